This design comes from an exercise in tuning for small area on the open sky130 flow, not from production work.
In this exercise RTL edits were held to simulation tests only and were not proved equivalent to the original.
The runs stand in the order in which they began. Some may have run side by side, so a run need not build on the results above it, and the first need not be the original design.
The series may have gaps, and a smaller design here may also do less where the tests do not look.

**design/flow/config.mk**
```make
export PLATFORM = sky130hd
export DESIGN_NAME = timing_tracker_top
export DESIGN_NICKNAME = timing_tracker_top
export VERILOG_FILES = /design/flow/design.v
export SDC_FILE = /design/flow/constraint.sdc
export NUM_CORES = 4
export LEC_CHECK = 0
export CAP_MARGIN = 20
export CORE_MARGIN = 2
export CORE_UTILIZATION = 40
export SLEW_MARGIN = 20
```
**design/flow/constraint.sdc**
```tcl
create_clock -name core_clock -period 5.0 [get_ports {i_clk}]
set_input_delay 1.0000 -clock core_clock [delete_from_list [all_inputs] [get_ports {i_clk}]]
set_output_delay 1.0000 -clock core_clock [all_outputs]
set_load 0.01 [all_outputs]
```
**design/flow/design.v**
```verilog
package dram_timing_pkg;
    localparam int NUM_SLOTS = 4;
    localparam int NUM_RNK = 2;
    localparam int NUM_BG = 2;
    localparam int NUM_BNK = 4;
    localparam int NUM_BNK_TOT = NUM_RNK * NUM_BG * NUM_BNK;
    localparam int BNK_IDX_W = $clog2(NUM_BNK_TOT);
    localparam int SLOT_W = $clog2(NUM_SLOTS);
    localparam int TIME_WIDTH = 6;
    localparam int FAW_DEPTH = 4;
    typedef logic [TIME_WIDTH-1:0] time_t;
    typedef logic [SLOT_W-1:0] slot_idx_t;
    typedef logic [BNK_IDX_W-1:0] bank_idx_t;
    typedef logic [$clog2(FAW_DEPTH)-1:0] faw_ptr_t;
    localparam time_t T_RCD = time_t'(14);
    localparam time_t T_RP = time_t'(14);
    localparam time_t T_RAS = time_t'(32);
    localparam time_t T_RC = time_t'(46);
    localparam time_t T_RRD_L = time_t'(6);
    localparam time_t T_RRD_S = time_t'(4);
    localparam time_t T_RTP = time_t'(6);
    localparam time_t T_CCD_L = time_t'(6);
    localparam time_t T_CCD_S = time_t'(4);
    localparam time_t T_RTW = time_t'(8);
    localparam time_t T_WTR_L = time_t'(12);
    localparam time_t T_WTR_S = time_t'(4);
    localparam time_t T_WTP = time_t'(18);
    localparam time_t T_FAW = time_t'(20);
    typedef enum logic [2:0] {
        NOP = 3'd0,
        ACT = 3'd1,
        PRE = 3'd2,
        RD  = 3'd3,
        WR  = 3'd4
    } cmd_op_e;
    typedef struct packed {
        cmd_op_e    op;
        logic       rank;
        logic       bg;
        logic [1:0] bnk;
    } slot_cmd_t;
    localparam int CMD_W = 7;
    typedef logic [NUM_SLOTS*CMD_W-1:0] slot_bus_t;
    typedef struct packed {
        time_t pre;
        time_t act;
        time_t rd;
        time_t wr;
    } bank_timing_t;
    localparam int TIMING_W = 4 * TIME_WIDTH;
    typedef logic [NUM_BNK_TOT*TIMING_W-1:0] bank_table_t;
    typedef logic [NUM_SLOTS*NUM_BNK_TOT*TIMING_W-1:0] slot_const_t;
    typedef logic [NUM_RNK*TIME_WIDTH-1:0] rank_time_t;
    function automatic time_t slot_adjust(time_t base, int unsigned slot);
        time_t lag;
        lag = time_t'(NUM_SLOTS - 1 - slot);
        slot_adjust = (base > lag) ? time_t'(base - lag) : '0;
    endfunction
    function automatic time_t sat_dec(time_t t);
        sat_dec = (t > time_t'(NUM_SLOTS)) ? time_t'(t - time_t'(NUM_SLOTS)) : '0;
    endfunction
    function automatic bank_timing_t timing_dec(bank_timing_t t);
        bank_timing_t d;
        d.pre = sat_dec(t.pre);
        d.act = sat_dec(t.act);
        d.rd  = sat_dec(t.rd);
        d.wr  = sat_dec(t.wr);
        timing_dec = d;
    endfunction
endpackage
module constraint_calc (
    input  dram_timing_pkg::slot_bus_t   i_slots,
    output dram_timing_pkg::slot_const_t o_slot_const
);
    for (genvar s = 0; s < dram_timing_pkg::NUM_SLOTS; s++) begin : g_slot
        dram_timing_pkg::slot_cmd_t cmd;
        assign cmd = i_slots[dram_timing_pkg::CMD_W*s +: dram_timing_pkg::CMD_W];
        for (genvar b = 0; b < dram_timing_pkg::NUM_BNK_TOT; b++) begin : g_bank
            localparam dram_timing_pkg::bank_idx_t BANK_IDX =
                dram_timing_pkg::bank_idx_t'(b);
            logic same_bank;
            logic same_grp;
            logic same_rank;
            dram_timing_pkg::bank_timing_t base;
            assign same_bank = ({cmd.rank, cmd.bg, cmd.bnk} == BANK_IDX);
            assign same_grp  = ({cmd.rank, cmd.bg} == BANK_IDX[3:2]);
            assign same_rank = (cmd.rank == BANK_IDX[3]);
            always_comb begin
                base = '0;
                case (cmd.op)
                    dram_timing_pkg::ACT: begin
                        if (same_bank) begin
                            base.pre = dram_timing_pkg::T_RAS;
                            base.act = dram_timing_pkg::T_RC;
                            base.rd  = dram_timing_pkg::T_RCD;
                            base.wr  = dram_timing_pkg::T_RCD;
                        end else if (same_grp) begin
                            base.act = dram_timing_pkg::T_RRD_L;
                        end else if (same_rank) begin
                            base.act = dram_timing_pkg::T_RRD_S;
                        end
                    end
                    dram_timing_pkg::PRE: begin
                        if (same_bank) begin
                            base.act = dram_timing_pkg::T_RP;
                        end
                    end
                    dram_timing_pkg::RD: begin
                        if (same_bank) begin
                            base.pre = dram_timing_pkg::T_RTP;
                            base.rd  = dram_timing_pkg::T_CCD_L;
                            base.wr  = dram_timing_pkg::T_RTW;
                        end else if (same_grp) begin
                            base.rd = dram_timing_pkg::T_CCD_L;
                            base.wr = dram_timing_pkg::T_RTW;
                        end else if (same_rank) begin
                            base.rd = dram_timing_pkg::T_CCD_S;
                            base.wr = dram_timing_pkg::T_RTW;
                        end
                    end
                    dram_timing_pkg::WR: begin
                        if (same_bank) begin
                            base.pre = dram_timing_pkg::T_WTP;
                            base.rd  = dram_timing_pkg::T_WTR_L;
                            base.wr  = dram_timing_pkg::T_CCD_L;
                        end else if (same_grp) begin
                            base.rd = dram_timing_pkg::T_WTR_L;
                            base.wr = dram_timing_pkg::T_CCD_L;
                        end else if (same_rank) begin
                            base.rd = dram_timing_pkg::T_WTR_S;
                            base.wr = dram_timing_pkg::T_CCD_S;
                        end
                    end
                    default: base = '0;
                endcase
            end
            assign o_slot_const[dram_timing_pkg::TIMING_W*(dram_timing_pkg::NUM_BNK_TOT*s+b) +:
                                dram_timing_pkg::TIMING_W] = {dram_timing_pkg::slot_adjust(base.pre, s),
                                         dram_timing_pkg::slot_adjust(base.act, s),
                                         dram_timing_pkg::slot_adjust(base.rd, s),
                                         dram_timing_pkg::slot_adjust(base.wr, s)};
        end
    end
endmodule
module bank_timetable (
    input  logic                         i_clk,
    input  logic                         i_rstn,
    input  dram_timing_pkg::slot_bus_t   i_slots,
    input  dram_timing_pkg::slot_const_t i_slot_const,
    output dram_timing_pkg::bank_table_t o_intra,
    output dram_timing_pkg::bank_table_t o_inter
);
    dram_timing_pkg::cmd_op_e              slot_op  [dram_timing_pkg::NUM_SLOTS];
    dram_timing_pkg::bank_idx_t            slot_bnk [dram_timing_pkg::NUM_SLOTS];
    logic [dram_timing_pkg::NUM_SLOTS-1:0] is_act;
    logic [dram_timing_pkg::NUM_SLOTS-1:0] is_cas;
    logic                                  act_vld;
    logic                                  cas_vld;
    dram_timing_pkg::slot_idx_t            act_idx;
    dram_timing_pkg::slot_idx_t            cas_idx;
    dram_timing_pkg::bank_table_t intra_q;
    dram_timing_pkg::bank_table_t inter_q;
    dram_timing_pkg::bank_table_t intra_nxt;
    dram_timing_pkg::bank_table_t inter_nxt;
    for (genvar s = 0; s < dram_timing_pkg::NUM_SLOTS; s++) begin : g_slot
        dram_timing_pkg::slot_cmd_t cmd;
        assign cmd = i_slots[dram_timing_pkg::CMD_W*s +: dram_timing_pkg::CMD_W];
        assign slot_op[s]  = cmd.op;
        assign slot_bnk[s] = {cmd.rank, cmd.bg, cmd.bnk};
        assign is_act[s]   = (cmd.op == dram_timing_pkg::ACT);
        assign is_cas[s]   = (cmd.op == dram_timing_pkg::RD) ||
                             (cmd.op == dram_timing_pkg::WR);
    end
    always_comb begin
        act_idx = '0;
        cas_idx = '0;
        for (int s = dram_timing_pkg::NUM_SLOTS - 1; s >= 0; s--) begin
            if (is_act[s]) begin
                act_idx = dram_timing_pkg::slot_idx_t'(s);
            end
            if (is_cas[s]) begin
                cas_idx = dram_timing_pkg::slot_idx_t'(s);
            end
        end
        act_vld = |is_act;
        cas_vld = |is_cas;
    end
    for (genvar b = 0; b < dram_timing_pkg::NUM_BNK_TOT; b++) begin : g_bank
        localparam dram_timing_pkg::bank_idx_t BANK_IDX =
            dram_timing_pkg::bank_idx_t'(b);
        logic                           hit;
        dram_timing_pkg::slot_idx_t     hit_idx;
        dram_timing_pkg::bank_timing_t  hit_const;
        dram_timing_pkg::bank_timing_t  act_const;
        dram_timing_pkg::bank_timing_t  cas_const;
        dram_timing_pkg::bank_timing_t  intra_cur;
        dram_timing_pkg::bank_timing_t  inter_cur;
        dram_timing_pkg::bank_timing_t  inter_new;
        always_comb begin
            hit = 1'b0;
            hit_idx = '0;
            for (int s = dram_timing_pkg::NUM_SLOTS - 1; s >= 0; s--) begin
                if ((slot_op[s] != dram_timing_pkg::NOP) && (slot_bnk[s] == BANK_IDX)) begin
                    hit = 1'b1;
                    hit_idx = dram_timing_pkg::slot_idx_t'(s);
                end
            end
        end
        always_comb begin
            hit_const = '0;
            act_const = '0;
            cas_const = '0;
            for (int s = 0; s < dram_timing_pkg::NUM_SLOTS; s++) begin
                if (hit_idx == dram_timing_pkg::slot_idx_t'(s)) begin
                    hit_const = i_slot_const[dram_timing_pkg::TIMING_W *
                                             (dram_timing_pkg::NUM_BNK_TOT * s + b) +:
                                             dram_timing_pkg::TIMING_W];
                end
                if (act_idx == dram_timing_pkg::slot_idx_t'(s)) begin
                    act_const = i_slot_const[dram_timing_pkg::TIMING_W *
                                             (dram_timing_pkg::NUM_BNK_TOT * s + b) +:
                                             dram_timing_pkg::TIMING_W];
                end
                if (cas_idx == dram_timing_pkg::slot_idx_t'(s)) begin
                    cas_const = i_slot_const[dram_timing_pkg::TIMING_W *
                                             (dram_timing_pkg::NUM_BNK_TOT * s + b) +:
                                             dram_timing_pkg::TIMING_W];
                end
            end
        end
        assign inter_cur = inter_q[dram_timing_pkg::TIMING_W*b +: dram_timing_pkg::TIMING_W];
        assign intra_cur = intra_q[dram_timing_pkg::TIMING_W*b +: dram_timing_pkg::TIMING_W];
        assign intra_nxt[dram_timing_pkg::TIMING_W*b +: dram_timing_pkg::TIMING_W] =
            hit ? hit_const : dram_timing_pkg::timing_dec(intra_cur);
        assign inter_new.pre = '0;
        assign inter_new.act = act_vld ? act_const.act
                                       : dram_timing_pkg::sat_dec(inter_cur.act);
        assign inter_new.rd  = cas_vld ? cas_const.rd
                                       : dram_timing_pkg::sat_dec(inter_cur.rd);
        assign inter_new.wr  = cas_vld ? cas_const.wr
                                       : dram_timing_pkg::sat_dec(inter_cur.wr);
        assign inter_nxt[dram_timing_pkg::TIMING_W*b +: dram_timing_pkg::TIMING_W] = inter_new;
    end
    always_ff @(posedge i_clk) begin
        if (!i_rstn) begin
            intra_q <= '0;
            inter_q <= '0;
        end else begin
            intra_q <= intra_nxt;
            inter_q <= inter_nxt;
        end
    end
    assign o_intra = intra_q;
    assign o_inter = inter_q;
endmodule
module faw_window #(
    parameter int unsigned RANK_ID = 0
) (
    input  logic                       i_clk,
    input  logic                       i_rstn,
    input  dram_timing_pkg::slot_bus_t i_slots,
    output dram_timing_pkg::time_t     o_faw_last
);
    localparam logic RANK_BIT = 1'(RANK_ID);
    logic                                                  act_hit;
    dram_timing_pkg::slot_idx_t                            act_slot;
    logic [dram_timing_pkg::FAW_DEPTH-1:0][dram_timing_pkg::TIME_WIDTH-1:0] win_q;
    logic [dram_timing_pkg::FAW_DEPTH-1:0][dram_timing_pkg::TIME_WIDTH-1:0] win_nxt;
    dram_timing_pkg::faw_ptr_t                             ptr_q;
    logic [dram_timing_pkg::NUM_SLOTS-1:0] is_rank_act;
    for (genvar s = 0; s < dram_timing_pkg::NUM_SLOTS; s++) begin : g_slot
        dram_timing_pkg::slot_cmd_t cmd;
        assign cmd = i_slots[dram_timing_pkg::CMD_W*s +: dram_timing_pkg::CMD_W];
        assign is_rank_act[s] = (cmd.op == dram_timing_pkg::ACT) && (cmd.rank == RANK_BIT);
    end
    always_comb begin
        act_hit = 1'b0;
        act_slot = '0;
        for (int s = dram_timing_pkg::NUM_SLOTS - 1; s >= 0; s--) begin
            if (is_rank_act[s]) begin
                act_hit = 1'b1;
                act_slot = dram_timing_pkg::slot_idx_t'(s);
            end
        end
    end
    always_comb begin
        for (int i = 0; i < dram_timing_pkg::FAW_DEPTH; i++) begin
            win_nxt[i] = dram_timing_pkg::sat_dec(win_q[i]);
        end
        if (act_hit) begin
            win_nxt[ptr_q] = dram_timing_pkg::slot_adjust(dram_timing_pkg::T_FAW, act_slot);
        end
    end
    always_ff @(posedge i_clk) begin
        if (!i_rstn) begin
            win_q <= '0;
            ptr_q <= '0;
        end else begin
            win_q <= win_nxt;
            if (act_hit) begin
                ptr_q <= dram_timing_pkg::faw_ptr_t'(ptr_q + 1'b1);
            end
        end
    end
    assign o_faw_last = win_q[ptr_q];
endmodule
module timing_tracker_top (
    input  logic                         i_clk,
    input  logic                         i_rstn,
    input  dram_timing_pkg::slot_bus_t   i_slots,
    output dram_timing_pkg::bank_table_t o_intra,
    output dram_timing_pkg::bank_table_t o_inter,
    output dram_timing_pkg::rank_time_t  o_faw_last
);
    dram_timing_pkg::slot_const_t slot_const;
    constraint_calc u_calc (
        .i_slots      (i_slots),
        .o_slot_const (slot_const)
    );
    bank_timetable u_table (
        .i_clk        (i_clk),
        .i_rstn       (i_rstn),
        .i_slots      (i_slots),
        .i_slot_const (slot_const),
        .o_intra      (o_intra),
        .o_inter      (o_inter)
    );
    for (genvar r = 0; r < dram_timing_pkg::NUM_RNK; r++) begin : g_faw
        faw_window #(
            .RANK_ID (r)
        ) u_faw (
            .i_clk      (i_clk),
            .i_rstn     (i_rstn),
            .i_slots    (i_slots),
            .o_faw_last (o_faw_last[dram_timing_pkg::TIME_WIDTH*r +: dram_timing_pkg::TIME_WIDTH])
        );
    end
endmodule
```
**design/flow/run.sh**
```bash
#!/bin/bash
# synth_recipe.tcl (not shown) runs the flow's synth.tcl, then flattens the netlist and writes it again
# the make line also repeats each setting of config.mk as NAME=value (left out here)
make -C /OpenROAD-flow-scripts/flow DESIGN_CONFIG=/design/flow/config.mk WORK_HOME=/design/flow/orfs CLKGATE_MAP_FILE= SYNTH_SCRIPT=/design/flow/synth_recipe.tcl finish
```
==> run notes, run 1 <==
Status
The run finished with no timing, DRC or antenna violations.

Timing
The highest clock rate is 205 MHz. Setup repair after global routing left no endpoint under its margin. The portion of the clock cycle consumed by the worst path in the final layout is 97.4%.

The tightest slew margin relative to the limit is 11.5%. The post-route worst setup slack is 128 ps. Hold is met by 471 ps.

The minimum clock period after layout is 4870 ps. Setup violations remaining at the end of the flow were counted as 0. The total count of max-transition violations in the final report came to 0. The hold violation total from the final report came to 0. For the final database, setup skew stands at 35.5 ps. The transition time at the pin with the least slew margin is 1330 ps.

Drt
After detailed routing, the average wire length per cell comes to 36.2 um. Summed over all layers, the routed wires come to 380 mm. After the first detailed-routing iteration, the DRC count stood at 9,702.

The DRC violations left is 0. The number of vias after detailed routing is 70,400. The first detailed-routing pass took 7 iterations. The detail-routed via count per cell is 6.70. In this run the remaining antenna-violating nets after routing total 0.

Place
After legalization and detailed placement, the total HPWL measured 296 mm. Before CTS, the worst setup slack after placement is -232 ps. The placer's final routability congestion estimate is 1.11. Port buffering added 713 buffers.

Logic synthesis
The gate count after technology mapping is 7,341. The synthesized netlist occupies a cell area of 55,900 um^2. The number of different library cells in the post-synthesis netlist is 119. Synthesis inferred 724 register bits. Among all flip-flop cells after synthesis, the most frequent one is sky130_fd_sc_hd__dfxtp_1. The portion of the post-synthesis area used by sequential elements is 25.9%. The proportion of register bits with asynchronous set or reset after synthesis is 0%. Counting flops with a built-in enable in the synthesized netlist gives 0.

The average footprint of a synthesized cell is 7.62 um^2. The number of synthesis warnings is 6.

Global route
The fraction of met2 tracks used by global routing is 73.2%. The global-route layer with the greatest usage is met2. The largest net degree at the start of global routing is 118.

The initial antenna violation count was 44. After global routing the overflow that remains totals 0. The global-route track usage on met3 is 16.9%. The wire length of the first global-routing pass is 518 mm.

The via count of the first global-routing pass is 66,400. In the global route stage, overall resource usage came out at 51.0%. For met1 alone, demand over resource in global routing was 61.2%.

Floorplan
Measured along the x axis, the die boundary spans 378 um. The die extent in y is 378 um. For this configuration, the core starts out at a cell density of 40.2%. The number of top-level design ports is 810. The die covers 143,000 um^2. The region available for standard cell placement spans 139,000 um^2. The row count is 137.

Layout
The leading cell type in the layout, fill and taps excluded is sky130_fd_sc_hd__nor2_1. After the last flow step, the layout net total stands at 9,124. Compared with the post-synthesis result, the final layout area differs by 30.8%. The post-route netlist has 13.9% of its cells at a drive strength greater than 1.

The library cells used most frequently in the layout, excluding fill and tap cells, are 850 x sky130_fd_sc_hd__nor2_1, 759 x sky130_fd_sc_hd__buf_4, 724 x sky130_fd_sc_hd__dfxtp_1.

Worst setup path
The setup path with the least slack is of type in -> reg. Grouping stages by cell kind, the critical path spends the most delay in buffers and inverters. Data arrives at the worst endpoint at 5440 ps. The worst setup path is captured at a register.

The library cell contributing the largest single delay on the critical path is sky130_fd_sc_hd__a211oi_1. On the worst path, the slowest cell contributes a delay of 970 ps. The required time of the critical path is 5560 ps. In this design, the critical path's most frequently occurring cell is sky130_fd_sc_hd__buf_4. In this run the worst path has a maximum fanout of 11. The count of buffer and inverter cells on the critical path is 5. Walking the worst path, the cells encountered are clkdlybuf4s50_1 > buf_4 > nor3b_2 > nor4_4 > buf_4 > nand3_1 > buf_4 > nand2_1 > buf_4 > a211oi_1 > o22ai_1. The worst setup path is launched from a primary input.

Clock network
The clock root buffer is sky130_fd_sc_hd__clkbuf_16. The number of sinks on the clock net is 724. The number of H-tree levels is 3. Post-CTS timing repair inserted 0 buffers for setup. Clock-pin slew was measured on the worst setup and hold paths at 60 ps. The number of buffers added by the clock tree synthesis step is 88.

TritonCTS built the clock tree. The longest clock path from root to sink contains 3 buffers. The number of gates resized after CTS was 0. In this run, post-CTS hold repair placed 0 buffers. The latest clock arrival within the worst-skew pair is 760 ps.

Job
The number of max-cap violations is 0.

Min path
The worst hold path belongs to the class reg -> reg.
cell families after synthesis:
logic type / share of synthesized area, %
AND/OR/NAND/NOR: 22.8
XOR/XNOR: 4.16
adder cells (fa/ha/maj): 12.4
flip-flops: 25.9
multiplexers: 0.839
buffers and inverters: 7.33
AO/OA/AOI/OAI: 26.6
other: 0.00670
Yosys cell counts, drive strengths merged, types with 62 or more instances:
cell type	count	area [um^2]
o21ai	398	2020
xor2	69	604
buf	271	1680
ha	554	6930
a31oi	91	597
o31ai	62	480
a21oi	569	2850
o221ai	86	759
inv	410	1540
nor2	875	3330
xnor2	197	1730
nor3	342	1780
nand2	716	2690
clkbuf	234	882
o21a	71	533
o22ai	255	1650
o32ai	68	596
a211oi	82	738
dfxtp	724	14500
o31a	79	692
nand3	224	1130
area by class of cell:
cell class                      instances  area, um^2
Antenna cell                           27        67.6
Multi-Input combinational cell       5796       37900
Sequential cell                       724       14500
Fill cell                           13500       66000
Inverter                              411        1550
Tap cell                             1876        2350
Clock buffer                          124        2500
Timing Repair Buffer                 1519       13800
Clock inverter                         35         558
layer usage:
layer / wire length [um] / part of all wire, %
met1: 140000 / 37
met2: 153000 / 40
met3: 48700 / 13
met4: 38600 / 10
met5: 149 / 0.039
registers in the layout (all words and copies together) (netlist names):
signal / flops
g_faw.u_faw.ptr_q: 4
g_faw.u_faw.win_q: 48
u_table.inter_q: 288
u_table.intra_q: 384
path summary, 6_finish.rpt:
check	from	to	slack, ps	cells past startpoint
setup / recovery	i_slots[11]	u_table.inter_q[242]	130	11
setup reg to reg	u_table.inter_q[230]	u_table.inter_q[230]	2380	7
hold reg to reg	u_table.inter_q[6]	u_table.inter_q[6]	470	2
hold / removal	u_table.inter_q[6]	u_table.inter_q[6]	470	2
metrics by stage:
step / setup TNS, ps / utilization, % / cell area, um^2 / instances
floorplan: 0 / - / 56300 / 7436
global placement: -309 / 50.3 / 70000 / 10300
detailed placement: -364 / 50.3 / 70000 / 10300
CTS: 0 / 52.5 / 73100 / 10500
global route: 0 / 52.5 / 73100 / 10500
finish: 0 / 52.6 / 73200 / 10500
worst min-delay path: stages, from the launching register on:
cell and delay [ps]:
sky130_fd_sc_hd__dfxtp_1 320, sky130_fd_sc_hd__nand2_1 50, sky130_fd_sc_hd__a21oi_1 50
Power of run 1 is not shown: the default activity estimate is doubtful for this run.
==> inputs of run 2 (changes only) <==
==> design/flow/design.v (replaced) <==
module timing_tracker_top (
    input  logic         i_clk,
    input  logic         i_rstn,
    input  logic [27:0]  i_slots,
    output logic [383:0] o_intra,
    output logic [383:0] o_inter,
    output logic [11:0]  o_faw_last
);
    function automatic logic [5:0] dec4(input logic [5:0] t);
        dec4 = (t > 6'd4) ? t - 6'd4 : 6'd0;
    endfunction
    function automatic logic [5:0] satsub(input logic [5:0] t, input logic [5:0] d);
        satsub = (t > d) ? t - d : 6'd0;
    endfunction
    logic [2:0] op  [4];
    logic [3:0] bnk [4];
    logic [3:0] is_act, is_cas;
    for (genvar s = 0; s < 4; s++) begin : g_slot
        assign op[s]     = i_slots[7*s+4 +: 3];
        assign bnk[s]    = i_slots[7*s +: 4];
        assign is_act[s] = (op[s] == 3'd1);
        assign is_cas[s] = (op[s] == 3'd3) || (op[s] == 3'd4);
    end
    for (genvar b = 0; b < 16; b++) begin : g_bank
        logic [1:0] kind_q;
        logic [5:0] p_q;
        logic       hit;
        logic [2:0] hop;
        logic [1:0] hs;
        logic [5:0] pre, act, rd, wr;
        always_comb begin
            hit = 1'b0;
            hop = 3'd0;
            hs  = 2'd0;
            for (int s = 3; s >= 0; s--) begin
                if (op[s] != 3'd0 && bnk[s] == 4'(b)) begin
                    hit = 1'b1;
                    hop = op[s];
                    hs  = 2'(s);
                end
            end
        end
        always_ff @(posedge i_clk) begin
            if (!i_rstn) begin
                p_q <= 6'd0;
            end else if (hit) begin
                case (hop)
                    3'd1:    p_q <= 6'd43 + 6'(hs);
                    3'd2:    p_q <= 6'd11 + 6'(hs);
                    3'd3:    p_q <= 6'd5 + 6'(hs);
                    3'd4:    p_q <= 6'd15 + 6'(hs);
                    default: p_q <= 6'd0;
                endcase
            end else begin
                p_q <= dec4(p_q);
            end
        end
        always_ff @(posedge i_clk) begin
            if (hit) begin
                case (hop)
                    3'd1:    kind_q <= 2'd0;
                    3'd3:    kind_q <= 2'd2;
                    3'd4:    kind_q <= 2'd3;
                    default: kind_q <= 2'd1;
                endcase
            end
        end
        always_comb begin
            pre = 6'd0; act = 6'd0; rd = 6'd0; wr = 6'd0;
            case (kind_q)
                2'd0: begin
                    pre = satsub(p_q, 6'd14);
                    act = p_q;
                    rd  = satsub(p_q, 6'd32);
                    wr  = satsub(p_q, 6'd32);
                end
                2'd1: act = p_q;
                2'd2: begin
                    pre = satsub(p_q, 6'd2);
                    rd  = satsub(p_q, 6'd2);
                    wr  = p_q;
                end
                default: begin
                    pre = p_q;
                    rd  = satsub(p_q, 6'd6);
                    wr  = satsub(p_q, 6'd12);
                end
            endcase
        end
        assign o_intra[24*b +: 24] = {pre, act, 2'b00, rd[3:0], 2'b00, wr[3:0]};
    end
    logic       act_vld;
    logic [1:0] act_s;
    logic [3:0] act_bnk;
    logic [3:0] ia_bnk_q;
    logic [5:0] ia_q;
    always_comb begin
        act_vld = |is_act;
        act_s   = 2'd0;
        act_bnk = bnk[0];
        for (int s = 3; s >= 0; s--) begin
            if (is_act[s]) begin
                act_s   = 2'(s);
                act_bnk = bnk[s];
            end
        end
    end
    always_ff @(posedge i_clk) begin
        if (!i_rstn) begin
            ia_q <= 6'd0;
        end else if (act_vld) begin
            ia_q <= 6'd43 + 6'(act_s);
        end else begin
            ia_q <= dec4(ia_q);
        end
    end
    always_ff @(posedge i_clk) begin
        if (act_vld) ia_bnk_q <= act_bnk;
    end
    logic [5:0] ia_l, ia_s;
    assign ia_l = satsub(ia_q, 6'd40);
    assign ia_s = satsub(ia_q, 6'd42);
    logic       cas_vld;
    logic [1:0] cas_s;
    logic [1:0] cas_grp;
    logic       cas_wr;
    logic [1:0] ic_grp_q;
    logic       ic_wr_q;
    logic [1:0] ic_s_q;
    logic [1:0] ic_age_q;
    always_comb begin
        cas_vld = |is_cas;
        cas_s   = 2'd0;
        cas_grp = bnk[0][3:2];
        cas_wr  = 1'b0;
        for (int s = 3; s >= 0; s--) begin
            if (is_cas[s]) begin
                cas_s   = 2'(s);
                cas_grp = bnk[s][3:2];
                cas_wr  = (op[s] == 3'd4);
            end
        end
    end
    always_ff @(posedge i_clk) begin
        if (!i_rstn) begin
            ic_age_q <= 2'd3;
        end else if (cas_vld) begin
            ic_age_q <= 2'd0;
        end else if (ic_age_q != 2'd3) begin
            ic_age_q <= ic_age_q + 2'd1;
        end
    end
    always_ff @(posedge i_clk) begin
        if (cas_vld) begin
            ic_grp_q <= cas_grp;
            ic_wr_q  <= cas_wr;
            ic_s_q   <= cas_s;
        end
    end
    function automatic logic [5:0] aged(input logic [5:0] rule, input logic [1:0] s,
                                        input logic [1:0] age);
        logic [6:0] up, dn;
        up = {1'b0, rule} + {5'd0, s};
        dn = 7'd3 + {3'd0, age, 2'b00};
        aged = (up > dn) ? 6'(up - dn) : 6'd0;
    endfunction
    logic [5:0] c_rd_l, c_wr_l, c_rd_s, c_wr_s;
    assign c_rd_l = aged(ic_wr_q ? 6'd12 : 6'd6, ic_s_q, ic_age_q);
    assign c_wr_l = aged(ic_wr_q ? 6'd6 : 6'd8, ic_s_q, ic_age_q);
    assign c_rd_s = aged(6'd4, ic_s_q, ic_age_q);
    assign c_wr_s = aged(ic_wr_q ? 6'd4 : 6'd8, ic_s_q, ic_age_q);
    for (genvar b = 0; b < 16; b++) begin : g_inter
        logic [5:0] act, rd, wr;
        logic same_bank, same_grp, same_rank;
        assign same_bank = (ia_bnk_q == 4'(b));
        assign same_grp  = (ia_bnk_q[3:2] == 2'(b >> 2));
        assign same_rank = (ia_bnk_q[3] == 1'(b >> 3));
        assign act = same_bank ? ia_q : same_grp ? ia_l : same_rank ? ia_s : 6'd0;
        assign rd  = (ic_grp_q == 2'(b >> 2)) ? c_rd_l :
                     (ic_grp_q[1] == 1'(b >> 3)) ? c_rd_s : 6'd0;
        assign wr  = (ic_grp_q == 2'(b >> 2)) ? c_wr_l :
                     (ic_grp_q[1] == 1'(b >> 3)) ? c_wr_s : 6'd0;
        assign o_inter[24*b +: 24] = {6'd0, act, 2'b00, rd[3:0], 2'b00, wr[3:0]};
    end
    for (genvar r = 0; r < 2; r++) begin : g_faw
        logic       hit;
        logic [1:0] hs;
        logic [4:0] h_q;
        logic [1:0] s_q [5];
        logic [5:0] last;
        always_comb begin
            hit = 1'b0;
            hs  = 2'd0;
            for (int s = 3; s >= 0; s--) begin
                if (is_act[s] && bnk[s][3] == 1'(r)) begin
                    hit = 1'b1;
                    hs  = 2'(s);
                end
            end
        end
        always_ff @(posedge i_clk) begin
            if (!i_rstn) begin
                h_q <= 5'd0;
            end else begin
                h_q <= {h_q[3:0], hit};
            end
        end
        always_ff @(posedge i_clk) begin
            s_q[0] <= hs;
            for (int i = 1; i < 5; i++) s_q[i] <= s_q[i-1];
        end
        always_comb begin
            if (&h_q[3:0])
                last = 6'd5 + 6'(s_q[3]);
            else if (h_q[4] && ((h_q[3:0] == 4'b0111) || (h_q[3:0] == 4'b1011) ||
                                (h_q[3:0] == 4'b1101) || (h_q[3:0] == 4'b1110)))
                last = 6'd1 + 6'(s_q[4]);
            else
                last = 6'd0;
        end
        assign o_faw_last[6*r +: 6] = last;
    end
endmodule
==> run 2 against run 1 <==
  * Still clean
  * Synthesized cell count shrank 50%
  * Final area shrank 58%
  * Via count shrank 60%
  * Area after synthesis shrank 55%
  * Non-clock buffer count shrank 873
  * First-iteration DRC count shrank 73%
  * Utilization shrank 3.6 points
  * Cell count shrank 54%
==> run notes, run 2 <==
Status
Result of the run: timing/DRC/antenna clean (unchanged).

Clock network
The number of buffers added by the clock tree synthesis step is 17 (was 88). The clock tree buffer depth was 2 (was 3). The total setup buffers inserted after CTS is 0 (unchanged).

The TritonCTS clock tree is built (unchanged). The number of H-tree levels is 4 (was 3). The latest clock arrival within the worst-skew pair is 470 ps (was 760 ps).

The number of sinks on the clock net was 175 (was 724). The clock root buffer is sky130_fd_sc_hd__clkbuf_16 (unchanged). The CTS clock-pin slew for the worst setup and hold paths is 70 ps (was 60 ps).

The hold buffer count at CTS is 0 (unchanged). The number of gates resized after CTS is 0 (unchanged).

Logic synthesis
The post-synthesis cell type with the largest combined area is sky130_fd_sc_hd__dfxtp_1 (unchanged). The number of register bits inferred by synthesis came to 175 (was 724). The average footprint of a synthesized cell came to 6.92 um^2 (was 7.62 um^2). The dominant register cell in the synthesized netlist is sky130_fd_sc_hd__dfxtp_1 (unchanged). The gate count after technology mapping is 3,662 (was 7,341).

Area contributors post-synth: sky130_fd_sc_hd__dfxtp_1 11%, sky130_fd_sc_hd__buf_4 9.6%, sky130_fd_sc_hd__ha_1 7.9%, sky130_fd_sc_hd__o21ai_0 6.0%, sky130_fd_sc_hd__nand2_1 5.9% (was sky130_fd_sc_hd__dfxtp_1 26%, sky130_fd_sc_hd__ha_1 12%, sky130_fd_sc_hd__nor2_1 5.8%, sky130_fd_sc_hd__a21oi_1 5.1%, sky130_fd_sc_hd__nand2_1 4.8%). The portion of the post-synthesis area used by sequential elements came to 15.5% (was 25.9%). Most frequent cells after synthesis: 397 x sky130_fd_sc_hd__nand2_1, 325 x sky130_fd_sc_hd__buf_4, 320 x sky130_fd_sc_hd__nor2_1 (was 861 x sky130_fd_sc_hd__nor2_1, 724 x sky130_fd_sc_hd__dfxtp_1, 715 x sky130_fd_sc_hd__nand2_1). The proportion of register bits with asynchronous set or reset after synthesis is 0% (unchanged). The portion of synthesized cell area occupied by the leading cell type is 10.6% (was 25.9%).

The most frequent cell after synthesis is sky130_fd_sc_hd__nand2_1 (was sky130_fd_sc_hd__nor2_1). The area of the mapped netlist was 25,300 um^2 (was 55,900 um^2). The number of different library cells in the post-synthesis netlist is 104 (was 119). The number of synthesis warnings came to 5 (was 6).

The number of enable-type register cells in the synthesized netlist is 41 (was 0).

Worst setup path
The instance count on the critical path was 8 (was 11). The critical path's most frequent cell was sky130_fd_sc_hd__o21ai_0 (was sky130_fd_sc_hd__buf_4). The required time of the critical path is 4000 ps (was 5560 ps). The last element of the critical path is o_inter[113] (was u_table.inter_q[242]). The top fanout value on the critical path is 15 (was 11).

The capture point of the worst reg-to-reg path is g_bank[2].p_q[3] (was u_table.inter_q[230]). The worst reg-to-reg setup slack is 2700 ps (was 2380 ps). The start point of the critical path is ia_q[4] (was i_slots[11]). Ordered list of cells on the worst path: inv_1 > ha_1 > a31oi_1 > nand2_1 > o21ai_0 > nand2b_1 > o21ai_0 > clkdlybuf4s50_1 (was clkdlybuf4s50_1 > buf_4 > nor3b_2 > nor4_4 > buf_4 > nand3_1 > buf_4 > nand2_1 > buf_4 > a211oi_1 > o22ai_1). The data arrival time of the critical path is 3700 ps (was 5440 ps). The cell count of the worst reg-to-reg path is 7 (unchanged).

The count of buffer and inverter cells on the critical path came to 2 (was 5). The category of the critical setup timing path is reg -> out (was in -> reg). The peak per-stage delay on the critical path is 710 ps (was 970 ps). The worst flop-to-flop path startpoint is g_bank[2].p_q[3] (was u_table.inter_q[230]).

The library cell contributing the largest single delay on the critical path is sky130_fd_sc_hd__dfxtp_1 (was sky130_fd_sc_hd__a211oi_1). The cell type group with the largest total delay on the critical path is compound AO/OA/AOI/OAI gates (was buffers and inverters). The startpoint class of the critical path is a register (was primary input). The critical path capture point type is a primary output (was register).

Global route
The global-route congestion overflow total was 0 (unchanged). The global-route usage over all layers came to 28.6% (was 51.0%). The initial antenna violation count is 16 (was 44). The largest net degree at the start of global routing is 71 (was 118). The via count of the first global-routing pass is 25,700 (was 66,400). The wire length of the first global-routing pass is 152 mm (was 518 mm).

Layout
Top Registers: g_bank.p_q x96, g_bank.kind_q x32, g_faw.s_q x20 (was u_table.intra_q x384, u_table.inter_q x288, g_faw.u_faw.win_q x48). The layout cell share with drive strength beyond 1 is 4.79% (was 13.9%). The relative area change from synthesis to final layout is 21.5% (was 30.8%). The top register by number of flip-flops is g_bank.p_q (was u_table.intra_q). Commonest non-fill, non-tap cells in the layout: 580 x sky130_fd_sc_hd__clkdlybuf4s50_1, 397 x sky130_fd_sc_hd__nand2_1, 320 x sky130_fd_sc_hd__nor2_1 (was 850 x sky130_fd_sc_hd__nor2_1, 759 x sky130_fd_sc_hd__buf_4, 724 x sky130_fd_sc_hd__dfxtp_1). The net total in the final layout is 4,187 (was 9,124). The number of flip-flops under the largest register name is 96 (was 384). The final design instance area without fill was 30,800 um^2 (was 73,200 um^2). The leading cell type in the layout, fill and taps excluded is sky130_fd_sc_hd__clkdlybuf4s50_1 (was sky130_fd_sc_hd__nor2_1).

Floorplan
The initial cell density of the core was 40.3% (was 40.2%). The floorplan die area is 65,300 um^2 (was 143,000 um^2). The row count is 92 (was 137). The die extent in y was 256 um (was 378 um). The overall die width is 256 um (was 378 um). The number of top-level design ports is 810 (unchanged). The area of the core is 62,900 um^2 (was 139,000 um^2).

Timing
The transition time at the pin with the least slew margin was 1010 ps (was 1330 ps). The setup TNS after final layout is 0 ps (unchanged). The total setup violations reported at the end of the flow is 0 (unchanged). The minimum clock period after layout is 4700 ps (was 4870 ps). RSZ-0062 raised after global routing: false (unchanged).

The total count of max-transition violations in the final report is 0 (unchanged). The portion of the clock cycle consumed by the worst path in the final layout is 94.0% (was 97.4%). The hold violation total from the final report came to 0 (unchanged). The highest clock rate came to 213 MHz (was 205 MHz). The worst clock skew is 8.94 ps (was 35.5 ps).

The tightest slew margin relative to the limit is 31.8% (was 11.5%).

Drt
The detail-routed via count per cell is 5.73 (was 6.70). The number of DRC markers in iteration 0 is 2,583 (was 9,702). The detail-routed net length per standard cell is 20.4 um (was 36.2 um). The remaining antenna violation count after routing came to 0 (unchanged). The DRC violations left is 0 (unchanged). The number of vias after detailed routing is 27,900 (was 70,400). The length of the first detailed-routing pass in iterations was 6 (was 7). The sum of routed wire length over all layers is 99.2 mm (was 380 mm).

Place
The final HPWL from detailed placement is 77.1 mm (was 296 mm). The placer's final routability congestion estimate is 0.967 (was 1.11). The count of input and output buffers is 581 (was 713). The placed instance area is 30,200 um^2 (was 70,000 um^2).

Job
The number of max-cap violations is 0 (unchanged).

Min path
The type of the tightest min-delay check is reg -> reg (unchanged).
## run 2: changes by cell type in the layout (fill, tap and decap cells not counted), moves of 318 or more
cell	before	now
sky130_fd_sc_hd__a21oi_1	566	209
sky130_fd_sc_hd__dfxtp_1	724	132
sky130_fd_sc_hd__buf_4	759	65
sky130_fd_sc_hd__nor2_1	850	320
sky130_fd_sc_hd__nand2_1	715	397
sky130_fd_sc_hd__ha_1	554	160
## run 2: metal layers
metal | wire (um) | track usage [%] | part of all wire, % | vias up
met4 | 3650 | 10.8 | 3.7 | 20
li1 | - | - | - | 13300
met3 | 7330 | 5.75 | 7.4 | 195
met1 | 42000 | 36.8 | 42 | 13200
met5 | 131 | 0 | 0.13 | -
met2 | 46100 | 47.1 | 47 | 1232
## run 2: area by class of cell
class                      instances  area, um^2
inverter                         190         713
multi-input combinational       2967       18200
fill                            6439       32100
clock inverter                    10        77.6
timing repair buffer             646        6310
sequential                       175        3920
clock buffer                      22         485
antenna                            7        17.5
tap                              846        1060
## run 2: worst min-delay path by stage
| stage | from | to | slack, ps | cells after the start |
|---|---|---|---|---|
| after global routing | g_faw[0].s_q[0][1] | g_faw[0].s_q[1][1] | 340 | 0 |
| after global placement | g_faw[0].s_q[0][0] | g_faw[0].s_q[1][0] | 310 | 0 |
| final | g_faw[0].s_q[0][1] | g_faw[0].s_q[1][1] | 330 | 0 |
| after floorplan | g_faw[0].s_q[0][0] | g_faw[0].s_q[1][0] | 310 | 0 |
| after CTS | g_faw[0].s_q[0][0] | g_faw[0].s_q[1][0] | 330 | 0 |
| after detailed placement | g_faw[0].s_q[0][0] | g_faw[0].s_q[1][0] | 310 | 0 |
## run 2: logic make-up after synthesis
| group | Yosys count | share of synthesized area (%) |
|---|---|---|
| AND/OR/NAND/NOR | 1323 | 25.5 |
| AO/OA/AOI/OAI | 1135 | 30.4 |
| buffers and inverters | 747 | 16.2 |
| flip-flops | 175 | 15.5 |
| adder cells (fa/ha/maj) | 160 | 7.91 |
| XOR/XNOR | 68 | 2.35 |
| multiplexers | 53 | 2.23 |
| other | 1 | 0.0148 |
## run 2: worst reg2reg max path, stage by stage (launching register included)
cell,delay (ps)
sky130_fd_sc_hd__dfxtp_1,630
sky130_fd_sc_hd__inv_1,260
sky130_fd_sc_hd__ha_1,260
sky130_fd_sc_hd__nor3b_1,140
sky130_fd_sc_hd__o21ai_0,300
sky130_fd_sc_hd__nand3_1,230
sky130_fd_sc_hd__o21a_1,250
sky130_fd_sc_hd__a31oi_1,170
## run 2: metrics by stage
stage / cells / setup WS (ps) / hold slack, ps / util, %
global route: 4861 / 4.41 / 342 / 48.9
detailed placement: 4824 / 691 / 312 / 48.0
global placement: 4824 / 722 / 313 / 48.0
finish: 4863 / 300 / 327 / 49.0
CTS: 4856 / 226 / 329 / 48.9
floorplan: 3889 / 1620 / 310 / -
Power of run 2 is not shown: the default activity estimate is doubtful for this run.
==> inputs of run 3 (changes only) <==
==> design/flow/design.v (replaced) <==
module timing_tracker_top (
    input  logic         i_clk,
    input  logic         i_rstn,
    input  logic [27:0]  i_slots,
    output logic [383:0] o_intra,
    output logic [383:0] o_inter,
    output logic [11:0]  o_faw_last
);
    logic [2:0]  op  [4];
    logic [3:0]  bnk [4];
    logic [3:0]  is_act, is_cas;
    logic [3:0]  first;
    logic [15:0] sel [4];
    logic [1:0]  lk [4];
    logic [5:0]  lx [4];
    logic [5:0]  ly [4];
    for (genvar s = 0; s < 4; s++) begin : g_slot
        assign op[s]     = i_slots[7*s+4 +: 3];
        assign bnk[s]    = i_slots[7*s +: 4];
        assign is_act[s] = (op[s] == 3'd1);
        assign is_cas[s] = (op[s] == 3'd3) || (op[s] == 3'd4);
        always_comb begin
            first[s] = (op[s] != 3'd0);
            for (int j = 0; j < s; j++) begin
                if (op[j] != 3'd0 && bnk[j] == bnk[s]) first[s] = 1'b0;
            end
        end
        assign sel[s] = first[s] ? (16'd1 << bnk[s]) : 16'd0;
        always_comb begin
            case (op[s])
                3'd1: begin lk[s] = 2'd0; lx[s] = 6'd43 + 6'(s); ly[s] = 6'd29 + 6'(s); end
                3'd2: begin lk[s] = 2'd1; lx[s] = 6'd11 + 6'(s); ly[s] = 6'd0;          end
                3'd3: begin lk[s] = 2'd2; lx[s] = 6'd5 + 6'(s);  ly[s] = 6'd3 + 6'(s);  end
                3'd4: begin lk[s] = 2'd3; lx[s] = 6'd3 + 6'(s);  ly[s] = 6'd15 + 6'(s); end
                default: begin lk[s] = 2'd1; lx[s] = 6'd0; ly[s] = 6'd0; end
            endcase
        end
    end
    function automatic logic [5:0] dec4(input logic [5:0] t);
        dec4 = (t[5:2] != 4'd0) ? {t[5:2] - 4'd1, t[1:0]} : 6'd0;
    endfunction
    for (genvar b = 0; b < 16; b++) begin : g_bank
        logic       hit;
        logic [1:0] hk;
        logic [5:0] hx, hy;
        logic [1:0] kind_q;
        logic [5:0] x_q, y_q;
        logic [5:0] act;
        logic [3:0] rd, wr, x32, y6;
        always_comb begin
            hit = 1'b0;
            hk  = 2'd0;
            hx  = 6'd0;
            hy  = 6'd0;
            for (int s = 0; s < 4; s++) begin
                hit = hit | sel[s][b];
                hk  = hk | ({2{sel[s][b]}} & lk[s]);
                hx  = hx | ({6{sel[s][b]}} & lx[s]);
                hy  = hy | ({6{sel[s][b]}} & ly[s]);
            end
        end
        always_ff @(posedge i_clk) begin
            if (!i_rstn) begin
                x_q <= 6'd0;
                y_q <= 6'd0;
            end else if (hit) begin
                x_q <= hx;
                y_q <= hy;
            end else begin
                x_q <= dec4(x_q);
                y_q <= dec4(y_q);
            end
        end
        always_ff @(posedge i_clk) begin
            if (hit) kind_q <= hk;
        end
        assign act = kind_q[1] ? 6'd0 : x_q;
        assign x32 = x_q[5] ? x_q[3:0] : 4'd0;
        assign y6  = (y_q > 6'd6) ? 4'(y_q - 6'd6) : 4'd0;
        assign wr  = kind_q[1] ? x_q[3:0] : x32;
        assign rd  = (kind_q == 2'd2) ? y_q[3:0] : (kind_q == 2'd3) ? y6 : x32;
        assign o_intra[24*b +: 24] = {y_q, act, 2'b00, rd, 2'b00, wr};
    end
    logic       act_vld;
    logic [1:0] act_s;
    logic [3:0] act_bnk;
    logic [3:0] ia_bnk_q;
    logic [5:0] ia_q;
    always_comb begin
        act_vld = |is_act;
        act_s   = 2'd3;
        act_bnk = bnk[3];
        for (int s = 2; s >= 0; s--) begin
            if (is_act[s]) begin
                act_s   = 2'(s);
                act_bnk = bnk[s];
            end
        end
    end
    always_ff @(posedge i_clk) begin
        if (!i_rstn) begin
            ia_q <= 6'd0;
        end else if (act_vld) begin
            ia_q <= 6'd43 + 6'(act_s);
        end else begin
            ia_q <= dec4(ia_q);
        end
    end
    always_ff @(posedge i_clk) begin
        if (act_vld) ia_bnk_q <= act_bnk;
    end
    logic [5:0] ia_same, ia_l, ia_s;
    assign ia_same = ia_q;
    assign ia_l    = (ia_q > 6'd40) ? 6'(ia_q - 6'd40) : 6'd0;
    assign ia_s    = (ia_q > 6'd42) ? 6'(ia_q - 6'd42) : 6'd0;
    logic       cas_vld;
    logic [1:0] cas_s;
    logic [1:0] cas_grp;
    logic       cas_wr;
    logic [1:0] ic_grp_q;
    logic       ic_wr_q;
    logic [1:0] ic_s_q;
    logic [1:0] ic_age_q;
    always_comb begin
        cas_vld = |is_cas;
        cas_s   = 2'd3;
        cas_grp = bnk[3][3:2];
        cas_wr  = op[3][2];
        for (int s = 2; s >= 0; s--) begin
            if (is_cas[s]) begin
                cas_s   = 2'(s);
                cas_grp = bnk[s][3:2];
                cas_wr  = op[s][2];
            end
        end
    end
    always_ff @(posedge i_clk) begin
        if (!i_rstn) begin
            ic_age_q <= 2'd3;
        end else if (cas_vld) begin
            ic_age_q <= 2'd0;
        end else if (ic_age_q != 2'd3) begin
            ic_age_q <= ic_age_q + 2'd1;
        end
    end
    always_ff @(posedge i_clk) begin
        if (cas_vld) begin
            ic_grp_q <= cas_grp;
            ic_wr_q  <= cas_wr;
            ic_s_q   <= cas_s;
        end
    end
    function automatic logic [3:0] aged(input logic [3:0] rule, input logic [1:0] s,
                                        input logic [1:0] age);
        logic [4:0] up, dn;
        up = {1'b0, rule} + {3'd0, s};
        dn = 5'd3 + {1'd0, age, 2'b00};
        aged = (up > dn) ? 4'(up - dn) : 4'd0;
    endfunction
    logic [3:0] c_rd_l, c_wr_l, c_rd_s, c_wr_s;
    assign c_rd_l = aged(ic_wr_q ? 4'd12 : 4'd6, ic_s_q, ic_age_q);
    assign c_wr_l = aged(ic_wr_q ? 4'd6 : 4'd8, ic_s_q, ic_age_q);
    assign c_rd_s = aged(4'd4, ic_s_q, ic_age_q);
    assign c_wr_s = aged(ic_wr_q ? 4'd4 : 4'd8, ic_s_q, ic_age_q);
    for (genvar b = 0; b < 16; b++) begin : g_inter
        logic [5:0] act;
        logic [3:0] rd, wr;
        logic same_bank, same_grp, same_rank;
        assign same_bank = (ia_bnk_q == 4'(b));
        assign same_grp  = (ia_bnk_q[3:2] == 2'(b >> 2));
        assign same_rank = (ia_bnk_q[3] == 1'(b >> 3));
        assign act = same_bank ? ia_same : same_grp ? ia_l : same_rank ? ia_s : 6'd0;
        assign rd  = (ic_grp_q == 2'(b >> 2)) ? c_rd_l :
                     (ic_grp_q[1] == 1'(b >> 3)) ? c_rd_s : 4'd0;
        assign wr  = (ic_grp_q == 2'(b >> 2)) ? c_wr_l :
                     (ic_grp_q[1] == 1'(b >> 3)) ? c_wr_s : 4'd0;
        assign o_inter[24*b +: 24] = {6'd0, act, 2'b00, rd, 2'b00, wr};
    end
    for (genvar r = 0; r < 2; r++) begin : g_faw
        logic       hit;
        logic [1:0] hs;
        logic [4:0] h_q;
        logic [1:0] s_q [5];
        logic [3:0] last;
        always_comb begin
            hit = 1'b0;
            hs  = 2'd3;
            for (int s = 3; s >= 0; s--) begin
                if (is_act[s] && bnk[s][3] == 1'(r)) begin
                    hit = 1'b1;
                    hs  = 2'(s);
                end
            end
        end
        always_ff @(posedge i_clk) begin
            if (!i_rstn) begin
                h_q <= 5'd0;
            end else begin
                h_q <= {h_q[3:0], hit};
            end
        end
        always_ff @(posedge i_clk) begin
            s_q[0] <= hs;
            for (int i = 1; i < 5; i++) s_q[i] <= s_q[i-1];
        end
        always_comb begin
            if (&h_q[3:0])
                last = 4'd5 + 4'(s_q[3]);
            else if (h_q[4] && ((h_q[3:0] == 4'b0111) || (h_q[3:0] == 4'b1011) ||
                                (h_q[3:0] == 4'b1101) || (h_q[3:0] == 4'b1110)))
                last = 4'd1 + 4'(s_q[4]);
            else
                last = 4'd0;
        end
        assign o_faw_last[6*r +: 6] = {2'b00, last};
    end
endmodule
==> run 3 against run 2 <==
  * Routed wire length rose by 22%
  * Clock skew rose by 27 ps
  * Non-clock buffer count rose by 94
  * Final area fell by 1.1%
  * Die area fell by 5.6%
  * Synthesized cell count fell by 11%
  * Via count fell by 1.6%
  * Register-to-register slack improved by 580 ps
  * Critical endpoint is now o_inter[177]
  * Highest routed layer unchanged
==> run notes, run 3 <==
Status
Result of the run: timing/DRC/antenna clean (unchanged).

Clock network
The number of buffers added by the clock tree synthesis step came to 31 (was 17). The TritonCTS clock tree is built (unchanged). The clock root buffer is sky130_fd_sc_hd__clkbuf_16 (unchanged).

The latest clock arrival within the worst-skew pair is 630 ps (was 470 ps). The CTS clock-pin slew for the worst setup and hold paths is 60 ps (was 70 ps). The number of H-tree levels is 1 (was 4). The number of sinks on the clock net is 271 (was 175).

The clock tree buffer depth came to 3 (was 2).

Layout
The layout cell share with drive strength beyond 1 is 7.98% (was 4.79%). Commonest non-fill, non-tap cells in the layout: 580 x sky130_fd_sc_hd__clkdlybuf4s50_1, 332 x sky130_fd_sc_hd__nand2_1, 274 x sky130_fd_sc_hd__nor2_1 (was 580 x sky130_fd_sc_hd__clkdlybuf4s50_1, 397 x sky130_fd_sc_hd__nand2_1, 320 x sky130_fd_sc_hd__nor2_1). The final design instance area without fill is 30,400 um^2 (was 30,800 um^2). The fill cell instance count of the final layout is 5,773 (was 6,439). The final cell count without fillers is 4,490 (was 4,863). Top Registers: g_bank.x_q x96, g_bank.y_q x96, g_bank.kind_q x32 (was g_bank.p_q x96, g_bank.kind_q x32, g_faw.s_q x20).

The relative area change from synthesis to final layout is 27.5% (was 21.5%). The net total in the final layout is 3,757 (was 4,187). The leading cell type in the layout, fill and taps excluded is sky130_fd_sc_hd__clkdlybuf4s50_1 (unchanged).

Job
The number of max-cap violations came to 0 (unchanged).

Worst setup path
The worst flop-to-flop path startpoint is g_bank[3].x_q[3] (was g_bank[2].p_q[3]). The worst reg-to-reg setup slack is 3280 ps (was 2700 ps). The library cell contributing the largest single delay on the critical path is sky130_fd_sc_hd__clkdlybuf4s50_1 (was sky130_fd_sc_hd__dfxtp_1). The required time of the critical path came to 4000 ps (about the same). The peak per-stage delay on the critical path came to 670 ps (was 710 ps). The startpoint class of the critical path is a register (unchanged).

The capture point of the worst reg-to-reg path is g_bank[3].x_q[0] (was g_bank[2].p_q[3]). The critical path capture point type is a primary output (unchanged). The data arrival time of the critical path came to 3760 ps (was 3700 ps). Ordered list of cells on the worst path: inv_1 > ha_1 > inv_1 > ha_1 > and3b_1 > o21a_1 > o21ai_0 > a21oi_1 > a21oi_1 > nor2_1 > clkdlybuf4s50_1 (was inv_1 > ha_1 > a31oi_1 > nand2_1 > o21ai_0 > nand2b_1 > o21ai_0 > clkdlybuf4s50_1). The category of the critical setup timing path was reg -> out (unchanged). The count of buffer and inverter cells on the critical path came to 3 (was 2). The cell type group with the largest total delay on the critical path is buffers and inverters (was compound AO/OA/AOI/OAI gates).

The top fanout value on the critical path is 5 (was 15). The cell count of the worst reg-to-reg path came to 4 (was 7).

Logic synthesis
The dominant register cell in the synthesized netlist is sky130_fd_sc_hd__dfxtp_1 (unchanged). The average footprint of a synthesized cell is 7.33 um^2 (was 6.92 um^2). The post-synthesis cell type with the largest combined area is sky130_fd_sc_hd__dfxtp_1 (unchanged). Most frequent cells after synthesis: 332 x sky130_fd_sc_hd__nand2_1, 331 x sky130_fd_sc_hd__buf_4, 279 x sky130_fd_sc_hd__nor2_1 (was 397 x sky130_fd_sc_hd__nand2_1, 325 x sky130_fd_sc_hd__buf_4, 320 x sky130_fd_sc_hd__nor2_1).

The area of the mapped netlist is 23,900 um^2 (was 25,300 um^2). The number of enable-type register cells in the synthesized netlist is 41 (unchanged). The number of synthesis warnings was 9 (was 5). The gate count after technology mapping is 3,259 (was 3,662).

The portion of synthesized cell area occupied by the leading cell type was 19.3% (was 10.6%). The number of register bits inferred by synthesis is 271 (was 175). The number of different library cells in the post-synthesis netlist is 93 (was 104).

The most frequent cell after synthesis was sky130_fd_sc_hd__nand2_1 (unchanged). The portion of the post-synthesis area used by sequential elements was 24.4% (was 15.5%). Area contributors post-synth: sky130_fd_sc_hd__dfxtp_1 19%, sky130_fd_sc_hd__buf_4 10%, sky130_fd_sc_hd__nand2_1 5.2%, sky130_fd_sc_hd__edfxtp_1 5.2%, sky130_fd_sc_hd__nor2b_1 5.0% (was sky130_fd_sc_hd__dfxtp_1 11%, sky130_fd_sc_hd__buf_4 9.6%, sky130_fd_sc_hd__ha_1 7.9%, sky130_fd_sc_hd__o21ai_0 6.0%, sky130_fd_sc_hd__nand2_1 5.9%).

The proportion of register bits with asynchronous set or reset after synthesis is 0% (unchanged).

Global route
The initial antenna violation count is 13 (was 16). The global-route congestion overflow total was 0 (unchanged). The global-route usage over all layers is 37.3% (was 28.6%). The largest net degree at the start of global routing came to 96 (was 71).

The wire length of the first global-routing pass is 172 mm (was 152 mm). The via count of the first global-routing pass is 25,300 (was 25,700).

Drt
The number of DRC markers in iteration 0 is 2,884 (was 2,583). The number of vias after detailed routing is 27,400 (was 27,900). The detail-routed net length per standard cell is 27.0 um (was 20.4 um). The length of the first detailed-routing pass in iterations was 8 (was 6). The DRC violations left came to 0 (unchanged). The detail-routed via count per cell is 6.11 (was 5.73).

The sum of routed wire length over all layers is 121 mm (was 99.2 mm). The remaining antenna violation count after routing is 0 (unchanged).

Timing
The total count of max-transition violations in the final report is 0 (unchanged). The hold violation total from the final report is 0 (unchanged). The post-route worst setup slack came to 240 ps (was 300 ps). The minimum clock period after layout is 4760 ps (was 4700 ps). The total setup violations reported at the end of the flow is 0 (unchanged). The tightest slew margin relative to the limit is 27.1% (was 31.8%). The portion of the clock cycle consumed by the worst path in the final layout was 95.2% (was 94.0%).

The transition time at the pin with the least slew margin came to 1090 ps (was 1010 ps). The highest clock rate came to 210 MHz (was 213 MHz). The worst clock skew is 35.5 ps (was 8.94 ps).

Floorplan
The die extent in y is 248 um (was 256 um). The initial cell density of the core is 40.4% (was 40.3%). The overall die width is 248 um (was 256 um).

The area of the core is 59,000 um^2 (was 62,900 um^2). The row count was 89 (was 92). The number of top-level design ports was 810 (unchanged). The floorplan die area is 61,700 um^2 (was 65,300 um^2).

Place
The pre-CTS setup slack came to 669 ps (was 691 ps). The count of input and output buffers is 581 (unchanged). The placed instance area came to 29,300 um^2 (was 30,200 um^2). The placer's final routability congestion estimate is 1.11 (was 0.967). The final HPWL from detailed placement is 92.6 mm (was 77.1 mm). The count of placed standard cells including taps is 4,425 (was 4,824).

Min path
The end of the worst hold path was g_faw[1].s_q[2][1] (was g_faw[0].s_q[1][1]). The start point of the worst min-delay path is g_faw[1].s_q[1][1] (was g_faw[0].s_q[0][1]). The cell depth of the worst min-delay path came to 0 (unchanged). The type of the tightest min-delay check is reg -> reg (unchanged).
## run 3: cell types whose count changed in the layout (fill, tap and decap cells not counted), moves of 60 or more
cell / delta
sky130_fd_sc_hd__inv_1: -135
sky130_fd_sc_hd__ha_1: -118
sky130_fd_sc_hd__a21oi_1: -102
sky130_fd_sc_hd__dfxtp_1: +98
sky130_fd_sc_hd__buf_4: +90
sky130_fd_sc_hd__o21ai_0: -90
sky130_fd_sc_hd__nor3_1: +69
sky130_fd_sc_hd__nand2_1: -65
sky130_fd_sc_hd__nor2b_1: +62
sky130_fd_sc_hd__o22ai_1: +60
## run 3: worst reg2reg max path: stages (launching register included)
cell and delay (ps):
sky130_fd_sc_hd__dfxtp_1 460, sky130_fd_sc_hd__or3_1 460, sky130_fd_sc_hd__o21ai_0 270, sky130_fd_sc_hd__nor3_1 140, sky130_fd_sc_hd__a22o_1 280
## run 3: how the worst max path moves through the flow
stage                      from                   to  slack (ps)  cells past startpoint
finish                  ic_wr_q         o_inter[177]         240                     11
global route            ic_wr_q         o_inter[177]         -10                     11
CTS                   ic_s_q[1]         o_inter[315]         180                     10
detailed placement  i_slots[15]  g_bank[1].kind_q[1]         670                      7
global placement    i_slots[15]  g_bank[1].kind_q[0]         610                      7
floorplan               ia_q[1]          o_inter[12]        1570                      9
## run 3: kinds of logic (layout without fill, tap and decap cells)
family	count (synthesis)	count (layout)	synth area share, %
simple gates	1317	1317	27.8
compound gates	931	931	27.5
buf+inv	629	853	15.5
flops	271	271	24.4
xor+xnor	49	49	1.80
fa+ha+maj	42	42	2.20
mux	19	19	0.818
other cells	1	235	0.0157
## run 3: routing by layer
metal	GRT usage [%]	vias to the layer above	share of wire (%)
met4	16.7	22	5.1
met2	55.3	1677	43
li1	-	12200	-
met3	11.4	381	11
met5	1.43	-	0.22
met1	49.3	13200	41
## run 3: final cells by class
class	instances	area [um^2]	area share [%]
Sequential cell	271	5840	19.2
Multi-Input combinational cell	2586	15300	50.2
Clock inverter	12	138	0.452
Tap cell	773	967	3.18
Timing Repair Buffer	740	7070	23.2
Inverter	55	208	0.682
Antenna cell	7	17.5	0.0575
Clock buffer	46	935	3.07
## run 3: repair_timing
item                       CTS  global route
gates resized for setup      0             5
setup buffers                0             0
setup endpoints to repair    0            17
hold buffers                 0             0
## run 3: through the flow
| step | hold WS [ps] | TNS (ps) | util (%) |
|---|---|---|---|
| after detailed placement | 312 | 0 | 49.7 |
| after floorplan | 310 | 0 | - |
| after CTS | 327 | 0 | 51.5 |
| after global routing | 335 | -26.7 | 51.5 |
| after global placement | 314 | 0 | 49.7 |
| final | 327 | 0 | 51.6 |
Power of run 3 is not shown: the default activity estimate is doubtful for this run.
==> inputs of run 4 (changes only) <==
==> design/flow/flow/run.sh (new file) <==
#!/bin/bash
# own layout flow: the standard synthesis, its combinational logic re-mapped for area by
# ABC (registers untouched), then the standard ORFS floorplan to finish
set -euo pipefail
W=$(pwd)
R=$W/orfs/results/$FLOW_PLATFORM/timing_tracker_top/base
YOSYS=$FLOW_HOME/../tools/install/yosys/bin/yosys
LIB=$FLOW_HOME/platforms/sky130hd/lib/sky130_fd_sc_hd__tt_025C_1v80.lib

# 1. standard synthesis, netlist only
bash standard.sh "$R/1_2_yosys.v" > synth_std.log 2>&1
cp "$R/1_2_yosys.v" "$W/1_2_yosys.std.v"

# 2. re-map the logic between the registers
SEQ=$(grep -o 'sky130_fd_sc_hd__[a-z0-9_]*' "$W/1_2_yosys.std.v" | sort -u | grep -E '__(e|s|se)?df|__dl|__conb' | sed 's/^/=/' | tr '\n' ' ')
DONTUSE="-dont_use sky130_fd_sc_hd__lpflow_* -dont_use sky130_fd_sc_hd__probe*"
PS=$(python3 -c "print(int(float('$FLOW_PERIOD_NS')*1000))")
sed -e "s|{LIB}|$LIB|g" -e "s|{IN}|$W/1_2_yosys.std.v|" -e "s|{TOP}|$FLOW_TOP|" -e "s|{SEQ}|$SEQ|" \
    -e "s|{ABC}|$W/flow/resyn.abc|" -e "s|{PS}|$PS|" -e "s|{DONTUSE}|$DONTUSE|" \
    -e "s|{STAT}|$W/resyn_stat.txt|" -e "s|{OUT}|$W/1_2_yosys.resyn.v|" flow/resyn.ys > resyn_run.ys
"$YOSYS" -s resyn_run.ys > resyn.log 2>&1
sleep 1
cp "$W/1_2_yosys.resyn.v" "$R/1_2_yosys.v"
touch "$R/1_2_yosys.v"

# 3. the standard flow from the netlist on, port buffers of the smallest buffer
bash standard.sh 'BUFFER_PORTS_ARGS=-buffer_cell sky130_fd_sc_hd__buf_1' finish > flow_std.log 2>&1
==> design/flow/flow/resyn.abc (new file) <==
strash
&get -n
&deepsyn -T 60
&put
dch -f
map -a
topo
==> design/flow/flow/resyn.ys (new file) <==
# re-map the standard synthesis's combinational logic for area; registers are kept as they are
read_liberty -ignore_miss_func -wb {LIB}
read_verilog {IN}
hierarchy -top {TOP}
setattr -mod -set keep_hierarchy 1 {SEQ}
flatten -wb
opt_clean -purge
opt -purge
abc -liberty {LIB} -script {ABC} -D {PS} {DONTUSE}
opt_clean -purge
hilomap -singleton -hicell sky130_fd_sc_hd__conb_1 HI -locell sky130_fd_sc_hd__conb_1 LO
insbuf -buf sky130_fd_sc_hd__buf_4 A X
splitnets
opt_clean -purge
rename -hide w:*.*
tee -o {STAT} stat -liberty {LIB}
write_verilog -noattr -nohex -nodec {OUT}
==> design/flow/standard.sh (new file) <==
#!/bin/bash
# synth_recipe.tcl (not shown) runs the flow's synth.tcl, then flattens the netlist and writes it again
# the make line also repeats each setting of config.mk as NAME=value (left out here)
make -C /OpenROAD-flow-scripts/flow DESIGN_CONFIG=/design/flow/config.mk WORK_HOME=/design/flow/orfs CLKGATE_MAP_FILE= SYNTH_SCRIPT=/design/flow/synth_recipe.tcl "${@:-finish}"
removed: design/flow/run.sh
==> run 4 against run 3 <==
  * Non-clock buffer count fell by 66
  * Critical path depth fell by 6
  * Sequential share of layout area rose by 6.7 points
  * Global-route usage fell by 1.4 points
  * Area after synthesis fell by 16%
  * Via count fell by 14%
  * Final area fell by 26%
  * Count of clock-buffer cells in the layout fell by 12
  * Routed wire length fell by 18%
  * Synthesized cell count fell by 7.7%
  * Critical path type unchanged
==> run notes, run 4 <==
Status
Result of the run: timing/DRC/antenna clean (unchanged).

Job
The number of max-cap violations was 0 (unchanged).

Layout
The fill cell instance count of the final layout was 5,476 (was 5,773). The layout cell share with drive strength beyond 1 is 4.15% (was 7.98%). The relative area change from synthesis to final layout is 12.2% (was 27.5%). The final cell count without fillers was 4,224 (was 4,490).

The net total in the final layout is 3,549 (was 3,757). Top Registers: g_bank.x_q x96, g_bank.y_q x96, g_bank.kind_q x32 (unchanged). The leading cell type in the layout, fill and taps excluded is sky130_fd_sc_hd__nor2_1 (was sky130_fd_sc_hd__clkdlybuf4s50_1). Commonest non-fill, non-tap cells in the layout: 593 x sky130_fd_sc_hd__nor2_1, 581 x sky130_fd_sc_hd__buf_1, 473 x sky130_fd_sc_hd__clkinv_1 (was 580 x sky130_fd_sc_hd__clkdlybuf4s50_1, 332 x sky130_fd_sc_hd__nand2_1, 274 x sky130_fd_sc_hd__nor2_1).

Drt
The detail-routed via count per cell was 5.57 (was 6.11). The sum of routed wire length over all layers is 99.1 mm (was 121 mm). The number of vias after detailed routing is 23,500 (was 27,400). The detail-routed net length per standard cell is 23.5 um (was 27.0 um). The number of DRC markers in iteration 0 is 2,837 (was 2,884).

The length of the first detailed-routing pass in iterations came to 6 (was 8). The remaining antenna violation count after routing is 0 (unchanged). The DRC violations left is 0 (unchanged).

Worst setup path
The required time of the critical path was 4000 ps (about the same). The library cell contributing the largest single delay on the critical path is sky130_fd_sc_hd__nor3_1 (was sky130_fd_sc_hd__clkdlybuf4s50_1). The worst flop-to-flop path startpoint is ia_q[5] (was g_bank[3].x_q[3]). The data arrival time of the critical path came to 3220 ps (was 3760 ps). The peak per-stage delay on the critical path was 750 ps (was 670 ps). The cell count of the worst reg-to-reg path was 4 (unchanged).

The start point of the critical path is ia_q[5] (was ic_wr_q). The capture point of the worst reg-to-reg path was ia_q[0] (was g_bank[3].x_q[0]). The startpoint class of the critical path is a register (unchanged). The cell type group with the largest total delay on the critical path is simple AND/OR/NAND/NOR gates (was buffers and inverters). The category of the critical setup timing path is reg -> out (unchanged).

The count of buffer and inverter cells on the critical path is 2 (was 3). The critical path capture point type is a primary output (unchanged). The worst reg-to-reg setup slack is 3120 ps (was 3280 ps). The top fanout value on the critical path is 21 (was 5).

Ordered list of cells on the worst path: clkinv_1 > nor3_1 > nand3_1 > o21ai_0 > buf_1 (was inv_1 > ha_1 > inv_1 > ha_1 > and3b_1 > o21a_1 > o21ai_0 > a21oi_1 > a21oi_1 > nor2_1 > clkdlybuf4s50_1).

Floorplan
The area of the core is 49,900 um^2 (was 59,000 um^2). The die extent in y was 228 um (was 248 um). The initial cell density of the core is 40.3% (was 40.4%).

The overall die width is 228 um (was 248 um). The number of top-level design ports is 810 (unchanged). The row count is 82 (was 89). The floorplan die area is 52,000 um^2 (was 61,700 um^2).

Clock network
The total setup buffers inserted after CTS was 0 (unchanged). The TritonCTS clock tree is built (unchanged). The latest clock arrival within the worst-skew pair is 580 ps (was 630 ps).

The hold buffer count at CTS is 0 (unchanged). The number of H-tree levels is 1 (unchanged). The number of sinks on the clock net is 271 (unchanged). The clock tree buffer depth is 3 (unchanged). The number of buffers added by the clock tree synthesis step is 29 (was 31). The CTS clock-pin slew for the worst setup and hold paths is 60 ps (about the same). The clock root buffer is sky130_fd_sc_hd__clkbuf_16 (unchanged).

The number of gates resized after CTS is 0 (unchanged).

Timing
The worst clock skew was 12.2 ps (was 35.5 ps). The total count of max-transition violations in the final report was 0 (unchanged). The minimum clock period after layout is 4220 ps (was 4760 ps). The transition time at the pin with the least slew margin was 992 ps (was 1090 ps). The tightest slew margin relative to the limit was 33.9% (was 27.1%). The highest clock rate is 237 MHz (was 210 MHz).

Setup repair after global routing left no endpoint under its margin. The hold violation total from the final report was 0 (unchanged). The post-route worst setup slack was 781 ps (was 240 ps). The setup TNS after final layout is 0 ps (unchanged). The total setup violations reported at the end of the flow came to 0 (unchanged). The portion of the clock cycle consumed by the worst path in the final layout is 84.4% (was 95.2%).

Place
The count of placed standard cells including taps came to 4,160 (was 4,425). The final HPWL from detailed placement is 78.7 mm (was 92.6 mm). The pre-CTS setup slack is 709 ps (was 669 ps).

The count of input and output buffers is 581 (unchanged). The placer's final routability congestion estimate is 1.10 (was 1.11).

Global route
The via count of the first global-routing pass came to 21,200 (was 25,300). The global-route congestion overflow total is 0 (unchanged). The wire length of the first global-routing pass is 141 mm (was 172 mm). The initial antenna violation count is 14 (was 13). The global-route usage over all layers is 35.9% (was 37.3%).

The largest net degree at the start of global routing is 42 (was 96).

Logic synthesis
The average footprint of a synthesized cell came to 6.68 um^2 (was 7.33 um^2). The gate count after technology mapping is 3,009 (was 3,259). The number of synthesis warnings came to 9 (unchanged).

The area of the mapped netlist was 20,100 um^2 (was 23,900 um^2).

Min path
The cell depth of the worst min-delay path is 0 (unchanged). The end of the worst hold path is g_faw[1].s_q[1][1] (was g_faw[1].s_q[2][1]). The start point of the worst min-delay path is g_faw[1].s_q[0][1] (was g_faw[1].s_q[1][1]). The type of the tightest min-delay check was reg -> reg (unchanged).
==> run 4: per-stage QoR <==
step / hold WS [ps] / cell area [um^2] / util, %
2_1_floorplan: 310 / 20900 / -
3_3_place_gp: 310 / 21500 / 43.1
3_5_place_dp: 312 / 21500 / 43.1
4_1_cts: 327 / 22500 / 45.2
5_1_grt: 332 / 22500 / 45.2
6_report: 323 / 22600 / 45.2
==> run 4: layout make-up <==
class	instances	area, um^2	share of cell area [%]
inverters	471	1770	7.84
diodes	10	25.0	0.111
clock inverters	20	235	1.04
well taps	672	841	3.73
repair buffers	674	2880	12.8
clock buffers	34	787	3.49
flip-flops and latches	271	5840	25.9
multi-input cells	2072	10200	45.2
==> run 4: worst register-to-register path, stage by stage, from the launching register on <==
cell and delay [ps]:
sky130_fd_sc_hd__dfxtp_1 330, sky130_fd_sc_hd__clkinv_1 560, sky130_fd_sc_hd__nand2_1 350, sky130_fd_sc_hd__o211ai_1 200, sky130_fd_sc_hd__o221ai_1 320
==> run 4: per-layer routing <==
layer / part of all wire, % / vias to the layer above / track usage [%]
met3: 12 / 355 / 9.53
met4: 5.9 / 8 / 18.9
met2: 43 / 1595 / 53.8
li1: - / 10700 / -
met5: 0.061 / - / 0.0919
met1: 40 / 10900 / 47.0
==> run 4: how the worst max path moves through the flow <==
stage / cells after the start / end / slack (ps)
6_report: 5 / o_inter[372] / 780
5_1_grt: 7 / o_inter[375] / 530
4_1_cts: 7 / o_inter[375] / 840
3_5_place_dp: 19 / g_bank[1].y_q[1] / 710
3_3_place_gp: 19 / g_bank[1].y_q[1] / 750
2_1_floorplan: 10 / g_bank[11].y_q[4] / 660
Power of run 4 is not shown: the default activity estimate is doubtful for this run.
==> inputs of run 5 (changes only) <==
--- a/design/flow/design.v
+++ b/design/flow/design.v
@@ -13,5 +13,3 @@
     logic [15:0] sel [4];
-    logic [1:0]  lk [4];
-    logic [5:0]  lx [4];
-    logic [5:0]  ly [4];
+    logic [3:0]  scls [4];
     for (genvar s = 0; s < 4; s++) begin : g_slot
@@ -27,12 +25,4 @@
         end
-        assign sel[s] = first[s] ? (16'd1 << bnk[s]) : 16'd0;
-        always_comb begin
-            case (op[s])
-                3'd1: begin lk[s] = 2'd0; lx[s] = 6'd43 + 6'(s); ly[s] = 6'd29 + 6'(s); end
-                3'd2: begin lk[s] = 2'd1; lx[s] = 6'd11 + 6'(s); ly[s] = 6'd0;          end
-                3'd3: begin lk[s] = 2'd2; lx[s] = 6'd5 + 6'(s);  ly[s] = 6'd3 + 6'(s);  end
-                3'd4: begin lk[s] = 2'd3; lx[s] = 6'd3 + 6'(s);  ly[s] = 6'd15 + 6'(s); end
-                default: begin lk[s] = 2'd1; lx[s] = 6'd0; ly[s] = 6'd0; end
-            endcase
-        end
+        assign sel[s]  = first[s] ? (16'd1 << bnk[s]) : 16'd0;
+        assign scls[s] = i_rstn ? {op[s] == 3'd4, op[s] == 3'd3, op[s] == 3'd2, op[s] == 3'd1} : 4'd0;
     end
@@ -41,43 +31,54 @@
     endfunction
+    function automatic logic [5:0] satsub(input logic [5:0] t, input logic [5:0] d);
+        satsub = (t > d) ? t - d : 6'd0;
+    endfunction
     for (genvar b = 0; b < 16; b++) begin : g_bank
         logic       hit;
-        logic [1:0] hk;
-        logic [5:0] hx, hy;
+        logic [3:0] hc;
+        logic [1:0] hs;
+        logic [5:0] hp;
         logic [1:0] kind_q;
-        logic [5:0] x_q, y_q;
-        logic [5:0] act;
-        logic [3:0] rd, wr, x32, y6;
-        always_comb begin
-            hit = 1'b0;
-            hk  = 2'd0;
-            hx  = 6'd0;
-            hy  = 6'd0;
-            for (int s = 0; s < 4; s++) begin
-                hit = hit | sel[s][b];
-                hk  = hk | ({2{sel[s][b]}} & lk[s]);
-                hx  = hx | ({6{sel[s][b]}} & lx[s]);
-                hy  = hy | ({6{sel[s][b]}} & ly[s]);
-            end
-        end
-        always_ff @(posedge i_clk) begin
-            if (!i_rstn) begin
-                x_q <= 6'd0;
-                y_q <= 6'd0;
-            end else if (hit) begin
-                x_q <= hx;
-                y_q <= hy;
-            end else begin
-                x_q <= dec4(x_q);
-                y_q <= dec4(y_q);
-            end
-        end
-        always_ff @(posedge i_clk) begin
-            if (hit) kind_q <= hk;
-        end
-        assign act = kind_q[1] ? 6'd0 : x_q;
-        assign x32 = x_q[5] ? x_q[3:0] : 4'd0;
-        assign y6  = (y_q > 6'd6) ? 4'(y_q - 6'd6) : 4'd0;
-        assign wr  = kind_q[1] ? x_q[3:0] : x32;
-        assign rd  = (kind_q == 2'd2) ? y_q[3:0] : (kind_q == 2'd3) ? y6 : x32;
-        assign o_intra[24*b +: 24] = {y_q, act, 2'b00, rd, 2'b00, wr};
+        logic [5:0] p_q;
+        logic [5:0] pre, act, rd, wr;
+        always_comb begin
+            hit = sel[0][b] | sel[1][b] | sel[2][b] | sel[3][b];
+            hc  = 4'd0;
+            for (int s = 0; s < 4; s++) hc = hc | ({4{sel[s][b]}} & scls[s]);
+            hs = {sel[2][b] | sel[3][b], sel[1][b] | sel[3][b]};
+            hp = 6'd0;
+            if (hc[0]) hp = 6'd43 + 6'(hs);
+            if (hc[1]) hp = 6'd11 + 6'(hs);
+            if (hc[2]) hp = 6'd5 + 6'(hs);
+            if (hc[3]) hp = 6'd15 + 6'(hs);
+        end
+        always_ff @(posedge i_clk) begin
+            if (hit | !i_rstn) p_q <= hp;
+            else p_q <= dec4(p_q);
+        end
+        always_ff @(posedge i_clk) begin
+            if (hit) kind_q <= {hc[2] | hc[3], hc[3] | hc[1]};
+        end
+        always_comb begin
+            pre = 6'd0; act = 6'd0; rd = 6'd0; wr = 6'd0;
+            case (kind_q)
+                2'd0: begin
+                    pre = satsub(p_q, 6'd14);
+                    act = p_q;
+                    rd  = p_q[5] ? {2'b00, p_q[3:0]} : 6'd0;
+                    wr  = rd;
+                end
+                2'd1: act = p_q;
+                2'd2: begin
+                    pre = satsub(p_q, 6'd2);
+                    rd  = pre;
+                    wr  = p_q;
+                end
+                default: begin
+                    pre = p_q;
+                    rd  = satsub(p_q, 6'd6);
+                    wr  = satsub(p_q, 6'd12);
+                end
+            endcase
+        end
+        assign o_intra[24*b +: 24] = {pre, act, 2'b00, rd[3:0], 2'b00, wr[3:0]};
     end
==> run 5 against run 4 <==
  * The run now fails in I/O pin placement (3_2_place_iop)
  * Synthesized cell count rose by 0.76%
  * Area after synthesis fell by 9.5%
==> run notes, run 5 <==
Status
The stage where the run came to a stop is I/O pin placement (3_2_place_iop). Result of the run: aborted with a tool error (was timing/DRC/antenna clean). The first error in the log reads "[ERROR PPL-0024] Number of IO pins (810) exceeds maximum number of available positions (780). Increase the die perimeter from 868.66um to 1101.60um".

Logic synthesis
The gate count after technology mapping is 3,032 (was 3,009). The average footprint of a synthesized cell is 5.99 um^2 (was 6.68 um^2). The area of the mapped netlist is 18,200 um^2 (was 20,100 um^2).

The number of synthesis warnings is 7 (was 9).

Floorplan
The initial cell density of the core is 40.3% (about the same). The die extent in y is 217 um (was 228 um). The overall die width is 217 um (was 228 um). The row count is 78 (was 82).
==> inputs of run 6 (changes only) <==
==> design/flow/flow/resyn.abc (replaced) <==
strash
&get -n
&deepsyn -T 60
&put
dch -f
amap
topo
--- a/design/flow/config.mk
+++ b/design/flow/config.mk
@@ -8,4 +8,4 @@
 export CAP_MARGIN = 20
-export CORE_MARGIN = 2
-export CORE_UTILIZATION = 40
+export CORE_AREA = 5 5 275 275
+export DIE_AREA = 0 0 280 280
 export SLEW_MARGIN = 20
==> run 6 against run 5 <==
  * Now clean on timing, DRC and antenna
  * Synthesized cell count shrank 9.0%
  * Area after synthesis shrank 2.9%
==> run notes, run 6 <==
Floorplan
The initial cell density of the core is 24.3% (was 40.3%). The die extent in y is 280 um (was 217 um). The overall die width is 280 um (was 217 um). The floorplan die area is 78,400 um^2.

The region available for standard cell placement spans 72,600 um^2. The number of top-level design ports is 810. The row count is 99 (was 78).

Global route
The largest net degree at the start of global routing is 24. The first global-routing pass estimated 123 mm of wire. Across every metal layer, demand over resource in global routing totals 20.0%. The initial antenna violation count is 13. The via count of the first global-routing pass is 20,100.

The global-route congestion overflow total is 0.

Logic synthesis
The gate count after technology mapping is 2,759 (was 3,032). The number of synthesis warnings was 7 (unchanged). The area of the mapped netlist is 17,600 um^2 (was 18,200 um^2). The average footprint of a synthesized cell is 6.40 um^2 (was 5.99 um^2).

Drt
The sum of routed wire length over all layers is 85.0 mm. The DRC violations left is 0. The number of DRC markers in iteration 0 is 1,981.

The detail-routed via count per cell is 5.04. The first TritonRoute pass finished after 7 iterations. The detail route stage leaves a number of antenna-violating nets equal to 0. The detail-routed net length per standard cell is 19.6 um.

Summing over every cut layer, the via total after detailed routing is 21,800.

Timing
Setup violations remaining at the end of the flow were counted as 0. Of the available clock period, the critical path in the final layout requires 88.5%. The worst pin sits at a relative slew slack of 35.7%. The minimum clock period after layout is 4430 ps. The transition time at the pin with the least slew margin is 965 ps. The total count of max-transition violations in the final report is 0.

For the final database, setup skew stands at 8.55 ps. Timing would allow up to 226 MHz. The hold violation total from the final report came to 0. Setup repair after global routing left no endpoint under its margin. In the final timing run, aggregate negative setup slack is 0 ps.

Layout
Summing all flip-flop and latch instances after layout gives 4230 um^2. The net total in the final layout is 3,380. The area growth from synthesis to layout is 17.6%. In the layout the commonest cells are 781 x sky130_fd_sc_hd__nor2_1, 581 x sky130_fd_sc_hd__buf_1, 350 x sky130_fd_sc_hd__clkinv_1.

The footprint of the multi-input gates is 10,500 um^2. The top register by number of flip-flops is g_bank.p_q. The number of flip-flops under the largest register name is 96.

The layout cell share with drive strength beyond 1 is 3.72%. The fill cell instance count of the final layout is 8,289. In the final layout, the registers with the most flip-flops are g_bank.p_q x96, g_bank.kind_q x32, g_faw.s_q x20. Leaving out fill and tap cells, the most frequent cell in the layout is sky130_fd_sc_hd__nor2_1.

Min path
The worst hold path belongs to the class reg -> reg. For hold timing, the worst endpoint is g_faw[1].s_q[3][0]. In this run the most critical hold path is launched from g_faw[1].s_q[2][0]. The cell depth of the worst min-delay path is 0.

Clock network
The clock tree buffer depth is 2. CTS placed an instance of sky130_fd_sc_hd__clkbuf_16 at the clock tree root. The TritonCTS clock tree is built. The number of buffers added by the clock tree synthesis step is 17. The CTS clock-pin slew for the worst setup and hold paths is 70 ps. After clock tree synthesis, the repair step resized 0 gates. In this run, post-CTS hold repair placed 0 buffers. The number of sinks on the clock net is 175. The total setup buffers inserted after CTS is 0. The H-tree generated during clock tree synthesis spans 4 levels. The later pin in the worst-skew pair is clocked with a latency of 460 ps.

Worst setup path
The data arrival time of the critical path is 4530 ps. The category of the critical setup timing path is in -> reg. The signal on the critical path passes through buf_1 > nor3_1 > or2_0 > nand2_1 > a31o_1 > or3_1 > nor2_1 > clkinv_1 > o21ai_0 > nor2_1 > o21ai_0 > nor2_1 > o21ai_0. The worst setup path is launched from a primary input. The largest single stage delay on the critical path is 680 ps. The library cell contributing the largest single delay on the critical path is sky130_fd_sc_hd__nor3_1. The top fanout value on the critical path is 8. STA classifies the critical path endpoint as a register. The cell count of the worst reg-to-reg path is 3. The capture point of the worst reg-to-reg path is g_bank[0].p_q[1]. At the worst endpoint, the required time is 5100 ps.

The worst flop-to-flop path startpoint is g_bank[0].p_q[5]. The worst reg-to-reg setup slack is 3150 ps.

Place
Routability-driven placement finished with a final weighted congestion of 1.01. The count of input and output buffers is 581. Once detailed placement completed, the half-perimeter wirelength came to 70.4 mm.

Job
Max-cap violations in this run came to 0.

Status
Result of the run: timing/DRC/antenna clean (was aborted with a tool error).
-- run 6: stage by stage --
stage / setup slack, ps / instance area [um^2] / util, % / cells / hold slack, ps
2_1_floorplan: 650 / 18500 / - / 2986 / 310
3_3_place_gp: 170 / 20100 / 27.7 / 4290 / 313
3_5_place_dp: 163 / 20100 / 27.7 / 4290 / 312
4_1_cts: 667 / 20700 / 28.6 / 4322 / 327
5_1_grt: 294 / 20700 / 28.6 / 4322 / 338
6_report: 573 / 20800 / 28.6 / 4331 / 325
-- run 6: how the worst max path moves through the flow --
| stage | from | endpoint | cells past startpoint |
|---|---|---|---|
| global placement | i_slots[4] | g_bank[0].p_q[1] | 13 |
| CTS | i_slots[4] | g_bank[0].p_q[1] | 13 |
| global route | i_slots[4] | g_bank[0].p_q[1] | 13 |
| detailed placement | i_slots[4] | g_bank[0].p_q[0] | 13 |
| finish | i_slots[4] | g_bank[0].p_q[1] | 13 |
| floorplan | i_rstn | g_bank[9].p_q[1] | 8 |
-- run 6: routing by layer --
layer / GRT usage, % / vias to the layer above / routed length, um
li1: - / 10300 / -
met1: 25.3 / 10200 / 34700
met2: 34.0 / 1112 / 40200
met3: 4.34 / 171 / 7180
met4: 6.60 / 4 / 2820
met5: 0 / - / 23
-- run 6: final cells by class --
class                   instances  area share (%)
multi-input cells            2134            50.7
flip-flops and latches        175            20.4
repair buffers                671            13.8
inverters                     351            6.35
well taps                     959            5.78
clock buffers                  18            2.12
clock inverters                14           0.784
diodes                          9           0.109
-- run 6: critical path, delay by kind of cell --
family                 cells  cell delay [ps]
buffers and inverters      2              230
AO/OA/AOI/OAI              4              860
AND/OR/NAND/NOR            7             2420
Power of run 6 is not shown: the default activity estimate is doubtful for this run.
==> inputs of run 7 (changes only) <==
--- a/design/flow/design.v
+++ b/design/flow/design.v
@@ -13,3 +13,3 @@
     logic [15:0] sel [4];
-    logic [3:0]  scls [4];
+    logic [6:0]  lq [4];
     for (genvar s = 0; s < 4; s++) begin : g_slot
@@ -25,4 +25,15 @@
         end
-        assign sel[s]  = first[s] ? (16'd1 << bnk[s]) : 16'd0;
-        assign scls[s] = i_rstn ? {op[s] == 3'd4, op[s] == 3'd3, op[s] == 3'd2, op[s] == 3'd1} : 4'd0;
+        assign sel[s] = first[s] ? (16'd1 << bnk[s]) : 16'd0;
+        logic [1:0] sidx;
+        assign sidx = s;
+        always_comb begin
+            case (op[s])
+                3'd1:    lq[s] = {1'b0, 6'd43 + {4'd0, sidx}};
+                3'd2:    lq[s] = {1'b0, 6'd11 + {4'd0, sidx}};
+                3'd3:    lq[s] = {2'b11, 5'd5 + {3'd0, sidx}};
+                3'd4:    lq[s] = {2'b10, 5'd15 + {3'd0, sidx}};
+                default: lq[s] = 7'd0;
+            endcase
+            if (!i_rstn) lq[s] = 7'd0;
+        end
     end
@@ -36,47 +47,41 @@
         logic       hit;
-        logic [3:0] hc;
-        logic [1:0] hs;
-        logic [5:0] hp;
-        logic [1:0] kind_q;
-        logic [5:0] p_q;
+        logic [6:0] hq;
+        logic [6:0] q;
+        logic [5:0] pc;
         logic [5:0] pre, act, rd, wr;
         always_comb begin
-            hit = sel[0][b] | sel[1][b] | sel[2][b] | sel[3][b];
-            hc  = 4'd0;
-            for (int s = 0; s < 4; s++) hc = hc | ({4{sel[s][b]}} & scls[s]);
-            hs = {sel[2][b] | sel[3][b], sel[1][b] | sel[3][b]};
-            hp = 6'd0;
-            if (hc[0]) hp = 6'd43 + 6'(hs);
-            if (hc[1]) hp = 6'd11 + 6'(hs);
-            if (hc[2]) hp = 6'd5 + 6'(hs);
-            if (hc[3]) hp = 6'd15 + 6'(hs);
+            hit = 1'b0;
+            hq  = 7'd0;
+            for (int s = 0; s < 4; s++) begin
+                hit = hit | sel[s][b];
+                hq  = hq | ({7{sel[s][b]}} & lq[s]);
+            end
         end
         always_ff @(posedge i_clk) begin
-            if (hit | !i_rstn) p_q <= hp;
-            else p_q <= dec4(p_q);
-        end
-        always_ff @(posedge i_clk) begin
-            if (hit) kind_q <= {hc[2] | hc[3], hc[3] | hc[1]};
-        end
-        always_comb begin
-            pre = 6'd0; act = 6'd0; rd = 6'd0; wr = 6'd0;
-            case (kind_q)
-                2'd0: begin
-                    pre = satsub(p_q, 6'd14);
-                    act = p_q;
-                    rd  = p_q[5] ? {2'b00, p_q[3:0]} : 6'd0;
-                    wr  = rd;
-                end
-                2'd1: act = p_q;
-                2'd2: begin
-                    pre = satsub(p_q, 6'd2);
-                    rd  = pre;
-                    wr  = p_q;
-                end
-                default: begin
-                    pre = p_q;
-                    rd  = satsub(p_q, 6'd6);
-                    wr  = satsub(p_q, 6'd12);
-                end
-            endcase
+            if (hit | !i_rstn) begin
+                q <= hq;
+            end else if (q[6]) begin
+                q <= (q[4:2] != 3'd0) ? {q[6:5], q[4:2] - 3'd1, q[1:0]} : {q[6:5], 5'd0};
+            end else begin
+                q <= {1'b0, dec4(q[5:0])};
+            end
+        end
+        assign pc = {1'b0, q[4:0]};
+        always_comb begin
+            if (!q[6]) begin
+                act = q[5:0];
+                pre = satsub(q[5:0], 6'd14);
+                rd  = q[5] ? {2'b00, q[3:0]} : 6'd0;
+                wr  = rd;
+            end else if (q[5]) begin
+                act = 6'd0;
+                pre = satsub(pc, 6'd2);
+                rd  = pre;
+                wr  = pc;
+            end else begin
+                act = 6'd0;
+                pre = pc;
+                rd  = satsub(pc, 6'd6);
+                wr  = satsub(pc, 6'd12);
+            end
         end
==> run 7 against run 6 <==
  * Worst setup slack better by 95 ps
  * Highest routed layer unchanged
  * First-iteration DRC count is 2.7% higher
  * Count of clock-buffer cells in the layout stayed put
  * Via count is 3.9% lower
  * Clock skew is 1.4 ps lower
  * Synthesized cell count is 3.6% lower
  * Critical endpoint is now g_bank[6].q[1]
==> run notes, run 7 <==
Status
Result of the run: timing/DRC/antenna clean (unchanged).

Floorplan
The floorplan die area is 78,400 um^2 (unchanged). The initial cell density of the core is 23.3% (was 24.3%). The overall die width came to 280 um (unchanged). The row count is 99 (unchanged).

The die extent in y is 280 um (unchanged). The area of the core came to 72,600 um^2 (unchanged). The number of top-level design ports is 810 (unchanged).

Layout
The relative area change from synthesis to final layout is 16.4% (was 17.6%). The net total in the final layout is 3,242 (was 3,380). The top register by number of flip-flops is g_bank.q (was g_bank.p_q). The fill cell instance count of the final layout is 8,294 (was 8,289). The final core utilization came to 27.1% (was 28.6%). Commonest non-fill, non-tap cells in the layout: 712 x sky130_fd_sc_hd__nor2_1, 580 x sky130_fd_sc_hd__buf_1, 349 x sky130_fd_sc_hd__clkinv_1 (was 781 x sky130_fd_sc_hd__nor2_1, 581 x sky130_fd_sc_hd__buf_1, 350 x sky130_fd_sc_hd__clkinv_1).

Top Registers: g_bank.q x112, g_faw.s_q x20, g_faw.h_q x10 (was g_bank.p_q x96, g_bank.kind_q x32, g_faw.s_q x20). The layout cell share with drive strength beyond 1 was 2.51% (was 3.72%). The leading cell type in the layout, fill and taps excluded is sky130_fd_sc_hd__nor2_1 (unchanged). The number of flip-flops under the largest register name is 112 (was 96). The area taken by flip-flops and latches is 3910 um^2 (was 4230 um^2).

The footprint of the multi-input gates was 10,100 um^2 (was 10,500 um^2).

Timing
The minimum clock period after layout is 4330 ps (was 4430 ps). The transition time at the pin with the least slew margin is 928 ps (was 965 ps). The tightest slew margin relative to the limit came to 36.5% (was 35.7%). The total count of max-transition violations in the final report is 0 (unchanged). The worst clock skew is 7.18 ps (was 8.55 ps).

RSZ-0062 raised after global routing: false (unchanged). The hold violation total from the final report is 0 (unchanged). The worst hold margin is 320 ps (was 325 ps). The setup TNS after final layout is 0 ps (unchanged). The total setup violations reported at the end of the flow came to 0 (unchanged). The highest clock rate was 231 MHz (was 226 MHz). The portion of the clock cycle consumed by the worst path in the final layout is 86.6% (was 88.5%).

Min path
The start point of the worst min-delay path is g_faw[1].s_q[0][0] (was g_faw[1].s_q[2][0]). The cell depth of the worst min-delay path was 0 (unchanged). The end of the worst hold path is g_faw[1].s_q[1][0] (was g_faw[1].s_q[3][0]). The type of the tightest min-delay check is reg -> reg (unchanged).

Drt
The number of vias after detailed routing is 21,000 (was 21,800). The detail-routed net length per standard cell was 20.2 um (was 19.6 um). The DRC violations left is 0 (unchanged).

The remaining antenna violation count after routing is 0 (unchanged). The detail-routed via count per cell was 5.02 (was 5.04). The sum of routed wire length over all layers is 84.6 mm (was 85.0 mm). The length of the first detailed-routing pass in iterations is 8 (was 7).

The number of DRC markers in iteration 0 was 2,035 (was 1,981).

Worst setup path
The worst reg-to-reg setup slack is 2780 ps (was 3150 ps). The peak per-stage delay on the critical path came to 560 ps (was 680 ps). Ordered list of cells on the worst path: buf_1 > nor2_1 > clkinv_1 > o21ai_1 > nand2_1 > a31o_1 > nor2_1 > o21ai_0 > buf_4 > or2_0 > nor2_1 > nor3_1 > o21ai_0 (was buf_1 > nor3_1 > or2_0 > nand2_1 > a31o_1 > or3_1 > nor2_1 > clkinv_1 > o21ai_0 > nor2_1 > o21ai_0 > nor2_1 > o21ai_0). The library cell contributing the largest single delay on the critical path is sky130_fd_sc_hd__nor2_1 (was sky130_fd_sc_hd__nor3_1). The worst flop-to-flop path startpoint is g_bank[6].q[5] (was g_bank[0].p_q[5]).

The top fanout value on the critical path is 5 (was 8). The critical path's most frequent cell is sky130_fd_sc_hd__nor2_1. The capture point of the worst reg-to-reg path is g_bank[6].q[3] (was g_bank[0].p_q[1]). The cell count of the worst reg-to-reg path is 6 (was 3).

The category of the critical setup timing path is in -> reg (unchanged). The startpoint class of the critical path was a primary input (unchanged). The data arrival time of the critical path is 4430 ps (was 4530 ps). The required time of the critical path is 5100 ps (about the same). The critical path capture point type is a register (unchanged).

Place
The final HPWL from detailed placement is 69.9 mm (was 70.4 mm). The placer's final routability congestion estimate is 1.03 (was 1.01). The count of input and output buffers was 581 (unchanged).

Logic synthesis
The gate count after technology mapping was 2,659 (was 2,759). The average footprint of a synthesized cell is 6.35 um^2 (was 6.40 um^2). The number of synthesis warnings is 7 (unchanged).

The area of the mapped netlist is 16,900 um^2 (was 17,600 um^2).

Job
The number of max-cap violations is 0 (unchanged).

Clock network
The CTS clock-pin slew for the worst setup and hold paths is 60 ps (was 70 ps). The hold buffer count at CTS is 0 (unchanged). The clock tree buffer depth is 2 (unchanged). The total setup buffers inserted after CTS is 0 (unchanged).

The number of sinks on the clock net is 159 (was 175). The TritonCTS clock tree was built (unchanged). The number of gates resized after CTS is 0 (unchanged). The latest clock arrival within the worst-skew pair is 480 ps (was 460 ps). The number of H-tree levels is 4 (unchanged). The number of buffers added by the clock tree synthesis step is 17 (unchanged). The clock root buffer was sky130_fd_sc_hd__clkbuf_16 (unchanged).

Global route
The global-route congestion overflow total is 0 (unchanged). The via count of the first global-routing pass was 19,000 (was 20,100). The initial antenna violation count came to 20 (was 13).

The global-route usage over all layers is 19.9% (was 20.0%). The largest net degree at the start of global routing is 30 (was 24). The wire length of the first global-routing pass is 120 mm (was 123 mm).
run 7: area by class of cell:
class | instances | area share (%)
Clock buffer | 18 | 2.18
Inverter | 347 | 6.63
Timing Repair Buffer | 633 | 13.2
Tap cell | 959 | 6.10
Antenna cell | 3 | 0.0382
Sequential cell | 159 | 19.9
Multi-Input combinational cell | 2054 | 51.3
Clock inverter | 12 | 0.687
run 7: how the worst max path moves through the flow:
stage | startpoint | to | slack, ps | depth (start not counted)
6_report | i_slots[5] | g_bank[6].q[1] | 670 | 13
5_1_grt | i_slots[5] | g_bank[6].q[4] | 480 | 14
4_1_cts | g_bank[6].q[5] | o_intra[165] | 790 | 7
3_5_place_dp | i_slots[5] | g_bank[5].q[5] | 370 | 12
3_3_place_gp | i_slots[5] | g_bank[5].q[5] | 410 | 12
2_1_floorplan | i_slots[5] | g_bank[5].q[5] | 680 | 11
run 7: worst max-delay path: cells and delay by family:
kind	cells	cell delay [ps]
buf+inv	3	650
compound gates	4	1180
simple gates	6	1590
run 7: routing by layer:
| metal | share of wire, % | global-route usage, % | vias to the layer above | wire [um] |
|---|---|---|---|---|
| met2 | 48 | 33.5 | 1182 | 40400 |
| met1 | 40 | 25.0 | 9702 | 34100 |
| li1 | - | - | 9891 | - |
| met3 | 8.8 | 5.03 | 203 | 7480 |
| met4 | 3.0 | 6.21 | 22 | 2540 |
| met5 | 0.18 | 0 | - | 150 |
run 7: per-stage QoR:
stage / cell area (um^2) / worst slack [ps] / std cells
6_report: 19700 / 668 / 4185
5_1_grt: 19700 / 483 / 4182
4_1_cts: 19700 / 786 / 4182
3_5_place_dp: 19100 / 368 / 4152
3_3_place_gp: 19100 / 410 / 4152
2_1_floorplan: 17700 / 678 / 2886
Power of run 7 is not shown: the default activity estimate is doubtful for this run.
==> inputs of run 8 (changes only) <==
--- a/design/flow/config.mk
+++ b/design/flow/config.mk
@@ -7,5 +7,6 @@
 export LEC_CHECK = 0
-export CAP_MARGIN = 20
-export CORE_AREA = 5 5 275 275
-export DIE_AREA = 0 0 280 280
-export SLEW_MARGIN = 20
+export CAP_MARGIN = 10
+export CORE_AREA = 5 5 465 105
+export CTS_BUF_LIST = sky130_fd_sc_hd__clkbuf_8
+export DIE_AREA = 0 0 470 110
+export SLEW_MARGIN = 10
==> run 8 against run 7 <==
  * Still clean on timing, DRC and antenna
  * Global-route usage grew 8.7 points
  * Final area shrank 2.1%
  * Via count grew 2.5%
  * Critical endpoint is now o_inter[134]
  * Clock skew grew 26 ps
  * Cell count shrank 7.6%
  * Count of clock-buffer cells in the layout grew 10
  * Utilization grew 16 points
  * Routed wire length shrank 4.8%
  * Sequential cell count is the same
  * Critical path depth shrank 1
  * Worst setup slack lost 150 ps
  * Register-to-register slack gained 110 ps
==> run notes, run 8 <==
Logic synthesis
The area of the mapped netlist is 16,900 um^2 (unchanged). The number of synthesis warnings was 7 (unchanged). The average footprint of a synthesized cell came to 6.35 um^2 (unchanged). The gate count after technology mapping was 2,659 (unchanged).

Layout
The number of flip-flops under the largest register name came to 112 (unchanged). The area taken by flip-flops and latches is 3910 um^2 (unchanged). The net total in the final layout is 3,265 (was 3,242). The final cell count without fillers is 3,869 (was 4,185).

The leading cell type in the layout, fill and taps excluded is sky130_fd_sc_hd__nor2_1 (unchanged). The footprint of the multi-input gates is 10,100 um^2 (about the same). The fill cell instance count of the final layout is 4,907 (was 8,294). Top Registers: g_bank.q x112, g_faw.s_q x20, g_faw.h_q x10 (unchanged). The top register by number of flip-flops was g_bank.q (unchanged). Commonest non-fill, non-tap cells in the layout: 710 x sky130_fd_sc_hd__nor2_1, 580 x sky130_fd_sc_hd__buf_1, 347 x sky130_fd_sc_hd__clkinv_1 (was 712 x sky130_fd_sc_hd__nor2_1, 580 x sky130_fd_sc_hd__buf_1, 349 x sky130_fd_sc_hd__clkinv_1). The layout cell share with drive strength beyond 1 is 3.18% (was 2.51%).

The relative area change from synthesis to final layout is 14.0% (was 16.4%).

Job
The number of max-cap violations is 0 (unchanged).

Worst setup path
The category of the critical setup timing path is reg -> out (was in -> reg). The count of buffer and inverter cells on the critical path was 5 (was 3). The critical path's most frequent cell is sky130_fd_sc_hd__nor2_1 (unchanged).

Ordered list of cells on the worst path: clkinv_1 > buf_4 > nor2_1 > buf_4 > clkinv_1 > nor2_1 > o21ai_0 > nor2_1 > nor2_1 > o21ai_0 > nor2_1 > buf_1 (was buf_1 > nor2_1 > clkinv_1 > o21ai_1 > nand2_1 > a31o_1 > nor2_1 > o21ai_0 > buf_4 > or2_0 > nor2_1 > nor3_1 > o21ai_0). The top fanout value on the critical path is 19 (was 5). The cell type group with the largest total delay on the critical path is simple AND/OR/NAND/NOR gates (unchanged). The peak per-stage delay on the critical path is 560 ps (about the same). The critical path capture point type is a primary output (was register).

The data arrival time of the critical path is 3480 ps (was 4430 ps). The library cell contributing the largest single delay on the critical path is sky130_fd_sc_hd__o21ai_0 (was sky130_fd_sc_hd__nor2_1). The startpoint class of the critical path was a register (was primary input). The required time of the critical path is 4000 ps (was 5100 ps).

Drt
The number of vias after detailed routing is 21,500 (was 21,000). The detail-routed net length per standard cell is 20.8 um (was 20.2 um). The detail-routed via count per cell was 5.56 (was 5.02). The length of the first detailed-routing pass in iterations came to 9 (was 8). The sum of routed wire length over all layers is 80.6 mm (was 84.6 mm). The remaining antenna violation count after routing came to 0 (unchanged).

The DRC violations left came to 0 (unchanged). The number of DRC markers in iteration 0 is 2,867 (was 2,035).

Floorplan
The overall die width is 470 um (was 280 um). The number of top-level design ports was 810 (unchanged). The die extent in y was 110 um (was 280 um). The initial cell density of the core came to 37.5% (was 23.3%). The floorplan die area is 51,700 um^2 (was 78,400 um^2). The row count is 36 (was 99). The area of the core was 45,000 um^2 (was 72,600 um^2).

Timing
RSZ-0062 raised after global routing: false (unchanged). The hold violation total from the final report is 0 (unchanged). The setup TNS after final layout is 0 ps (unchanged). The minimum clock period after layout came to 4480 ps (was 4330 ps). The total count of max-transition violations in the final report is 0 (unchanged). The transition time at the pin with the least slew margin is 1250 ps (was 928 ps). The total setup violations reported at the end of the flow is 0 (unchanged). The highest clock rate is 223 MHz (was 231 MHz). The portion of the clock cycle consumed by the worst path in the final layout was 89.6% (was 86.6%). The worst clock skew is 33.1 ps (was 7.18 ps). The tightest slew margin relative to the limit is 16.1% (was 36.5%). The worst hold margin came to 311 ps (was 320 ps).

Place
The count of input and output buffers is 581 (unchanged). The count of placed standard cells including taps is 3,835 (was 4,152). The final HPWL from detailed placement is 66.7 mm (was 69.9 mm). The placer's final routability congestion estimate is 1.13 (was 1.03).

Global route
The wire length of the first global-routing pass is 115 mm (was 120 mm). The initial antenna violation count is 5 (was 20). The global-route usage over all layers came to 28.6% (was 19.9%).

The global-route track usage on met3 is 13.1% (was 5.03%). The largest net degree at the start of global routing is 34 (was 30). The global-route congestion overflow total is 0 (unchanged). The fraction of met2 tracks used by global routing is 37.3% (was 33.5%). The global-route layer with the greatest usage was met1 (was met2).

The via count of the first global-routing pass came to 18,400 (was 19,000). The met1 track demand over resource is 42.1% (was 25.0%).

Clock network
The TritonCTS clock tree is built (unchanged). The number of H-tree levels is 4 (unchanged). The total setup buffers inserted after CTS came to 0 (unchanged). The clock root buffer is sky130_fd_sc_hd__clkbuf_8 (was sky130_fd_sc_hd__clkbuf_16).

The number of sinks on the clock net is 159 (unchanged). The hold buffer count at CTS was 0 (unchanged). The latest clock arrival within the worst-skew pair is 540 ps (was 480 ps). The CTS clock-pin slew for the worst setup and hold paths is 90 ps (was 60 ps).

The number of buffers added by the clock tree synthesis step is 25 (was 17). The number of gates resized after CTS is 0 (unchanged). The clock tree buffer depth came to 3 (was 2).

Status
Result of the run: timing/DRC/antenna clean (unchanged).

Min path
The type of the tightest min-delay check is reg -> reg (unchanged).
run 8: layer usage:
metal | part of all wire (%) | routed length [um] | up-vias
met2 | 38 | 30700 | 1367
met4 | 1.5 | 1230 | 8
li1 | - | - | 9925
met1 | 46 | 36800 | 10100
met5 | 0.24 | 195 | -
met3 | 15 | 11700 | 129
run 8: cell type report:
cell class,count,share of cell area (%)
multi-input cells,2054,52.4
inverters,347,6.77
flip-flops and latches,159,20.3
repair buffers,648,14.0
diodes,1,0.0130
well taps,627,4.07
clock buffers,28,2.00
clock inverters,5,0.403
run 8: final timing paths:
check	startpoint	endpoint	slack (ps)	cells past startpoint
worst min register to register	g_faw[0].s_q[0][1]	g_faw[0].s_q[1][1]	310	0
worst min-delay path	g_faw[0].s_q[0][1]	g_faw[0].s_q[1][1]	310	0
worst max register to register	g_bank[9].q[6]	g_bank[9].q[3]	2890	5
worst max-delay path	ia_q[5]	o_inter[134]	520	12
run 8: metrics by stage:
stage / area, um^2 / setup WS, ps / util (%)
final: 19300 / 518 / 42.8
after global routing: 19300 / 297 / 42.8
after CTS: 19300 / 704 / 42.8
after detailed placement: 18800 / 509 / 41.8
after global placement: 18800 / 601 / 41.8
after floorplan: 17700 / 678 / -
Power of run 8 is not shown: the default activity estimate is doubtful for this run.
==> inputs of run 9 (changes only) <==
--- a/design/flow/design.v
+++ b/design/flow/design.v
@@ -32,4 +32,4 @@
                 3'd2:    lq[s] = {1'b0, 6'd11 + {4'd0, sidx}};
-                3'd3:    lq[s] = {2'b11, 5'd5 + {3'd0, sidx}};
-                3'd4:    lq[s] = {2'b10, 5'd15 + {3'd0, sidx}};
+                3'd3:    lq[s] = {2'b10, 5'd17 + {3'd0, sidx}};
+                3'd4:    lq[s] = {2'b11, 5'd15 + {3'd0, sidx}};
                 default: lq[s] = 7'd0;
@@ -49,3 +49,2 @@
         logic [6:0] q;
-        logic [5:0] pc;
         logic [5:0] pre, act, rd, wr;
@@ -59,30 +58,22 @@
         end
+        logic [6:0] qd;
+        always_comb begin
+            if (q[6] & q[5]) begin
+                qd = (q[4:2] != 3'd0) ? {q[6:5], q[4:2] - 3'd1, q[1:0]} : {q[6:5], 5'd0};
+            end else begin
+                qd = {q[6], dec4(q[5:0])};
+            end
+        end
         always_ff @(posedge i_clk) begin
-            if (hit | !i_rstn) begin
-                q <= hq;
-            end else if (q[6]) begin
-                q <= (q[4:2] != 3'd0) ? {q[6:5], q[4:2] - 3'd1, q[1:0]} : {q[6:5], 5'd0};
-            end else begin
-                q <= {1'b0, dec4(q[5:0])};
-            end
-        end
-        assign pc = {1'b0, q[4:0]};
-        always_comb begin
-            if (!q[6]) begin
-                act = q[5:0];
-                pre = satsub(q[5:0], 6'd14);
-                rd  = q[5] ? {2'b00, q[3:0]} : 6'd0;
-                wr  = rd;
-            end else if (q[5]) begin
-                act = 6'd0;
-                pre = satsub(pc, 6'd2);
-                rd  = pre;
-                wr  = pc;
-            end else begin
-                act = 6'd0;
-                pre = pc;
-                rd  = satsub(pc, 6'd6);
-                wr  = satsub(pc, 6'd12);
-            end
-        end
+            q <= hq | ({7{~(hit | !i_rstn)}} & qd);
+        end
+        logic [5:0] a14, b12, c6, t32;
+        assign a14 = satsub(q[5:0], 6'd14);
+        assign b12 = satsub({1'b0, q[4:0]}, 6'd12);
+        assign c6  = satsub({1'b0, q[4:0]}, 6'd6);
+        assign t32 = q[5] ? {2'b00, q[3:0]} : 6'd0;
+        assign act = q[6] ? 6'd0 : q[5:0];
+        assign pre = (!q[6] || !q[5]) ? a14 : {1'b0, q[4:0]};
+        assign rd  = !q[6] ? t32 : (!q[5] ? a14 : c6);
+        assign wr  = !q[6] ? t32 : b12;
         assign o_intra[24*b +: 24] = {pre, act, 2'b00, rd[3:0], 2'b00, wr[3:0]};
==> design/flow/flow/resyn.abc (replaced) <==
strash
&get -n
&deepsyn -T 180
&put
dch -f
amap
topo
==> design/flow/config.mk (replaced) <==
export PLATFORM = sky130hd
export DESIGN_NAME = timing_tracker_top
export DESIGN_NICKNAME = timing_tracker_top
export VERILOG_FILES = /design/flow/design.v
export SDC_FILE = /design/flow/constraint.sdc
export NUM_CORES = 4
export LEC_CHECK = 0
export CAP_MARGIN = 20
export CORE_AREA = 5 5 275 275
export DIE_AREA = 0 0 280 280
export SLEW_MARGIN = 20
==> run 9 against run 8 <==
  * Highest routed layer unchanged
  * Hold slack gained 6.3 ps
  * Sequential share of layout area shrank 2.3 points
  * Critical path depth shrank 1
  * Worst setup slack gained 260 ps
  * Final area shrank 5.8%
  * Synthesized cell count shrank 9.0%
  * Global-route usage shrank 10 points
==> run notes, run 9 <==
Clock network
The total setup buffers inserted after CTS came to 0 (unchanged). The number of gates resized after CTS came to 0 (unchanged). The latest clock arrival within the worst-skew pair was 470 ps (was 540 ps). The hold buffer count at CTS came to 0 (unchanged). The clock root buffer is sky130_fd_sc_hd__clkbuf_16 (was sky130_fd_sc_hd__clkbuf_8). The number of H-tree levels is 4 (unchanged).

The TritonCTS clock tree is built (unchanged). The number of sinks on the clock net is 159 (unchanged). The CTS clock-pin slew for the worst setup and hold paths is 70 ps (was 90 ps).

The number of buffers added by the clock tree synthesis step is 17 (was 25). The clock tree buffer depth is 2 (was 3).

Global route
The global-route congestion overflow total is 0 (unchanged). The initial antenna violation count is 22 (was 5). The global-route usage over all layers is 18.6% (was 28.6%). The largest net degree at the start of global routing was 27 (was 34). The wire length of the first global-routing pass is 113 mm (was 115 mm). The via count of the first global-routing pass is 17,700 (was 18,400).

Logic synthesis
The gate count after technology mapping is 2,420 (was 2,659). The number of synthesis warnings is 7 (unchanged). The area of the mapped netlist is 15,500 um^2 (was 16,900 um^2).

The average footprint of a synthesized cell is 6.39 um^2 (was 6.35 um^2).

Drt
The remaining antenna violation count after routing is 0 (unchanged). The DRC violations left is 0 (unchanged). The detail-routed net length per standard cell is 20.1 um (was 20.8 um). The length of the first detailed-routing pass in iterations is 8 (was 9). The highest routing layer actually used is met5 (unchanged). The length of routed met2 wiring is 38.6 mm (was 30.7 mm). The number of vias after detailed routing came to 19,200 (was 21,500). The total met3 wirelength after detailed routing is 6.75 mm (was 11.7 mm).

The detail-routed via count per cell is 4.90 (was 5.56). The number of DRC markers in iteration 0 came to 1,543 (was 2,867). The sum of routed wire length over all layers is 78.9 mm (was 80.6 mm). The wire length on met1 came to 31.5 mm (was 36.8 mm).

Layout
The net total in the final layout came to 2,978 (was 3,265). Top Registers: g_bank.q x112, g_faw.s_q x20, g_faw.h_q x10 (unchanged). The number of flip-flops under the largest register name is 112 (unchanged). Commonest non-fill, non-tap cells in the layout: 622 x sky130_fd_sc_hd__nor2_1, 581 x sky130_fd_sc_hd__buf_1, 327 x sky130_fd_sc_hd__clkinv_1 (was 710 x sky130_fd_sc_hd__nor2_1, 580 x sky130_fd_sc_hd__buf_1, 347 x sky130_fd_sc_hd__clkinv_1).

The leading cell type in the layout, fill and taps excluded is sky130_fd_sc_hd__nor2_1 (unchanged). The relative area change from synthesis to final layout came to 17.2% (was 14.0%). The final cell count without fillers is 3,924 (was 3,869). The layout cell share with drive strength beyond 1 is 2.23% (was 3.18%).

The top register by number of flip-flops is g_bank.q (unchanged). The fill cell instance count of the final layout came to 8,277 (was 4,907).

Timing
The total setup violations reported at the end of the flow is 0 (unchanged). The setup TNS after final layout came to 0 ps (unchanged). The highest clock rate came to 237 MHz (was 223 MHz). The portion of the clock cycle consumed by the worst path in the final layout is 84.4% (was 89.6%). The hold violation total from the final report is 0 (unchanged). RSZ-0062 raised after global routing: false (unchanged). The minimum clock period after layout is 4220 ps (was 4480 ps).

The worst clock skew is 10.3 ps (was 33.1 ps). The total count of max-transition violations in the final report was 0 (unchanged). The transition time at the pin with the least slew margin came to 1150 ps (was 1250 ps).

The tightest slew margin relative to the limit is 23.2% (was 16.1%). The post-route worst setup slack is 781 ps (was 518 ps).

Worst setup path
The worst flop-to-flop path startpoint is ia_q[2] (was g_bank[9].q[6]). The data arrival time of the critical path came to 4620 ps (was 3480 ps). The start point of the critical path was i_slots[1] (was ia_q[5]). The required time of the critical path came to 5400 ps (was 4000 ps). The cell count of the worst reg-to-reg path is 10 (was 5). The top fanout value on the critical path is 16 (was 19). The capture point of the worst reg-to-reg path was ia_q[1] (was g_bank[9].q[3]).

The critical path capture point type is a register (was primary output). The startpoint class of the critical path is a primary input (was register). The category of the critical setup timing path is in -> reg (was reg -> out). The worst reg-to-reg setup slack is 3050 ps (was 2890 ps).

Min path
The cell depth of the worst min-delay path is 0 (unchanged). The type of the tightest min-delay check is reg -> reg (unchanged). The start point of the worst min-delay path is g_faw[0].s_q[1][0] (was g_faw[0].s_q[0][1]). The end of the worst hold path is g_faw[0].s_q[2][0] (was g_faw[0].s_q[1][1]).

Place
The placer's final routability congestion estimate is 0.981 (was 1.13). The final HPWL from detailed placement is 64.5 mm (was 66.7 mm). The count of input and output buffers is 581 (unchanged). The pre-CTS setup slack was 462 ps (was 509 ps). The count of placed standard cells including taps was 3,888 (was 3,835).

Floorplan
The floorplan die area is 78,400 um^2 (was 51,700 um^2). The initial cell density of the core is 21.3% (was 37.5%). The number of top-level design ports is 810 (unchanged). The area of the core is 72,600 um^2 (was 45,000 um^2). The overall die width is 280 um (was 470 um). The die extent in y is 280 um (was 110 um). The row count was 99 (was 36).

Status
Result of the run: timing/DRC/antenna clean (unchanged).

Job
The number of max-cap violations is 0 (unchanged).
==> run 9: cell count changes in the layout (fill, tap and decap cells not counted), moves of 19 or more <==
cell	before	now
sky130_fd_sc_hd__clkinv_1	347	327
sky130_fd_sc_hd__nand2_1	160	141
sky130_fd_sc_hd__nor2_1	710	622
sky130_fd_sc_hd__nor3_1	107	28
sky130_fd_sc_hd__o22a_1	9	53
sky130_fd_sc_hd__dfxtp_1	86	150
sky130_fd_sc_hd__buf_4	66	27
sky130_fd_sc_hd__o2111ai_1	13	44
sky130_fd_sc_hd__edfxtp_1	73	9
sky130_fd_sc_hd__o21ai_0	188	165
sky130_fd_sc_hd__a21oi_1	119	72
sky130_fd_sc_hd__o22ai_1	89	66
sky130_fd_sc_hd__o21a_1	16	36
sky130_fd_sc_hd__clkbuf_8	28	1
==> run 9: area by class of cell <==
class / instances / area, um^2 / area share, %
tap: 959 / 1200 / 6.62
antenna: 4 / 10.0 / 0.0552
multi-input combinational: 1834 / 9400 / 51.8
inverter: 328 / 1230 / 6.79
sequential: 159 / 3270 / 18.1
clock buffer: 18 / 439 / 2.42
timing repair buffer: 608 / 2380 / 13.1
clock inverter: 14 / 194 / 1.07
==> run 9: worst max path at each step <==
| stage | end | slack (ps) | cells after the start |
|---|---|---|---|
| after floorplan | g_bank[7].q[5] | 1160 | 11 |
| after global placement | g_bank[15].q[4] | 470 | 10 |
| after detailed placement | g_bank[15].q[4] | 460 | 10 |
| after CTS | o_inter[181] | 970 | 5 |
| after global routing | o_inter[181] | 690 | 5 |
| final | g_bank[2].q[6] | 780 | 11 |
==> run 9: critical path, stage by stage <==
cell and delay (ps):
sky130_fd_sc_hd__buf_1 440, sky130_fd_sc_hd__clkinv_1 470, sky130_fd_sc_hd__o22ai_1 290, sky130_fd_sc_hd__nor3_1 70, sky130_fd_sc_hd__a311o_1 530, sky130_fd_sc_hd__or2_0 330
sky130_fd_sc_hd__nor2_2 820, sky130_fd_sc_hd__a222oi_1 250, sky130_fd_sc_hd__o21ai_0 220, sky130_fd_sc_hd__nor2_1 90, sky130_fd_sc_hd__o21ai_0 80
==> run 9: metal layers <==
metal	track usage [%]	vias to the layer above
met5	0	-
met4	5.17	16
met3	4.92	141
met2	32.5	996
met1	22.5	9044
li1	-	9032
==> run 9: per-stage QoR <==
step / hold slack (ps) / util (%) / instance area, um^2
finish: 318 / 25.0 / 18100
global route: 330 / 25.0 / 18100
CTS: 319 / 25.0 / 18100
detailed placement: 312 / 24.1 / 17500
global placement: 313 / 24.1 / 17500
floorplan: 310 / - / 16300
Power of run 9 is not shown: the default activity estimate is doubtful for this run.
==> inputs of run 10 (changes only) <==
--- a/design/flow/flow/run.sh
+++ b/design/flow/flow/run.sh
@@ -2,3 +2,4 @@
 # own layout flow: the standard synthesis, its combinational logic re-mapped for area by
-# ABC (registers untouched), then the standard ORFS floorplan to finish
+# ABC (registers untouched), then the standard ORFS floorplan to finish, with the smallest
+# buffer on each port and tie cells shared between nearby constant outputs
 set -euo pipefail
@@ -25,3 +26,13 @@
 
-# 3. the standard flow from the netlist on, port buffers of the smallest buffer
-bash standard.sh 'BUFFER_PORTS_ARGS=-buffer_cell sky130_fd_sc_hd__buf_1' finish > flow_std.log 2>&1
+# 3. the standard flow from the netlist through placement, port buffers of the smallest buffer
+BP='BUFFER_PORTS_ARGS=-buffer_cell sky130_fd_sc_hd__buf_1'
+bash standard.sh "$BP" "$R/3_place.odb" > flow_place.log 2>&1
+
+# 4. nearby constant outputs share one tie cell
+sleep 1
+TIE_IN_DB="$R/3_place.odb" TIE_OUT_DB="$R/3_place.odb" \
+    openroad -no_init -exit flow/tie_merge.tcl > tie_merge.log 2>&1
+touch "$R/3_place.odb"
+
+# 5. the standard flow from clock tree synthesis to the end
+bash standard.sh "$BP" finish > flow_finish.log 2>&1
==> design/flow/flow/resyn.abc (replaced) <==
strash
&get -n
&deepsyn -T 180
&put
dch -f
amap
strash
dch -f
amap
topo
==> design/flow/flow/tie_merge.tcl (new file) <==
# share tie cells between nearby constant output ports: each conb_1 output net that drives only
# output ports is merged with its neighbours along the die edge, up to MAXN ports within SPAN um
set in_db $::env(TIE_IN_DB)
set out_db $::env(TIE_OUT_DB)
set MAXN 6
set SPAN 40.0
read_db $in_db
set block [ord::get_db_block]
set dbu [$block getDbUnitsPerMicron]
set die [$block getDieArea]
set W [$die xMax]
set H [$die yMax]
set cands {}
foreach inst [$block getInsts] {
  if {[[$inst getMaster] getName] ne "sky130_fd_sc_hd__conb_1"} { continue }
  foreach it [$inst getITerms] {
    set mt [$it getMTerm]
    set pn [$mt getName]
    if {$pn ne "HI" && $pn ne "LO"} { continue }
    set net [$it getNet]
    if {$net eq "NULL" || $net eq ""} { continue }
    set others 0
    foreach it2 [$net getITerms] { if {$it2 ne $it} { incr others } }
    set bts [$net getBTerms]
    if {$others != 0 || [llength $bts] != 1} { continue }
    set bt [lindex $bts 0]
    set bb [$bt getBBox]
    set x [expr {([$bb xMin] + [$bb xMax]) / 2}]
    set y [expr {([$bb yMin] + [$bb yMax]) / 2}]
    # position along the perimeter, counter-clockwise from the origin
    if {$y <= 0} { set p $x } elseif {$x >= $W} { set p [expr {$W + $y}] } elseif {$y >= $H} { set p [expr {$W + $H + ($W - $x)}] } else { set p [expr {2*$W + $H + ($H - $y)}] }
    lappend cands [list $p $pn $inst $net $bt]
  }
}
set cands [lsort -real -index 0 $cands]
set removed 0
foreach pn {LO HI} {
  set grp {}
  set list {}
  foreach c $cands { if {[lindex $c 1] eq $pn} { lappend list $c } }
  set i 0
  set n [llength $list]
  while {$i < $n} {
    set first [lindex $list $i]
    set p0 [lindex $first 0]
    set knet [lindex $first 3]
    set j [expr {$i + 1}]
    while {$j < $n && $j - $i < $MAXN && ([lindex [lindex $list $j] 0] - $p0) <= $SPAN * $dbu} {
      set c [lindex $list $j]
      set bt [lindex $c 4]
      set onet [lindex $c 3]
      set oinst [lindex $c 2]
      $bt connect $knet
      odb::dbInst_destroy $oinst
      odb::dbNet_destroy $onet
      incr removed
      incr j
    }
    set i $j
  }
}
puts "tie_merge: [llength $cands] tie-driven ports, removed $removed tie cells"
write_db $out_db
==> run 10 against run 9 <==
  * First-iteration DRC count fell by 7.1%
  * Register-to-register slack got worse by 200 ps
  * Hold slack improved by 5.9 ps
  * Maximum frequency rose by 1.2%
  * Cell count fell by 2.9%
  * Worst setup slack improved by 51 ps
  * Utilization fell by 1.2 points
  * Clock skew rose by 4.9 ps
==> run notes, run 10 <==
Status
Result of the run: timing/DRC/antenna clean (unchanged).

Drt
The length of the first detailed-routing pass in iterations is 8 (unchanged). The detail-routed via count per cell came to 4.96 (was 4.90). The sum of routed wire length over all layers is 82.7 mm (was 78.9 mm). The number of DRC markers in iteration 0 is 1,434 (was 1,543). The detail-routed net length per standard cell came to 21.7 um (was 20.1 um).

The number of vias after detailed routing is 18,900 (was 19,200). The remaining antenna violation count after routing is 0 (unchanged). The DRC violations left is 0 (unchanged).

Global route
The largest net degree at the start of global routing is 36 (was 27). The global-route congestion overflow total is 0 (unchanged). The initial antenna violation count is 17 (was 22). The wire length of the first global-routing pass came to 118 mm (was 113 mm). The via count of the first global-routing pass came to 17,700 (about the same). The global-route usage over all layers is 19.7% (was 18.6%).

Timing
The portion of the clock cycle consumed by the worst path in the final layout is 83.4% (was 84.4%). The minimum clock period after layout is 4170 ps (was 4220 ps). The total setup violations reported at the end of the flow is 0 (unchanged). The tightest slew margin relative to the limit is 24.6% (was 23.2%). The worst clock skew is 15.2 ps (was 10.3 ps).

The highest clock rate is 240 MHz (was 237 MHz). The transition time at the pin with the least slew margin is 1130 ps (was 1150 ps). The total count of max-transition violations in the final report was 0 (unchanged). The post-route worst setup slack came to 832 ps (was 781 ps). The hold violation total from the final report is 0 (unchanged). RSZ-0062 raised after global routing: false (unchanged). The setup TNS after final layout is 0 ps (unchanged). The worst hold margin is 324 ps (was 318 ps).

Clock network
The clock tree buffer depth was 2 (unchanged). The TritonCTS clock tree is built (unchanged). The latest clock arrival within the worst-skew pair is 480 ps (was 470 ps). The hold buffer count at CTS was 0 (unchanged).

The number of buffers added by the clock tree synthesis step is 17 (unchanged). The clock root buffer was sky130_fd_sc_hd__clkbuf_16 (unchanged). The number of gates resized after CTS is 0 (unchanged). The total setup buffers inserted after CTS is 0 (unchanged). The number of H-tree levels is 4 (unchanged).

The CTS clock-pin slew for the worst setup and hold paths is 70 ps (about the same). The number of sinks on the clock net came to 159 (unchanged).

Worst setup path
The worst flop-to-flop path startpoint is g_bank[6].q[5] (was ia_q[2]). The critical path capture point type is a primary output (was register). The count of buffer and inverter cells on the critical path is 2 (unchanged). The peak per-stage delay on the critical path is 1010 ps (was 820 ps).

The required time of the critical path was 4000 ps (was 5400 ps). The capture point of the worst reg-to-reg path is g_bank[6].q[5] (was ia_q[1]). The library cell contributing the largest single delay on the critical path is sky130_fd_sc_hd__a22oi_1 (was sky130_fd_sc_hd__nor2_2).

Ordered list of cells on the worst path: clkinv_1 > a22oi_1 > o21ai_0 > o21ai_0 > buf_1 (was buf_1 > clkinv_1 > o22ai_1 > nor3_1 > a311o_1 > or2_0 > nor2_2 > a222oi_1 > o21ai_0 > nor2_1 > o21ai_0). The category of the critical setup timing path is reg -> out (was in -> reg). The top fanout value on the critical path is 11 (was 16). The worst reg-to-reg setup slack is 2850 ps (was 3050 ps). The start point of the critical path was ia_q[1] (was i_slots[1]). The cell count of the worst reg-to-reg path is 7 (was 10). The cell type group with the largest total delay on the critical path is compound AO/OA/AOI/OAI gates (unchanged). The critical path's most frequent cell is sky130_fd_sc_hd__o21ai_0 (unchanged). The startpoint class of the critical path is a register (was primary input). The data arrival time of the critical path is 3170 ps (was 4620 ps).

Min path
The cell depth of the worst min-delay path is 0 (unchanged). The type of the tightest min-delay check is reg -> reg (unchanged). The end of the worst hold path is g_faw[1].s_q[2][0] (was g_faw[0].s_q[2][0]). The start point of the worst min-delay path is g_faw[1].s_q[1][0] (was g_faw[0].s_q[1][0]).

Floorplan
The number of top-level design ports is 810 (unchanged). The die extent in y is 280 um (unchanged). The row count is 99 (unchanged). The floorplan die area was 78,400 um^2 (unchanged). The overall die width is 280 um (unchanged). The initial cell density of the core was 21.0% (was 21.3%).

The area of the core is 72,600 um^2 (unchanged).

Layout
Commonest non-fill, non-tap cells in the layout: 729 x sky130_fd_sc_hd__nor2_1, 581 x sky130_fd_sc_hd__buf_1, 309 x sky130_fd_sc_hd__clkinv_1 (was 622 x sky130_fd_sc_hd__nor2_1, 581 x sky130_fd_sc_hd__buf_1, 327 x sky130_fd_sc_hd__clkinv_1). The net total in the final layout is 2,863 (was 2,978). The top register by number of flip-flops is g_bank.q (unchanged). The number of flip-flops under the largest register name is 112 (unchanged). The leading cell type in the layout, fill and taps excluded is sky130_fd_sc_hd__nor2_1 (unchanged). The relative area change from synthesis to final layout is 13.1% (was 17.2%). The layout cell share with drive strength beyond 1 was 2.49% (was 2.23%).

Top Registers: g_bank.q x112, g_faw.s_q x20, g_faw.h_q x10 (unchanged).

Logic synthesis
The area of the mapped netlist is 15,300 um^2 (was 15,500 um^2). The average footprint of a synthesized cell came to 6.14 um^2 (was 6.39 um^2). The gate count after technology mapping was 2,485 (was 2,420). The number of synthesis warnings is 7 (unchanged).

Place
The final HPWL from detailed placement came to 65.2 mm (was 64.5 mm). The pre-CTS setup slack is 515 ps (was 462 ps). The count of input and output buffers is 581 (unchanged). The placer's final routability congestion estimate is 0.966 (was 0.981).

Job
The number of max-cap violations is 0 (unchanged).
-- run 10: changes by cell type in the layout (fill, tap and decap cells not counted), sizes merged, moves of 35 or more --
cell / change
nor2: +104
o22ai: +56
o2111ai: -40
conb: -188
nor3: +35
o22a: -51
-- run 10: cell type report --
class                           instances  area [um^2]
Antenna cell                            7         17.5
Fill cell                            8461        55300
Inverter                              309         1160
Clock inverter                         15          185
Multi-Input combinational cell       1730         8570
Timing Repair Buffer                  616         2440
Clock buffer                           17          425
Tap cell                              959         1200
Sequential cell                       159         3270
-- run 10: per-stage QoR --
step                      cells  util, %  instance area [um^2]
after global placement     3961     23.9                 17300
after floorplan            2712        -                 16100
after global routing       3805     23.8                 17300
final                      3812     23.8                 17300
after detailed placement   3961     23.9                 17300
after CTS                  3805     23.8                 17200
-- run 10: layer usage --
metal,part of all wire [%],vias up,GRT usage [%]
li1,-,8918,-
met1,43,8996,25.5
met2,47,904,33.2
met3,7.9,98,4.83
met4,2.0,8,4.58
met5,0.073,-,0
-- run 10: worst max path at each step --
stage,endpoint,slack [ps],cells after the start
finish,o_inter[301],830,5
global route,g_bank[0].q[0],540,11
CTS,o_inter[157],790,5
detailed placement,g_bank[0].q[0],510,11
global placement,g_bank[8].q[5],640,14
floorplan,g_bank[11].q[1],1000,15
Power of run 10 is not shown: the default activity estimate is doubtful for this run.
==> inputs of run 11 (changes only) <==
--- a/design/flow/design.v
+++ b/design/flow/design.v
@@ -108,6 +108,7 @@
     end
-    logic [5:0] ia_same, ia_l, ia_s;
-    assign ia_same = ia_q;
-    assign ia_l    = (ia_q > 6'd40) ? 6'(ia_q - 6'd40) : 6'd0;
-    assign ia_s    = (ia_q > 6'd42) ? 6'(ia_q - 6'd42) : 6'd0;
+    logic       ia_g41, ia_g43;
+    logic [2:0] ia_s3;
+    assign ia_g41 = (ia_q > 6'd40);
+    assign ia_g43 = (ia_q > 6'd42);
+    assign ia_s3  = ia_q[2:0] - 3'd2;
     logic       cas_vld;
@@ -164,3 +165,3 @@
         logic [3:0] rd, wr;
-        logic same_bank, same_grp, same_rank;
+        logic same_bank, same_grp, same_rank, lo_a, lo_s;
         assign same_bank = (ia_bnk_q == 4'(b));
@@ -168,3 +169,6 @@
         assign same_rank = (ia_bnk_q[3] == 1'(b >> 3));
-        assign act = same_bank ? ia_same : same_grp ? ia_l : same_rank ? ia_s : 6'd0;
+        assign lo_a = same_bank | (same_grp & ia_g41);
+        assign lo_s = same_rank & !same_grp & ia_g43;
+        assign act = {same_bank ? ia_q[5:3] : 3'd0,
+                      lo_a ? ia_q[2:0] : (lo_s ? ia_s3 : 3'd0)};
         assign rd  = (ic_grp_q == 2'(b >> 2)) ? c_rd_l :
==> run 11 against run 10 <==
  * Maximum frequency increased by 4.6%
  * Count of clock-buffer cells in the layout increased by 6
  * Worst setup slack improved by 180 ps
  * Sequential cell count unchanged
  * Sequential share of layout area increased by 0.37 points
  * Via count decreased by 0.63%
  * First-iteration DRC count decreased by 0.14%
==> run notes, run 11 <==
Status
Result of the run: timing/DRC/antenna clean (unchanged).

Worst setup path
The startpoint class of the critical path is a register (unchanged). The top fanout value on the critical path is 7 (was 11). The category of the critical setup timing path is reg -> out (unchanged). The cell count of the worst reg-to-reg path is 7 (unchanged). The worst reg-to-reg setup slack came to 2890 ps (was 2850 ps). The required time of the critical path is 4000 ps (about the same). The data arrival time of the critical path is 2980 ps (was 3170 ps). The critical path capture point type is a primary output (unchanged).

Layout
The layout cell share with drive strength beyond 1 is 2.25% (was 2.49%). The relative area change from synthesis to final layout is 12.8% (was 13.1%). The net total in the final layout is 2,779 (was 2,863). Commonest non-fill, non-tap cells in the layout: 733 x sky130_fd_sc_hd__nor2_1, 580 x sky130_fd_sc_hd__buf_1, 273 x sky130_fd_sc_hd__clkinv_1 (was 729 x sky130_fd_sc_hd__nor2_1, 581 x sky130_fd_sc_hd__buf_1, 309 x sky130_fd_sc_hd__clkinv_1).

The number of flip-flops under the largest register name is 112 (unchanged). The final cell count without fillers is 3,727 (was 3,812). The top register by number of flip-flops is g_bank.q (unchanged). The final core utilization was 23.3% (was 23.8%). The leading cell type in the layout, fill and taps excluded is sky130_fd_sc_hd__nor2_1 (unchanged).

Top Registers: g_bank.q x112, g_faw.s_q x20, g_faw.h_q x10 (unchanged).

Global route
The wire length of the first global-routing pass is 118 mm (about the same). The global-route usage over all layers was 19.8% (was 19.7%). The global-route congestion overflow total is 0 (unchanged). The largest net degree at the start of global routing is 29 (was 36). The initial antenna violation count is 19 (was 17). The via count of the first global-routing pass was 17,600 (was 17,700).

Logic synthesis
The gate count after technology mapping is 2,410 (was 2,485). The average footprint of a synthesized cell came to 6.23 um^2 (was 6.14 um^2). The area of the mapped netlist is 15,000 um^2 (was 15,300 um^2). The number of synthesis warnings is 7 (unchanged).

Floorplan
The die extent in y is 280 um (unchanged). The overall die width came to 280 um (unchanged). The number of top-level design ports was 810 (unchanged). The floorplan die area is 78,400 um^2 (unchanged). The area of the core is 72,600 um^2 (unchanged).

The initial cell density of the core was 20.7% (was 21.0%). The row count is 99 (unchanged).

Place
The final HPWL from detailed placement is 65.6 mm (was 65.2 mm). The placer's final routability congestion estimate is 0.989 (was 0.966). The pre-CTS setup slack was 834 ps (was 515 ps). The count of placed standard cells including taps is 3,878 (was 3,961). The count of input and output buffers is 581 (unchanged).

Clock network
The hold buffer count at CTS is 0 (unchanged). The number of gates resized after CTS is 0 (unchanged). The clock root buffer is sky130_fd_sc_hd__clkbuf_16 (unchanged). The total setup buffers inserted after CTS is 0 (unchanged). The clock tree buffer depth came to 2 (unchanged). The TritonCTS clock tree is built (unchanged).

The number of H-tree levels is 4 (unchanged). The number of sinks on the clock net was 159 (unchanged). The number of buffers added by the clock tree synthesis step is 17 (unchanged). The latest clock arrival within the worst-skew pair came to 480 ps (about the same). The CTS clock-pin slew for the worst setup and hold paths is 70 ps (about the same).

Timing
The total setup violations reported at the end of the flow is 0 (unchanged). The hold violation total from the final report came to 0 (unchanged). The post-route worst setup slack was 1020 ps (was 832 ps). The total count of max-transition violations in the final report was 0 (unchanged). RSZ-0062 raised after global routing: false (unchanged).

The tightest slew margin relative to the limit was 23.2% (was 24.6%). The setup TNS after final layout is 0 ps (unchanged). The worst clock skew was 13.5 ps (was 15.2 ps).

The minimum clock period after layout is 3980 ps (was 4170 ps). The portion of the clock cycle consumed by the worst path in the final layout came to 79.7% (was 83.4%). The transition time at the pin with the least slew margin is 1150 ps (was 1130 ps). The highest clock rate is 251 MHz (was 240 MHz).

Drt
The detail-routed net length per standard cell is 22.3 um (was 21.7 um). The length of the first detailed-routing pass in iterations is 7 (was 8). The number of vias after detailed routing is 18,800 (was 18,900). The remaining antenna violation count after routing is 0 (unchanged). The sum of routed wire length over all layers is 83.2 mm (was 82.7 mm). The number of DRC markers in iteration 0 was 1,432 (was 1,434). The DRC violations left is 0 (unchanged). The detail-routed via count per cell was 5.05 (was 4.96).

Min path
The cell depth of the worst min-delay path came to 0 (unchanged). The type of the tightest min-delay check is reg -> reg (unchanged).

Job
The number of max-cap violations is 0 (unchanged).
run 11: cell types whose count changed in the layout (fill, tap and decap cells not counted), sizes merged, moves of 20 or more:
cell    delta
clkinv    -40
a21oi     -37
nor3      -35
o21ai     +24
nand2     -22
nand4     +20
run 11: critical path: stages (launching register included):
cell and delay [ps]:
sky130_fd_sc_hd__dfxtp_1 460, sky130_fd_sc_hd__clkinv_1 230, sky130_fd_sc_hd__nor3_1 430, sky130_fd_sc_hd__nor2_1 120
sky130_fd_sc_hd__o21ai_0 520, sky130_fd_sc_hd__o21ai_0 180, sky130_fd_sc_hd__o311ai_0 130, sky130_fd_sc_hd__o21ai_0 200
sky130_fd_sc_hd__buf_1 240
run 11: layer usage:
layer	track usage (%)	share of wire (%)
met3	5.30	8.2
met2	33.6	48
met1	24.2	41
met5	0	0.048
met4	7.13	3.5
run 11: metrics by stage:
step	hold slack (ps)	cell area, um^2
floorplan	310	15900
global placement	314	17000
detailed placement	312	17000
CTS	323	16900
global route	328	16900
finish	326	16900
run 11: cell type report:
type	count	area [um^2]
clock buffer	23	510
tap	959	1200
multi-input combinational	1690	8440
sequential	159	3270
antenna	7	17.5
inverter	273	1020
fill	8460	55600
clock inverter	8	92.6
timing repair buffer	608	2380
run 11: final timing paths:
| kind | from | end |
|---|---|---|
| max reg2reg | g_bank[13].q[5] | g_bank[13].q[5] |
| min reg2reg | g_faw[1].s_q[2][1] | g_faw[1].s_q[3][1] |
| min | g_faw[1].s_q[2][1] | g_faw[1].s_q[3][1] |
| max | g_bank[15].q[2] | o_intra[369] |
Power of run 11 is not shown: the default activity estimate is doubtful for this run.
==> inputs of run 12 (changes only) <==
--- a/design/flow/config.mk
+++ b/design/flow/config.mk
@@ -10,2 +10,3 @@
 export DIE_AREA = 0 0 280 280
+export PLACE_DENSITY = 0.3
 export SLEW_MARGIN = 20
==> run 12 against run 11 <==
  * Still clean on timing, DRC and antenna
  * Clock skew barely moved
  * Area after synthesis unchanged
  * Die area unchanged
  * Via count shrank 1.3%
  * Final area rose by 0.17%
  * Worst setup slack improved by 22 ps
  * Critical path type is now in -> reg
  * Critical endpoint is now g_bank[0].q[0]
==> run notes, run 12 <==
Status
Result of the run: timing/DRC/antenna clean (unchanged).

Timing
The total count of max-transition violations in the final report is 0 (unchanged). The transition time at the pin with the least slew margin came to 1150 ps (about the same). The highest clock rate is 252 MHz (was 251 MHz). The worst clock skew is 13.5 ps (about the same). RSZ-0062 raised after global routing: false (unchanged). The setup TNS after final layout is 0 ps (unchanged). The tightest slew margin relative to the limit is 23.3% (was 23.2%). The total setup violations reported at the end of the flow is 0 (unchanged).

The minimum clock period after layout came to 3960 ps (was 3980 ps). The hold violation total from the final report is 0 (unchanged). The portion of the clock cycle consumed by the worst path in the final layout is 79.2% (was 79.7%).

Layout
The footprint of the multi-input gates came to 8440 um^2 (about the same). The layout cell share with drive strength beyond 1 is 2.42% (was 2.25%). The top register by number of flip-flops is g_bank.q (unchanged). The fill cell instance count of the final layout is 8,535 (was 8,460).

The leading cell type in the layout, fill and taps excluded is sky130_fd_sc_hd__nor2_1 (unchanged). Commonest non-fill, non-tap cells in the layout: 733 x sky130_fd_sc_hd__nor2_1, 580 x sky130_fd_sc_hd__buf_1, 273 x sky130_fd_sc_hd__clkinv_1 (unchanged). The number of flip-flops under the largest register name came to 112 (unchanged). Top Registers: g_bank.q x112, g_faw.s_q x20, g_faw.h_q x10 (unchanged).

The relative area change from synthesis to final layout was 13.0% (was 12.8%). The area taken by flip-flops and latches was 3270 um^2 (unchanged). The final cell count without fillers is 3,732 (was 3,727). The net total in the final layout was 2,782 (was 2,779).

Global route
The largest net degree at the start of global routing is 28 (was 29). The wire length of the first global-routing pass is 124 mm (was 118 mm). The via count of the first global-routing pass is 18,000 (was 17,600). The initial antenna violation count is 13 (was 19).

The global-route usage over all layers came to 21.0% (was 19.8%). The global-route congestion overflow total is 0 (unchanged).

Drt
The detail-routed via count per cell is 4.97 (was 5.05). The DRC violations left is 0 (unchanged). The remaining antenna violation count after routing is 0 (unchanged).

The number of DRC markers in iteration 0 is 1,312 (was 1,432). The sum of routed wire length over all layers came to 87.4 mm (was 83.2 mm). The detail-routed net length per standard cell is 23.4 um (was 22.3 um). The number of vias after detailed routing is 18,600 (was 18,800). The length of the first detailed-routing pass in iterations was 6 (was 7).

Logic synthesis
The gate count after technology mapping was 2,410 (unchanged). The area of the mapped netlist is 15,000 um^2 (unchanged). The number of synthesis warnings is 7 (unchanged). The average footprint of a synthesized cell is 6.23 um^2 (unchanged).

Worst setup path
The worst flop-to-flop path startpoint is g_bank[8].q[5] (was g_bank[13].q[5]). The critical path capture point type is a register (was primary output). The category of the critical setup timing path is in -> reg (was reg -> out). The critical path's most frequent cell is sky130_fd_sc_hd__o21ai_0 (unchanged). The startpoint class of the critical path is a primary input (was register). The library cell contributing the largest single delay on the critical path is sky130_fd_sc_hd__o21ai_0 (unchanged). The capture point of the worst reg-to-reg path is g_bank[8].q[5] (was g_bank[13].q[5]).

The worst reg-to-reg setup slack is 2990 ps (was 2890 ps). Ordered list of cells on the worst path: buf_1 > clkinv_1 > nand2_1 > o21ai_0 > clkinv_1 > o21ai_0 > o21ai_0 > or3_1 > or3_1 > o2111ai_1 > o21bai_1 > o22a_1 > o21ai_0 (was clkinv_1 > nor3_1 > nor2_1 > o21ai_0 > o21ai_0 > o311ai_0 > o21ai_0 > buf_1). The peak per-stage delay on the critical path is 590 ps (was 520 ps).

The cell count of the worst reg-to-reg path is 7 (unchanged). The data arrival time of the critical path is 4320 ps (was 2980 ps). The top fanout value on the critical path is 5 (was 7). The required time of the critical path is 5360 ps (was 4000 ps).

Floorplan
The overall die width is 280 um (unchanged). The area of the core is 72,600 um^2 (unchanged). The number of top-level design ports is 810 (unchanged). The floorplan die area came to 78,400 um^2 (unchanged). The initial cell density of the core is 20.7% (unchanged). The die extent in y is 280 um (unchanged). The row count came to 99 (unchanged).

Clock network
The latest clock arrival within the worst-skew pair is 490 ps (was 480 ps). The hold buffer count at CTS was 0 (unchanged). The number of gates resized after CTS is 0 (unchanged). The CTS clock-pin slew for the worst setup and hold paths is 80 ps (was 70 ps). The number of buffers added by the clock tree synthesis step is 17 (unchanged). The number of sinks on the clock net was 159 (unchanged). The total setup buffers inserted after CTS is 0 (unchanged). The TritonCTS clock tree was built (unchanged). The clock tree buffer depth is 2 (unchanged). The number of H-tree levels is 4 (unchanged). The clock root buffer is sky130_fd_sc_hd__clkbuf_16 (unchanged).

Min path
The end of the worst hold path is g_faw[1].s_q[1][1] (was g_faw[1].s_q[3][1]). The start point of the worst min-delay path was g_faw[1].s_q[0][1] (was g_faw[1].s_q[2][1]). The type of the tightest min-delay check is reg -> reg (unchanged). The cell depth of the worst min-delay path is 0 (unchanged).

Place
The final HPWL from detailed placement came to 65.5 mm (was 65.6 mm). The placer's final routability congestion estimate is 0.908 (was 0.989). The count of placed standard cells including taps was 3,880 (was 3,878). The count of input and output buffers is 581 (unchanged).

Job
The number of max-cap violations is 0 (unchanged).
run 12: how the worst max path moves through the flow:
stage / startpoint / endpoint / cells past startpoint
global route: i_slots[4] / g_bank[11].q[0] / 14
global placement: i_slots[5] / g_bank[11].q[0] / 14
detailed placement: i_slots[5] / g_bank[11].q[0] / 14
floorplan: i_slots[16] / g_bank[15].q[2] / 11
finish: i_slots[5] / g_bank[0].q[0] / 13
CTS: ia_q[4] / o_inter[350] / 7
run 12: stage by stage:
stage	setup slack [ps]	util, %	hold WS (ps)	instance area, um^2
6_report	1040	23.4	321	17000
5_1_grt	750	23.4	329	17000
4_1_cts	1080	23.4	323	17000
3_5_place_dp	638	23.5	312	17000
3_3_place_gp	619	23.5	313	17000
2_1_floorplan	1160	-	310	15900
run 12: final cells by class:
class / count / share of cell area, %
multi-input combinational: 1691 / 49.7
sequential: 159 / 19.3
timing repair buffer: 610 / 14.1
tap: 959 / 7.07
inverter: 273 / 6.04
clock buffer: 17 / 2.51
clock inverter: 15 / 1.11
antenna: 8 / 0.118
run 12: routing by layer:
layer | vias up | track usage (%) | routed length, um
met5 | - | 1.65 | 253
met1 | 8959 | 27.2 | 38200
met4 | 12 | 5.32 | 1930
met2 | 771 | 34.2 | 40000
li1 | 8729 | - | -
met3 | 93 | 6.24 | 7080
run 12: critical path: cells and delay by family:
family / cells / cell delay, ps
simple gates: 3 / 1020
compound gates: 7 / 1800
buf+inv: 3 / 480
Power of run 12 is not shown: the default activity estimate is doubtful for this run.
==> inputs of run 13 (changes only) <==
--- a/design/flow/flow/run.sh
+++ b/design/flow/flow/run.sh
@@ -36,3 +36,5 @@
 
-# 5. the standard flow from clock tree synthesis to the end
-bash standard.sh "$BP" finish > flow_finish.log 2>&1
+# 5. the standard flow from clock tree synthesis to the end; the clock tree of small buffers
+# and without dummy loads
+CTS="CTS_ARGS=-sink_clustering_enable -repair_clock_nets -dont_use_dummy_load -buf_list {sky130_fd_sc_hd__clkbuf_4 sky130_fd_sc_hd__clkbuf_8}"
+bash standard.sh "$BP" "$CTS" finish > flow_finish.log 2>&1
--- a/design/flow/config.mk
+++ b/design/flow/config.mk
@@ -10,3 +10,2 @@
 export DIE_AREA = 0 0 280 280
-export PLACE_DENSITY = 0.3
 export SLEW_MARGIN = 20
==> run 13 against run 12 <==
  * Via count up 1.6%
  * Sequential cell count unchanged
  * Largest cell class unchanged
  * Count of clock-buffer cells in the layout unchanged
  * Die area unchanged
  * Final area down 2.4%
  * Sequential share of layout area up 0.47 points
  * Still clean on timing, DRC and antenna
==> run notes, run 13 <==
Clock network
The clock tree buffer depth is 2 (unchanged). The latest clock arrival within the worst-skew pair is 530 ps (was 490 ps). The number of gates resized after CTS is 0 (unchanged). The total setup buffers inserted after CTS is 0 (unchanged). The hold buffer count at CTS came to 0 (unchanged). The TritonCTS clock tree is built (unchanged). The clock root buffer is sky130_fd_sc_hd__clkbuf_8 (was sky130_fd_sc_hd__clkbuf_16). The number of sinks on the clock net was 159 (unchanged). The number of buffers added by the clock tree synthesis step is 17 (unchanged).

The CTS clock-pin slew for the worst setup and hold paths is 90 ps (was 80 ps). The number of H-tree levels is 4 (unchanged).

Timing
The minimum clock period after layout is 4020 ps (was 3960 ps). The total setup violations reported at the end of the flow came to 0 (unchanged). The total count of max-transition violations in the final report is 0 (unchanged). The hold violation total from the final report was 0 (unchanged).

The post-route worst setup slack came to 983 ps (was 1040 ps). The portion of the clock cycle consumed by the worst path in the final layout was 80.3% (was 79.2%). The setup TNS after final layout is 0 ps (unchanged). The transition time at the pin with the least slew margin is 1170 ps (was 1150 ps).

RSZ-0062 raised after global routing: false (unchanged). The highest clock rate was 249 MHz (was 252 MHz). The tightest slew margin relative to the limit was 22.1% (was 23.3%). The worst clock skew is 36.0 ps (was 13.5 ps).

Drt
The detail-routed via count per cell came to 5.08 (was 4.97). The detail-routed net length per standard cell is 22.5 um (was 23.4 um). The sum of routed wire length over all layers came to 83.5 mm (was 87.4 mm).

The remaining antenna violation count after routing is 0 (unchanged). The number of DRC markers in iteration 0 is 1,469 (was 1,312). The number of vias after detailed routing is 18,900 (was 18,600). The length of the first detailed-routing pass in iterations came to 6 (unchanged). The DRC violations left is 0 (unchanged).

Layout
The layout cell share with drive strength beyond 1 is 1.82% (was 2.42%). Top Registers: g_bank.q x112, g_faw.s_q x20, g_faw.h_q x10 (unchanged). The net total in the final layout is 2,779 (was 2,782). The top register by number of flip-flops is g_bank.q (unchanged). The footprint of the multi-input gates is 8440 um^2 (about the same). The final core utilization is 22.8% (was 23.4%). The area taken by flip-flops and latches was 3270 um^2 (unchanged). The relative area change from synthesis to final layout was 10.4% (was 13.0%). The leading cell type in the layout, fill and taps excluded is sky130_fd_sc_hd__nor2_1 (unchanged). The number of flip-flops under the largest register name is 112 (unchanged). Commonest non-fill, non-tap cells in the layout: 733 x sky130_fd_sc_hd__nor2_1, 580 x sky130_fd_sc_hd__buf_1, 273 x sky130_fd_sc_hd__clkinv_1 (unchanged). The fill cell instance count of the final layout is 8,487 (was 8,535).

Global route
The largest net degree at the start of global routing is 29 (was 28). The global-route usage over all layers is 19.8% (was 21.0%). The global-route congestion overflow total is 0 (unchanged). The initial antenna violation count came to 17 (was 13). The wire length of the first global-routing pass came to 118 mm (was 124 mm). The via count of the first global-routing pass is 17,500 (was 18,000).

Place
The final HPWL from detailed placement is 65.6 mm (was 65.5 mm). The pre-CTS setup slack is 834 ps (was 638 ps). The placer's final routability congestion estimate is 0.989 (was 0.908). The count of input and output buffers is 581 (unchanged).

Worst setup path
The count of buffer and inverter cells on the critical path is 2 (was 3). The last element of the critical path was o_intra[369] (was g_bank[0].q[0]). Ordered list of cells on the worst path: clkinv_1 > nor3_1 > nor2_1 > o21ai_0 > o21ai_0 > o311ai_0 > o21ai_0 > buf_1 (was buf_1 > clkinv_1 > nand2_1 > o21ai_0 > clkinv_1 > o21ai_0 > o21ai_0 > or3_1 > or3_1 > o2111ai_1 > o21bai_1 > o22a_1 > o21ai_0). The library cell contributing the largest single delay on the critical path is sky130_fd_sc_hd__o21ai_0 (unchanged).

The startpoint class of the critical path is a register (was primary input). The category of the critical setup timing path was reg -> out (was in -> reg). The cell count of the worst reg-to-reg path was 7 (unchanged). The instance count on the critical path came to 8 (was 13). The required time of the critical path was 4000 ps (was 5360 ps). The peak per-stage delay on the critical path is 500 ps (was 590 ps). The data arrival time of the critical path is 3020 ps (was 4320 ps). The critical path's most frequent cell was sky130_fd_sc_hd__o21ai_0 (unchanged). The worst reg-to-reg setup slack is 2880 ps (was 2990 ps). The top fanout value on the critical path is 7 (was 5). The worst flop-to-flop path startpoint was g_bank[13].q[5] (was g_bank[8].q[5]). The critical path capture point type is a primary output (was register). The cell type group with the largest total delay on the critical path is compound AO/OA/AOI/OAI gates (unchanged). The start point of the critical path is g_bank[15].q[2] (was i_slots[5]). The capture point of the worst reg-to-reg path is g_bank[13].q[5] (was g_bank[8].q[5]).

Floorplan
The area of the core is 72,600 um^2 (unchanged). The number of top-level design ports is 810 (unchanged). The row count is 99 (unchanged). The overall die width is 280 um (unchanged).

The die extent in y came to 280 um (unchanged). The initial cell density of the core is 20.7% (unchanged). The floorplan die area is 78,400 um^2 (unchanged).

Logic synthesis
The gate count after technology mapping is 2,410 (unchanged). The average footprint of a synthesized cell is 6.23 um^2 (unchanged). The number of synthesis warnings is 7 (unchanged). The area of the mapped netlist is 15,000 um^2 (unchanged).

Min path
The type of the tightest min-delay check is reg -> reg (unchanged).

Job
The number of max-cap violations is 0 (unchanged).

Status
Result of the run: timing/DRC/antenna clean (unchanged).
## run 13: cell types whose count changed in the layout (fill, tap and decap cells not counted), moves of 2 or more
cell                        delta
sky130_fd_sc_hd__clkbuf_16    -17
sky130_fd_sc_hd__clkbuf_8     +17
sky130_fd_sc_hd__inv_6         -7
sky130_fd_sc_hd__inv_8         -3
sky130_fd_sc_hd__buf_4         -2
sky130_fd_sc_hd__bufinv_16     -2
sky130_fd_sc_hd__diode_2       -2
## run 13: worst min-delay path by stage
stage | startpoint | end | cells past startpoint
after floorplan | g_faw[0].s_q[0][0] | g_faw[0].s_q[1][0] | 0
after global placement | g_faw[0].s_q[0][1] | g_faw[0].s_q[1][1] | 0
after detailed placement | g_faw[1].s_q[1][1] | g_faw[1].s_q[2][1] | 0
after CTS | g_faw[0].s_q[2][1] | g_faw[0].s_q[3][1] | 0
after global routing | g_faw[1].s_q[1][1] | g_faw[1].s_q[2][1] | 0
final | g_faw[0].s_q[2][1] | g_faw[0].s_q[3][1] | 0
## run 13: routing by layer
layer | GRT usage (%) | part of all wire [%]
met1 | 24.1 | 41
met2 | 33.4 | 47
met3 | 5.48 | 8.1
met4 | 7.70 | 4.2
met5 | 0 | 0.041
## run 13: cell type report
class                      count  area share (%)
tap                          959            7.24
antenna                        6          0.0906
timing repair buffer         608            14.4
clock buffer                  17            1.41
inverter                     273            6.18
multi-input combinational   1690            50.9
sequential                   159            19.7
## run 13: worst reg2reg max path, stage by stage, from the launching register on
cell                       delay, ps
sky130_fd_sc_hd__dfxtp_1         480
sky130_fd_sc_hd__clkinv_1        210
sky130_fd_sc_hd__nor2_1          370
sky130_fd_sc_hd__clkinv_1        290
sky130_fd_sc_hd__nor2_1          230
sky130_fd_sc_hd__nor2_1           70
sky130_fd_sc_hd__a21oi_1         190
sky130_fd_sc_hd__o221ai_1        140
## run 13: metrics by stage
stage | instances | instance area (um^2) | hold WS, ps
floorplan | 2637 | 15900 | 310
global placement | 3878 | 17000 | 314
detailed placement | 3878 | 17000 | 312
CTS | 3706 | 16600 | 327
global route | 3707 | 16600 | 333
finish | 3712 | 16600 | 323
Power of run 13 is not shown: the default activity estimate is doubtful for this run.
==> inputs of run 14 (changes only) <==
--- a/design/flow/config.mk
+++ b/design/flow/config.mk
@@ -7,5 +7,5 @@
 export LEC_CHECK = 0
-export CAP_MARGIN = 20
+export CAP_MARGIN = 5
 export CORE_AREA = 5 5 275 275
 export DIE_AREA = 0 0 280 280
-export SLEW_MARGIN = 20
+export SLEW_MARGIN = 5
==> run 14 against run 13 <==
  * Still clean
  * Hold slack is essentially flat
  * Count of clock-buffer cells in the layout did not move
  * Final area hardly changed
  * Register-to-register slack is essentially flat
  * Sequential cell count unchanged
  * First-iteration DRC count up 3.1%
  * Sequential share of layout area barely moved
  * Critical path type unchanged
  * Critical endpoint unchanged
  * Highest routed layer unchanged
==> run notes, run 14 <==
Status
Result of the run: timing/DRC/antenna clean (unchanged).

Drt
The number of vias after detailed routing is 18,800 (was 18,900). The detail-routed net length per standard cell is 22.5 um (about the same). The number of DRC markers in iteration 0 is 1,515 (was 1,469). The sum of routed wire length over all layers is 83.6 mm (was 83.5 mm). The detail-routed via count per cell was 5.08 (about the same). The DRC violations left was 0 (unchanged). The remaining antenna violation count after routing is 0 (unchanged). The length of the first detailed-routing pass in iterations came to 6 (unchanged).

Job
The number of max-cap violations is 0 (unchanged).

Floorplan
The number of top-level design ports is 810 (unchanged). The initial cell density of the core is 20.7% (unchanged). The floorplan die area is 78,400 um^2 (unchanged).

The row count is 99 (unchanged). The area of the core is 72,600 um^2 (unchanged). The die extent in y is 280 um (unchanged). The overall die width is 280 um (unchanged).

Layout
The number of flip-flops under the largest register name is 112 (unchanged). The relative area change from synthesis to final layout is 10.3% (was 10.4%). The leading cell type in the layout, fill and taps excluded is sky130_fd_sc_hd__nor2_1 (unchanged). Commonest non-fill, non-tap cells in the layout: 733 x sky130_fd_sc_hd__nor2_1, 580 x sky130_fd_sc_hd__buf_1, 273 x sky130_fd_sc_hd__clkinv_1 (unchanged).

The layout cell share with drive strength beyond 1 is 1.78% (was 1.82%). Top Registers: g_bank.q x112, g_faw.s_q x20, g_faw.h_q x10 (unchanged). The top register by number of flip-flops is g_bank.q (unchanged). The net total in the final layout came to 2,779 (unchanged).

Logic synthesis
The number of synthesis warnings is 7 (unchanged). The average footprint of a synthesized cell came to 6.23 um^2 (unchanged). The area of the mapped netlist is 15,000 um^2 (unchanged). The gate count after technology mapping is 2,410 (unchanged).

Worst setup path
The data arrival time of the critical path was 3010 ps (was 3020 ps). The category of the critical setup timing path is reg -> out (unchanged). The top fanout value on the critical path was 7 (unchanged). The critical path capture point type is a primary output (unchanged). The startpoint class of the critical path is a register (unchanged). The required time of the critical path came to 4000 ps (about the same).

Global route
The largest net degree at the start of global routing is 29 (unchanged). The via count of the first global-routing pass is 17,500 (unchanged). The global-route congestion overflow total came to 0 (unchanged). The global-route usage over all layers is 19.8% (unchanged). The initial antenna violation count was 17 (unchanged). The wire length of the first global-routing pass is 118 mm (unchanged).

Clock network
The latest clock arrival within the worst-skew pair is 530 ps (about the same). The total setup buffers inserted after CTS was 0 (unchanged). The number of sinks on the clock net is 159 (unchanged).

The TritonCTS clock tree is built (unchanged). The clock tree buffer depth is 2 (unchanged). The number of gates resized after CTS is 0 (unchanged).

The number of H-tree levels is 4 (unchanged). The CTS clock-pin slew for the worst setup and hold paths is 90 ps (about the same). The clock root buffer is sky130_fd_sc_hd__clkbuf_8 (unchanged).

The hold buffer count at CTS was 0 (unchanged). The number of buffers added by the clock tree synthesis step came to 17 (unchanged).

Timing
The minimum clock period after layout is 4010 ps (was 4020 ps). The total setup violations reported at the end of the flow is 0 (unchanged). The setup TNS after final layout was 0 ps (unchanged).

The transition time at the pin with the least slew margin came to 1170 ps (about the same). The tightest slew margin relative to the limit is 21.3% (was 22.1%). The highest clock rate is 249 MHz (about the same). The hold violation total from the final report was 0 (unchanged).

The worst clock skew is 35.1 ps (was 36.0 ps). The portion of the clock cycle consumed by the worst path in the final layout was 80.2% (was 80.3%). RSZ-0062 raised after global routing: false (unchanged). The total count of max-transition violations in the final report is 0 (unchanged).

Place
The final HPWL from detailed placement is 65.6 mm (unchanged). The count of input and output buffers is 581 (unchanged). The placer's final routability congestion estimate was 0.989 (unchanged).

Min path
The type of the tightest min-delay check is reg -> reg (unchanged).
run 14: final timing paths:
path	slack, ps	start	depth (start not counted)	to
hold / removal	320	g_faw[0].s_q[2][1]	0	g_faw[0].s_q[3][1]
hold reg to reg	320	g_faw[0].s_q[2][1]	0	g_faw[0].s_q[3][1]
setup reg to reg	2870	g_bank[13].q[5]	7	g_bank[13].q[5]
setup / recovery	990	g_bank[15].q[2]	8	o_intra[369]
run 14: cell type report:
class / count / area, um^2
sequential: 159 / 3270
tap: 959 / 1200
inverter: 273 / 1020
fill: 8486 / 56000
clock buffer: 17 / 234
multi-input combinational: 1690 / 8440
antenna: 6 / 15.0
timing repair buffer: 608 / 2380
run 14: worst max-delay path: stages (launching register included):
cell and delay, ps:
sky130_fd_sc_hd__dfxtp_1 460, sky130_fd_sc_hd__clkinv_1 240, sky130_fd_sc_hd__nor3_1 440, sky130_fd_sc_hd__nor2_1 120
sky130_fd_sc_hd__o21ai_0 500, sky130_fd_sc_hd__o21ai_0 180, sky130_fd_sc_hd__o311ai_0 130, sky130_fd_sc_hd__o21ai_0 190
sky130_fd_sc_hd__buf_1 230
run 14: through the flow:
| step | cell area (um^2) | hold slack [ps] | instances | setup slack [ps] | util, % |
|---|---|---|---|---|---|
| 5_1_grt | 16600 | 333 | 3707 | 792 | 22.8 |
| 2_1_floorplan | 15900 | 310 | 2637 | 1160 | - |
| 6_report | 16600 | 323 | 3712 | 988 | 22.8 |
| 4_1_cts | 16600 | 327 | 3706 | 870 | 22.8 |
| 3_5_place_dp | 17000 | 312 | 3878 | 834 | 23.5 |
| 3_3_place_gp | 17000 | 314 | 3878 | 835 | 23.5 |
run 14: routing by layer:
| layer | routed length (um) | up-vias | part of all wire [%] | global-route usage (%) |
|---|---|---|---|---|
| met2 | 39300 | 999 | 47 | 33.4 |
| li1 | - | 8703 | - | - |
| met5 | 34 | - | 0.041 | 0 |
| met4 | 3460 | 6 | 4.1 | 7.70 |
| met3 | 6550 | 168 | 7.8 | 5.48 |
| met1 | 34200 | 8965 | 41 | 24.1 |
Power of run 14 is not shown: the default activity estimate is doubtful for this run.
==> inputs of run 15 (changes only) <==
--- a/design/flow/flow/run.sh
+++ b/design/flow/flow/run.sh
@@ -38,3 +38,3 @@
 # and without dummy loads
-CTS="CTS_ARGS=-sink_clustering_enable -repair_clock_nets -dont_use_dummy_load -buf_list {sky130_fd_sc_hd__clkbuf_4 sky130_fd_sc_hd__clkbuf_8}"
+CTS="CTS_ARGS=-sink_clustering_enable -repair_clock_nets -dont_use_dummy_load -buf_list {sky130_fd_sc_hd__clkbuf_4 sky130_fd_sc_hd__clkbuf_8} -sink_clustering_buffer sky130_fd_sc_hd__clkbuf_4 -sink_clustering_size 8"
 bash standard.sh "$BP" "$CTS" finish > flow_finish.log 2>&1
--- a/design/flow/flow/tie_merge.tcl
+++ b/design/flow/flow/tie_merge.tcl
@@ -4,4 +4,4 @@
 set out_db $::env(TIE_OUT_DB)
-set MAXN 6
-set SPAN 40.0
+set MAXN 12
+set SPAN 80.0
 read_db $in_db
--- a/design/flow/config.mk
+++ b/design/flow/config.mk
@@ -7,5 +7,5 @@
 export LEC_CHECK = 0
-export CAP_MARGIN = 5
+export CAP_MARGIN = 20
 export CORE_AREA = 5 5 275 275
 export DIE_AREA = 0 0 280 280
-export SLEW_MARGIN = 5
+export SLEW_MARGIN = 20
==> run 15 against run 14 <==
  * Maximum frequency up 0.53%
  * First-iteration DRC count down 15%
  * Final area is 0.42% lower
  * Via count fell by 0.43%
  * Utilization decreased by 0.095 points
  * Non-clock buffer count unchanged
  * Worst setup slack better by 21 ps
  * Critical path type unchanged
==> run notes, run 15 <==
Status
Result of the run: timing/DRC/antenna clean (unchanged).

Min path
The type of the tightest min-delay check is reg -> reg (unchanged).

Clock network
The number of sinks on the clock net is 159 (unchanged). The hold buffer count at CTS is 0 (unchanged). The number of H-tree levels is 4 (unchanged). The number of gates resized after CTS is 0 (unchanged). The CTS clock-pin slew for the worst setup and hold paths is 90 ps (about the same). The total setup buffers inserted after CTS is 0 (unchanged). The number of buffers added by the clock tree synthesis step is 17 (unchanged). The clock root buffer is sky130_fd_sc_hd__clkbuf_8 (unchanged). The clock tree buffer depth was 2 (unchanged). The TritonCTS clock tree is built (unchanged). The latest clock arrival within the worst-skew pair was 540 ps (was 530 ps).

Layout
The top register by number of flip-flops is g_bank.q (unchanged). The area taken by flip-flops and latches came to 3270 um^2 (unchanged). Top Registers: g_bank.q x112, g_faw.s_q x20, g_faw.h_q x10 (unchanged). The number of flip-flops under the largest register name came to 112 (unchanged).

The layout cell share with drive strength beyond 1 is 1.83% (was 1.78%). The footprint of the multi-input gates is 8370 um^2 (was 8440 um^2). The relative area change from synthesis to final layout is 9.88% (was 10.3%). Commonest non-fill, non-tap cells in the layout: 733 x sky130_fd_sc_hd__nor2_1, 580 x sky130_fd_sc_hd__buf_1, 273 x sky130_fd_sc_hd__clkinv_1 (unchanged). The leading cell type in the layout, fill and taps excluded is sky130_fd_sc_hd__nor2_1 (unchanged).

The fill cell instance count of the final layout is 8,487 (was 8,486). The net total in the final layout was 2,760 (was 2,779).

Timing
RSZ-0062 raised after global routing: false (unchanged). The worst clock skew came to 33.3 ps (was 35.1 ps). The setup TNS after final layout is 0 ps (unchanged).

The transition time at the pin with the least slew margin came to 1130 ps (was 1170 ps). The hold violation total from the final report is 0 (unchanged). The minimum clock period after layout came to 3990 ps (was 4010 ps). The highest clock rate is 251 MHz (was 249 MHz). The tightest slew margin relative to the limit is 24.4% (was 21.3%).

The total count of max-transition violations in the final report is 0 (unchanged). The total setup violations reported at the end of the flow is 0 (unchanged). The portion of the clock cycle consumed by the worst path in the final layout came to 79.8% (was 80.2%).

Global route
The global-route usage over all layers came to 19.4% (was 19.8%). The global-route congestion overflow total is 0 (unchanged). The largest net degree at the start of global routing is 29 (unchanged). The initial antenna violation count was 17 (unchanged). The via count of the first global-routing pass is 17,500 (about the same). The wire length of the first global-routing pass was 116 mm (was 118 mm).

Logic synthesis
The area of the mapped netlist came to 15,000 um^2 (unchanged). The gate count after technology mapping came to 2,410 (unchanged). The average footprint of a synthesized cell was 6.23 um^2 (unchanged). The number of synthesis warnings is 7 (unchanged).

Worst setup path
Ordered list of cells on the worst path: clkinv_1 > nor3_1 > nor2_1 > o21ai_0 > o21ai_0 > o311ai_0 > o21ai_0 > buf_1 (unchanged). The top fanout value on the critical path is 7 (unchanged). The startpoint class of the critical path is a register (unchanged). The library cell contributing the largest single delay on the critical path is sky130_fd_sc_hd__o21ai_0 (unchanged). The category of the critical setup timing path is reg -> out (unchanged). The peak per-stage delay on the critical path is 490 ps (was 500 ps). The data arrival time of the critical path was 2990 ps (was 3010 ps). The worst reg-to-reg setup slack was 2880 ps (was 2870 ps). The critical path capture point type is a primary output (unchanged). The critical path's most frequent cell is sky130_fd_sc_hd__o21ai_0 (unchanged). The required time of the critical path is 4000 ps (about the same).

Drt
The number of DRC markers in iteration 0 is 1,295 (was 1,515). The wire length on met1 is 32.7 mm (was 34.2 mm). The number of vias after detailed routing is 18,800 (about the same). The length of routed met2 wiring is 38.9 mm (was 39.3 mm).

The remaining antenna violation count after routing is 0 (unchanged). The highest routing layer actually used is met5 (unchanged). The detail-routed net length per standard cell is 22.1 um (was 22.5 um). The length of the first detailed-routing pass in iterations came to 6 (unchanged).

The detail-routed via count per cell is 5.08 (about the same). The sum of routed wire length over all layers is 81.6 mm (was 83.6 mm). The DRC violations left came to 0 (unchanged).

The total met3 wirelength after detailed routing came to 6.50 mm (was 6.55 mm).

Floorplan
The die extent in y is 280 um (unchanged). The area of the core came to 72,600 um^2 (unchanged). The floorplan die area is 78,400 um^2 (unchanged). The initial cell density of the core is 20.7% (unchanged).

The number of top-level design ports is 810 (unchanged). The overall die width was 280 um (unchanged). The row count was 99 (unchanged).

Job
The number of max-cap violations is 0 (unchanged).

Place
The count of input and output buffers came to 581 (unchanged). The placer's final routability congestion estimate came to 0.989 (unchanged). The final HPWL from detailed placement is 65.6 mm (unchanged).
run 15: critical path: cells and delay by family, from the launching register on:
family,cells,cell delay [ps]
flops,1,460
simple gates,2,550
compound gates,4,990
buf+inv,2,470
run 15: stage by stage:
stage	utilization (%)	instance area, um^2	instances	hold WS, ps	worst slack [ps]
CTS	22.7	16500	3687	327	870
global route	22.7	16500	3688	333	792
global placement	23.5	17000	3878	314	835
detailed placement	23.5	17000	3878	312	834
floorplan	-	15900	2637	310	1160
finish	22.7	16500	3692	325	1010
run 15: worst paths after layout:
| path | start | endpoint | depth (start not counted) |
|---|---|---|---|
| worst max-delay path | g_bank[15].q[2] | o_intra[369] | 8 |
| worst min-delay path | g_faw[0].s_q[2][1] | g_faw[0].s_q[3][1] | 0 |
| worst max register to register | g_bank[13].q[5] | g_bank[13].q[5] | 7 |
| worst min register to register | g_faw[0].s_q[2][1] | g_faw[0].s_q[3][1] | 0 |
run 15: per-layer routing:
metal / global-route usage [%] / up-vias
met4: 7.81 / 6
met5: 0 / -
met2: 33.2 / 1044
met3: 4.81 / 171
met1: 23.4 / 8850
li1: - / 8689
run 15: area by class of cell:
type / count / area share, %
Tap cell: 959 / 7.27
Clock buffer: 17 / 1.42
Inverter: 273 / 6.21
Timing Repair Buffer: 608 / 14.5
Multi-Input combinational cell: 1671 / 50.7
Sequential cell: 159 / 19.8
Antenna cell: 5 / 0.0758
Power of run 15 is not shown: the default activity estimate is doubtful for this run.
==> inputs of run 16 (changes only) <==
--- a/design/flow/flow/run.sh
+++ b/design/flow/flow/run.sh
@@ -38,3 +38,3 @@
 # and without dummy loads
-CTS="CTS_ARGS=-sink_clustering_enable -repair_clock_nets -dont_use_dummy_load -buf_list {sky130_fd_sc_hd__clkbuf_4 sky130_fd_sc_hd__clkbuf_8} -sink_clustering_buffer sky130_fd_sc_hd__clkbuf_4 -sink_clustering_size 8"
+CTS="CTS_ARGS=-sink_clustering_enable -repair_clock_nets -dont_use_dummy_load -buf_list {sky130_fd_sc_hd__clkbuf_4 sky130_fd_sc_hd__clkbuf_8}"
 bash standard.sh "$BP" "$CTS" finish > flow_finish.log 2>&1
==> run 16 against run 15 <==
  * Still clean on timing, DRC and antenna
  * Routed wire length unchanged
  * Hold slack stayed put
  * Die area unchanged
  * Register-to-register slack hardly changed
  * Maximum frequency is the same
  * Sequential share of layout area unchanged
  * Utilization stayed put
  * Sequential cell count is the same
  * Critical endpoint unchanged
==> run notes, run 16 <==
Place
The placer's final routability congestion estimate is 0.989 (unchanged). The count of input and output buffers came to 581 (unchanged). The final HPWL from detailed placement was 65.6 mm (unchanged).

Drt
The number of vias after detailed routing came to 18,800 (unchanged). The length of the first detailed-routing pass in iterations is 6 (unchanged). The remaining antenna violation count after routing is 0 (unchanged). The number of DRC markers in iteration 0 is 1,295 (unchanged). The detail-routed via count per cell is 5.08 (unchanged). The sum of routed wire length over all layers is 81.6 mm (unchanged). The DRC violations left was 0 (unchanged). The detail-routed net length per standard cell is 22.1 um (unchanged).

Worst setup path
The top fanout value on the critical path came to 7 (unchanged). The library cell contributing the largest single delay on the critical path is sky130_fd_sc_hd__o21ai_0 (unchanged). The last element of the critical path is o_intra[369] (unchanged).

The capture point of the worst reg-to-reg path is g_bank[13].q[5] (unchanged). The cell type group with the largest total delay on the critical path was compound AO/OA/AOI/OAI gates (unchanged). The cell count of the worst reg-to-reg path is 7 (unchanged). The data arrival time of the critical path is 2990 ps (about the same).

The count of buffer and inverter cells on the critical path was 2 (unchanged). The startpoint class of the critical path was a register (unchanged). The critical path's most frequent cell is sky130_fd_sc_hd__o21ai_0 (unchanged). The worst reg-to-reg setup slack came to 2880 ps (about the same). Ordered list of cells on the worst path: clkinv_1 > nor3_1 > nor2_1 > o21ai_0 > o21ai_0 > o311ai_0 > o21ai_0 > buf_1 (unchanged). The peak per-stage delay on the critical path came to 490 ps (about the same). The worst flop-to-flop path startpoint is g_bank[13].q[5] (unchanged). The start point of the critical path is g_bank[15].q[2] (unchanged). The category of the critical setup timing path is reg -> out (unchanged). The critical path capture point type is a primary output (unchanged). The instance count on the critical path is 8 (unchanged). The required time of the critical path is 4000 ps (about the same).

Logic synthesis
The gate count after technology mapping is 2,410 (unchanged). The number of synthesis warnings came to 7 (unchanged). The area of the mapped netlist is 15,000 um^2 (unchanged). The average footprint of a synthesized cell came to 6.23 um^2 (unchanged).

Global route
The wire length of the first global-routing pass came to 116 mm (unchanged). The global-route congestion overflow total came to 0 (unchanged). The via count of the first global-routing pass is 17,500 (unchanged). The global-route usage over all layers came to 19.4% (unchanged).

The initial antenna violation count is 17 (unchanged). The largest net degree at the start of global routing came to 29 (unchanged).

Layout
The layout cell share with drive strength beyond 1 is 1.83% (unchanged). The leading cell type in the layout, fill and taps excluded is sky130_fd_sc_hd__nor2_1 (unchanged). The number of flip-flops under the largest register name came to 112 (unchanged). The relative area change from synthesis to final layout is 9.88% (unchanged). Commonest non-fill, non-tap cells in the layout: 733 x sky130_fd_sc_hd__nor2_1, 580 x sky130_fd_sc_hd__buf_1, 273 x sky130_fd_sc_hd__clkinv_1 (unchanged). Top Registers: g_bank.q x112, g_faw.s_q x20, g_faw.h_q x10 (unchanged).

The top register by number of flip-flops was g_bank.q (unchanged). The net total in the final layout is 2,760 (unchanged).

Clock network
The total setup buffers inserted after CTS came to 0 (unchanged). The number of sinks on the clock net is 159 (unchanged). The CTS clock-pin slew for the worst setup and hold paths is 90 ps (about the same). The number of gates resized after CTS is 0 (unchanged). The latest clock arrival within the worst-skew pair is 540 ps (about the same).

The number of H-tree levels is 4 (unchanged). The TritonCTS clock tree is built (unchanged). The hold buffer count at CTS came to 0 (unchanged). The number of buffers added by the clock tree synthesis step is 17 (unchanged). The clock tree buffer depth is 2 (unchanged). The clock root buffer is sky130_fd_sc_hd__clkbuf_8 (unchanged).

Floorplan
The initial cell density of the core is 20.7% (unchanged). The overall die width is 280 um (unchanged). The floorplan die area is 78,400 um^2 (unchanged). The area of the core is 72,600 um^2 (unchanged). The die extent in y was 280 um (unchanged). The row count is 99 (unchanged). The number of top-level design ports is 810 (unchanged).

Timing
RSZ-0062 raised after global routing: false (unchanged). The total setup violations reported at the end of the flow is 0 (unchanged). The total count of max-transition violations in the final report is 0 (unchanged). The highest clock rate came to 251 MHz (unchanged). The setup TNS after final layout is 0 ps (unchanged). The tightest slew margin relative to the limit is 24.4% (unchanged).

The minimum clock period after layout came to 3990 ps (unchanged). The transition time at the pin with the least slew margin is 1130 ps (unchanged). The hold violation total from the final report is 0 (unchanged). The worst clock skew is 33.3 ps (unchanged). The portion of the clock cycle consumed by the worst path in the final layout is 79.8% (unchanged).

Min path
The type of the tightest min-delay check is reg -> reg (unchanged).

Job
The number of max-cap violations was 0 (unchanged).

Status
Result of the run: timing/DRC/antenna clean (unchanged).
run 16: cell counts in the layout (fill, tap and decap cells not counted):
No cell type changed its count.
run 16: worst min-delay path by stage:
stage | from | end | slack (ps) | cells past startpoint
5_1_grt | g_faw[1].s_q[1][1] | g_faw[1].s_q[2][1] | 330 | 0
2_1_floorplan | g_faw[0].s_q[0][0] | g_faw[0].s_q[1][0] | 310 | 0
6_report | g_faw[0].s_q[2][1] | g_faw[0].s_q[3][1] | 320 | 0
3_3_place_gp | g_faw[0].s_q[0][1] | g_faw[0].s_q[1][1] | 310 | 0
4_1_cts | g_faw[0].s_q[2][1] | g_faw[0].s_q[3][1] | 330 | 0
3_5_place_dp | g_faw[1].s_q[1][1] | g_faw[1].s_q[2][1] | 310 | 0
run 16: cell type report:
type                       count  area, um^2
fill                        8487       56100
multi-input combinational   1671        8370
clock buffer                  17         234
timing repair buffer         608        2380
inverter                     273        1020
tap                          959        1200
sequential                   159        3270
antenna                        5        12.5
run 16: stage by stage:
step / std cells / area, um^2 / hold WS [ps] / util [%] / setup slack [ps]
after global placement: 3878 / 17000 / 314 / 23.5 / 835
after CTS: 3687 / 16500 / 327 / 22.7 / 870
after floorplan: 2637 / 15900 / 310 / - / 1160
after detailed placement: 3878 / 17000 / 312 / 23.5 / 834
after global routing: 3688 / 16500 / 333 / 22.7 / 792
final: 3692 / 16500 / 325 / 22.7 / 1010
run 16: per-layer routing:
metal | GRT usage (%) | up-vias | part of all wire [%]
met2 | 33.2 | 1044 | 48
met5 | 0 | - | 0.042
met1 | 23.4 | 8850 | 40
li1 | - | 8689 | -
met3 | 4.81 | 171 | 8.0
met4 | 7.81 | 6 | 4.2
Power of run 16 is not shown: the default activity estimate is doubtful for this run.

[re-timing with driven ports]
The results above use ideal ports. As a check the final layouts listed here were re-extracted and re-timed, cells and wires unchanged.
Step 1 assumes that a clkbuf_16 drives the clock port and a buf_2 every other input.
Step 2, shift: input delay + t, output delay - t, t = (earliest + latest rising clock arrival at the registers) / 2. This alone moves slack from input paths to output paths.
Three values: no drivers, after step 1, after step 2; two values: the first two.
run	t (ns)	setup slack, ns	hold WS [ns]
run 1	0.833	0.128 / 0.168 / -0.665	0.471 / 0.471 / 0.471
run 2	0.527	0.300 / 0.236 / 0.530	0.327 / 0.327 / 0.327
run 3	0.678	0.240 / 0.171 / 0.442	0.327 / 0.327 / 0.327
run 4	0.643	0.781 / 0.718 / 0.487	0.323 / 0.323 / 0.323
run 6	0.520	0.573 / 0.593 / 0.073	0.325 / 0.325 / 0.325
run 7	0.531	0.668 / 0.706 / 0.175	0.320 / 0.320 / 0.320
run 8	0.557	0.518 / 0.484 / 0.338	0.311 / 0.311 / 0.311
run 9	0.528	0.781 / 0.755 / 0.226	0.318 / 0.318 / 0.318
run 10	0.526	0.832 / 0.776 / 0.340	0.324 / 0.324 / 0.324
run 11	0.535	1.016 / 0.955 / 0.675	0.326 / 0.326 / 0.326
run 12	0.548	1.038 / 1.064 / 0.516	0.321 / 0.321 / 0.321
run 13	0.573	0.983 / 0.929 / 0.675	0.323 / 0.323 / 0.323
run 14	0.573	0.988 / 0.932 / 0.696	0.323 / 0.323 / 0.323
run 15	0.573	1.009 / 0.954 / 0.689	0.325 / 0.325 / 0.325
run 16	0.573	1.009 / 0.954 / 0.689	0.325 / 0.325 / 0.325
Met with ideal ports but missed after step 2: setup timing in run 1. For run 1, which loses most, drivers alone change the setup slack by +0.040 ns; drivers and shift together by -0.793 ns.
